What follows belongs to an exercise in optimizing a design on an open flow for small area, a short achievable clock period and few clock cycles per item; a production flow would make more cautious choices. In this exercise RTL edits were held to simulation tests only and were not proved equivalent to the original. Order is by start time. A run may have started before the one above it ended, and the first run may already hold edits. Not every run is shown, and edits may drop behaviour that the tests do not exercise. Power figures rest on the tool's default switching activity, not on a simulated workload.

## flow/run.sh

```bash
#!/bin/bash
# synth_recipe.tcl (not shown) runs the flow's synth.tcl, then flattens the netlist and writes it again
# the make line also repeats each setting of config.mk as NAME=value (left out here)
make -C /OpenROAD-flow-scripts/flow DESIGN_CONFIG=/design/flow/config.mk WORK_HOME=/design/flow/orfs CLKGATE_MAP_FILE= SYNTH_SCRIPT=/design/flow/synth_recipe.tcl finish
```

## flow/config.mk

```make
export PLATFORM = sky130hd
export DESIGN_NAME = emg_window_rms_alert_top
export DESIGN_NICKNAME = emg_window_rms_alert_top
export VERILOG_FILES = /design/flow/design.v
export SDC_FILE = /design/flow/constraint.sdc
export NUM_CORES = 4
export LEC_CHECK = 0
export CAP_MARGIN = 20
export CORE_MARGIN = 2
export CORE_UTILIZATION = 40
export SLEW_MARGIN = 20
```

## flow/constraint.sdc

```tcl
create_clock -name core_clock -period 10.0 [get_ports {clock}]
set_input_delay 2.0000 -clock core_clock [delete_from_list [all_inputs] [get_ports {clock}]]
set_output_delay 2.0000 -clock core_clock [all_outputs]
set_load 0.01 [all_outputs]
```

## flow/design.v

```verilog
package emgrms_pkg;
   localparam int SAMPLE_W  = 12;
   localparam int RUN_W     = 16;
   localparam int RUNS_W    = 8;
   localparam int CSR_IDX_W = 8;
   localparam int CSR_DAT_W = 12;
   localparam int REQ_DAT_W = 16;
   localparam int RSP_DAT_W = 32;
   localparam logic [RUN_W-1:0] RUN_MAX = {RUN_W{1'b1}};
   localparam logic [CSR_IDX_W-1:0] REG_BIAS_LEVEL      = 8'd0;
   localparam logic [CSR_IDX_W-1:0] REG_ALERT_THRESHOLD = 8'd1;
   localparam logic [CSR_IDX_W-1:0] REG_RUNS_TO_ALERT   = 8'd2;
   localparam logic [SAMPLE_W-1:0] BIAS_RESET      = 12'd2048;
   localparam logic [SAMPLE_W-1:0] THRESHOLD_RESET = 12'd500;
   localparam logic [RUNS_W-1:0]   RUNS_RESET      = 8'd5;
   localparam int RSP_RUN_LSB   = SAMPLE_W;
   localparam int RSP_ALERT_BIT = SAMPLE_W + RUN_W;
endpackage
module emg_window_rms_alert_top #(
   parameter int WINDOW_LEN = 128
) (
   input  logic                                 clock,
   input  logic                                 reset,
   input  logic                                 req_tvalid,
   output logic                                 req_tready,
   input  logic [emgrms_pkg::REQ_DAT_W-1:0]     req_tdata,
   output logic                                 rsp_tvalid,
   input  logic                                 rsp_tready,
   output logic [emgrms_pkg::RSP_DAT_W-1:0]     rsp_tdata,
   input  logic                                 csr_valid,
   output logic                                 csr_ready,
   input  logic [emgrms_pkg::CSR_IDX_W-1:0]     csr_index,
   input  logic [emgrms_pkg::CSR_DAT_W-1:0]     csr_data
);
   localparam int SW     = emgrms_pkg::SAMPLE_W;           
   localparam int RW     = emgrms_pkg::RUN_W;              
   localparam int SLOT_W = $clog2(WINDOW_LEN);             
   localparam int FILL_W = $clog2(WINDOW_LEN + 1);         
   localparam int SQ_W   = 2 * SW;                         
   localparam int SUM_W  = SQ_W + SLOT_W;                  
   localparam int DEL_W  = SQ_W + 1;                       
   localparam int RAD_W  = SUM_W - SLOT_W;                 
   localparam int REM_W  = SW + 2;                         
   localparam int NSTG   = 6;                              
   function automatic int stage_end(input int s);
      case (s)
         0: stage_end = 2;
         1: stage_end = 4;
         2: stage_end = 6;
         3: stage_end = 8;
         4: stage_end = 10;
         default: stage_end = 12;
      endcase
   endfunction
   logic [SW-1:0]                 bias_ff;
   logic [SW-1:0]                 thr_ff;
   logic [emgrms_pkg::RUNS_W-1:0] runs_ff;
   always_ff @(posedge clock) begin
      if (reset) begin
         bias_ff <= emgrms_pkg::BIAS_RESET;
         thr_ff  <= emgrms_pkg::THRESHOLD_RESET;
         runs_ff <= emgrms_pkg::RUNS_RESET;
      end else if (csr_valid) begin
         case (csr_index)
            emgrms_pkg::REG_BIAS_LEVEL:      bias_ff <= csr_data;
            emgrms_pkg::REG_ALERT_THRESHOLD: thr_ff  <= csr_data;
            emgrms_pkg::REG_RUNS_TO_ALERT:   runs_ff <= csr_data[emgrms_pkg::RUNS_W-1:0];
            default: ;
         endcase
      end
   end
   assign csr_ready = 1'b1;
   logic skid_v;         
   logic rdy_ff;         
   logic adv;
   assign adv        = ~skid_v;
   assign req_tready = rdy_ff;
   logic          in_v;
   logic [SW-1:0] in_d;
   always_ff @(posedge clock) begin
      if (reset)    in_v <= 1'b0;
      else if (adv) in_v <= req_tvalid;
      if (adv) in_d <= req_tdata[SW-1:0];
   end
   logic [SW:0]            dif_a;
   logic [SW-1:0]          dif_b;
   logic [SW-1:0]          rect;
   logic [WINDOW_LEN*SW-1:0] win;
   logic [FILL_W-1:0]      fill;
   logic                   full;
   logic                   v1, q1;
   logic [SW-1:0]          r1, o1;
   assign dif_a = {1'b0, in_d} - {1'b0, bias_ff};
   assign dif_b = bias_ff - in_d;
   assign rect  = dif_a[SW] ? dif_b : dif_a[SW-1:0];
   assign full  = (fill == FILL_W'(WINDOW_LEN));
   always_ff @(posedge clock) begin
      if (adv && in_v) begin
         win <= {win[(WINDOW_LEN-1)*SW-1:0], rect};
      end
   end
   always_ff @(posedge clock) begin
      if (reset) begin
         fill <= '0;
         v1   <= 1'b0;
      end else if (adv) begin
         if (in_v && !full) fill <= fill + 1'b1;
         v1 <= in_v;
      end
      if (adv) begin
         r1 <= rect;
         o1 <= full ? win[WINDOW_LEN*SW-1 -: SW] : '0;
         q1 <= full;
      end
   end
   logic [SQ_W-1:0]  sq_new, sq_old;
   logic [DEL_W-1:0] delta;
   logic [DEL_W-1:0] d2;
   logic             v2, q2;
   assign sq_new = SQ_W'(r1) * SQ_W'(r1);
   assign sq_old = SQ_W'(o1) * SQ_W'(o1);
   assign delta  = {1'b0, sq_new} - {1'b0, sq_old};
   always_ff @(posedge clock) begin
      if (reset)    v2 <= 1'b0;
      else if (adv) v2 <= v1;
      if (adv) begin
         d2 <= delta;
         q2 <= q1;
      end
   end
   logic [SUM_W-1:0] sum;
   logic             v3;
   always_ff @(posedge clock) begin
      if (reset) begin
         sum <= '0;
         v3  <= 1'b0;
      end else if (adv) begin
         if (v2) sum <= sum + {{(SUM_W-DEL_W){d2[DEL_W-1]}}, d2};
         v3 <= v2 && q2;
      end
   end
   for (genvar s = 0; s < NSTG; s++) begin : g_root
      localparam int T0 = (s == 0) ? 0 : stage_end(s - 1);
      localparam int T1 = stage_end(s);
      logic [RAD_W-1:0] rad_i, rad_c, rad_r;
      logic [REM_W-1:0] rem_i, rem_c, rem_r;
      logic [SW-1:0]    q_i, q_c, q_r;
      logic             v_i, v_r;
      if (s == 0) begin : g_in
         assign rad_i = sum[SUM_W-1:SLOT_W];
         assign rem_i = '0;
         assign q_i   = '0;
         assign v_i   = v3;
      end else begin : g_in
         assign rad_i = g_root[s-1].rad_r;
         assign rem_i = g_root[s-1].rem_r;
         assign q_i   = g_root[s-1].q_r;
         assign v_i   = g_root[s-1].v_r;
      end
      always_comb begin
         logic [REM_W-1:0] rem_sh;
         logic [REM_W:0]   diff;
         rad_c = rad_i;
         rem_c = rem_i;
         q_c   = q_i;
         for (int t = T0; t < T1; t++) begin
            rem_sh = {rem_c[REM_W-3:0], rad_c[RAD_W-1:RAD_W-2]};
            rad_c  = rad_c << 2;
            diff   = {1'b0, rem_sh} - {1'b0, q_c, 2'b01};
            if (!diff[REM_W]) begin
               rem_c = diff[REM_W-1:0];
               q_c   = {q_c[SW-2:0], 1'b1};
            end else begin
               rem_c = rem_sh;
               q_c   = {q_c[SW-2:0], 1'b0};
            end
            rem_c = rem_c & REM_W'((1 << (t + 2)) - 1);
            q_c   = q_c & SW'((1 << (t + 1)) - 1);
         end
      end
      always_ff @(posedge clock) begin
         if (reset)    v_r <= 1'b0;
         else if (adv) v_r <= v_i;
         if (adv) begin
            rad_r <= rad_c;
            rem_r <= rem_c;
            q_r   <= q_c;
         end
      end
   end
   logic          lv;
   logic [SW-1:0] lq;
   logic [SW-1:0] sk_lvl;
   logic [SW-1:0] lvl_in;
   logic          over_in;
   logic [RW-1:0] run_inc, run_nx;
   logic          alert_nx;
   logic          load, skid_nx;
   logic          ov;
   logic [SW-1:0] od_lvl;
   logic [RW-1:0] od_run;
   logic          od_alert;
   assign lv = g_root[NSTG-1].v_r;
   assign lq = g_root[NSTG-1].q_r;
   assign lvl_in   = skid_v ? sk_lvl : lq;
   assign over_in  = (lvl_in >= thr_ff);
   assign run_inc  = (od_run == emgrms_pkg::RUN_MAX) ? od_run : od_run + 1'b1;
   assign run_nx   = over_in ? run_inc : '0;
   assign alert_nx = od_alert | (over_in && (run_inc >= RW'(runs_ff)));
   assign load    = skid_v ? rsp_tready : (lv && (!ov || rsp_tready));
   assign skid_nx = skid_v ? !rsp_tready : (lv && ov && !rsp_tready);
   always_ff @(posedge clock) begin
      if (reset) begin
         ov       <= 1'b0;
         od_run   <= '0;
         od_alert <= 1'b0;
         skid_v   <= 1'b0;
         rdy_ff   <= 1'b1;
      end else begin
         if (load) begin
            ov       <= 1'b1;
            od_run   <= run_nx;
            od_alert <= alert_nx;
         end else if (rsp_tready) begin
            ov <= 1'b0;
         end
         skid_v <= skid_nx;
         rdy_ff <= !skid_nx;
      end
      if (load) od_lvl <= lvl_in;
      if (adv)  sk_lvl <= lq;
   end
   assign rsp_tvalid = ov;
   assign rsp_tdata  = {3'b000, od_alert, od_run, od_lvl};
endmodule
```

==> run notes, run 1 <==
# TYPE chip_impl_metric gauge
chip_impl_info{name="timing.critical_path.to_type",value="flop"} 1
chip_impl_metric{name="clkTransAtPathRegs",unit="ns"} 0.06
chip_impl_metric{name="post_cts_hold_buffer_count",unit=""} 0
chip_impl_metric{name="routed_wire_length_per_instance",unit="µm"} 16.31
chip_impl_metric{name="slew-limit-headroom",unit="%"} 29.05
chip_impl_metric{name="cts.sink_count",unit=""} 1861
chip_impl_metric{name="drt_iter0_drc",unit=""} 2437
chip_impl_metric{name="r2r_setup_slack",unit="ns"} 2.57
chip_impl_metric{name="synth_edf_count",unit=""} 1748
chip_impl_metric{name="timing.final.setup_violations",unit=""} 0
chip_impl_metric{name="number_of_buffers_created_by_cts",unit=""} 180
chip_impl_metric{name="h-tree-depth",unit=""} 4
chip_impl_metric{name="route.detailed.drc",unit=""} 0
chip_impl_metric{name="worstRegToRegCells",unit=""} 23
chip_impl_metric{name="worst-endpoint-arrival",unit="ns"} 7.95
chip_impl_metric{name="finalInstanceArea",unit="µm²"} 81680
chip_impl_metric{name="placed_cell_area",unit="µm²"} 75810
chip_impl_metric{name="crit_required",unit="ns"} 10.51
chip_impl_metric{name="async_reset_ff_share",unit="%"} 0
chip_impl_info{name="cts_root_buf",value="sky130_fd_sc_hd__clkbuf_16"} 1
chip_impl_metric{name="share_of_layout_cells_above_drive_strength_1",unit="%"} 7.470
chip_impl_metric{name="worst_slew_pin_slew",unit="ns"} 1.064
chip_impl_metric{name="synth_warnings",unit=""} 1
chip_impl_metric{name="worst_hold_path.num_cells",unit=""} 0
chip_impl_metric{name="grt_overflow",unit=""} 0
chip_impl_info{name="synthFlopType",value="sky130_fd_sc_hd__edfxtp_1"} 1
chip_impl_metric{name="netlist_instances",unit=""} 4153
chip_impl_metric{name="dieArea",unit="µm²"} 183900
chip_impl_metric{name="leak_pwr",unit="nW"} 29.73
chip_impl_metric{name="routed_via_density",unit=""} 4.740
chip_impl_metric{name="synth_seq_area_share",unit="%"} 75.85
chip_impl_metric{name="area.growth.synth_to_final",unit="%"} 13.15
chip_impl_metric{name="antenna_found_initial",unit=""} 6
chip_impl_metric{name="report.final.slew_viol_count",unit=""} 0
chip_impl_metric{name="maxCapViolations",unit=""} 0
chip_impl_metric{name="grtUsageTotal",unit="%"} 12.21
chip_impl_metric{name="netlist_area",unit="µm²"} 72190
chip_impl_metric{name="placement.io_buffers",unit=""} 67
chip_impl_metric{name="crit_path_max_fanout",unit=""} 10
chip_impl_metric{name="layout_worst_path_cycle_share",unit="%"} 74.33
chip_impl_metric{name="post-cts-setup-buffers",unit=""} 0
chip_impl_metric{name="final-hold-violation-count",unit=""} 0
chip_impl_metric{name="clkLatencyLatePin",unit="ns"} 0.80
chip_impl_metric{name="placement_rows",unit=""} 155
chip_impl_info{name="cts_tree",value="built"} 1
chip_impl_metric{name="post-dp-hpwl",unit="mm"} 69.36
chip_impl_metric{name="timing.setup.tns",unit="ns"} 0
chip_impl_metric{name="antenna_left",unit=""} 0
chip_impl_metric{name="cts_max_path_buffers",unit=""} 3
chip_impl_metric{name="drt-total-wl",unit="mm"} 111.8
chip_impl_metric{name="average_instance_area_after_synthesis",unit="µm²"} 17.38
chip_impl_metric{name="synthDominantCellAreaShare",unit="%"} 72.71
chip_impl_metric{name="drtPass1Iterations",unit=""} 6
chip_impl_metric{name="vdd_drop_max",unit="mV"} 0.9240
chip_impl_metric{name="die_h",unit="µm"} 428.8
chip_impl_metric{name="min_period",unit="ns"} 7.433
chip_impl_info{name="synth_top_area_cell",value="sky130_fd_sc_hd__edfxtp_1"} 1
chip_impl_metric{name="powerDensity",unit="nW/µm²"} 346.6
chip_impl_metric{name="flip_flop_and_latch_count_after_synthesis",unit=""} 1861
chip_impl_info{name="worstSetupPathType",value="flop to flop"} 1
chip_impl_metric{name="initial_core_util",unit="%"} 40.37
chip_impl_info{name="run_status",value="timing/DRC/antenna clean"} 1
chip_impl_metric{name="dr_total_vias",unit=""} 32504
chip_impl_info{name="start_kind",value="flop"} 1
chip_impl_info{name="holdCritPathClass",value="flop to flop"} 1
chip_impl_info{name="synth_commonest_cells",value="sky130_fd_sc_hd__edfxtp_1 (1,748), sky130_fd_sc_hd__inv_1 (471), sky130_fd_sc_hd__ha_1 (259), sky130_fd_sc_hd__nand2_1 (216), sky130_fd_sc_hd__fa_1 (208)"} 1
chip_impl_metric{name="num-nets-final",unit=""} 4867
chip_impl_metric{name="first_pass_grt_wire_length",unit="mm"} 178.6
chip_impl_metric{name="maximum_clock_frequency",unit="MHz"} 134.5
chip_impl_info{name="synth.most_common_cell",value="sky130_fd_sc_hd__edfxtp_1"} 1
chip_impl_metric{name="final.setup_skew",unit="ns"} 0.04756
chip_impl_metric{name="first_global_vias",unit=""} 32691
chip_impl_metric{name="netlist-cell-type-count",unit=""} 89
chip_impl_metric{name="cts_repair_resize_count",unit=""} 0
chip_impl_info{name="rsz0062_at_grt",value="no"} 1
chip_impl_metric{name="die_width",unit="µm"} 428.8
chip_impl_info{name="synth.top_cells.by_area",value="sky130_fd_sc_hd__edfxtp_1 (73%), sky130_fd_sc_hd__fa_1 (5.8%), sky130_fd_sc_hd__ha_1 (4.5%)"} 1
chip_impl_metric{name="gp_congestion",unit=""} 0.7943
chip_impl_metric{name="area_of_the_placeable_core",unit="µm²"} 178800
chip_impl_metric{name="ioPinCount",unit=""} 76
chip_impl_metric{name="maximum_number_of_pins_on_one_net_before_global_route_repair",unit=""} 201
-- layout make-up --
cell class                 count  area [µm²]
clock inverter                90       985.9
timing repair buffer          93       962.2
tap                         2355        2947
fill                       15260       97130
inverter                     473        1785
multi-input combinational   1750       15390
sequential                  1861       54760
clock buffer                 231        4845
antenna                        4       10.01
-- critical path, stage by stage (launching register included) --
cell and delay, ns:
sky130_fd_sc_hd__edfxtp_1 0.71, sky130_fd_sc_hd__inv_1 0.25, sky130_fd_sc_hd__nor2_1 0.28, sky130_fd_sc_hd__fa_1 0.45, sky130_fd_sc_hd__inv_1 0.07, sky130_fd_sc_hd__ha_1 0.22
sky130_fd_sc_hd__inv_1 0.07, sky130_fd_sc_hd__fa_1 0.41, sky130_fd_sc_hd__inv_1 0.07, sky130_fd_sc_hd__fa_1 0.47, sky130_fd_sc_hd__fa_1 0.56, sky130_fd_sc_hd__fa_1 0.57
sky130_fd_sc_hd__inv_1 0.06, sky130_fd_sc_hd__fa_1 0.53, sky130_fd_sc_hd__inv_1 0.04, sky130_fd_sc_hd__ha_1 0.34, sky130_fd_sc_hd__and3_1 0.21, sky130_fd_sc_hd__a221o_1 0.34
sky130_fd_sc_hd__o41ai_2 0.37, sky130_fd_sc_hd__o311ai_1 0.25, sky130_fd_sc_hd__a211o_1 0.37, sky130_fd_sc_hd__a31o_2 0.23, sky130_fd_sc_hd__a21oi_1 0.18, sky130_fd_sc_hd__xnor2_1 0.08
-- sequential cells by signal, indices dropped and copies added, names as in the netlist, 12 cells and up --
signal,count
thr_ff,12
g_root.rem_r,35
g_root.rad_r,60
in_d,12
sk_lvl,12
sum,31
o1,12
bias_ff,12
od_lvl,12
od_run,16
g_root.q_r,42
r1,12
d2,25
win,1536
-- power by group --
group	total [mW]	internal (mW)	leakage, nW	switching (mW)
clock network	6.60	3.82	2.82	2.78
registers	9.89	9.67	17.7	0.216
logic	11.8	5.21	9.24	6.60
total	28.3	18.7	29.7	9.60
-- per-layer routing --
metal  track usage (%)  wire length, µm  vias up
met3             2.603             4630      216
li1                  -                -    15513
met2             18.18            49150      515
met4             4.877             3752        2
met5                 0                9        -
met1             17.49            54270    16258
-- cell usage in the layout (no fill, tap or decap), drive strengths merged, types with 70 or more instances in the layout --
master     n
edfxtp  1748
nor2     156
clkbuf   231
nand2    216
a21oi    112
o21ai     82
ha       259
xnor2     70
dfxtp    113
fa       208
inv      475
-- through the flow --
step | power, mW | hold slack, ns | utilization (%) | std cells | worst slack, ns
after floorplan | 19.43 | 0.4003 | - | 4155 | -14.47
after global placement | 21.88 | 0.4007 | 42.40 | 6531 | 2.610
after detailed placement | 21.99 | 0.4045 | 42.40 | 6531 | 2.616
after CTS | 28.77 | 0.3918 | 45.66 | 6852 | 2.545
after global routing | 30.62 | 0.3993 | 45.68 | 6854 | 2.247
final | 28.31 | 0.3898 | 45.68 | 6857 | 2.567
-- final timing paths --
check | startpoint | endpoint
worst max-delay path | o1[6] | d2[23]
worst max register to register | o1[6] | d2[23]
worst min-delay path | g_root[0].rad_r[16] | g_root[1].rad_r[20]
worst min register to register | g_root[0].rad_r[16] | g_root[1].rad_r[20]
-- logic make-up (layout without fill, tap and decap cells) --
family / Yosys count / after routing / share of synthesized area [%]
AOI/OAI and AO/OA: 432 / 432 / 4.177
DFF: 1861 / 1861 / 75.85
xor gates and xnor gates: 114 / 114 / 1.383
other: 2 / 8 / 0.01040
buffers and inverters: 544 / 887 / 2.860
muxes: 77 / 77 / 1.135
and+or+nand+nor: 655 / 655 / 4.316
adders and majority gates: 468 / 468 / 10.27
Testbench counts, summed over its fixed seeds: cycles 5,208, items 4,096.
==> run 2, diff against run 1 <==
--- a/flow/design.v
+++ b/flow/design.v
@@ -39,17 +39,29 @@
    localparam int SQ_W   = 2 * SW;                         
    localparam int SUM_W  = SQ_W + SLOT_W;                  
-   localparam int DEL_W  = SQ_W + 1;                       
    localparam int RAD_W  = SUM_W - SLOT_W;                 
    localparam int REM_W  = SW + 2;                         
-   localparam int NSTG   = 6;                              
+   localparam int NSTG   = 5;                              
+   localparam int QD     = NSTG + 5;                       
+   localparam int QA_W   = $clog2(QD);
+   localparam int CR_W   = $clog2(QD + 1);
    function automatic int stage_end(input int s);
       case (s)
-         0: stage_end = 2;
-         1: stage_end = 4;
-         2: stage_end = 6;
-         3: stage_end = 8;
-         4: stage_end = 10;
+         0: stage_end = 3;
+         1: stage_end = 5;
+         2: stage_end = 7;
+         3: stage_end = 9;
          default: stage_end = 12;
       endcase
+   endfunction
+   function automatic logic [SQ_W-1:0] square(input logic [SW-1:0] x);
+      logic [SQ_W-1:0] acc;
+      logic [SQ_W-1:0] diag;
+      diag = '0;
+      for (int i = 0; i < SW; i++) diag[2*i] = x[i];
+      acc = diag;
+      for (int i = 0; i < SW - 1; i++) begin
+         acc = acc + ((SQ_W'(x >> (i + 1)) & {SQ_W{x[i]}}) << (2 * i + 2));
+      end
+      square = acc;
    endfunction
    logic [SW-1:0]                 bias_ff;
@@ -71,61 +83,69 @@
    end
    assign csr_ready = 1'b1;
-   logic skid_v;         
-   logic rdy_ff;         
-   logic adv;
-   assign adv        = ~skid_v;
+   logic              rdy_ff;
+   logic              acc;
+   logic [SLOT_W-1:0] gap;         
+   logic [SLOT_W-1:0] gap_nx;
+   logic [FILL_W-1:0] fill;        
+   logic [FILL_W-1:0] fill_nx;
+   logic              full;
+   logic [CR_W-1:0]   cred;        
+   logic [CR_W-1:0]   cred_nx;
+   logic              pop;
    assign req_tready = rdy_ff;
-   logic          in_v;
+   assign acc        = req_tvalid && rdy_ff;
+   assign full       = (fill == FILL_W'(WINDOW_LEN));
+   assign gap_nx     = acc ? '0 : gap + 1'b1;
+   assign fill_nx    = (acc && !full) ? fill + 1'b1 : fill;
+   assign cred_nx    = cred + CR_W'(acc && full) - CR_W'(pop);
+   always_ff @(posedge clock) begin
+      if (reset) begin
+         gap    <= '0;
+         fill   <= '0;
+         cred   <= '0;
+         rdy_ff <= 1'b1;
+      end else begin
+         gap    <= gap_nx;
+         fill   <= fill_nx;
+         cred   <= cred_nx;
+         rdy_ff <= ((gap_nx == '0) || (fill_nx == '0)) && (cred_nx < CR_W'(QD));
+      end
+   end
+   logic          in_v, in_q;
    logic [SW-1:0] in_d;
    always_ff @(posedge clock) begin
-      if (reset)    in_v <= 1'b0;
-      else if (adv) in_v <= req_tvalid;
-      if (adv) in_d <= req_tdata[SW-1:0];
-   end
-   logic [SW:0]            dif_a;
-   logic [SW-1:0]          dif_b;
-   logic [SW-1:0]          rect;
+      if (reset) in_v <= 1'b0;
+      else       in_v <= acc;
+      in_q <= full;
+      in_d <= req_tdata[SW-1:0];
+   end
+   logic [SW:0]              dif_a;
+   logic [SW-1:0]            dif_b;
+   logic [SW-1:0]            rect;
    logic [WINDOW_LEN*SW-1:0] win;
-   logic [FILL_W-1:0]      fill;
-   logic                   full;
-   logic                   v1, q1;
-   logic [SW-1:0]          r1, o1;
-   assign dif_a = {1'b0, in_d} - {1'b0, bias_ff};
-   assign dif_b = bias_ff - in_d;
-   assign rect  = dif_a[SW] ? dif_b : dif_a[SW-1:0];
-   assign full  = (fill == FILL_W'(WINDOW_LEN));
-   always_ff @(posedge clock) begin
-      if (adv && in_v) begin
-         win <= {win[(WINDOW_LEN-1)*SW-1:0], rect};
-      end
-   end
-   always_ff @(posedge clock) begin
-      if (reset) begin
-         fill <= '0;
-         v1   <= 1'b0;
-      end else if (adv) begin
-         if (in_v && !full) fill <= fill + 1'b1;
-         v1 <= in_v;
-      end
-      if (adv) begin
-         r1 <= rect;
-         o1 <= full ? win[WINDOW_LEN*SW-1 -: SW] : '0;
-         q1 <= full;
-      end
-   end
-   logic [SQ_W-1:0]  sq_new, sq_old;
-   logic [DEL_W-1:0] delta;
-   logic [DEL_W-1:0] d2;
-   logic             v2, q2;
-   assign sq_new = SQ_W'(r1) * SQ_W'(r1);
-   assign sq_old = SQ_W'(o1) * SQ_W'(o1);
-   assign delta  = {1'b0, sq_new} - {1'b0, sq_old};
-   always_ff @(posedge clock) begin
-      if (reset)    v2 <= 1'b0;
-      else if (adv) v2 <= v1;
-      if (adv) begin
-         d2 <= delta;
-         q2 <= q1;
-      end
+   logic [SW-1:0]            win_last;
+   logic                     v1, q1;
+   logic [SW-1:0]            o1;
+   assign dif_a    = {1'b0, in_d} - {1'b0, bias_ff};
+   assign dif_b    = bias_ff - in_d;
+   assign rect     = dif_a[SW] ? dif_b : dif_a[SW-1:0];
+   assign win_last = win[WINDOW_LEN*SW-1 -: SW];
+   always_ff @(posedge clock) begin
+      win <= {win[(WINDOW_LEN-1)*SW-1:0], in_v ? rect : win_last};
+   end
+   always_ff @(posedge clock) begin
+      if (reset) v1 <= 1'b0;
+      else       v1 <= in_v;
+      q1 <= in_q;
+      o1 <= (in_v && in_q) ? win_last : '0;
+   end
+   logic [SQ_W-1:0] sq_new, sq_old;
+   logic            v2, q2;
+   always_ff @(posedge clock) begin
+      if (reset) v2 <= 1'b0;
+      else       v2 <= v1;
+      q2     <= q1;
+      sq_new <= square(win[SW-1:0]);
+      sq_old <= square(o1);
    end
    logic [SUM_W-1:0] sum;
@@ -135,6 +155,6 @@
          sum <= '0;
          v3  <= 1'b0;
-      end else if (adv) begin
-         if (v2) sum <= sum + {{(SUM_W-DEL_W){d2[DEL_W-1]}}, d2};
+      end else begin
+         if (v2) sum <= sum + SUM_W'(sq_new) - SUM_W'(sq_old);
          v3 <= v2 && q2;
       end
@@ -179,8 +199,8 @@
          end
       end
-      always_ff @(posedge clock) begin
-         if (reset)    v_r <= 1'b0;
-         else if (adv) v_r <= v_i;
-         if (adv) begin
+      if (s < NSTG - 1) begin : g_reg
+         always_ff @(posedge clock) begin
+            if (reset) v_r <= 1'b0;
+            else       v_r <= v_i;
             rad_r <= rad_c;
             rem_r <= rem_c;
@@ -189,34 +209,44 @@
       end
    end
+   logic [SW-1:0] qmem [QD];
+   logic [QA_W:0] wp, rp;          
+   logic          q_empty;
    logic          lv;
    logic [SW-1:0] lq;
-   logic [SW-1:0] sk_lvl;
+   assign lv      = g_root[NSTG-1].v_i;
+   assign lq      = g_root[NSTG-1].q_c;
+   assign q_empty = (wp == rp);
+   function automatic logic [QA_W:0] ptr_inc(input logic [QA_W:0] p);
+      if (p[QA_W-1:0] == QA_W'(QD - 1)) ptr_inc = {~p[QA_W], {QA_W{1'b0}}};
+      else                              ptr_inc = p + 1'b1;
+   endfunction
+   always_ff @(posedge clock) begin
+      if (lv) qmem[wp[QA_W-1:0]] <= lq;
+   end
+   logic          ov;
+   logic [SW-1:0] od_lvl;
+   logic [RW-1:0] od_run;
+   logic          od_alert;
    logic [SW-1:0] lvl_in;
    logic          over_in;
    logic [RW-1:0] run_inc, run_nx;
    logic          alert_nx;
-   logic          load, skid_nx;
-   logic          ov;
-   logic [SW-1:0] od_lvl;
-   logic [RW-1:0] od_run;
-   logic          od_alert;
-   assign lv = g_root[NSTG-1].v_r;
-   assign lq = g_root[NSTG-1].q_r;
-   assign lvl_in   = skid_v ? sk_lvl : lq;
+   assign pop      = !q_empty && (!ov || rsp_tready);
+   assign lvl_in   = qmem[rp[QA_W-1:0]];
    assign over_in  = (lvl_in >= thr_ff);
    assign run_inc  = (od_run == emgrms_pkg::RUN_MAX) ? od_run : od_run + 1'b1;
    assign run_nx   = over_in ? run_inc : '0;
    assign alert_nx = od_alert | (over_in && (run_inc >= RW'(runs_ff)));
-   assign load    = skid_v ? rsp_tready : (lv && (!ov || rsp_tready));
-   assign skid_nx = skid_v ? !rsp_tready : (lv && ov && !rsp_tready);
-   always_ff @(posedge clock) begin
-      if (reset) begin
+   always_ff @(posedge clock) begin
+      if (reset) begin
+         wp       <= '0;
+         rp       <= '0;
          ov       <= 1'b0;
          od_run   <= '0;
          od_alert <= 1'b0;
-         skid_v   <= 1'b0;
-         rdy_ff   <= 1'b1;
       end else begin
-         if (load) begin
+         if (lv) wp <= ptr_inc(wp);
+         if (pop) begin
+            rp       <= ptr_inc(rp);
             ov       <= 1'b1;
             od_run   <= run_nx;
@@ -225,9 +255,6 @@
             ov <= 1'b0;
          end
-         skid_v <= skid_nx;
-         rdy_ff <= !skid_nx;
-      end
-      if (load) od_lvl <= lvl_in;
-      if (adv)  sk_lvl <= lq;
+      end
+      if (pop) od_lvl <= lvl_in;
    end
    assign rsp_tvalid = ov;
--- a/flow/config.mk
+++ b/flow/config.mk
@@ -9,3 +9,4 @@
 export CORE_MARGIN = 2
 export CORE_UTILIZATION = 40
+export SETUP_SLACK_MARGIN = 5
 export SLEW_MARGIN = 20
==> run 2 against run 1 <==
Worst hold slack got worse by 0.098 ns. Sequential power decreased by 12%. Die area fell by 21%. Still clean. Count of clock-buffer cells in the layout grew 10. Highest routed layer is now met4. First-iteration DRC count shrank 48%.
==> run notes, run 2 <==
# TYPE chip_impl_metric gauge
chip_impl_metric{name="maximum_number_of_pins_on_one_net_before_global_route_repair",unit=""} 72
chip_impl_metric{name="h-tree-depth",unit=""} 4
chip_impl_info{name="synthFlopType",value="sky130_fd_sc_hd__dfxtp_1"} 1
chip_impl_metric{name="post-dp-hpwl",unit="mm"} 54.60
chip_impl_info{name="cts_tree",value="built"} 1
chip_impl_metric{name="timing.setup.tns",unit="ns"} 0
chip_impl_metric{name="route.met3.wl",unit="mm"} 3.188
chip_impl_metric{name="flip_flop_and_latch_count_after_synthesis",unit=""} 1963
chip_impl_metric{name="powerDensity",unit="nW/µm²"} 313.0
chip_impl_metric{name="drt-total-wl",unit="mm"} 87.09
chip_impl_metric{name="drt_iter0_drc",unit=""} 1274
chip_impl_metric{name="drtPass1Iterations",unit=""} 6
chip_impl_info{name="run_status",value="timing/DRC/antenna clean"} 1
chip_impl_info{name="cts_root_buf",value="sky130_fd_sc_hd__clkbuf_16"} 1
chip_impl_metric{name="worstRegToRegCells",unit=""} 22
chip_impl_metric{name="maximum_clock_frequency",unit="MHz"} 181.4
chip_impl_info{name="layout.cells.most_common_list",value="sky130_fd_sc_hd__dfxtp_1 (1,794), sky130_fd_sc_hd__inv_1 (285), sky130_fd_sc_hd__ha_1 (266)"} 1
chip_impl_metric{name="dpl.cell_count",unit=""} 6091
chip_impl_metric{name="cts_max_path_buffers",unit=""} 3
chip_impl_info{name="crit-reg2reg-capture",value="qmem[9][0]"} 1
chip_impl_info{name="timing.rr.start",value="g_root[3].q_r[3]"} 1
chip_impl_info{name="start_kind",value="flop"} 1
chip_impl_metric{name="wirelength_met1",unit="mm"} 44.15
chip_impl_metric{name="grt_overflow",unit=""} 0
chip_impl_metric{name="clkTransAtPathRegs",unit="ns"} 0.06
chip_impl_metric{name="cts.sink_count",unit=""} 1963
chip_impl_metric{name="first_pass_grt_wire_length",unit="mm"} 144.4
chip_impl_metric{name="netlist-cell-type-count",unit=""} 88
chip_impl_metric{name="finalInstanceArea",unit="µm²"} 66180
chip_impl_metric{name="route.detailed.drc",unit=""} 0
chip_impl_metric{name="num-nets-final",unit=""} 4833
chip_impl_metric{name="routed_via_density",unit=""} 4.359
chip_impl_metric{name="worst_hold_path.num_cells",unit=""} 0
chip_impl_metric{name="synth_edf_count",unit=""} 132
chip_impl_info{name="timing.critical_path.to_type",value="flop"} 1
chip_impl_metric{name="min_period",unit="ns"} 5.513
chip_impl_metric{name="worst_slew_pin_slew",unit="ns"} 0.9580
chip_impl_info{name="cpMaxStageDelayCell",value="sky130_fd_sc_hd__or4_4"} 1
chip_impl_metric{name="report.final.slew_viol_count",unit=""} 0
chip_impl_metric{name="r2r_setup_slack",unit="ns"} 4.49
chip_impl_metric{name="gp_congestion",unit=""} 0.8059
chip_impl_info{name="rsz0062_at_grt",value="yes"} 1
chip_impl_metric{name="netlist_area",unit="µm²"} 56890
chip_impl_metric{name="largest_register_ff_count",unit=""} 1536
chip_impl_metric{name="antenna_left",unit=""} 0
chip_impl_metric{name="slew-limit-headroom",unit="%"} 35.65
chip_impl_metric{name="share_of_layout_cells_above_drive_strength_1",unit="%"} 10.30
chip_impl_metric{name="dieArea",unit="µm²"} 145200
chip_impl_metric{name="netlist_instances",unit=""} 4207
chip_impl_metric{name="maxCapViolations",unit=""} 0
chip_impl_metric{name="initial_core_util",unit="%"} 40.23
chip_impl_metric{name="leak_pwr",unit="nW"} 27.18
chip_impl_metric{name="critPathMaxStageDelay",unit="ns"} 0.60
chip_impl_metric{name="vdd_drop_max",unit="mV"} 0.3049
chip_impl_metric{name="synth_seq_area_share",unit="%"} 71.40
chip_impl_metric{name="worst-endpoint-arrival",unit="ns"} 6.09
chip_impl_info{name="worstSetupPathType",value="flop to flop"} 1
chip_impl_metric{name="placement_rows",unit=""} 138
chip_impl_metric{name="synth_warnings",unit=""} 1
chip_impl_metric{name="async_reset_ff_share",unit="%"} 0
chip_impl_metric{name="cp_num_buf_inv",unit=""} 3
chip_impl_metric{name="pre_cts_slack",unit="ns"} 3.659
chip_impl_metric{name="crit_required",unit="ns"} 10.58
chip_impl_info{name="critical-path-top-delay-family",value="compound AO/OA/AOI/OAI gates"} 1
chip_impl_info{name="top_layer_used",value="met4"} 1
chip_impl_metric{name="timing.final.setup_violations",unit=""} 0
chip_impl_metric{name="first_global_vias",unit=""} 28039
chip_impl_metric{name="grtUsageTotal",unit="%"} 12.15
chip_impl_metric{name="average_instance_area_after_synthesis",unit="µm²"} 13.52
chip_impl_metric{name="placement.io_buffers",unit=""} 67
chip_impl_metric{name="routed_wire_length_per_instance",unit="µm"} 13.52
chip_impl_metric{name="placed_cell_area",unit="µm²"} 59780
chip_impl_metric{name="die_h",unit="µm"} 381.1
chip_impl_info{name="synth_top_area_cell",value="sky130_fd_sc_hd__dfxtp_1"} 1
chip_impl_metric{name="final.setup_skew",unit="ns"} 0.04169
chip_impl_metric{name="antenna_found_initial",unit=""} 3
chip_impl_info{name="holdCritPathClass",value="flop to flop"} 1
chip_impl_info{name="timing.hold.worst.start",value="g_root[0].rad_r[17]"} 1
chip_impl_metric{name="finalWorstSetupSlack",unit="ns"} 4.487
chip_impl_info{name="mostFrequentLayoutCell",value="sky130_fd_sc_hd__dfxtp_1"} 1
chip_impl_metric{name="clkLatencyLatePin",unit="ns"} 0.78
chip_impl_info{name="synth.most_common_cell",value="sky130_fd_sc_hd__dfxtp_1"} 1
chip_impl_metric{name="die_width",unit="µm"} 381.1
chip_impl_info{name="min_delay_worst_endpoint",value="g_root[1].rad_r[21]"} 1
chip_impl_info{name="synth_commonest_cells",value="sky130_fd_sc_hd__dfxtp_1 (1,831), sky130_fd_sc_hd__inv_1 (290), sky130_fd_sc_hd__ha_1 (271), sky130_fd_sc_hd__nor2_1 (204), sky130_fd_sc_hd__nand2_1 (193)"} 1
chip_impl_metric{name="number_of_buffers_created_by_cts",unit=""} 171
chip_impl_info{name="synth.top_cells.by_area",value="sky130_fd_sc_hd__dfxtp_1 (64%), sky130_fd_sc_hd__edfxtp_1 (7.0%), sky130_fd_sc_hd__ha_1 (6.0%)"} 1
chip_impl_metric{name="ioPinCount",unit=""} 76
chip_impl_metric{name="dr_total_vias",unit=""} 28084
chip_impl_info{name="registers.top_by_ff_count",value="win"} 1
chip_impl_metric{name="synthDominantCellAreaShare",unit="%"} 64.43
chip_impl_info{name="critical_path.cell_chain",value="inv_6, ha_4, a21o_1, a211o_1, o211a_4, or2_4, clkinv_8, o21ai_4, ha_2, or4_4, o211ai_1, o21ai_1, or4_4, nand2_8, clkinv_8, mux2_4, ha_4, and3_4, nand4_1, a211oi_4, a21oi_4, o221ai_4"} 1
chip_impl_metric{name="crit_path_max_fanout",unit=""} 6
chip_impl_metric{name="area_of_the_placeable_core",unit="µm²"} 141400
chip_impl_metric{name="layout_worst_path_cycle_share",unit="%"} 55.13
chip_impl_metric{name="instances_no_fill",unit=""} 6443
chip_impl_metric{name="area.growth.synth_to_final",unit="%"} 16.34
chip_impl_metric{name="met2WireLength",unit="mm"} 37.81
chip_impl_metric{name="final-hold-violation-count",unit=""} 0
## run 2: cell count changes in the layout (fill, tap and decap cells not counted), moves of 25 or more
cell / delta
sky130_fd_sc_hd__inv_1: -184
sky130_fd_sc_hd__clkbuf_8: +25
sky130_fd_sc_hd__dfxtp_1: +1683
sky130_fd_sc_hd__nor2_1: +48
sky130_fd_sc_hd__buf_4: +43
sky130_fd_sc_hd__a21oi_1: +58
sky130_fd_sc_hd__nor2b_1: +25
sky130_fd_sc_hd__edfxtp_1: -1616
sky130_fd_sc_hd__fa_1: -108
## run 2: logic make-up after synthesis
group,Yosys count,synth area share (%)
AND/OR/NAND/NOR,743,6.352
flip-flops,1963,71.40
AO/OA/AOI/OAI,515,5.901
adder cells (fa/ha/maj),371,9.480
other,2,0.01320
XOR/XNOR,145,2.232
multiplexers,80,1.966
buffers and inverters,388,2.653
## run 2: report_power, final
group          total (mW)  switching, mW  internal (mW)
clock network        6.46           2.82           3.64
registers            8.75          0.216           8.54
logic                5.50           3.03           2.47
total                20.7           6.06           14.7
## run 2: repair_timing
action                     in CTS  in global routing
setup endpoints to repair      18                 18
pin swaps                      20                 25
hold buffers                    0                  0
gates resized for setup        47                 52
gates cloned                    2                  0
setup buffers                  26                 19
## run 2: worst max path at each step
stage | from | end | slack [ns] | cells after the start
after floorplan | g_root[3].q_r[3] | qmem[0][0] | 4.89 | 25
after global placement | g_root[3].q_r[4] | qmem[8][0] | 3.71 | 21
after global routing | g_root[3].q_r[3] | qmem[8][0] | 4.33 | 22
after detailed placement | g_root[3].q_r[4] | qmem[6][0] | 3.66 | 23
final | g_root[3].q_r[3] | qmem[9][0] | 4.49 | 22
after CTS | g_root[3].q_r[0] | qmem[9][0] | 4.38 | 24
## run 2: metal layers
metal  vias to the layer above  GRT usage, %
met5                         -             0
met4                         0         4.165
met3                       149         2.675
met2                       347         18.36
met1                     13242         17.20
li1                      14346             -
## run 2: worst reg2reg max path, stage by stage (launching register included)
cell                       delay, ns
sky130_fd_sc_hd__dfxtp_4        0.37
sky130_fd_sc_hd__inv_6          0.05
sky130_fd_sc_hd__ha_4           0.20
sky130_fd_sc_hd__a21o_1         0.21
sky130_fd_sc_hd__a211o_1        0.31
sky130_fd_sc_hd__o211a_4        0.26
sky130_fd_sc_hd__or2_4          0.27
sky130_fd_sc_hd__clkinv_8       0.08
sky130_fd_sc_hd__o21ai_4        0.06
sky130_fd_sc_hd__ha_2           0.19
sky130_fd_sc_hd__or4_4          0.41
sky130_fd_sc_hd__o211ai_1       0.24
sky130_fd_sc_hd__o21ai_1        0.14
sky130_fd_sc_hd__or4_4          0.60
sky130_fd_sc_hd__nand2_8        0.13
sky130_fd_sc_hd__clkinv_8       0.09
sky130_fd_sc_hd__mux2_4         0.31
sky130_fd_sc_hd__ha_4           0.26
sky130_fd_sc_hd__and3_4         0.20
sky130_fd_sc_hd__nand4_1        0.14
sky130_fd_sc_hd__a211oi_4       0.38
sky130_fd_sc_hd__a21oi_4        0.16
sky130_fd_sc_hd__o221ai_4       0.28
## run 2: area by class of cell
cell class                      count  area [µm²]
Clock inverter                     63       809.5
Inverter                          295        1144
Clock buffer                      241        4856
Sequential cell                  1963       40720
Antenna cell                        1       2.502
Tap cell                         1890        2365
Fill cell                       12323       75230
Timing Repair Buffer              130        1142
Multi-Input combinational cell   1860       15140
## run 2: stage by stage
step	util [%]	total power, mW	hold slack, ns
after floorplan	-	12.49	0.3096
after global placement	42.27	13.45	0.3099
after detailed placement	42.27	13.48	0.3121
after CTS	46.56	20.53	0.2835
after global routing	46.80	21.89	0.2921
final	46.80	20.71	0.2920
Testbench counts for the RTL of run 2, summed over its fixed seeds: cycles 5,200, items 4,096.
==> run 3, diff against run 2 <==
--- a/flow/design.v
+++ b/flow/design.v
@@ -37,10 +37,10 @@
    localparam int SLOT_W = $clog2(WINDOW_LEN);             
    localparam int FILL_W = $clog2(WINDOW_LEN + 1);         
-   localparam int SQ_W   = 2 * SW;                         
-   localparam int SUM_W  = SQ_W + SLOT_W;                  
+   localparam int SUM_W  = 2 * SW + SLOT_W;                
    localparam int RAD_W  = SUM_W - SLOT_W;                 
    localparam int REM_W  = SW + 2;                         
-   localparam int NSTG   = 5;                              
-   localparam int QD     = NSTG + 5;                       
+   localparam int ROWS   = 2;                       
+   localparam int NSTG   = 6;                              
+   localparam int QD     = NSTG + 4;                       
    localparam int QA_W   = $clog2(QD);
    localparam int CR_W   = $clog2(QD + 1);
@@ -51,18 +51,8 @@
          2: stage_end = 7;
          3: stage_end = 9;
+         4: stage_end = 11;
          default: stage_end = 12;
       endcase
    endfunction
-   function automatic logic [SQ_W-1:0] square(input logic [SW-1:0] x);
-      logic [SQ_W-1:0] acc;
-      logic [SQ_W-1:0] diag;
-      diag = '0;
-      for (int i = 0; i < SW; i++) diag[2*i] = x[i];
-      acc = diag;
-      for (int i = 0; i < SW - 1; i++) begin
-         acc = acc + ((SQ_W'(x >> (i + 1)) & {SQ_W{x[i]}}) << (2 * i + 2));
-      end
-      square = acc;
-   endfunction
    logic [SW-1:0]                 bias_ff;
    logic [SW-1:0]                 thr_ff;
@@ -86,17 +76,16 @@
    logic              acc;
    logic [SLOT_W-1:0] gap;         
-   logic [SLOT_W-1:0] gap_nx;
    logic [FILL_W-1:0] fill;        
-   logic [FILL_W-1:0] fill_nx;
    logic              full;
    logic [CR_W-1:0]   cred;        
-   logic [CR_W-1:0]   cred_nx;
    logic              pop;
+   logic              cr_lt_m1, cr_lt;
+   logic              in_step;
    assign req_tready = rdy_ff;
    assign acc        = req_tvalid && rdy_ff;
    assign full       = (fill == FILL_W'(WINDOW_LEN));
-   assign gap_nx     = acc ? '0 : gap + 1'b1;
-   assign fill_nx    = (acc && !full) ? fill + 1'b1 : fill;
-   assign cred_nx    = cred + CR_W'(acc && full) - CR_W'(pop);
+   assign cr_lt_m1   = (cred < CR_W'(QD - 1));
+   assign cr_lt      = (cred < CR_W'(QD));
+   assign in_step    = (gap == {SLOT_W{1'b1}}) || (fill == '0);
    always_ff @(posedge clock) begin
       if (reset) begin
@@ -106,18 +95,17 @@
          rdy_ff <= 1'b1;
       end else begin
-         gap    <= gap_nx;
-         fill   <= fill_nx;
-         cred   <= cred_nx;
-         rdy_ff <= ((gap_nx == '0) || (fill_nx == '0)) && (cred_nx < CR_W'(QD));
+         gap <= acc ? '0 : gap + 1'b1;
+         if (acc && !full) fill <= fill + 1'b1;
+         if (acc && full && !pop)      cred <= cred + 1'b1;
+         else if (!(acc && full) && pop) cred <= cred - 1'b1;
+         if (acc) begin
+            if (full) rdy_ff <= pop ? cr_lt : cr_lt_m1;
+            else      rdy_ff <= pop || cr_lt;
+         end else begin
+            rdy_ff <= in_step && (pop || cr_lt);
+         end
       end
    end
-   logic          in_v, in_q;
-   logic [SW-1:0] in_d;
-   always_ff @(posedge clock) begin
-      if (reset) in_v <= 1'b0;
-      else       in_v <= acc;
-      in_q <= full;
-      in_d <= req_tdata[SW-1:0];
-   end
+   logic [SW-1:0]            raw;
    logic [SW:0]              dif_a;
    logic [SW-1:0]            dif_b;
@@ -127,28 +115,579 @@
    logic                     v1, q1;
    logic [SW-1:0]            o1;
-   assign dif_a    = {1'b0, in_d} - {1'b0, bias_ff};
-   assign dif_b    = bias_ff - in_d;
+   assign raw      = req_tdata[SW-1:0];
+   assign dif_a    = {1'b0, raw} - {1'b0, bias_ff};
+   assign dif_b    = bias_ff - raw;
    assign rect     = dif_a[SW] ? dif_b : dif_a[SW-1:0];
    assign win_last = win[WINDOW_LEN*SW-1 -: SW];
    always_ff @(posedge clock) begin
-      win <= {win[(WINDOW_LEN-1)*SW-1:0], in_v ? rect : win_last};
+      win <= {win[(WINDOW_LEN-1)*SW-1:0], acc ? rect : win_last};
    end
    always_ff @(posedge clock) begin
       if (reset) v1 <= 1'b0;
-      else       v1 <= in_v;
-      q1 <= in_q;
-      o1 <= (in_v && in_q) ? win_last : '0;
+      else       v1 <= acc;
+      q1 <= full;
+      o1 <= (acc && full) ? win_last : '0;
    end
-   logic [SQ_W-1:0] sq_new, sq_old;
-   logic            v2, q2;
+   logic [SW-1:0]    sq_x, sq_y;
+   logic [SUM_W-1:0] tree_r [ROWS];
+   logic [SUM_W-1:0] r2 [ROWS];
+   logic             v2, q2;
+   assign sq_x = win[SW-1:0];
+   assign sq_y = o1;
+   logic dd_1;
+   logic dd_2;
+   logic dd_3;
+   logic dd_4;
+   logic dd_5;
+   logic dd_6;
+   logic dd_7;
+   logic dd_8;
+   logic dd_9;
+   logic dd_10;
+   logic dd_11;
+   logic dd_12;
+   logic dd_13;
+   logic dd_14;
+   logic dd_15;
+   logic dd_16;
+   logic dd_17;
+   logic dd_18;
+   logic dd_19;
+   logic dd_20;
+   logic dd_21;
+   logic dd_22;
+   logic dd_23;
+   logic dd_24;
+   logic dd_25;
+   logic dd_26;
+   logic dd_27;
+   logic dd_28;
+   logic dd_29;
+   logic dd_30;
+   logic dd_31;
+   logic dd_32;
+   logic dd_33;
+   logic dd_34;
+   logic dd_35;
+   logic dd_36;
+   logic dd_37;
+   logic dd_38;
+   logic dd_39;
+   logic dd_40;
+   logic dd_41;
+   logic dd_42;
+   logic dd_43;
+   logic dd_44;
+   logic dd_45;
+   logic dd_46;
+   logic dd_47;
+   logic dd_48;
+   logic dd_49;
+   logic dd_50;
+   logic dd_51;
+   logic dd_52;
+   logic dd_53;
+   logic dd_54;
+   logic dd_55;
+   logic dd_56;
+   logic dd_57;
+   logic dd_58;
+   logic dd_59;
+   logic dd_60;
+   logic dd_61;
+   logic dd_62;
+   logic dd_63;
+   logic dd_64;
+   logic dd_65;
+   logic dd_66;
+   logic dd_67;
+   logic dd_68;
+   logic dd_69;
+   logic dd_70;
+   logic dd_71;
+   logic dd_72;
+   logic dd_73;
+   logic dd_74;
+   logic dd_75;
+   logic dd_76;
+   logic dd_77;
+   logic dd_78;
+   logic dd_79;
+   logic dd_80;
+   logic dd_81;
+   logic dd_82;
+   logic dd_83;
+   logic dd_84;
+   logic dd_85;
+   logic dd_86;
+   logic dd_87;
+   logic dd_88;
+   logic dd_89;
+   logic dd_90;
+   logic dd_91;
+   logic dd_92;
+   logic dd_93;
+   logic dd_94;
+   logic dd_95;
+   logic dd_96;
+   logic dd_97;
+   logic dd_98;
+   logic dd_99;
+   logic dd_100;
+   logic dd_101;
+   logic dd_102;
+   logic dd_103;
+   logic dd_104;
+   logic dd_105;
+   logic dd_106;
+   logic dd_107;
+   logic dd_108;
+   logic dd_109;
+   logic dd_110;
+   logic dd_111;
+   logic dd_112;
+   logic dd_113;
+   logic dd_114;
+   logic dd_115;
+   logic dd_116;
+   logic dd_117;
+   logic dd_118;
+   logic dd_119;
+   logic dd_120;
+   logic dd_121;
+   logic dd_122;
+   logic dd_123;
+   logic dd_124;
+   logic dd_125;
+   logic dd_126;
+   logic dd_127;
+   logic dd_128;
+   logic dd_129;
+   logic dd_130;
+   logic dd_131;
+   logic dd_132;
+   logic dd_133;
+   logic dd_134;
+   logic dd_135;
+   logic dd_136;
+   logic dd_137;
+   logic dd_138;
+   logic dd_139;
+   logic dd_140;
+   logic dd_141;
+   logic dd_142;
+   logic dd_143;
+   logic dd_144;
+   logic dd_145;
+   logic dd_146;
+   logic dd_147;
+   logic dd_148;
+   logic dd_149;
+   logic dd_150;
+   logic dd_151;
+   logic dd_152;
+   logic dd_153;
+   logic dd_154;
+   logic dd_155;
+   logic dd_156;
+   logic dd_157;
+   logic dd_158;
+   logic dd_159;
+   logic dd_160;
+   logic dd_161;
+   logic dd_162;
+   logic dd_163;
+   logic dd_164;
+   logic dd_165;
+   logic dd_166;
+   logic dd_167;
+   logic dd_168;
+   logic dd_169;
+   logic dd_170;
+   logic dd_171;
+   logic dd_172;
+   logic dd_173;
+   logic dd_174;
+   logic dd_175;
+   logic dd_176;
+   logic dd_177;
+   logic dd_178;
+   logic dd_179;
+   logic dd_180;
+   logic dd_181;
+   logic dd_182;
+   logic dd_183;
+   logic dd_184;
+   logic dd_185;
+   logic dd_186;
+   logic dd_187;
+   logic dd_188;
+   logic dd_189;
+   logic dd_190;
+   logic dd_191;
+   logic dd_192;
+   logic dd_193;
+   logic dd_194;
+   logic dd_195;
+   logic dd_196;
+   logic dd_197;
+   logic dd_198;
+   logic dd_199;
+   logic dd_200;
+   logic dd_201;
+   logic dd_202;
+   logic dd_203;
+   logic dd_204;
+   logic dd_205;
+   logic dd_206;
+   logic dd_207;
+   logic dd_208;
+   logic dd_209;
+   logic dd_210;
+   logic dd_211;
+   logic dd_212;
+   logic dd_213;
+   logic dd_214;
+   logic dd_215;
+   logic dd_216;
+   logic dd_217;
+   logic dd_218;
+   logic dd_219;
+   logic dd_220;
+   logic dd_221;
+   logic dd_222;
+   logic dd_223;
+   logic dd_224;
+   logic dd_225;
+   logic dd_226;
+   logic dd_227;
+   logic dd_228;
+   logic dd_229;
+   logic dd_230;
+   logic dd_231;
+   logic dd_232;
+   logic dd_233;
+   logic dd_234;
+   logic dd_235;
+   logic dd_236;
+   logic dd_237;
+   logic dd_238;
+   logic dd_239;
+   logic dd_240;
+   logic dd_241;
+   logic dd_242;
+   logic dd_243;
+   logic dd_244;
+   logic dd_245;
+   logic dd_246;
+   logic dd_247;
+   logic dd_248;
+   logic dd_249;
+   logic dd_250;
+   logic dd_251;
+   logic dd_252;
+   logic dd_253;
+   logic dd_254;
+   logic dd_255;
+   logic dd_256;
+   logic dd_257;
+   logic dd_258;
+   logic dd_259;
+   logic dd_260;
+   logic dd_261;
+   logic dd_262;
+   logic dd_263;
+   logic dd_264;
+   logic dd_265;
+   logic dd_266;
+   logic dd_267;
+   logic dd_268;
+   logic dd_269;
+   logic dd_270;
+   assign dd_1 = (sq_x[4] & sq_x[3]) ^ (sq_x[0] & sq_x[8]) ^ (sq_x[1] & sq_x[7]);
+   assign dd_2 = ((sq_x[4] & sq_x[3]) & (sq_x[0] & sq_x[8])) | ((sq_x[4] & sq_x[3]) & (sq_x[1] & sq_x[7])) | ((sq_x[0] & sq_x[8]) & (sq_x[1] & sq_x[7]));
+   assign dd_3 = (sq_x[5] & ~sq_x[4]) ^ (sq_x[0] & sq_x[9]) ^ (sq_x[1] & sq_x[8]);
+   assign dd_4 = ((sq_x[5] & ~sq_x[4]) & (sq_x[0] & sq_x[9])) | ((sq_x[5] & ~sq_x[4]) & (sq_x[1] & sq_x[8])) | ((sq_x[0] & sq_x[9]) & (sq_x[1] & sq_x[8]));
+   assign dd_5 = (sq_x[5] & sq_x[4]) ^ (sq_x[0] & sq_x[10]) ^ (sq_x[1] & sq_x[9]);
+   assign dd_6 = ((sq_x[5] & sq_x[4]) & (sq_x[0] & sq_x[10])) | ((sq_x[5] & sq_x[4]) & (sq_x[1] & sq_x[9])) | ((sq_x[0] & sq_x[10]) & (sq_x[1] & sq_x[9]));
+   assign dd_7 = (sq_x[2] & sq_x[8]) ^ (sq_x[3] & sq_x[7]) ^ (sq_x[4] & sq_x[6]);
+   assign dd_8 = ((sq_x[2] & sq_x[8]) & (sq_x[3] & sq_x[7])) | ((sq_x[2] & sq_x[8]) & (sq_x[4] & sq_x[6])) | ((sq_x[3] & sq_x[7]) & (sq_x[4] & sq_x[6]));
+   assign dd_9 = ~(sq_y[5] & sq_y[4]) ^ ~(sq_y[0] & sq_y[10]);
+   assign dd_10 = ~(sq_y[5] & sq_y[4]) & ~(sq_y[0] & sq_y[10]);
+   assign dd_11 = (sq_x[6] & ~sq_x[5]) ^ (sq_x[0] & sq_x[11]) ^ (sq_x[1] & sq_x[10]);
+   assign dd_12 = ((sq_x[6] & ~sq_x[5]) & (sq_x[0] & sq_x[11])) | ((sq_x[6] & ~sq_x[5]) & (sq_x[1] & sq_x[10])) | ((sq_x[0] & sq_x[11]) & (sq_x[1] & sq_x[10]));
+   assign dd_13 = (sq_x[2] & sq_x[9]) ^ (sq_x[3] & sq_x[8]) ^ (sq_x[4] & sq_x[7]);
+   assign dd_14 = ((sq_x[2] & sq_x[9]) & (sq_x[3] & sq_x[8])) | ((sq_x[2] & sq_x[9]) & (sq_x[4] & sq_x[7])) | ((sq_x[3] & sq_x[8]) & (sq_x[4] & sq_x[7]));
+   assign dd_15 = ~(sq_y[6] & ~sq_y[5]) ^ ~(sq_y[0] & sq_y[11]) ^ ~(sq_y[1] & sq_y[10]);
+   assign dd_16 = (~(sq_y[6] & ~sq_y[5]) & ~(sq_y[0] & sq_y[11])) | (~(sq_y[6] & ~sq_y[5]) & ~(sq_y[1] & sq_y[10])) | (~(sq_y[0] & sq_y[11]) & ~(sq_y[1] & sq_y[10]));
+   assign dd_17 = (sq_x[6] & sq_x[5]) ^ (sq_x[1] & sq_x[11]) ^ (sq_x[2] & sq_x[10]);
+   assign dd_18 = ((sq_x[6] & sq_x[5]) & (sq_x[1] & sq_x[11])) | ((sq_x[6] & sq_x[5]) & (sq_x[2] & sq_x[10])) | ((sq_x[1] & sq_x[11]) & (sq_x[2] & sq_x[10]));
+   assign dd_19 = (sq_x[3] & sq_x[9]) ^ (sq_x[4] & sq_x[8]) ^ (sq_x[5] & sq_x[7]);
+   assign dd_20 = ((sq_x[3] & sq_x[9]) & (sq_x[4] & sq_x[8])) | ((sq_x[3] & sq_x[9]) & (sq_x[5] & sq_x[7])) | ((sq_x[4] & sq_x[8]) & (sq_x[5] & sq_x[7]));
+   assign dd_21 = ~(sq_y[6] & sq_y[5]) ^ ~(sq_y[1] & sq_y[11]) ^ ~(sq_y[2] & sq_y[10]);
+   assign dd_22 = (~(sq_y[6] & sq_y[5]) & ~(sq_y[1] & sq_y[11])) | (~(sq_y[6] & sq_y[5]) & ~(sq_y[2] & sq_y[10])) | (~(sq_y[1] & sq_y[11]) & ~(sq_y[2] & sq_y[10]));
+   assign dd_23 = (sq_x[7] & ~sq_x[6]) ^ (sq_x[2] & sq_x[11]) ^ (sq_x[3] & sq_x[10]);
+   assign dd_24 = ((sq_x[7] & ~sq_x[6]) & (sq_x[2] & sq_x[11])) | ((sq_x[7] & ~sq_x[6]) & (sq_x[3] & sq_x[10])) | ((sq_x[2] & sq_x[11]) & (sq_x[3] & sq_x[10]));
+   assign dd_25 = (sq_x[4] & sq_x[9]) ^ (sq_x[5] & sq_x[8]) ^ ~(sq_y[7] & ~sq_y[6]);
+   assign dd_26 = ((sq_x[4] & sq_x[9]) & (sq_x[5] & sq_x[8])) | ((sq_x[4] & sq_x[9]) & ~(sq_y[7] & ~sq_y[6])) | ((sq_x[5] & sq_x[8]) & ~(sq_y[7] & ~sq_y[6]));
+   assign dd_27 = ~(sq_y[2] & sq_y[11]) ^ ~(sq_y[3] & sq_y[10]);
+   assign dd_28 = ~(sq_y[2] & sq_y[11]) & ~(sq_y[3] & sq_y[10]);
+   assign dd_29 = (sq_x[7] & sq_x[6]) ^ (sq_x[3] & sq_x[11]) ^ (sq_x[4] & sq_x[10]);
+   assign dd_30 = ((sq_x[7] & sq_x[6]) & (sq_x[3] & sq_x[11])) | ((sq_x[7] & sq_x[6]) & (sq_x[4] & sq_x[10])) | ((sq_x[3] & sq_x[11]) & (sq_x[4] & sq_x[10]));
+   assign dd_31 = (sq_x[5] & sq_x[9]) ^ (sq_x[6] & sq_x[8]) ^ ~(sq_y[7] & sq_y[6]);
+   assign dd_32 = ((sq_x[5] & sq_x[9]) & (sq_x[6] & sq_x[8])) | ((sq_x[5] & sq_x[9]) & ~(sq_y[7] & sq_y[6])) | ((sq_x[6] & sq_x[8]) & ~(sq_y[7] & sq_y[6]));
+   assign dd_33 = ~(sq_y[3] & sq_y[11]) ^ ~(sq_y[4] & sq_y[10]);
+   assign dd_34 = ~(sq_y[3] & sq_y[11]) & ~(sq_y[4] & sq_y[10]);
+   assign dd_35 = (sq_x[8] & ~sq_x[7]) ^ (sq_x[4] & sq_x[11]) ^ (sq_x[5] & sq_x[10]);
+   assign dd_36 = ((sq_x[8] & ~sq_x[7]) & (sq_x[4] & sq_x[11])) | ((sq_x[8] & ~sq_x[7]) & (sq_x[5] & sq_x[10])) | ((sq_x[4] & sq_x[11]) & (sq_x[5] & sq_x[10]));
+   assign dd_37 = (sq_x[8] & sq_x[7]) ^ (sq_x[5] & sq_x[11]);
+   assign dd_38 = (sq_x[8] & sq_x[7]) & (sq_x[5] & sq_x[11]);
+   assign dd_39 = (sq_x[2] & sq_x[1]) ^ (sq_x[0] & sq_x[4]);
+   assign dd_40 = (sq_x[2] & sq_x[1]) & (sq_x[0] & sq_x[4]);
+   assign dd_41 = (sq_x[3] & ~sq_x[2]) ^ (sq_x[0] & sq_x[5]);
+   assign dd_42 = (sq_x[3] & ~sq_x[2]) & (sq_x[0] & sq_x[5]);
+   assign dd_43 = (sq_x[3] & sq_x[2]) ^ (sq_x[0] & sq_x[6]) ^ (sq_x[1] & sq_x[5]);
+   assign dd_44 = ((sq_x[3] & sq_x[2]) & (sq_x[0] & sq_x[6])) | ((sq_x[3] & sq_x[2]) & (sq_x[1] & sq_x[5])) | ((sq_x[0] & sq_x[6]) & (sq_x[1] & sq_x[5]));
+   assign dd_45 = (sq_x[2] & sq_x[4]) ^ ~(sq_y[3] & sq_y[2]) ^ ~(sq_y[0] & sq_y[6]);
+   assign dd_46 = ((sq_x[2] & sq_x[4]) & ~(sq_y[3] & sq_y[2])) | ((sq_x[2] & sq_x[4]) & ~(sq_y[0] & sq_y[6])) | (~(sq_y[3] & sq_y[2]) & ~(sq_y[0] & sq_y[6]));
+   assign dd_47 = (sq_x[4] & ~sq_x[3]) ^ (sq_x[0] & sq_x[7]) ^ (sq_x[1] & sq_x[6]);
+   assign dd_48 = ((sq_x[4] & ~sq_x[3]) & (sq_x[0] & sq_x[7])) | ((sq_x[4] & ~sq_x[3]) & (sq_x[1] & sq_x[6])) | ((sq_x[0] & sq_x[7]) & (sq_x[1] & sq_x[6]));
+   assign dd_49 = (sq_x[2] & sq_x[5]) ^ ~(sq_y[4] & ~sq_y[3]) ^ ~(sq_y[0] & sq_y[7]);
+   assign dd_50 = ((sq_x[2] & sq_x[5]) & ~(sq_y[4] & ~sq_y[3])) | ((sq_x[2] & sq_x[5]) & ~(sq_y[0] & sq_y[7])) | (~(sq_y[4] & ~sq_y[3]) & ~(sq_y[0] & sq_y[7]));
+   assign dd_51 = (sq_x[2] & sq_x[6]) ^ (sq_x[3] & sq_x[5]) ^ ~(sq_y[4] & sq_y[3]);
+   assign dd_52 = ((sq_x[2] & sq_x[6]) & (sq_x[3] & sq_x[5])) | ((sq_x[2] & sq_x[6]) & ~(sq_y[4] & sq_y[3])) | ((sq_x[3] & sq_x[5]) & ~(sq_y[4] & sq_y[3]));
+   assign dd_53 = ~(sq_y[0] & sq_y[8]) ^ ~(sq_y[1] & sq_y[7]) ^ ~(sq_y[2] & sq_y[6]);
+   assign dd_54 = (~(sq_y[0] & sq_y[8]) & ~(sq_y[1] & sq_y[7])) | (~(sq_y[0] & sq_y[8]) & ~(sq_y[2] & sq_y[6])) | (~(sq_y[1] & sq_y[7]) & ~(sq_y[2] & sq_y[6]));
+   assign dd_55 = ~(sq_y[3] & sq_y[5]) ^ 1'b1;
+   assign dd_56 = ~(sq_y[3] & sq_y[5]) & 1'b1;
+   assign dd_57 = (sq_x[2] & sq_x[7]) ^ (sq_x[3] & sq_x[6]) ^ ~(sq_y[5] & ~sq_y[4]);
+   assign dd_58 = ((sq_x[2] & sq_x[7]) & (sq_x[3] & sq_x[6])) | ((sq_x[2] & sq_x[7]) & ~(sq_y[5] & ~sq_y[4])) | ((sq_x[3] & sq_x[6]) & ~(sq_y[5] & ~sq_y[4]));
+   assign dd_59 = ~(sq_y[0] & sq_y[9]) ^ ~(sq_y[1] & sq_y[8]) ^ ~(sq_y[2] & sq_y[7]);
+   assign dd_60 = (~(sq_y[0] & sq_y[9]) & ~(sq_y[1] & sq_y[8])) | (~(sq_y[0] & sq_y[9]) & ~(sq_y[2] & sq_y[7])) | (~(sq_y[1] & sq_y[8]) & ~(sq_y[2] & sq_y[7]));
+   assign dd_61 = ~(sq_y[3] & sq_y[6]) ^ dd_3 ^ dd_2;
+   assign dd_62 = (~(sq_y[3] & sq_y[6]) & dd_3) | (~(sq_y[3] & sq_y[6]) & dd_2) | (dd_3 & dd_2);
+   assign dd_63 = ~(sq_y[1] & sq_y[9]) ^ ~(sq_y[2] & sq_y[8]) ^ ~(sq_y[3] & sq_y[7]);
+   assign dd_64 = (~(sq_y[1] & sq_y[9]) & ~(sq_y[2] & sq_y[8])) | (~(sq_y[1] & sq_y[9]) & ~(sq_y[3] & sq_y[7])) | (~(sq_y[2] & sq_y[8]) & ~(sq_y[3] & sq_y[7]));
+   assign dd_65 = ~(sq_y[4] & sq_y[6]) ^ 1'b1 ^ dd_5;
+   assign dd_66 = (~(sq_y[4] & sq_y[6]) & 1'b1) | (~(sq_y[4] & sq_y[6]) & dd_5) | (1'b1 & dd_5);
+   assign dd_67 = dd_7 ^ dd_9 ^ dd_4;
+   assign dd_68 = (dd_7 & dd_9) | (dd_7 & dd_4) | (dd_9 & dd_4);
+   assign dd_69 = ~(sq_y[2] & sq_y[9]) ^ ~(sq_y[3] & sq_y[8]) ^ ~(sq_y[4] & sq_y[7]);
+   assign dd_70 = (~(sq_y[2] & sq_y[9]) & ~(sq_y[3] & sq_y[8])) | (~(sq_y[2] & sq_y[9]) & ~(sq_y[4] & sq_y[7])) | (~(sq_y[3] & sq_y[8]) & ~(sq_y[4] & sq_y[7]));
+   assign dd_71 = dd_11 ^ dd_13 ^ dd_15;
+   assign dd_72 = (dd_11 & dd_13) | (dd_11 & dd_15) | (dd_13 & dd_15);
+   assign dd_73 = dd_6 ^ dd_8 ^ dd_10;
+   assign dd_74 = (dd_6 & dd_8) | (dd_6 & dd_10) | (dd_8 & dd_10);
+   assign dd_75 = ~(sq_y[3] & sq_y[9]) ^ ~(sq_y[4] & sq_y[8]) ^ ~(sq_y[5] & sq_y[7]);
+   assign dd_76 = (~(sq_y[3] & sq_y[9]) & ~(sq_y[4] & sq_y[8])) | (~(sq_y[3] & sq_y[9]) & ~(sq_y[5] & sq_y[7])) | (~(sq_y[4] & sq_y[8]) & ~(sq_y[5] & sq_y[7]));
+   assign dd_77 = dd_17 ^ dd_19 ^ dd_21;
+   assign dd_78 = (dd_17 & dd_19) | (dd_17 & dd_21) | (dd_19 & dd_21);
+   assign dd_79 = dd_12 ^ dd_14 ^ dd_16;
+   assign dd_80 = (dd_12 & dd_14) | (dd_12 & dd_16) | (dd_14 & dd_16);
+   assign dd_81 = ~(sq_y[4] & sq_y[9]) ^ ~(sq_y[5] & sq_y[8]) ^ 1'b1;
+   assign dd_82 = (~(sq_y[4] & sq_y[9]) & ~(sq_y[5] & sq_y[8])) | (~(sq_y[4] & sq_y[9]) & 1'b1) | (~(sq_y[5] & sq_y[8]) & 1'b1);
+   assign dd_83 = dd_23 ^ dd_25 ^ dd_27;
+   assign dd_84 = (dd_23 & dd_25) | (dd_23 & dd_27) | (dd_25 & dd_27);
+   assign dd_85 = dd_18 ^ dd_20 ^ dd_22;
+   assign dd_86 = (dd_18 & dd_20) | (dd_18 & dd_22) | (dd_20 & dd_22);
+   assign dd_87 = ~(sq_y[5] & sq_y[9]) ^ ~(sq_y[6] & sq_y[8]) ^ 1'b1;
+   assign dd_88 = (~(sq_y[5] & sq_y[9]) & ~(sq_y[6] & sq_y[8])) | (~(sq_y[5] & sq_y[9]) & 1'b1) | (~(sq_y[6] & sq_y[8]) & 1'b1);
+   assign dd_89 = dd_29 ^ dd_31 ^ dd_33;
+   assign dd_90 = (dd_29 & dd_31) | (dd_29 & dd_33) | (dd_31 & dd_33);
+   assign dd_91 = dd_24 ^ dd_26 ^ dd_28;
+   assign dd_92 = (dd_24 & dd_26) | (dd_24 & dd_28) | (dd_26 & dd_28);
+   assign dd_93 = (sq_x[6] & sq_x[9]) ^ ~(sq_y[8] & ~sq_y[7]) ^ ~(sq_y[4] & sq_y[11]);
+   assign dd_94 = ((sq_x[6] & sq_x[9]) & ~(sq_y[8] & ~sq_y[7])) | ((sq_x[6] & sq_x[9]) & ~(sq_y[4] & sq_y[11])) | (~(sq_y[8] & ~sq_y[7]) & ~(sq_y[4] & sq_y[11]));
+   assign dd_95 = ~(sq_y[5] & sq_y[10]) ^ ~(sq_y[6] & sq_y[9]) ^ dd_35;
+   assign dd_96 = (~(sq_y[5] & sq_y[10]) & ~(sq_y[6] & sq_y[9])) | (~(sq_y[5] & sq_y[10]) & dd_35) | (~(sq_y[6] & sq_y[9]) & dd_35);
+   assign dd_97 = dd_30 ^ dd_32 ^ dd_34;
+   assign dd_98 = (dd_30 & dd_32) | (dd_30 & dd_34) | (dd_32 & dd_34);
+   assign dd_99 = (sq_x[6] & sq_x[10]) ^ (sq_x[7] & sq_x[9]) ^ ~(sq_y[8] & sq_y[7]);
+   assign dd_100 = ((sq_x[6] & sq_x[10]) & (sq_x[7] & sq_x[9])) | ((sq_x[6] & sq_x[10]) & ~(sq_y[8] & sq_y[7])) | ((sq_x[7] & sq_x[9]) & ~(sq_y[8] & sq_y[7]));
+   assign dd_101 = ~(sq_y[5] & sq_y[11]) ^ ~(sq_y[6] & sq_y[10]) ^ ~(sq_y[7] & sq_y[9]);
+   assign dd_102 = (~(sq_y[5] & sq_y[11]) & ~(sq_y[6] & sq_y[10])) | (~(sq_y[5] & sq_y[11]) & ~(sq_y[7] & sq_y[9])) | (~(sq_y[6] & sq_y[10]) & ~(sq_y[7] & sq_y[9]));
+   assign dd_103 = 1'b1 ^ dd_37 ^ dd_36;
+   assign dd_104 = (1'b1 & dd_37) | (1'b1 & dd_36) | (dd_37 & dd_36);
+   assign dd_105 = (sq_x[9] & ~sq_x[8]) ^ (sq_x[6] & sq_x[11]) ^ (sq_x[7] & sq_x[10]);
+   assign dd_106 = ((sq_x[9] & ~sq_x[8]) & (sq_x[6] & sq_x[11])) | ((sq_x[9] & ~sq_x[8]) & (sq_x[7] & sq_x[10])) | ((sq_x[6] & sq_x[11]) & (sq_x[7] & sq_x[10]));
+   assign dd_107 = ~(sq_y[9] & ~sq_y[8]) ^ ~(sq_y[6] & sq_y[11]) ^ ~(sq_y[7] & sq_y[10]);
+   assign dd_108 = (~(sq_y[9] & ~sq_y[8]) & ~(sq_y[6] & sq_y[11])) | (~(sq_y[9] & ~sq_y[8]) & ~(sq_y[7] & sq_y[10])) | (~(sq_y[6] & sq_y[11]) & ~(sq_y[7] & sq_y[10]));
+   assign dd_109 = (sq_x[9] & sq_x[8]) ^ (sq_x[7] & sq_x[11]) ^ (sq_x[8] & sq_x[10]);
+   assign dd_110 = ((sq_x[9] & sq_x[8]) & (sq_x[7] & sq_x[11])) | ((sq_x[9] & sq_x[8]) & (sq_x[8] & sq_x[10])) | ((sq_x[7] & sq_x[11]) & (sq_x[8] & sq_x[10]));
+   assign dd_111 = ~(sq_y[9] & sq_y[8]) ^ ~(sq_y[7] & sq_y[11]);
+   assign dd_112 = ~(sq_y[9] & sq_y[8]) & ~(sq_y[7] & sq_y[11]);
+   assign dd_113 = (sq_x[1] & sq_x[0]) ^ (sq_x[0] & sq_x[2]);
+   assign dd_114 = (sq_x[1] & sq_x[0]) & (sq_x[0] & sq_x[2]);
+   assign dd_115 = (sq_x[2] & ~sq_x[1]) ^ (sq_x[0] & sq_x[3]);
+   assign dd_116 = (sq_x[2] & ~sq_x[1]) & (sq_x[0] & sq_x[3]);
+   assign dd_117 = (sq_x[1] & sq_x[3]) ^ ~(sq_y[2] & sq_y[1]) ^ ~(sq_y[0] & sq_y[4]);
+   assign dd_118 = ((sq_x[1] & sq_x[3]) & ~(sq_y[2] & sq_y[1])) | ((sq_x[1] & sq_x[3]) & ~(sq_y[0] & sq_y[4])) | (~(sq_y[2] & sq_y[1]) & ~(sq_y[0] & sq_y[4]));
+   assign dd_119 = ~(sq_y[1] & sq_y[3]) ^ 1'b1;
+   assign dd_120 = ~(sq_y[1] & sq_y[3]) & 1'b1;
+   assign dd_121 = (sq_x[1] & sq_x[4]) ^ ~(sq_y[3] & ~sq_y[2]) ^ ~(sq_y[0] & sq_y[5]);
+   assign dd_122 = ((sq_x[1] & sq_x[4]) & ~(sq_y[3] & ~sq_y[2])) | ((sq_x[1] & sq_x[4]) & ~(sq_y[0] & sq_y[5])) | (~(sq_y[3] & ~sq_y[2]) & ~(sq_y[0] & sq_y[5]));
+   assign dd_123 = ~(sq_y[1] & sq_y[4]) ^ dd_41 ^ dd_40;
+   assign dd_124 = (~(sq_y[1] & sq_y[4]) & dd_41) | (~(sq_y[1] & sq_y[4]) & dd_40) | (dd_41 & dd_40);
+   assign dd_125 = ~(sq_y[1] & sq_y[5]) ^ ~(sq_y[2] & sq_y[4]) ^ 1'b1;
+   assign dd_126 = (~(sq_y[1] & sq_y[5]) & ~(sq_y[2] & sq_y[4])) | (~(sq_y[1] & sq_y[5]) & 1'b1) | (~(sq_y[2] & sq_y[4]) & 1'b1);
+   assign dd_127 = dd_43 ^ dd_45 ^ dd_42;
+   assign dd_128 = (dd_43 & dd_45) | (dd_43 & dd_42) | (dd_45 & dd_42);
+   assign dd_129 = ~(sq_y[1] & sq_y[6]) ^ ~(sq_y[2] & sq_y[5]) ^ dd_47;
+   assign dd_130 = (~(sq_y[1] & sq_y[6]) & ~(sq_y[2] & sq_y[5])) | (~(sq_y[1] & sq_y[6]) & dd_47) | (~(sq_y[2] & sq_y[5]) & dd_47);
+   assign dd_131 = dd_49 ^ dd_44 ^ dd_46;
+   assign dd_132 = (dd_49 & dd_44) | (dd_49 & dd_46) | (dd_44 & dd_46);
+   assign dd_133 = dd_1 ^ dd_51 ^ dd_53;
+   assign dd_134 = (dd_1 & dd_51) | (dd_1 & dd_53) | (dd_51 & dd_53);
+   assign dd_135 = dd_55 ^ dd_48 ^ dd_50;
+   assign dd_136 = (dd_55 & dd_48) | (dd_55 & dd_50) | (dd_48 & dd_50);
+   assign dd_137 = dd_57 ^ dd_59 ^ dd_61;
+   assign dd_138 = (dd_57 & dd_59) | (dd_57 & dd_61) | (dd_59 & dd_61);
+   assign dd_139 = dd_52 ^ dd_54 ^ dd_56;
+   assign dd_140 = (dd_52 & dd_54) | (dd_52 & dd_56) | (dd_54 & dd_56);
+   assign dd_141 = dd_63 ^ dd_65 ^ dd_67;
+   assign dd_142 = (dd_63 & dd_65) | (dd_63 & dd_67) | (dd_65 & dd_67);
+   assign dd_143 = dd_58 ^ dd_60 ^ dd_62;
+   assign dd_144 = (dd_58 & dd_60) | (dd_58 & dd_62) | (dd_60 & dd_62);
+   assign dd_145 = dd_69 ^ dd_71 ^ dd_73;
+   assign dd_146 = (dd_69 & dd_71) | (dd_69 & dd_73) | (dd_71 & dd_73);
+   assign dd_147 = dd_64 ^ dd_66 ^ dd_68;
+   assign dd_148 = (dd_64 & dd_66) | (dd_64 & dd_68) | (dd_66 & dd_68);
+   assign dd_149 = dd_75 ^ dd_77 ^ dd_79;
+   assign dd_150 = (dd_75 & dd_77) | (dd_75 & dd_79) | (dd_77 & dd_79);
+   assign dd_151 = dd_70 ^ dd_72 ^ dd_74;
+   assign dd_152 = (dd_70 & dd_72) | (dd_70 & dd_74) | (dd_72 & dd_74);
+   assign dd_153 = dd_81 ^ dd_83 ^ dd_85;
+   assign dd_154 = (dd_81 & dd_83) | (dd_81 & dd_85) | (dd_83 & dd_85);
+   assign dd_155 = dd_76 ^ dd_78 ^ dd_80;
+   assign dd_156 = (dd_76 & dd_78) | (dd_76 & dd_80) | (dd_78 & dd_80);
+   assign dd_157 = dd_87 ^ dd_89 ^ dd_91;
+   assign dd_158 = (dd_87 & dd_89) | (dd_87 & dd_91) | (dd_89 & dd_91);
+   assign dd_159 = dd_82 ^ dd_84 ^ dd_86;
+   assign dd_160 = (dd_82 & dd_84) | (dd_82 & dd_86) | (dd_84 & dd_86);
+   assign dd_161 = dd_93 ^ dd_95 ^ dd_97;
+   assign dd_162 = (dd_93 & dd_95) | (dd_93 & dd_97) | (dd_95 & dd_97);
+   assign dd_163 = dd_88 ^ dd_90 ^ dd_92;
+   assign dd_164 = (dd_88 & dd_90) | (dd_88 & dd_92) | (dd_90 & dd_92);
+   assign dd_165 = dd_99 ^ dd_101 ^ dd_103;
+   assign dd_166 = (dd_99 & dd_101) | (dd_99 & dd_103) | (dd_101 & dd_103);
+   assign dd_167 = dd_94 ^ dd_96 ^ dd_98;
+   assign dd_168 = (dd_94 & dd_96) | (dd_94 & dd_98) | (dd_96 & dd_98);
+   assign dd_169 = dd_38 ^ dd_105 ^ dd_107;
+   assign dd_170 = (dd_38 & dd_105) | (dd_38 & dd_107) | (dd_105 & dd_107);
+   assign dd_171 = dd_100 ^ dd_102 ^ dd_104;
+   assign dd_172 = (dd_100 & dd_102) | (dd_100 & dd_104) | (dd_102 & dd_104);
+   assign dd_173 = ~(sq_y[8] & sq_y[10]) ^ 1'b1 ^ dd_109;
+   assign dd_174 = (~(sq_y[8] & sq_y[10]) & 1'b1) | (~(sq_y[8] & sq_y[10]) & dd_109) | (1'b1 & dd_109);
+   assign dd_175 = dd_111 ^ dd_106 ^ dd_108;
+   assign dd_176 = (dd_111 & dd_106) | (dd_111 & dd_108) | (dd_106 & dd_108);
+   assign dd_177 = (sq_x[10] & ~sq_x[9]) ^ (sq_x[8] & sq_x[11]) ^ ~(sq_y[10] & ~sq_y[9]);
+   assign dd_178 = ((sq_x[10] & ~sq_x[9]) & (sq_x[8] & sq_x[11])) | ((sq_x[10] & ~sq_x[9]) & ~(sq_y[10] & ~sq_y[9])) | ((sq_x[8] & sq_x[11]) & ~(sq_y[10] & ~sq_y[9]));
+   assign dd_179 = ~(sq_y[8] & sq_y[11]) ^ dd_110 ^ dd_112;
+   assign dd_180 = (~(sq_y[8] & sq_y[11]) & dd_110) | (~(sq_y[8] & sq_y[11]) & dd_112) | (dd_110 & dd_112);
+   assign dd_181 = (sq_x[10] & sq_x[9]) ^ (sq_x[9] & sq_x[11]) ^ ~(sq_y[10] & sq_y[9]);
+   assign dd_182 = ((sq_x[10] & sq_x[9]) & (sq_x[9] & sq_x[11])) | ((sq_x[10] & sq_x[9]) & ~(sq_y[10] & sq_y[9])) | ((sq_x[9] & sq_x[11]) & ~(sq_y[10] & sq_y[9]));
+   assign dd_183 = ~(sq_y[9] & sq_y[11]) ^ 1'b1;
+   assign dd_184 = ~(sq_y[9] & sq_y[11]) & 1'b1;
+   assign dd_185 = ~(sq_y[1] & sq_y[0]) ^ ~(sq_y[0] & sq_y[2]);
+   assign dd_186 = ~(sq_y[1] & sq_y[0]) & ~(sq_y[0] & sq_y[2]);
+   assign dd_187 = ~(sq_y[2] & ~sq_y[1]) ^ ~(sq_y[0] & sq_y[3]) ^ dd_115;
+   assign dd_188 = (~(sq_y[2] & ~sq_y[1]) & ~(sq_y[0] & sq_y[3])) | (~(sq_y[2] & ~sq_y[1]) & dd_115) | (~(sq_y[0] & sq_y[3]) & dd_115);
+   assign dd_189 = dd_39 ^ dd_117 ^ dd_119;
+   assign dd_190 = (dd_39 & dd_117) | (dd_39 & dd_119) | (dd_117 & dd_119);
+   assign dd_191 = dd_121 ^ dd_123 ^ dd_118;
+   assign dd_192 = (dd_121 & dd_123) | (dd_121 & dd_118) | (dd_123 & dd_118);
+   assign dd_193 = dd_125 ^ dd_127 ^ dd_122;
+   assign dd_194 = (dd_125 & dd_127) | (dd_125 & dd_122) | (dd_127 & dd_122);
+   assign dd_195 = dd_129 ^ dd_131 ^ dd_126;
+   assign dd_196 = (dd_129 & dd_131) | (dd_129 & dd_126) | (dd_131 & dd_126);
+   assign dd_197 = dd_133 ^ dd_135 ^ dd_130;
+   assign dd_198 = (dd_133 & dd_135) | (dd_133 & dd_130) | (dd_135 & dd_130);
+   assign dd_199 = dd_137 ^ dd_139 ^ dd_134;
+   assign dd_200 = (dd_137 & dd_139) | (dd_137 & dd_134) | (dd_139 & dd_134);
+   assign dd_201 = dd_141 ^ dd_143 ^ dd_138;
+   assign dd_202 = (dd_141 & dd_143) | (dd_141 & dd_138) | (dd_143 & dd_138);
+   assign dd_203 = dd_145 ^ dd_147 ^ dd_142;
+   assign dd_204 = (dd_145 & dd_147) | (dd_145 & dd_142) | (dd_147 & dd_142);
+   assign dd_205 = dd_149 ^ dd_151 ^ dd_146;
+   assign dd_206 = (dd_149 & dd_151) | (dd_149 & dd_146) | (dd_151 & dd_146);
+   assign dd_207 = dd_153 ^ dd_155 ^ dd_150;
+   assign dd_208 = (dd_153 & dd_155) | (dd_153 & dd_150) | (dd_155 & dd_150);
+   assign dd_209 = dd_157 ^ dd_159 ^ dd_154;
+   assign dd_210 = (dd_157 & dd_159) | (dd_157 & dd_154) | (dd_159 & dd_154);
+   assign dd_211 = dd_161 ^ dd_163 ^ dd_158;
+   assign dd_212 = (dd_161 & dd_163) | (dd_161 & dd_158) | (dd_163 & dd_158);
+   assign dd_213 = dd_165 ^ dd_167 ^ dd_162;
+   assign dd_214 = (dd_165 & dd_167) | (dd_165 & dd_162) | (dd_167 & dd_162);
+   assign dd_215 = dd_169 ^ dd_171 ^ dd_166;
+   assign dd_216 = (dd_169 & dd_171) | (dd_169 & dd_166) | (dd_171 & dd_166);
+   assign dd_217 = dd_173 ^ dd_175 ^ dd_170;
+   assign dd_218 = (dd_173 & dd_175) | (dd_173 & dd_170) | (dd_175 & dd_170);
+   assign dd_219 = dd_177 ^ dd_179 ^ dd_174;
+   assign dd_220 = (dd_177 & dd_179) | (dd_177 & dd_174) | (dd_179 & dd_174);
+   assign dd_221 = dd_181 ^ dd_183 ^ dd_178;
+   assign dd_222 = (dd_181 & dd_183) | (dd_181 & dd_178) | (dd_183 & dd_178);
+   assign dd_223 = (sq_x[11] & ~sq_x[10]) ^ ~(sq_y[11] & ~sq_y[10]) ^ dd_182;
+   assign dd_224 = ((sq_x[11] & ~sq_x[10]) & ~(sq_y[11] & ~sq_y[10])) | ((sq_x[11] & ~sq_x[10]) & dd_182) | (~(sq_y[11] & ~sq_y[10]) & dd_182);
+   assign dd_225 = (sq_x[11] & sq_x[10]) ^ ~(sq_y[11] & sq_y[10]);
+   assign dd_226 = (sq_x[11] & sq_x[10]) & ~(sq_y[11] & sq_y[10]);
+   assign dd_227 = sq_x[0] ^ ~sq_y[0];
+   assign dd_228 = sq_x[0] & ~sq_y[0];
+   assign dd_229 = 1'b1 ^ dd_113;
+   assign dd_230 = 1'b1 & dd_113;
+   assign dd_231 = dd_114 ^ dd_187 ^ dd_186;
+   assign dd_232 = (dd_114 & dd_187) | (dd_114 & dd_186) | (dd_187 & dd_186);
+   assign dd_233 = dd_116 ^ dd_189 ^ dd_188;
+   assign dd_234 = (dd_116 & dd_189) | (dd_116 & dd_188) | (dd_189 & dd_188);
+   assign dd_235 = dd_120 ^ dd_191 ^ dd_190;
+   assign dd_236 = (dd_120 & dd_191) | (dd_120 & dd_190) | (dd_191 & dd_190);
+   assign dd_237 = dd_124 ^ dd_193 ^ dd_192;
+   assign dd_238 = (dd_124 & dd_193) | (dd_124 & dd_192) | (dd_193 & dd_192);
+   assign dd_239 = dd_128 ^ dd_195 ^ dd_194;
+   assign dd_240 = (dd_128 & dd_195) | (dd_128 & dd_194) | (dd_195 & dd_194);
+   assign dd_241 = dd_132 ^ dd_197 ^ dd_196;
+   assign dd_242 = (dd_132 & dd_197) | (dd_132 & dd_196) | (dd_197 & dd_196);
+   assign dd_243 = dd_136 ^ dd_199 ^ dd_198;
+   assign dd_244 = (dd_136 & dd_199) | (dd_136 & dd_198) | (dd_199 & dd_198);
+   assign dd_245 = dd_140 ^ dd_201 ^ dd_200;
+   assign dd_246 = (dd_140 & dd_201) | (dd_140 & dd_200) | (dd_201 & dd_200);
+   assign dd_247 = dd_144 ^ dd_203 ^ dd_202;
+   assign dd_248 = (dd_144 & dd_203) | (dd_144 & dd_202) | (dd_203 & dd_202);
+   assign dd_249 = dd_148 ^ dd_205 ^ dd_204;
+   assign dd_250 = (dd_148 & dd_205) | (dd_148 & dd_204) | (dd_205 & dd_204);
+   assign dd_251 = dd_152 ^ dd_207 ^ dd_206;
+   assign dd_252 = (dd_152 & dd_207) | (dd_152 & dd_206) | (dd_207 & dd_206);
+   assign dd_253 = dd_156 ^ dd_209 ^ dd_208;
+   assign dd_254 = (dd_156 & dd_209) | (dd_156 & dd_208) | (dd_209 & dd_208);
+   assign dd_255 = dd_160 ^ dd_211 ^ dd_210;
+   assign dd_256 = (dd_160 & dd_211) | (dd_160 & dd_210) | (dd_211 & dd_210);
+   assign dd_257 = dd_164 ^ dd_213 ^ dd_212;
+   assign dd_258 = (dd_164 & dd_213) | (dd_164 & dd_212) | (dd_213 & dd_212);
+   assign dd_259 = dd_168 ^ dd_215 ^ dd_214;
+   assign dd_260 = (dd_168 & dd_215) | (dd_168 & dd_214) | (dd_215 & dd_214);
+   assign dd_261 = dd_172 ^ dd_217 ^ dd_216;
+   assign dd_262 = (dd_172 & dd_217) | (dd_172 & dd_216) | (dd_217 & dd_216);
+   assign dd_263 = dd_176 ^ dd_219 ^ dd_218;
+   assign dd_264 = (dd_176 & dd_219) | (dd_176 & dd_218) | (dd_219 & dd_218);
+   assign dd_265 = dd_180 ^ dd_221 ^ dd_220;
+   assign dd_266 = (dd_180 & dd_221) | (dd_180 & dd_220) | (dd_221 & dd_220);
+   assign dd_267 = dd_184 ^ dd_223 ^ dd_222;
+   assign dd_268 = (dd_184 & dd_223) | (dd_184 & dd_222) | (dd_223 & dd_222);
+   assign dd_269 = 1'b1 ^ dd_225 ^ dd_224;
+   assign dd_270 = (1'b1 & dd_225) | (1'b1 & dd_224) | (dd_225 & dd_224);
+   assign tree_r[0] = {1'b1, 1'b1, 1'b1, 1'b1, 1'b1, 1'b1, dd_226, dd_269, dd_267, dd_265, dd_263, dd_261, dd_259, dd_257, dd_255, dd_253, dd_251, dd_249, dd_247, dd_245, dd_243, dd_241, dd_239, dd_237, dd_235, dd_233, dd_231, dd_185, (sq_x[1] & ~sq_x[0]), 1'b1, 1'b1};
+   assign tree_r[1] = {1'b0, 1'b0, 1'b0, 1'b0, 1'b0, 1'b0, dd_270, dd_268, dd_266, dd_264, dd_262, dd_260, dd_258, dd_256, dd_254, dd_252, dd_250, dd_248, dd_246, dd_244, dd_242, dd_240, dd_238, dd_236, dd_234, dd_232, dd_230, dd_229, ~(sq_y[1] & ~sq_y[0]), dd_228, dd_227};
    always_ff @(posedge clock) begin
       if (reset) v2 <= 1'b0;
       else       v2 <= v1;
-      q2     <= q1;
-      sq_new <= square(win[SW-1:0]);
-      sq_old <= square(o1);
+      q2 <= q1;
+      for (int r = 0; r < ROWS; r++) r2[r] <= tree_r[r];
    end
    logic [SUM_W-1:0] sum;
+   logic [SUM_W-1:0] sum_add;
    logic             v3;
+   always_comb begin
+      sum_add = sum;
+      for (int r = 0; r < ROWS; r++) sum_add = sum_add + r2[r];
+   end
    always_ff @(posedge clock) begin
       if (reset) begin
@@ -156,5 +695,5 @@
          v3  <= 1'b0;
       end else begin
-         if (v2) sum <= sum + SUM_W'(sq_new) - SUM_W'(sq_old);
+         if (v2) sum <= sum_add;
          v3 <= v2 && q2;
       end
@@ -211,4 +750,5 @@
    logic [SW-1:0] qmem [QD];
    logic [QA_W:0] wp, rp;          
+   logic [QA_W:0] rp_inc;
    logic          q_empty;
    logic          lv;
@@ -221,4 +761,5 @@
       else                              ptr_inc = p + 1'b1;
    endfunction
+   assign rp_inc = ptr_inc(rp);
    always_ff @(posedge clock) begin
       if (lv) qmem[wp[QA_W-1:0]] <= lq;
@@ -232,10 +773,12 @@
    logic [RW-1:0] run_inc, run_nx;
    logic          alert_nx;
-   assign pop      = !q_empty && (!ov || rsp_tready);
-   assign lvl_in   = qmem[rp[QA_W-1:0]];
-   assign over_in  = (lvl_in >= thr_ff);
-   assign run_inc  = (od_run == emgrms_pkg::RUN_MAX) ? od_run : od_run + 1'b1;
-   assign run_nx   = over_in ? run_inc : '0;
-   assign alert_nx = od_alert | (over_in && (run_inc >= RW'(runs_ff)));
+   logic          run_reach;
+   assign pop       = !q_empty && (!ov || rsp_tready);
+   assign lvl_in    = qmem[rp[QA_W-1:0]];
+   assign over_in   = (lvl_in >= thr_ff);
+   assign run_inc   = (od_run == emgrms_pkg::RUN_MAX) ? od_run : od_run + 1'b1;
+   assign run_reach = (run_inc >= RW'(runs_ff));
+   assign run_nx    = over_in ? run_inc : '0;
+   assign alert_nx  = od_alert | (over_in && run_reach);
    always_ff @(posedge clock) begin
       if (reset) begin
@@ -248,5 +791,5 @@
          if (lv) wp <= ptr_inc(wp);
          if (pop) begin
-            rp       <= ptr_inc(rp);
+            rp       <= rp_inc;
             ov       <= 1'b1;
             od_run   <= run_nx;
==> flow/flow/run.sh (new file) <==
#!/bin/bash
# The standard layout (standard.sh: standard synthesis, floorplan, place,
# CTS, route, finish) with timing repair aimed well below the clock period:
# repair_timing works on every path with less than SETUP_SLACK_MARGIN ns of
# slack, so a margin of 6.6 ns at the 10 ns clock aims at a 3.4 ns path.
# The constraints (constraint.sdc) are not touched. The whole make output is
# kept in standard.log; ORFS keeps each step's log under orfs/logs/.
set -euo pipefail
echo "export SETUP_SLACK_MARGIN = 6.6" >> config.mk
bash standard.sh > standard.log 2>&1
==> flow/standard.sh (new file) <==
#!/bin/bash
# synth_recipe.tcl (not shown) runs the flow's synth.tcl, then flattens the netlist and writes it again
# the make line also repeats each setting of config.mk as NAME=value (left out here)
make -C /OpenROAD-flow-scripts/flow DESIGN_CONFIG=/design/flow/config.mk WORK_HOME=/design/flow/orfs CLKGATE_MAP_FILE= SYNTH_SCRIPT=/design/flow/synth_recipe.tcl "${@:-finish}"
--- a/flow/config.mk
+++ b/flow/config.mk
@@ -9,4 +9,7 @@
 export CORE_MARGIN = 2
 export CORE_UTILIZATION = 40
-export SETUP_SLACK_MARGIN = 5
+export CTS_BUF_LIST = sky130_fd_sc_hd__clkbuf_16
+export CTS_CLUSTER_DIAMETER = 60
+export CTS_CLUSTER_SIZE = 30
 export SLEW_MARGIN = 20
+export SETUP_SLACK_MARGIN = 6.6
removed: flow/run.sh
==> run 3 against run 2 <==
Largest power group unchanged. Flip-flop and latch count grew 15. Critical path depth shrank 9. Highest routed layer is now met5. Fmax grew 52%. Count of clock-buffer cells in the layout shrank 129. Routed wire length grew 6.2%. Combinational power grew 19%.
==> run notes, run 3 <==
# TYPE chip_impl_metric gauge
chip_impl_metric{name="ioPinCount",unit=""} 76
chip_impl_metric{name="cts_max_path_buffers",unit=""} 3
chip_impl_metric{name="drtPass1Iterations",unit=""} 5
chip_impl_metric{name="leak_pwr",unit="nW"} 26.48
chip_impl_metric{name="final.setup_skew",unit="ns"} 0.06792
chip_impl_info{name="mostFrequentLayoutCell",value="sky130_fd_sc_hd__dfxtp_1"} 1
chip_impl_metric{name="gp_congestion",unit=""} 0.8395
chip_impl_info{name="layout.cells.most_common_list",value="sky130_fd_sc_hd__dfxtp_1 (1,790), sky130_fd_sc_hd__inv_1 (264), sky130_fd_sc_hd__buf_4 (171)"} 1
chip_impl_info{name="timing.rr.start",value="g_root[3].q_r[0]"} 1
chip_impl_metric{name="first_pass_grt_wire_length",unit="mm"} 147.1
chip_impl_metric{name="synth_seq_area_share",unit="%"} 72.88
chip_impl_metric{name="worst_slew_pin_slew",unit="ns"} 0.9084
chip_impl_metric{name="powerDensity",unit="nW/µm²"} 311.1
chip_impl_metric{name="antenna_found_initial",unit=""} 2
chip_impl_metric{name="finalInstanceArea",unit="µm²"} 66240
chip_impl_metric{name="crit_path_max_fanout",unit=""} 5
chip_impl_info{name="rsz0062_at_grt",value="yes"} 1
chip_impl_metric{name="area_of_the_placeable_core",unit="µm²"} 139400
chip_impl_metric{name="pre_cts_slack",unit="ns"} 4.738
chip_impl_metric{name="report.final.slew_viol_count",unit=""} 0
chip_impl_info{name="min_delay_worst_endpoint",value="win[1518]"} 1
chip_impl_metric{name="maximum_clock_frequency",unit="MHz"} 275.9
chip_impl_metric{name="layout_worst_path_cycle_share",unit="%"} 36.25
chip_impl_metric{name="timing.setup.tns",unit="ns"} 0
chip_impl_metric{name="area.growth.synth_to_final",unit="%"} 17.98
chip_impl_metric{name="cts.sink_count",unit=""} 1978
chip_impl_metric{name="timing.final.setup_violations",unit=""} 0
chip_impl_metric{name="dr_total_vias",unit=""} 27438
chip_impl_metric{name="dpl.cell_count",unit=""} 5868
chip_impl_info{name="worstSetupPathType",value="primary input to flop"} 1
chip_impl_metric{name="fin_total_pwr",unit="mW"} 20.61
chip_impl_metric{name="netlist_instances",unit=""} 3993
chip_impl_metric{name="placement_rows",unit=""} 137
chip_impl_metric{name="placement.io_buffers",unit=""} 67
chip_impl_metric{name="slew-limit-headroom",unit="%"} 39.17
chip_impl_metric{name="netlist_area",unit="µm²"} 56150
chip_impl_metric{name="grtUsageTotal",unit="%"} 12.95
chip_impl_metric{name="synth_warnings",unit=""} 3
chip_impl_info{name="synth_commonest_cells",value="sky130_fd_sc_hd__dfxtp_1 (1,846), sky130_fd_sc_hd__inv_1 (287), sky130_fd_sc_hd__ha_1 (177), sky130_fd_sc_hd__nand2_1 (152), sky130_fd_sc_hd__nor2_1 (152)"} 1
chip_impl_metric{name="maxCapViolations",unit=""} 0
chip_impl_metric{name="worst-endpoint-arrival",unit="ns"} 4.23
chip_impl_metric{name="finalWorstSetupSlack",unit="ns"} 6.375
chip_impl_metric{name="initial_core_util",unit="%"} 40.29
chip_impl_info{name="cts_tree",value="built"} 1
chip_impl_metric{name="nFillCells",unit=""} 12011
chip_impl_metric{name="placed_cell_area",unit="µm²"} 59180
chip_impl_info{name="synth_top_area_cell",value="sky130_fd_sc_hd__dfxtp_1"} 1
chip_impl_metric{name="worst_hold_path.num_cells",unit=""} 0
chip_impl_metric{name="crit_required",unit="ns"} 10.60
chip_impl_metric{name="routed_via_density",unit=""} 4.400
chip_impl_metric{name="synth_edf_count",unit=""} 132
chip_impl_metric{name="die_h",unit="µm"} 378.7
chip_impl_metric{name="antenna_left",unit=""} 0
chip_impl_info{name="run_status",value="timing/DRC/antenna clean"} 1
chip_impl_metric{name="clkTransAtPathRegs",unit="ns"} 0.10
chip_impl_metric{name="die_width",unit="µm"} 378.7
chip_impl_metric{name="clkLatencyLatePin",unit="ns"} 0.77
chip_impl_metric{name="dieArea",unit="µm²"} 143400
chip_impl_metric{name="average_instance_area_after_synthesis",unit="µm²"} 14.06
chip_impl_metric{name="first_global_vias",unit=""} 27302
chip_impl_info{name="start_kind",value="primary input"} 1
chip_impl_metric{name="antennaDiodeCount",unit=""} 0
chip_impl_metric{name="grt_overflow",unit=""} 0
chip_impl_metric{name="h-tree-depth",unit=""} 3
chip_impl_metric{name="maximum_number_of_pins_on_one_net_before_global_route_repair",unit=""} 59
chip_impl_metric{name="num-nets-final",unit=""} 4644
chip_impl_info{name="timing.critical_path.to_type",value="flop"} 1
chip_impl_metric{name="min_period",unit="ns"} 3.625
chip_impl_info{name="cts_root_buf",value="sky130_fd_sc_hd__clkbuf_16"} 1
chip_impl_metric{name="route.detailed.drc",unit=""} 0
chip_impl_metric{name="netlist-cell-type-count",unit=""} 103
chip_impl_metric{name="vdd_drop_max",unit="mV"} 0.2012
chip_impl_metric{name="worstRegToRegCells",unit=""} 18
chip_impl_metric{name="share_of_layout_cells_above_drive_strength_1",unit="%"} 18.28
chip_impl_info{name="synth.top_cells.by_area",value="sky130_fd_sc_hd__dfxtp_1 (66%), sky130_fd_sc_hd__edfxtp_1 (7.1%), sky130_fd_sc_hd__fa_1 (5.0%)"} 1
chip_impl_metric{name="post-dp-hpwl",unit="mm"} 58.13
chip_impl_info{name="crit-reg2reg-capture",value="g_root[4].rem_r[8]"} 1
chip_impl_metric{name="instances_no_fill",unit=""} 6236
chip_impl_metric{name="r2r_setup_slack",unit="ns"} 6.41
chip_impl_metric{name="flip_flop_and_latch_count_after_synthesis",unit=""} 1978
chip_impl_metric{name="drt_iter0_drc",unit=""} 1491
chip_impl_metric{name="number_of_buffers_created_by_cts",unit=""} 110
chip_impl_info{name="synth.most_common_cell",value="sky130_fd_sc_hd__dfxtp_1"} 1
chip_impl_info{name="registers.top_by_ff_count",value="win"} 1
chip_impl_metric{name="async_reset_ff_share",unit="%"} 0
chip_impl_metric{name="drt-total-wl",unit="mm"} 92.50
chip_impl_metric{name="final-hold-violation-count",unit=""} 0
chip_impl_metric{name="largest_register_ff_count",unit=""} 1536
chip_impl_metric{name="synthDominantCellAreaShare",unit="%"} 65.82
chip_impl_info{name="timing.hold.worst.start",value="win[1506]"} 1
chip_impl_info{name="synthFlopType",value="sky130_fd_sc_hd__dfxtp_1"} 1
chip_impl_info{name="holdCritPathClass",value="flop to flop"} 1
chip_impl_metric{name="routed_wire_length_per_instance",unit="µm"} 14.83
==> run 3: cell count changes in the layout (fill, tap and decap cells not counted), sizes merged, moves of 13 or more <==
cell           previous run  this run
and2                     88       115
dfxtp                  1831      1846
ha                      271       177
clkdlybuf4s50            66        21
nor3                     50        31
fa                      100       139
inv                     301       322
clkdlybuf4s15             0        13
nor2                    204       152
xnor2                    94        59
nand2                   194       153
clkbuf                  242       116
a21oi                   177       131
buf                      63       224
==> run 3: through the flow <==
stage / util [%] / hold WS (ns)
3_5_place_dp: 42.47 / 0.3121
3_3_place_gp: 42.47 / 0.3101
6_report: 47.53 / 0.2956
4_1_cts: 46.76 / 0.2935
2_1_floorplan: - / 0.3096
5_1_grt: 47.53 / 0.2947
==> run 3: worst max path at each step <==
| stage | startpoint | slack, ns | end |
|---|---|---|---|
| after floorplan | req_tdata[0] | 5.81 | win[8] |
| after global placement | req_tdata[0] | 4.76 | win[11] |
| after detailed placement | req_tdata[0] | 4.74 | win[9] |
| after CTS | g_root[2].q_r[0] | 6.44 | g_root[3].rem_r[4] |
| after global routing | g_root[3].q_r[0] | 6.28 | g_root[4].rem_r[8] |
| final | req_tdata[0] | 6.38 | win[8] |
==> run 3: metal layers <==
layer  global-route usage [%]  share of wire (%)  up-vias
met5                        0              0.023        -
met4                    5.713                4.0        4
met3                    2.641                4.9      204
met2                    18.90                 41      467
met1                    18.53                 50    13161
li1                         -                  -    13602
==> run 3: report_power, final <==
| part | internal [mW] | leakage (nW) | switching (mW) |
|---|---|---|---|
| Combinational | 3.31 | 8.34 | 3.23 |
| Sequential | 8.65 | 16.3 | 0.322 |
| Clock | 2.33 | 1.88 | 2.76 |
==> run 3: final cells by class <==
type	instances	area, µm²	share of cell area (%)
Timing Repair Buffer	268	2406	3.632
Clock buffer	112	2803	4.231
Multi-Input combinational cell	1639	15340	23.15
Sequential cell	1978	41080	62.02
Tap cell	1876	2347	3.543
Clock inverter	73	1136	1.715
Inverter	290	1132	1.709
==> run 3: worst max-delay path, stage by stage <==
cell	delay [ns]
sky130_fd_sc_hd__buf_12	0.09
sky130_fd_sc_hd__inv_12	0.03
sky130_fd_sc_hd__ha_4	0.15
sky130_fd_sc_hd__fa_2	0.37
sky130_fd_sc_hd__nor2b_4	0.17
sky130_fd_sc_hd__o21ai_4	0.08
sky130_fd_sc_hd__a21oi_4	0.18
sky130_fd_sc_hd__or3_4	0.22
sky130_fd_sc_hd__o2111ai_4	0.14
sky130_fd_sc_hd__a21bo_1	0.22
sky130_fd_sc_hd__a31o_1	0.21
sky130_fd_sc_hd__a21o_1	0.16
sky130_fd_sc_hd__a31o_1	0.20
==> run 3: kinds of logic after synthesis <==
family | count (synthesis) | synth area share, %
AOI/OAI and AO/OA | 428 | 5.148
buffers and inverters | 380 | 2.701
adders and majority gates | 316 | 8.900
xor gates and xnor gates | 111 | 1.745
DFF | 1978 | 72.88
muxes | 96 | 2.293
other | 2 | 0.01338
and+or+nand+nor | 682 | 6.322
==> run 3: timing repair <==
item                                    CTS  global route
cloned                                    7             1
pin swaps                                80           129
setup buffers                           131            44
hold buffers                              0             0
resized for setup                       398           178
endpoints found under the setup margin  129           102
Testbench counts for the RTL of run 3, summed over its fixed seeds: cycles 5,200, items 4,096.
==> run 4, diff against run 3 <==
--- a/flow/design.v
+++ b/flow/design.v
@@ -41,15 +41,16 @@
    localparam int REM_W  = SW + 2;                         
    localparam int ROWS   = 2;                       
-   localparam int NSTG   = 6;                              
-   localparam int QD     = NSTG + 4;                       
+   localparam int NSTG   = 7;                              
+   localparam int QD     = NSTG + 5;                       
    localparam int QA_W   = $clog2(QD);
    localparam int CR_W   = $clog2(QD + 1);
    function automatic int stage_end(input int s);
       case (s)
-         0: stage_end = 3;
-         1: stage_end = 5;
-         2: stage_end = 7;
+         0: stage_end = 4;
+         1: stage_end = 6;
+         2: stage_end = 8;
          3: stage_end = 9;
-         4: stage_end = 11;
+         4: stage_end = 10;
+         5: stage_end = 11;
          default: stage_end = 12;
       endcase
@@ -107,5 +108,12 @@
       end
    end
-   logic [SW-1:0]            raw;
+   logic          in_v, in_q;
+   logic [SW-1:0] in_d;
+   always_ff @(posedge clock) begin
+      if (reset) in_v <= 1'b0;
+      else       in_v <= acc;
+      in_q <= full;
+      in_d <= req_tdata[SW-1:0];
+   end
    logic [SW:0]              dif_a;
    logic [SW-1:0]            dif_b;
@@ -115,17 +123,16 @@
    logic                     v1, q1;
    logic [SW-1:0]            o1;
-   assign raw      = req_tdata[SW-1:0];
-   assign dif_a    = {1'b0, raw} - {1'b0, bias_ff};
-   assign dif_b    = bias_ff - raw;
+   assign dif_a    = {1'b0, in_d} - {1'b0, bias_ff};
+   assign dif_b    = bias_ff - in_d;
    assign rect     = dif_a[SW] ? dif_b : dif_a[SW-1:0];
    assign win_last = win[WINDOW_LEN*SW-1 -: SW];
    always_ff @(posedge clock) begin
-      win <= {win[(WINDOW_LEN-1)*SW-1:0], acc ? rect : win_last};
+      win <= {win[(WINDOW_LEN-1)*SW-1:0], in_v ? rect : win_last};
    end
    always_ff @(posedge clock) begin
       if (reset) v1 <= 1'b0;
-      else       v1 <= acc;
-      q1 <= full;
-      o1 <= (acc && full) ? win_last : '0;
+      else       v1 <= in_v;
+      q1 <= in_q;
+      o1 <= (in_v && in_q) ? win_last : '0;
    end
    logic [SW-1:0]    sq_x, sq_y;
@@ -706,4 +713,5 @@
       logic [SW-1:0]    q_i, q_c, q_r;
       logic             v_i, v_r;
+      logic             over_c;
       if (s == 0) begin : g_in
          assign rad_i = sum[SUM_W-1:SLOT_W];
@@ -737,4 +745,5 @@
             q_c   = q_c & SW'((1 << (t + 1)) - 1);
          end
+         over_c = (q_c >= thr_ff);
       end
       if (s < NSTG - 1) begin : g_reg
@@ -748,5 +757,5 @@
       end
    end
-   logic [SW-1:0] qmem [QD];
+   logic [SW:0]   qmem [QD];       
    logic [QA_W:0] wp, rp;          
    logic [QA_W:0] rp_inc;
@@ -754,6 +763,8 @@
    logic          lv;
    logic [SW-1:0] lq;
+   logic          lo;
    assign lv      = g_root[NSTG-1].v_i;
    assign lq      = g_root[NSTG-1].q_c;
+   assign lo      = g_root[NSTG-1].over_c;
    assign q_empty = (wp == rp);
    function automatic logic [QA_W:0] ptr_inc(input logic [QA_W:0] p);
@@ -763,5 +774,5 @@
    assign rp_inc = ptr_inc(rp);
    always_ff @(posedge clock) begin
-      if (lv) qmem[wp[QA_W-1:0]] <= lq;
+      if (lv) qmem[wp[QA_W-1:0]] <= {lo, lq};
    end
    logic          ov;
@@ -775,6 +786,5 @@
    logic          run_reach;
    assign pop       = !q_empty && (!ov || rsp_tready);
-   assign lvl_in    = qmem[rp[QA_W-1:0]];
-   assign over_in   = (lvl_in >= thr_ff);
+   assign {over_in, lvl_in} = qmem[rp[QA_W-1:0]];
    assign run_inc   = (od_run == emgrms_pkg::RUN_MAX) ? od_run : od_run + 1'b1;
    assign run_reach = (run_inc >= RW'(runs_ff));
==> run 4 against run 3 <==
Still clean on timing, DRC and antenna. Routed wire length decreased by 2.0%. Global-route usage decreased by 0.68 points. Largest power group unchanged. Worst setup slack improved by 0.014 ns. Critical path depth increased by 9. Combinational power decreased by 44%. Synthesized area increased by 3.3%. Fmax increased by 0.40%. Count of clock-buffer cells in the layout decreased by 6.
==> run notes, run 4 <==
# TYPE chip_impl_metric gauge
chip_impl_metric{name="initial_core_util",unit="%"} 40.33
chip_impl_metric{name="synth_warnings",unit=""} 3
chip_impl_metric{name="timing.setup.tns",unit="ns"} 0
chip_impl_metric{name="synthSimpleGateAreaFrac",unit="%"} 5.796
chip_impl_metric{name="synth-adder-area-share",unit="%"} 8.723
chip_impl_metric{name="largest_register_ff_count",unit=""} 1536
chip_impl_metric{name="netlist_instances",unit=""} 4071
chip_impl_metric{name="routed_via_density",unit=""} 4.398
chip_impl_info{name="start_kind",value="flop"} 1
chip_impl_metric{name="netlist-cell-type-count",unit=""} 89
chip_impl_metric{name="leak_pwr",unit="nW"} 26.52
chip_impl_info{name="registers.top_by_ff_count",value="win"} 1
chip_impl_metric{name="placed_cell_area",unit="µm²"} 60870
chip_impl_metric{name="antenna_found_initial",unit=""} 11
chip_impl_metric{name="post-dp-hpwl",unit="mm"} 56.54
chip_impl_metric{name="pre_cts_slack",unit="ns"} 5.629
chip_impl_info{name="run_status",value="timing/DRC/antenna clean"} 1
chip_impl_metric{name="drt-total-wl",unit="mm"} 90.69
chip_impl_metric{name="clkLatencyLatePin",unit="ns"} 0.77
chip_impl_metric{name="powerDensity",unit="nW/µm²"} 269.9
chip_impl_info{name="crit-reg2reg-capture",value="qmem[9][12]"} 1
chip_impl_metric{name="cts_max_path_buffers",unit=""} 3
chip_impl_metric{name="finalInstanceArea",unit="µm²"} 66120
chip_impl_info{name="synthFlopType",value="sky130_fd_sc_hd__dfxtp_1"} 1
chip_impl_info{name="layout.cells.most_common_list",value="sky130_fd_sc_hd__dfxtp_1 (1,830), sky130_fd_sc_hd__inv_1 (275), sky130_fd_sc_hd__nor2_1 (176)"} 1
chip_impl_metric{name="area.growth.synth_to_final",unit="%"} 13.98
chip_impl_info{name="dominant_combinational_cell_family_by_area_after_synthesis",value="adder cells"} 1
chip_impl_metric{name="synthDominantCellAreaShare",unit="%"} 65.09
chip_impl_metric{name="final.setup_skew",unit="ns"} 0.08392
chip_impl_metric{name="worst-endpoint-arrival",unit="ns"} 4.02
chip_impl_metric{name="final-hold-violation-count",unit=""} 0
chip_impl_metric{name="maximum_clock_frequency",unit="MHz"} 277.0
chip_impl_metric{name="placement_rows",unit=""} 139
chip_impl_metric{name="dieArea",unit="µm²"} 148100
chip_impl_info{name="critical_path.startpoint",value="g_root[5].q_r[0]"} 1
chip_impl_metric{name="drt_iter0_drc",unit=""} 1200
chip_impl_metric{name="antenna_left",unit=""} 0
chip_impl_metric{name="average_instance_area_after_synthesis",unit="µm²"} 14.25
chip_impl_metric{name="synth_compound_area_share",unit="%"} 4.638
chip_impl_metric{name="min_period",unit="ns"} 3.610
chip_impl_metric{name="async_reset_ff_share",unit="%"} 0
chip_impl_metric{name="muxShareOfSynthArea",unit="%"} 3.007
chip_impl_metric{name="netlist_area",unit="µm²"} 58010
chip_impl_metric{name="post_synth_xor_area_fraction",unit="%"} 1.510
chip_impl_info{name="synth_commonest_cells",value="sky130_fd_sc_hd__dfxtp_1 (1,886), sky130_fd_sc_hd__inv_1 (286), sky130_fd_sc_hd__ha_1 (182), sky130_fd_sc_hd__nor2_1 (182), sky130_fd_sc_hd__edfxtp_1 (168)"} 1
chip_impl_metric{name="synth_edf_count",unit=""} 168
chip_impl_metric{name="report.final.slew_viol_count",unit=""} 0
chip_impl_metric{name="route.detailed.drc",unit=""} 0
chip_impl_info{name="synth.top_cells.by_area",value="sky130_fd_sc_hd__dfxtp_1 (65%), sky130_fd_sc_hd__edfxtp_1 (8.7%), sky130_fd_sc_hd__fa_1 (4.8%)"} 1
chip_impl_info{name="synth_top_area_cell",value="sky130_fd_sc_hd__dfxtp_1"} 1
chip_impl_metric{name="finalWorstSetupSlack",unit="ns"} 6.390
chip_impl_info{name="cts_tree",value="built"} 1
chip_impl_metric{name="first_pass_grt_wire_length",unit="mm"} 145.1
chip_impl_metric{name="cts.sink_count",unit=""} 2054
chip_impl_metric{name="ioPinCount",unit=""} 76
chip_impl_metric{name="worst_slew_pin_slew",unit="ns"} 1.009
chip_impl_metric{name="grt_overflow",unit=""} 0
chip_impl_metric{name="drtPass1Iterations",unit=""} 5
chip_impl_metric{name="grtUsageTotal",unit="%"} 12.27
chip_impl_metric{name="die_h",unit="µm"} 384.8
chip_impl_metric{name="clkTransAtPathRegs",unit="ns"} 0.10
chip_impl_metric{name="worstRegToRegCells",unit=""} 22
chip_impl_metric{name="share_of_layout_cells_above_drive_strength_1",unit="%"} 12.89
chip_impl_metric{name="h-tree-depth",unit=""} 3
chip_impl_metric{name="routed_wire_length_per_instance",unit="µm"} 14.54
chip_impl_metric{name="synth_seq_area_share",unit="%"} 73.79
chip_impl_metric{name="area_of_the_placeable_core",unit="µm²"} 143800
chip_impl_info{name="timing.rr.start",value="g_root[5].q_r[0]"} 1
chip_impl_info{name="cts_root_buf",value="sky130_fd_sc_hd__clkbuf_16"} 1
chip_impl_info{name="worstSetupEndpoint",value="qmem[9][12]"} 1
chip_impl_info{name="rsz0062_at_grt",value="yes"} 1
chip_impl_info{name="timing.critical_path.to_type",value="flop"} 1
chip_impl_metric{name="layout_worst_path_cycle_share",unit="%"} 36.10
chip_impl_metric{name="gp_congestion",unit=""} 0.8138
chip_impl_info{name="synth.most_common_cell",value="sky130_fd_sc_hd__dfxtp_1"} 1
chip_impl_metric{name="maxCapViolations",unit=""} 0
chip_impl_metric{name="r2r_setup_slack",unit="ns"} 6.39
chip_impl_info{name="holdCritPathClass",value="flop to flop"} 1
chip_impl_info{name="mostFrequentLayoutCell",value="sky130_fd_sc_hd__dfxtp_1"} 1
chip_impl_metric{name="crit_required",unit="ns"} 10.41
chip_impl_metric{name="first_global_vias",unit=""} 27208
chip_impl_metric{name="vdd_drop_max",unit="mV"} 0.1813
chip_impl_metric{name="die_width",unit="µm"} 384.8
chip_impl_metric{name="timing.final.setup_violations",unit=""} 0
chip_impl_metric{name="num-nets-final",unit=""} 4619
chip_impl_metric{name="dr_total_vias",unit=""} 27423
chip_impl_metric{name="crit_path_max_fanout",unit=""} 6
chip_impl_metric{name="maximum_number_of_pins_on_one_net_before_global_route_repair",unit=""} 53
chip_impl_info{name="worstSetupPathType",value="flop to flop"} 1
chip_impl_metric{name="placement.io_buffers",unit=""} 67
chip_impl_metric{name="number_of_buffers_created_by_cts",unit=""} 106
chip_impl_metric{name="slew-limit-headroom",unit="%"} 32.45
chip_impl_metric{name="flip_flop_and_latch_count_after_synthesis",unit=""} 2054
chip_impl_metric{name="worst_hold_path.num_cells",unit=""} 0
[run 4: timing repair]
| action | in CTS | in global routing |
|---|---|---|
| gates resized for setup | 239 | 110 |
| setup endpoints to repair | 104 | 66 |
| cloned | 2 | 2 |
| hold buffers | 0 | 0 |
| setup buffers | 52 | 33 |
| hold endpoints to repair | 0 | 0 |
| pin swaps | 38 | 74 |
[run 4: metal layers]
metal | global-route usage [%] | vias up | routed length [µm]
met5 | 0 | - | 30
met4 | 4.304 | 4 | 2425
met3 | 2.213 | 164 | 3349
met2 | 19.51 | 390 | 41060
met1 | 16.83 | 13180 | 43820
li1 | - | 13685 | -
[run 4: worst min-delay path by stage]
stage | start | to
4_1_cts | win[960] | win[972]
6_report | win[960] | win[972]
2_1_floorplan | g_root[0].rad_r[8] | g_root[1].rad_r[12]
3_5_place_dp | win[1102] | win[1114]
3_3_place_gp | g_root[0].rad_r[16] | g_root[1].rad_r[20]
5_1_grt | win[655] | win[667]
[run 4: area by class of cell]
cell class                 instances  area (µm²)
antenna                            4       10.01
clock buffer                     106        2653
multi-input combinational       1644       14480
inverter                         289        1095
sequential                      2054       42950
fill                           12541       77710
clock inverter                    73        1194
timing repair buffer             162        1351
tap                             1903        2381
[run 4: stage by stage]
stage / hold WS, ns / cells / utilization, % / total power [mW]
finish: 0.3003 / 6235 / 45.97 / 17.84
global route: 0.3051 / 6234 / 45.97 / 18.81
CTS: 0.2991 / 6196 / 45.47 / 17.72
detailed placement: 0.3121 / 5963 / 42.32 / 12.26
global placement: 0.3104 / 5963 / 42.32 / 12.21
floorplan: 0.3096 / 4073 / - / 11.61
[run 4: power by group]
| group | total, mW | leakage (nW) | switching [mW] | internal, mW |
|---|---|---|---|---|
| Sequential | 9.11 | 16.9 | 0.275 | 8.83 |
| Clock | 5.08 | 1.84 | 2.85 | 2.24 |
| Combinational | 3.65 | 7.81 | 1.86 | 1.80 |
[run 4: cells by family (layout without fill, tap and decap cells)]
| group | Yosys count | after routing |
|---|---|---|
| compound gates | 413 | 416 |
| simple gates | 679 | 680 |
| fa+ha+maj | 321 | 321 |
| xor+xnor | 100 | 100 |
| mux | 123 | 123 |
| flops | 2054 | 2054 |
| other cells | 2 | 8 |
| buf+inv | 379 | 630 |
[run 4: worst max-delay path, cell delays in order (launching register included)]
cell	delay (ns)
sky130_fd_sc_hd__dfxtp_4	0.35
sky130_fd_sc_hd__inv_2	0.05
sky130_fd_sc_hd__ha_4	0.18
sky130_fd_sc_hd__o21a_1	0.10
sky130_fd_sc_hd__o21a_1	0.17
sky130_fd_sc_hd__o21a_1	0.17
sky130_fd_sc_hd__o21ai_1	0.11
sky130_fd_sc_hd__nand2b_1	0.07
sky130_fd_sc_hd__a21oi_1	0.15
sky130_fd_sc_hd__nor2_1	0.07
sky130_fd_sc_hd__a211oi_2	0.26
sky130_fd_sc_hd__o211a_1	0.19
sky130_fd_sc_hd__ha_1	0.23
sky130_fd_sc_hd__nand2b_4	0.14
sky130_fd_sc_hd__a21oi_2	0.10
sky130_fd_sc_hd__nor2b_1	0.05
sky130_fd_sc_hd__o21ai_1	0.14
sky130_fd_sc_hd__a21oi_2	0.07
sky130_fd_sc_hd__o211ai_1	0.16
sky130_fd_sc_hd__a21oi_1	0.09
sky130_fd_sc_hd__a211oi_2	0.14
sky130_fd_sc_hd__buf_4	0.18
sky130_fd_sc_hd__o21ai_4	0.09
Testbench counts for the RTL of run 4, summed over its fixed seeds: cycles 5,216, items 4,096.
==> run 5, diff against run 4 <==
--- a/flow/design.v
+++ b/flow/design.v
@@ -745,5 +745,6 @@
             q_c   = q_c & SW'((1 << (t + 1)) - 1);
          end
-         over_c = (q_c >= thr_ff);
+         over_c = (q_i[SW-2:0] > thr_ff[SW-1:1])
+               || ((q_i[SW-2:0] == thr_ff[SW-1:1]) && (q_c[0] || !thr_ff[0]));
       end
       if (s < NSTG - 1) begin : g_reg
==> flow/flow/run.sh (replaced) <==
#!/bin/bash
# The standard layout (standard.sh: standard synthesis, floorplan, place,
# CTS, route, finish) with two settings changed in config.mk:
#  - timing repair aims well below the clock period: repair_timing works on
#    every path with less than SETUP_SLACK_MARGIN ns of slack, so a margin of
#    7.0 ns at the 10 ns clock aims at a 3.0 ns path;
#  - clock tree: clkbuf_16 only, sink clusters of up to 30 flip-flops within
#    60 um, and no dummy balancing loads.
# The constraints (constraint.sdc) are not touched. The whole make output is
# kept in standard.log; ORFS keeps each step's log under orfs/logs/.
set -euo pipefail
cat >> config.mk <<'CFG'
export SETUP_SLACK_MARGIN = 7.0
export CTS_ARGS = -sink_clustering_enable -repair_clock_nets -sink_clustering_size 30 -sink_clustering_max_diameter 60 -buf_list sky130_fd_sc_hd__clkbuf_16 -dont_use_dummy_load
CFG
bash standard.sh > standard.log 2>&1
--- a/flow/config.mk
+++ b/flow/config.mk
@@ -9,7 +9,5 @@
 export CORE_MARGIN = 2
 export CORE_UTILIZATION = 40
-export CTS_BUF_LIST = sky130_fd_sc_hd__clkbuf_16
-export CTS_CLUSTER_DIAMETER = 60
-export CTS_CLUSTER_SIZE = 30
 export SLEW_MARGIN = 20
-export SETUP_SLACK_MARGIN = 6.6
+export SETUP_SLACK_MARGIN = 7.0
+export CTS_ARGS = -sink_clustering_enable -repair_clock_nets -sink_clustering_size 30 -sink_clustering_max_diameter 60 -buf_list sky130_fd_sc_hd__clkbuf_16 -dont_use_dummy_load
==> run 5 against run 4 <==
Still clean on timing, DRC and antenna. Clock power decreased by 17%. Worst hold slack got worse by 0.035 ns. Worst setup slack improved by 0.23 ns. Global-route usage decreased by 0.59 points. Via count decreased by 0.11%. Synthesized area increased by 0.11%. Count of clock-buffer cells in the layout unchanged. Sequential share of layout area decreased by 0.22 points. Combinational power increased by 11%. Fmax increased by 6.9%. Register-to-register slack improved by 0.23 ns. Utilization increased by 0.17 points. Largest power group unchanged.
==> run notes, run 5 <==
# TYPE chip_impl_metric gauge
chip_impl_info{name="run_status",value="timing/DRC/antenna clean"} 1
chip_impl_metric{name="maximum_number_of_pins_on_one_net_before_global_route_repair",unit=""} 69
chip_impl_metric{name="crit_path_max_fanout",unit=""} 6
chip_impl_metric{name="largest_register_ff_count",unit=""} 1536
chip_impl_metric{name="synthDominantCellAreaShare",unit="%"} 65.02
chip_impl_metric{name="dieArea",unit="µm²"} 148200
chip_impl_metric{name="worstRegToRegCells",unit=""} 10
chip_impl_metric{name="drtPass1Iterations",unit=""} 5
chip_impl_info{name="synth_top_area_cell",value="sky130_fd_sc_hd__dfxtp_1"} 1
chip_impl_metric{name="worst-path-stages",unit=""} 10
chip_impl_info{name="worstSetupPathType",value="flop to flop"} 1
chip_impl_metric{name="layout_worst_path_cycle_share",unit="%"} 33.77
chip_impl_metric{name="drt-total-wl",unit="mm"} 86.59
chip_impl_metric{name="h-tree-depth",unit=""} 3
chip_impl_metric{name="final-hold-violation-count",unit=""} 0
chip_impl_metric{name="ioPinCount",unit=""} 76
chip_impl_info{name="synthFlopType",value="sky130_fd_sc_hd__dfxtp_1"} 1
chip_impl_metric{name="timing.setup.tns",unit="ns"} 0
chip_impl_info{name="layout.cells.most_common_list",value="sky130_fd_sc_hd__dfxtp_1 (1,829), sky130_fd_sc_hd__inv_1 (278), sky130_fd_sc_hd__nor2_1 (181)"} 1
chip_impl_metric{name="placed_cell_area",unit="µm²"} 61090
chip_impl_metric{name="fin_worst_hold_slack",unit="ns"} 0.2650
chip_impl_metric{name="powerDensity",unit="nW/µm²"} 262.0
chip_impl_metric{name="grt_overflow",unit=""} 0
chip_impl_metric{name="leak_pwr",unit="nW"} 26.56
chip_impl_metric{name="maxCapViolations",unit=""} 0
chip_impl_info{name="cts_tree",value="built"} 1
chip_impl_metric{name="netlist_area",unit="µm²"} 58070
chip_impl_info{name="synth_commonest_cells",value="sky130_fd_sc_hd__dfxtp_1 (1,886), sky130_fd_sc_hd__inv_1 (302), sky130_fd_sc_hd__nor2_1 (189), sky130_fd_sc_hd__ha_1 (181), sky130_fd_sc_hd__edfxtp_1 (168)"} 1
chip_impl_info{name="critical_path.cell_chain",value="and2_4, fa_1, inv_1, fa_1, inv_1, fa_1, inv_1, fa_2, inv_2, fa_2"} 1
chip_impl_metric{name="dr_total_vias",unit=""} 27393
chip_impl_info{name="synth.most_common_cell",value="sky130_fd_sc_hd__dfxtp_1"} 1
chip_impl_metric{name="async_reset_ff_share",unit="%"} 0
chip_impl_metric{name="timing.final.setup_violations",unit=""} 0
chip_impl_metric{name="critPathMaxStageDelay",unit="ns"} 0.55
chip_impl_info{name="start_kind",value="flop"} 1
chip_impl_metric{name="antenna_left",unit=""} 0
chip_impl_metric{name="crit_required",unit="ns"} 10.61
chip_impl_info{name="cts_root_buf",value="sky130_fd_sc_hd__clkbuf_16"} 1
chip_impl_metric{name="synth_seq_area_share",unit="%"} 73.71
chip_impl_info{name="crit-reg2reg-capture",value="r2[0][15]"} 1
chip_impl_metric{name="routed_wire_length_per_instance",unit="µm"} 13.90
chip_impl_info{name="critical_path.startpoint",value="win[6]"} 1
chip_impl_info{name="timing.critical_path.to_type",value="flop"} 1
chip_impl_metric{name="die_width",unit="µm"} 385.0
chip_impl_metric{name="antenna_found_initial",unit=""} 4
chip_impl_info{name="cpMaxStageDelayCell",value="sky130_fd_sc_hd__fa_1"} 1
chip_impl_metric{name="maximum_clock_frequency",unit="MHz"} 296.1
chip_impl_metric{name="num-nets-final",unit=""} 4688
chip_impl_metric{name="min_period",unit="ns"} 3.377
chip_impl_metric{name="first_pass_grt_wire_length",unit="mm"} 140.6
chip_impl_metric{name="share_of_layout_cells_above_drive_strength_1",unit="%"} 15.82
chip_impl_metric{name="netlist-cell-type-count",unit=""} 82
chip_impl_metric{name="number_of_buffers_created_by_cts",unit=""} 106
chip_impl_metric{name="synth_warnings",unit=""} 3
chip_impl_metric{name="report.final.slew_viol_count",unit=""} 0
chip_impl_metric{name="final.setup_skew",unit="ns"} 0.1007
chip_impl_info{name="holdCritPathClass",value="flop to flop"} 1
chip_impl_metric{name="post-dp-hpwl",unit="mm"} 53.02
chip_impl_metric{name="grtUsageTotal",unit="%"} 11.67
chip_impl_info{name="worstSetupEndpoint",value="r2[0][15]"} 1
chip_impl_metric{name="drt_iter0_drc",unit=""} 1290
chip_impl_metric{name="placement.io_buffers",unit=""} 67
chip_impl_metric{name="nFillCells",unit=""} 12552
chip_impl_metric{name="r2r_setup_slack",unit="ns"} 6.62
chip_impl_metric{name="average_instance_area_after_synthesis",unit="µm²"} 14.25
chip_impl_info{name="critical-path-top-delay-family",value="adder cells"} 1
chip_impl_metric{name="cts_max_path_buffers",unit=""} 3
chip_impl_metric{name="clkTransAtPathRegs",unit="ns"} 0.09
chip_impl_metric{name="placement_rows",unit=""} 139
chip_impl_metric{name="route.detailed.drc",unit=""} 0
chip_impl_metric{name="worst_slew_pin_slew",unit="ns"} 0.9015
chip_impl_metric{name="slew-limit-headroom",unit="%"} 39.82
chip_impl_metric{name="synth_edf_count",unit=""} 168
chip_impl_metric{name="gp_congestion",unit=""} 0.7927
chip_impl_metric{name="clkLatencyLatePin",unit="ns"} 0.74
chip_impl_metric{name="post_cts_hold_buffer_count",unit=""} 0
chip_impl_metric{name="finalInstanceArea",unit="µm²"} 66360
chip_impl_metric{name="flip_flop_and_latch_count_after_synthesis",unit=""} 2054
chip_impl_info{name="registers.top_by_ff_count",value="win"} 1
chip_impl_info{name="timing.rr.start",value="win[6]"} 1
chip_impl_metric{name="cts.sink_count",unit=""} 2054
chip_impl_metric{name="area_of_the_placeable_core",unit="µm²"} 143800
chip_impl_metric{name="die_h",unit="µm"} 385.0
chip_impl_metric{name="worst-endpoint-arrival",unit="ns"} 3.99
chip_impl_info{name="mostFrequentLayoutCell",value="sky130_fd_sc_hd__dfxtp_1"} 1
chip_impl_info{name="synth.top_cells.by_area",value="sky130_fd_sc_hd__dfxtp_1 (65%), sky130_fd_sc_hd__edfxtp_1 (8.7%), sky130_fd_sc_hd__fa_1 (4.8%)"} 1
chip_impl_metric{name="routed_via_density",unit=""} 4.398
chip_impl_metric{name="initial_core_util",unit="%"} 40.37
chip_impl_metric{name="cp_num_buf_inv",unit=""} 4
chip_impl_metric{name="area.growth.synth_to_final",unit="%"} 14.27
chip_impl_metric{name="first_global_vias",unit=""} 27221
chip_impl_metric{name="netlist_instances",unit=""} 4074
chip_impl_metric{name="vdd_drop_max",unit="mV"} 0.1801
chip_impl_info{name="rsz0062_at_grt",value="yes"} 1
-- run 5: changes by cell type after synthesis, moves of 7 or more --
cell | previous run | this run
sky130_fd_sc_hd__inv_1 | 286 | 302
sky130_fd_sc_hd__a21oi_1 | 142 | 129
sky130_fd_sc_hd__nand3_1 | 38 | 25
sky130_fd_sc_hd__o21a_1 | 26 | 37
sky130_fd_sc_hd__a211o_1 | 4 | 14
sky130_fd_sc_hd__and3_1 | 38 | 28
sky130_fd_sc_hd__nor2_1 | 182 | 189
-- run 5: where the power goes --
group | internal, mW | leakage, nW | switching (mW)
combinational | 2.06 | 8.37 | 2.00
clock | 1.88 | 1.31 | 2.33
sequential | 8.84 | 16.9 | 0.272
total | 12.8 | 26.6 | 4.60
-- run 5: worst register-to-register path, cell delays in order, from the launching register on --
cell and delay, ns:
sky130_fd_sc_hd__dfxtp_4 0.40, sky130_fd_sc_hd__and2_4 0.16, sky130_fd_sc_hd__fa_1 0.55, sky130_fd_sc_hd__inv_1 0.06
sky130_fd_sc_hd__fa_1 0.47, sky130_fd_sc_hd__inv_1 0.05, sky130_fd_sc_hd__fa_1 0.47, sky130_fd_sc_hd__inv_1 0.05
sky130_fd_sc_hd__fa_2 0.53, sky130_fd_sc_hd__inv_2 0.04, sky130_fd_sc_hd__fa_2 0.50
-- run 5: worst min-delay path by stage --
| stage | from | endpoint | slack [ns] | depth (start not counted) |
|---|---|---|---|---|
| 3_5_place_dp | win[240] | win[252] | 0.31 | 0 |
| 4_1_cts | win[1231] | win[1243] | 0.27 | 0 |
| 5_1_grt | win[1231] | win[1243] | 0.26 | 0 |
| 6_report | g_root[1].rad_r[14] | g_root[2].rad_r[18] | 0.26 | 0 |
| 2_1_floorplan | g_root[0].rad_r[8] | g_root[1].rad_r[12] | 0.31 | 0 |
| 3_3_place_gp | win[1432] | win[1444] | 0.31 | 0 |
-- run 5: kinds of logic after synthesis --
| logic type | Yosys count | share of synthesized area (%) |
|---|---|---|
| DFF | 2054 | 73.71 |
| buffers and inverters | 398 | 2.661 |
| and+or+nand+nor | 634 | 5.318 |
| adders and majority gates | 320 | 8.692 |
| muxes | 138 | 3.275 |
| other | 2 | 0.01293 |
| AOI/OAI and AO/OA | 421 | 4.719 |
| xor gates and xnor gates | 107 | 1.614 |
-- run 5: area by class of cell --
class                           count  area, µm²  area share [%]
Antenna cell                        1      2.502        0.003771
Clock buffer                      106       2653           3.997
Inverter                          305       1170           1.763
Multi-Input combinational cell   1627      15070           22.72
Sequential cell                  2054      42970           64.75
Tap cell                         1903       2381           3.588
Timing Repair Buffer              232       2105           3.171
Timing Repair inverter              1      8.758         0.01320
-- run 5: stage by stage --
step | cells | total power [mW] | worst slack [ns] | util, %
floorplan | 4076 | 11.83 | 6.415 | -
global placement | 5961 | 12.39 | 4.720 | 42.47
detailed placement | 5962 | 12.46 | 4.802 | 42.47
CTS | 6186 | 17.26 | 6.641 | 45.52
global route | 6229 | 18.37 | 6.492 | 46.14
finish | 6229 | 17.39 | 6.623 | 46.14
-- run 5: routing by layer --
layer	GRT usage, %	vias up	routed length (µm)
li1	-	13702	-
met1	16.01	13175	41840
met2	18.50	356	39230
met3	2.402	160	3347
met4	3.704	0	2169
met5	0	-	0
-- run 5: repair_timing --
item | in CTS | in global routing
setup buffers | 114 | 40
setup endpoints to repair | 208 | 143
gates cloned | 4 | 2
gates resized for setup | 366 | 145
pin swaps | 77 | 77
Testbench counts for the RTL of run 5, summed over its fixed seeds: cycles 5,216, items 4,096.
==> run 6, diff against run 5 <==
--- a/flow/design.v
+++ b/flow/design.v
@@ -42,5 +42,5 @@
    localparam int ROWS   = 2;                       
    localparam int NSTG   = 7;                              
-   localparam int QD     = NSTG + 5;                       
+   localparam int QD     = NSTG + 4;                       
    localparam int QA_W   = $clog2(QD);
    localparam int CR_W   = $clog2(QD + 1);
@@ -80,5 +80,5 @@
    logic              full;
    logic [CR_W-1:0]   cred;        
-   logic              pop;
+   logic              load;        
    logic              cr_lt_m1, cr_lt;
    logic              in_step;
@@ -98,11 +98,11 @@
          gap <= acc ? '0 : gap + 1'b1;
          if (acc && !full) fill <= fill + 1'b1;
-         if (acc && full && !pop)      cred <= cred + 1'b1;
-         else if (!(acc && full) && pop) cred <= cred - 1'b1;
+         if (acc && full && !load)      cred <= cred + 1'b1;
+         else if (!(acc && full) && load) cred <= cred - 1'b1;
          if (acc) begin
-            if (full) rdy_ff <= pop ? cr_lt : cr_lt_m1;
-            else      rdy_ff <= pop || cr_lt;
+            if (full) rdy_ff <= load ? cr_lt : cr_lt_m1;
+            else      rdy_ff <= load || cr_lt;
          end else begin
-            rdy_ff <= in_step && (pop || cr_lt);
+            rdy_ff <= in_step && (load || cr_lt);
          end
       end
@@ -774,6 +774,9 @@
    endfunction
    assign rp_inc = ptr_inc(rp);
+   logic ld_ok, bypass;
+   assign ld_ok  = !ov || rsp_tready;
+   assign bypass = q_empty && ld_ok;
    always_ff @(posedge clock) begin
-      if (lv) qmem[wp[QA_W-1:0]] <= {lo, lq};
+      if (lv && !bypass) qmem[wp[QA_W-1:0]] <= {lo, lq};
    end
    logic          ov;
@@ -786,6 +789,8 @@
    logic          alert_nx;
    logic          run_reach;
-   assign pop       = !q_empty && (!ov || rsp_tready);
-   assign {over_in, lvl_in} = qmem[rp[QA_W-1:0]];
+   logic          pop;             
+   assign pop       = !q_empty && ld_ok;
+   assign load      = pop || (bypass && lv);
+   assign {over_in, lvl_in} = q_empty ? {lo, lq} : qmem[rp[QA_W-1:0]];
    assign run_inc   = (od_run == emgrms_pkg::RUN_MAX) ? od_run : od_run + 1'b1;
    assign run_reach = (run_inc >= RW'(runs_ff));
@@ -800,7 +805,7 @@
          od_alert <= 1'b0;
       end else begin
-         if (lv) wp <= ptr_inc(wp);
-         if (pop) begin
-            rp       <= rp_inc;
+         if (lv && !bypass) wp <= ptr_inc(wp);
+         if (pop) rp <= rp_inc;
+         if (load) begin
             ov       <= 1'b1;
             od_run   <= run_nx;
@@ -810,5 +815,5 @@
          end
       end
-      if (pop) od_lvl <= lvl_in;
+      if (load) od_lvl <= lvl_in;
    end
    assign rsp_tvalid = ov;
==> run 6 against run 5 <==
Still clean. Worst setup slack got worse by 0.057 ns. Die area decreased by 1.0%. Synthesized cell count decreased by 0.37%. Sequential power shrank 0.9%. Non-clock buffer count rose by 49. Fmax decreased by 1.6%. Critical path type unchanged.
==> run notes, run 6 <==
# TYPE chip_impl_metric gauge
chip_impl_info{name="run_status",value="timing/DRC/antenna clean"} 1
chip_impl_metric{name="ioPinCount",unit=""} 76
chip_impl_metric{name="synthDominantCellAreaShare",unit="%"} 65.72
chip_impl_metric{name="placement.io_buffers",unit=""} 67
chip_impl_metric{name="first_global_vias",unit=""} 27405
chip_impl_metric{name="synth_edf_count",unit=""} 155
chip_impl_info{name="start_kind",value="flop"} 1
chip_impl_metric{name="clkTransAtPathRegs",unit="ns"} 0.10
chip_impl_metric{name="netlist_instances",unit=""} 4059
chip_impl_metric{name="flip_flop_and_latch_count_after_synthesis",unit=""} 2041
chip_impl_metric{name="synth_warnings",unit=""} 3
chip_impl_metric{name="cell_internal_pwr",unit="mW"} 12.77
chip_impl_info{name="cpMaxStageDelayCell",value="sky130_fd_sc_hd__or3_4"} 1
chip_impl_metric{name="timing.final.setup_violations",unit=""} 0
chip_impl_metric{name="number_of_buffers_created_by_cts",unit=""} 105
chip_impl_metric{name="crit_path_max_fanout",unit=""} 7
chip_impl_metric{name="netlist_area",unit="µm²"} 57450
chip_impl_metric{name="worst_slew_pin_slew",unit="ns"} 0.8704
chip_impl_metric{name="area_of_the_placeable_core",unit="µm²"} 143100
chip_impl_metric{name="maximum_number_of_pins_on_one_net_before_global_route_repair",unit=""} 73
chip_impl_metric{name="report.final.slew_viol_count",unit=""} 0
chip_impl_metric{name="share_comb_of_total_power",unit="%"} 24.2
chip_impl_metric{name="vdd_drop_max",unit="mV"} 0.1799
chip_impl_metric{name="average_instance_area_after_synthesis",unit="µm²"} 14.15
chip_impl_metric{name="timing.setup.tns",unit="ns"} 0
chip_impl_metric{name="multi_input_area",unit="µm²"} 15310
chip_impl_metric{name="initial_core_util",unit="%"} 40.14
chip_impl_metric{name="leak_pwr",unit="nW"} 26.42
chip_impl_metric{name="layout_worst_path_cycle_share",unit="%"} 34.34
chip_impl_metric{name="cts_max_path_buffers",unit=""} 3
chip_impl_info{name="layout.cells.most_common_list",value="sky130_fd_sc_hd__dfxtp_1 (1,804), sky130_fd_sc_hd__inv_1 (256), sky130_fd_sc_hd__buf_4 (174)"} 1
chip_impl_metric{name="routed_via_density",unit=""} 4.421
chip_impl_metric{name="area.sequential",unit="µm²"} 42620
chip_impl_metric{name="maxCapViolations",unit=""} 0
chip_impl_metric{name="post-dp-hpwl",unit="mm"} 56.20
chip_impl_info{name="synth.most_common_cell",value="sky130_fd_sc_hd__dfxtp_1"} 1
chip_impl_metric{name="switching_power",unit="mW"} 4.666
chip_impl_metric{name="worst-endpoint-arrival",unit="ns"} 3.98
chip_impl_info{name="critical_path.startpoint",value="g_root[1].q_r[0]"} 1
chip_impl_info{name="registers.top_by_ff_count",value="win"} 1
chip_impl_info{name="critical_path.cell_chain",value="inv_4, ha_4, o21a_1, o21ai_2, a21oi_2, or3_4, buf_12, a21oi_4, ha_4, a21o_1, a21o_1, a21oi_2, o41ai_4, a31o_4, a21boi_4, buf_12, nor2_2, xnor2_1"} 1
chip_impl_metric{name="route.detailed.drc",unit=""} 0
chip_impl_metric{name="clock_power_share",unit="%"} 24.0
chip_impl_metric{name="antenna_found_initial",unit=""} 8
chip_impl_metric{name="largest_register_ff_count",unit=""} 1536
chip_impl_metric{name="maximum_clock_frequency",unit="MHz"} 291.2
chip_impl_info{name="synth_commonest_cells",value="sky130_fd_sc_hd__dfxtp_1 (1,886), sky130_fd_sc_hd__inv_1 (286), sky130_fd_sc_hd__ha_1 (176), sky130_fd_sc_hd__nand2_1 (174), sky130_fd_sc_hd__edfxtp_1 (155)"} 1
chip_impl_metric{name="first_pass_grt_wire_length",unit="mm"} 146.5
chip_impl_metric{name="synth_seq_area_share",unit="%"} 73.82
chip_impl_metric{name="die_width",unit="µm"} 383.0
chip_impl_metric{name="worstRegToRegCells",unit=""} 18
chip_impl_metric{name="num-nets-final",unit=""} 4707
chip_impl_metric{name="pre_cts_slack",unit="ns"} 5.524
chip_impl_metric{name="grtUsageTotal",unit="%"} 12.50
chip_impl_info{name="synth.top_cells.by_area",value="sky130_fd_sc_hd__dfxtp_1 (66%), sky130_fd_sc_hd__edfxtp_1 (8.1%), sky130_fd_sc_hd__fa_1 (4.8%)"} 1
chip_impl_info{name="mostFrequentLayoutCell",value="sky130_fd_sc_hd__dfxtp_1"} 1
chip_impl_info{name="cts_root_buf",value="sky130_fd_sc_hd__clkbuf_16"} 1
chip_impl_metric{name="routed_wire_length_per_instance",unit="µm"} 14.80
chip_impl_metric{name="min_period",unit="ns"} 3.434
chip_impl_info{name="cts_tree",value="built"} 1
chip_impl_metric{name="nFillCells",unit=""} 12452
chip_impl_info{name="crit-reg2reg-capture",value="g_root[2].rem_r[2]"} 1
chip_impl_metric{name="drtPass1Iterations",unit=""} 5
chip_impl_info{name="rsz0062_at_grt",value="yes"} 1
chip_impl_metric{name="async_reset_ff_share",unit="%"} 0
chip_impl_metric{name="slew-limit-headroom",unit="%"} 41.97
chip_impl_metric{name="placement_rows",unit=""} 139
chip_impl_metric{name="final.setup_skew",unit="ns"} 0.07001
chip_impl_metric{name="h-tree-depth",unit=""} 3
chip_impl_info{name="synth_top_area_cell",value="sky130_fd_sc_hd__dfxtp_1"} 1
chip_impl_metric{name="final_core_utilization",unit="%"} 46.54
chip_impl_metric{name="cts.sink_count",unit=""} 2041
chip_impl_metric{name="share_of_layout_cells_above_drive_strength_1",unit="%"} 18.12
chip_impl_metric{name="finalWorstSetupSlack",unit="ns"} 6.566
chip_impl_metric{name="antenna_left",unit=""} 0
chip_impl_info{name="synthFlopType",value="sky130_fd_sc_hd__dfxtp_1"} 1
chip_impl_info{name="timing.critical_path.to_type",value="flop"} 1
chip_impl_metric{name="crit_required",unit="ns"} 10.55
chip_impl_metric{name="area.growth.synth_to_final",unit="%"} 15.95
chip_impl_metric{name="r2r_setup_slack",unit="ns"} 6.57
chip_impl_info{name="worstSetupEndpoint",value="g_root[2].rem_r[2]"} 1
chip_impl_metric{name="dieArea",unit="µm²"} 146700
chip_impl_metric{name="drt-total-wl",unit="mm"} 92.61
chip_impl_metric{name="final-hold-violation-count",unit=""} 0
chip_impl_metric{name="dr_total_vias",unit=""} 27656
chip_impl_metric{name="die_h",unit="µm"} 383.0
chip_impl_info{name="holdCritPathClass",value="flop to flop"} 1
chip_impl_metric{name="drt_iter0_drc",unit=""} 1397
chip_impl_metric{name="post_cts_hold_buffer_count",unit=""} 0
chip_impl_metric{name="netlist-cell-type-count",unit=""} 76
chip_impl_metric{name="share_seq_of_total_power",unit="%"} 51.9
chip_impl_metric{name="netSwitchingFraction",unit="%"} 26.77
chip_impl_metric{name="powerDensity",unit="nW/µm²"} 261.7
chip_impl_info{name="worstSetupPathType",value="flop to flop"} 1
chip_impl_metric{name="critPathMaxStageDelay",unit="ns"} 0.37
chip_impl_metric{name="grt_overflow",unit=""} 0
chip_impl_info{name="timing.rr.start",value="g_root[1].q_r[0]"} 1
chip_impl_metric{name="clkLatencyLatePin",unit="ns"} 0.73
chip_impl_metric{name="gp_congestion",unit=""} 0.8075
run 6: changes by cell type after synthesis, moves of 11 or more:
| cell | before | now |
|---|---|---|
| sky130_fd_sc_hd__nand2_1 | 144 | 174 |
| sky130_fd_sc_hd__inv_1 | 302 | 286 |
| sky130_fd_sc_hd__o211ai_1 | 8 | 38 |
| sky130_fd_sc_hd__edfxtp_1 | 168 | 155 |
| sky130_fd_sc_hd__mux4_2 | 37 | 26 |
| sky130_fd_sc_hd__nor2_1 | 189 | 154 |
run 6: worst max-delay path: cells and delay by family (launching register included):
family | cells | cell delay, ns
adders and majority gates | 2 | 0.44
DFF | 1 | 0.35
AOI/OAI and AO/OA | 10 | 1.61
xor gates and xnor gates | 1 | 0.11
buffers and inverters | 3 | 0.36
and+or+nand+nor | 2 | 0.41
run 6: metal layers:
metal  vias to the layer above  global-route usage (%)  share of wire, %
met4                         2                   4.542               3.3
li1                      13804                       -                 -
met2                       401                   19.30                44
met3                       168                   2.559               3.7
met1                     13281                   17.38                49
met5                         -                       0             0.014
run 6: layout make-up:
| type | instances | share of cell area [%] |
|---|---|---|
| Antenna cell | 4 | 0.01503 |
| Clock buffer | 105 | 3.944 |
| Inverter | 288 | 1.670 |
| Sequential cell | 2041 | 63.98 |
| Timing Repair Buffer | 281 | 3.830 |
| Tap cell | 1903 | 3.574 |
| Multi-Input combinational cell | 1634 | 22.98 |
run 6: repair_timing:
item,in CTS,in global routing
cloned,2,2
resized for setup,384,159
setup buffers,130,69
pin swaps,101,123
setup endpoints to repair,338,216
run 6: how the worst min path moves through the flow:
stage / from / to / slack (ns) / depth (start not counted)
floorplan: g_root[0].rad_r[8] / g_root[1].rad_r[12] / 0.31 / 0
global placement: win[1488] / win[1500] / 0.31 / 0
detailed placement: win[91] / win[103] / 0.31 / 0
CTS: win[1203] / win[1215] / 0.26 / 0
global route: win[1203] / win[1215] / 0.26 / 0
finish: win[1049] / win[1061] / 0.27 / 0
run 6: power groups by stage:
stage | Clock, mW | Sequential [mW] | Combinational [mW]
CTS | 4.35 | 9.05 | 3.73
floorplan | 0 | 9.11 | 2.43
finish | 4.18 | 9.04 | 4.21
global placement | 0 | 9.23 | 2.88
global route | 4.62 | 9.10 | 4.62
detailed placement | 0 | 9.23 | 2.93
run 6: logic make-up after synthesis:
| logic type | Yosys count | synth area share [%] |
|---|---|---|
| other | 2 | 0.01307 |
| xor gates and xnor gates | 103 | 1.570 |
| muxes | 124 | 2.805 |
| DFF | 2041 | 73.82 |
| AOI/OAI and AO/OA | 434 | 4.880 |
| buffers and inverters | 388 | 2.605 |
| and+or+nand+nor | 652 | 5.632 |
| adders and majority gates | 315 | 8.676 |
run 6: stage by stage:
step           std cells  instance area, µm²  power, mW  hold WS (ns)
2_1_floorplan       4061               58250      11.54        0.3096
6_report            6256               66620      17.43        0.2713
3_3_place_gp        5944               60760      12.11        0.3096
4_1_cts             6181               65360      17.12        0.2570
5_1_grt             6254               66610      18.34        0.2598
3_5_place_dp        5944               60760      12.16        0.3121
Testbench counts for the RTL of run 6, summed over its fixed seeds: cycles 5,208, items 4,096.
==> run 7, diff against run 6 <==
--- a/flow/design.v
+++ b/flow/design.v
@@ -41,5 +41,5 @@
    localparam int REM_W  = SW + 2;                         
    localparam int ROWS   = 2;                       
-   localparam int NSTG   = 7;                              
+   localparam int NSTG   = 5;                              
    localparam int QD     = NSTG + 4;                       
    localparam int QA_W   = $clog2(QD);
@@ -50,7 +50,5 @@
          1: stage_end = 6;
          2: stage_end = 8;
-         3: stage_end = 9;
-         4: stage_end = 10;
-         5: stage_end = 11;
+         3: stage_end = 10;
          default: stage_end = 12;
       endcase
@@ -728,8 +726,11 @@
          logic [REM_W-1:0] rem_sh;
          logic [REM_W:0]   diff;
+         logic [SW-1:0]    q_last;
          rad_c = rad_i;
          rem_c = rem_i;
          q_c   = q_i;
+         q_last = q_i;
          for (int t = T0; t < T1; t++) begin
+            q_last = q_c;
             rem_sh = {rem_c[REM_W-3:0], rad_c[RAD_W-1:RAD_W-2]};
             rad_c  = rad_c << 2;
@@ -745,6 +746,6 @@
             q_c   = q_c & SW'((1 << (t + 1)) - 1);
          end
-         over_c = (q_i[SW-2:0] > thr_ff[SW-1:1])
-               || ((q_i[SW-2:0] == thr_ff[SW-1:1]) && (q_c[0] || !thr_ff[0]));
+         over_c = (q_last[SW-2:0] > thr_ff[SW-1:1])
+               || ((q_last[SW-2:0] == thr_ff[SW-1:1]) && (q_c[0] || !thr_ff[0]));
       end
       if (s < NSTG - 1) begin : g_reg
@@ -758,5 +759,5 @@
       end
    end
-   logic [SW:0]   qmem [QD];       
+   logic [QD-1:0][SW:0] qmem;      
    logic [QA_W:0] wp, rp;          
    logic [QA_W:0] rp_inc;
@@ -778,5 +779,7 @@
    assign bypass = q_empty && ld_ok;
    always_ff @(posedge clock) begin
-      if (lv && !bypass) qmem[wp[QA_W-1:0]] <= {lo, lq};
+      for (int i = 0; i < QD; i++) begin
+         if (lv && !bypass && wp[QA_W-1:0] == QA_W'(i)) qmem[i] <= {lo, lq};
+      end
    end
    logic          ov;
@@ -802,4 +805,5 @@
          rp       <= '0;
          ov       <= 1'b0;
+         od_lvl   <= '0;
          od_run   <= '0;
          od_alert <= 1'b0;
@@ -809,4 +813,5 @@
          if (load) begin
             ov       <= 1'b1;
+            od_lvl   <= lvl_in;
             od_run   <= run_nx;
             od_alert <= alert_nx;
@@ -815,5 +820,4 @@
          end
       end
-      if (load) od_lvl <= lvl_in;
    end
    assign rsp_tvalid = ov;
--- a/flow/flow/run.sh
+++ b/flow/flow/run.sh
@@ -1,8 +1,5 @@
 #!/bin/bash
 # The standard layout (standard.sh: standard synthesis, floorplan, place,
-# CTS, route, finish) with two settings changed in config.mk:
-#  - timing repair aims well below the clock period: repair_timing works on
-#    every path with less than SETUP_SLACK_MARGIN ns of slack, so a margin of
-#    7.0 ns at the 10 ns clock aims at a 3.0 ns path;
+# CTS, route, finish) with some settings changed in config.mk:
 #  - clock tree: clkbuf_16 only, sink clusters of up to 30 flip-flops within
 #    60 um, and no dummy balancing loads.
--- a/flow/config.mk
+++ b/flow/config.mk
@@ -6,4 +6,5 @@
 export NUM_CORES = 4
 export LEC_CHECK = 0
+export ABC_AREA = 1
 export CAP_MARGIN = 20
 export CORE_MARGIN = 2
==> run 7 against run 6 <==
Combinational power up 37%. Highest routed layer unchanged. Utilization down 0.089 points. Register-to-register slack better by 0.10 ns. Worst hold slack worse by 0.015 ns. Cell area down 2.8%. Fmax up 2.4%. First-iteration DRC count up 9.9%. Still clean. Cell count up 6.9%. Largest cell class unchanged. Largest power group unchanged.
==> run notes, run 7 <==
# TYPE chip_impl_metric gauge
chip_impl_metric{name="worst_slew_pin_slew",unit="ns"} 0.8395
chip_impl_metric{name="gp_congestion",unit=""} 0.7986
chip_impl_metric{name="maxCapViolations",unit=""} 0
chip_impl_info{name="registers.top_by_ff_count",value="win"} 1
chip_impl_info{name="synth_commonest_cells",value="sky130_fd_sc_hd__dfxtp_1 (1,842), sky130_fd_sc_hd__inv_1 (551), sky130_fd_sc_hd__nand2_1 (505), sky130_fd_sc_hd__nor2_1 (256), sky130_fd_sc_hd__o21ai_0 (227)"} 1
chip_impl_metric{name="area.growth.synth_to_final",unit="%"} 15.39
chip_impl_metric{name="r2r_setup_slack",unit="ns"} 6.67
chip_impl_metric{name="die_width",unit="µm"} 378.5
chip_impl_info{name="synthFlopType",value="sky130_fd_sc_hd__dfxtp_1"} 1
chip_impl_metric{name="synthDominantCellAreaShare",unit="%"} 65.73
chip_impl_metric{name="routed_wire_length_per_instance",unit="µm"} 13.66
chip_impl_metric{name="flip_flop_and_latch_count_after_synthesis",unit=""} 1959
chip_impl_metric{name="grtUsageTotal",unit="%"} 12.64
chip_impl_metric{name="report.final.slew_viol_count",unit=""} 0
chip_impl_metric{name="ioPinCount",unit=""} 76
chip_impl_info{name="cts_root_buf",value="sky130_fd_sc_hd__clkbuf_16"} 1
chip_impl_metric{name="netlist-cell-type-count",unit=""} 66
chip_impl_info{name="cts_tree",value="built"} 1
chip_impl_metric{name="drtPass1Iterations",unit=""} 5
chip_impl_metric{name="share_comb_of_total_power",unit="%"} 31.3
chip_impl_info{name="synth.most_common_cell",value="sky130_fd_sc_hd__dfxtp_1"} 1
chip_impl_metric{name="maximum_clock_frequency",unit="MHz"} 298.3
chip_impl_metric{name="vdd_drop_max",unit="mV"} 0.2247
chip_impl_metric{name="area_of_the_placeable_core",unit="µm²"} 139400
chip_impl_metric{name="netlist_area",unit="µm²"} 56100
chip_impl_metric{name="cts.sink_count",unit=""} 1959
chip_impl_metric{name="final-hold-violation-count",unit=""} 0
chip_impl_metric{name="dr_total_vias",unit=""} 29363
chip_impl_info{name="worstSetupPathType",value="primary input to flop"} 1
chip_impl_info{name="synth.top_cells.by_area",value="sky130_fd_sc_hd__dfxtp_1 (66%), sky130_fd_sc_hd__edfxtp_1 (6.3%), sky130_fd_sc_hd__fa_1 (5.0%)"} 1
chip_impl_info{name="layout.cells.most_common_list",value="sky130_fd_sc_hd__dfxtp_1 (1,753), sky130_fd_sc_hd__inv_1 (485), sky130_fd_sc_hd__nand2_1 (439)"} 1
chip_impl_info{name="holdCritPathClass",value="flop to flop"} 1
chip_impl_metric{name="antenna_found_initial",unit=""} 2
chip_impl_metric{name="antenna_left",unit=""} 0
chip_impl_metric{name="num-nets-final",unit=""} 5177
chip_impl_metric{name="largest_register_ff_count",unit=""} 1536
chip_impl_metric{name="dieArea",unit="µm²"} 143300
chip_impl_info{name="start_kind",value="primary input"} 1
chip_impl_metric{name="synth_seq_area_share",unit="%"} 71.99
chip_impl_metric{name="min_period",unit="ns"} 3.352
chip_impl_info{name="synth_top_area_cell",value="sky130_fd_sc_hd__dfxtp_1"} 1
chip_impl_metric{name="route.detailed.drc",unit=""} 0
chip_impl_metric{name="leak_pwr",unit="nW"} 27.18
chip_impl_metric{name="worst-endpoint-arrival",unit="ns"} 3.89
chip_impl_metric{name="number_of_buffers_created_by_cts",unit=""} 98
chip_impl_metric{name="die_h",unit="µm"} 378.5
chip_impl_metric{name="drt_iter0_drc",unit=""} 1535
chip_impl_metric{name="clock_power_share",unit="%"} 21.5
chip_impl_metric{name="clkTransAtPathRegs",unit="ns"} 0.10
chip_impl_metric{name="first_pass_grt_wire_length",unit="mm"} 147.8
chip_impl_metric{name="first_global_vias",unit=""} 29256
chip_impl_metric{name="crit_required",unit="ns"} 10.54
chip_impl_info{name="rsz0062_at_grt",value="yes"} 1
chip_impl_metric{name="timing.setup.tns",unit="ns"} 0
chip_impl_metric{name="timing.final.setup_violations",unit=""} 0
chip_impl_metric{name="clkLatencyLatePin",unit="ns"} 0.73
chip_impl_metric{name="synth_edf_count",unit=""} 117
chip_impl_metric{name="netSwitchingFraction",unit="%"} 31.30
chip_impl_metric{name="h-tree-depth",unit=""} 3
chip_impl_info{name="mostFrequentLayoutCell",value="sky130_fd_sc_hd__dfxtp_1"} 1
chip_impl_metric{name="share_of_layout_cells_above_drive_strength_1",unit="%"} 16.21
chip_impl_metric{name="average_instance_area_after_synthesis",unit="µm²"} 12.30
chip_impl_metric{name="switching_power",unit="mW"} 5.753
chip_impl_metric{name="nFillCells",unit=""} 12466
chip_impl_metric{name="routed_via_density",unit=""} 4.389
chip_impl_metric{name="final.setup_skew",unit="ns"} 0.09028
chip_impl_metric{name="grt_overflow",unit=""} 0
chip_impl_metric{name="slew-limit-headroom",unit="%"} 43.69
chip_impl_metric{name="critPathMaxStageDelay",unit="ns"} 0.24
chip_impl_info{name="cpMaxStageDelayCell",value="sky130_fd_sc_hd__ha_4"} 1
chip_impl_metric{name="synth_warnings",unit=""} 3
chip_impl_metric{name="maximum_number_of_pins_on_one_net_before_global_route_repair",unit=""} 62
chip_impl_info{name="critical_path.cell_chain",value="clkbuf_2, nor2_4, nor2_4, a21oi_4, ha_4, inv_6, ha_4, and3_4, a211oi_4, nor2_1, nor2_1, nand2_1, o21ai_1, a21oi_1"} 1
chip_impl_metric{name="netlist_instances",unit=""} 4563
chip_impl_metric{name="post-dp-hpwl",unit="mm"} 56.04
chip_impl_metric{name="drt-total-wl",unit="mm"} 91.39
chip_impl_info{name="run_status",value="timing/DRC/antenna clean"} 1
chip_impl_metric{name="placement.io_buffers",unit=""} 67
chip_impl_info{name="timing.critical_path.to_type",value="flop"} 1
chip_impl_metric{name="crit_path_max_fanout",unit=""} 4
chip_impl_metric{name="initial_core_util",unit="%"} 40.26
chip_impl_metric{name="share_seq_of_total_power",unit="%"} 47.2
chip_impl_metric{name="fin_total_pwr",unit="mW"} 18.38
chip_impl_metric{name="cts_max_path_buffers",unit=""} 3
chip_impl_metric{name="async_reset_ff_share",unit="%"} 0
chip_impl_metric{name="powerDensity",unit="nW/µm²"} 283.9
chip_impl_metric{name="layout_worst_path_cycle_share",unit="%"} 33.52
chip_impl_metric{name="cell_internal_pwr",unit="mW"} 12.63
chip_impl_metric{name="placement_rows",unit=""} 137
==> run 7: timing repair <==
item | 4_1_cts | 5_1_grt
hold buffers | 0 | 0
resized for setup | 394 | 301
setup buffers | 91 | 69
gates cloned | 7 | 3
pin swaps | 63 | 144
endpoints found under the setup margin | 273 | 202
==> run 7: kinds of logic (layout without fill, tap and decap cells) <==
logic type	count (synthesis)	count (layout)	synth area share (%)
DFF	1959	1959	71.99
and+or+nand+nor	945	949	6.992
buffers and inverters	667	910	4.596
AOI/OAI and AO/OA	566	567	5.723
adders and majority gates	321	321	9.019
xor gates and xnor gates	103	103	1.668
other	2	5	0.01339
==> run 7: worst paths after layout <==
path,from,to,cells after the start
worst max-delay path,rsp_tready,cred[3],14
worst min-delay path,win[451],win[463],0
worst max register to register,win[7],r2[0][16],9
worst min register to register,win[451],win[463],0
==> run 7: stage by stage <==
stage	cell area (µm²)	util, %	hold WS, ns	instances	worst slack (ns)
2_1_floorplan	56650	-	0.3096	4565	6.145
3_3_place_gp	59140	42.44	0.3096	6421	5.342
3_5_place_dp	59140	42.44	0.3121	6421	5.345
5_1_grt	64740	46.45	0.2512	6690	6.555
4_1_cts	63200	45.35	0.2561	6617	6.687
6_report	64740	46.45	0.2563	6690	6.648
==> run 7: layer usage <==
metal  wire, µm  global-route usage, %
met1      44350                  17.25
met2      40480                  20.15
met3       3829                  2.416
met4       2714                  4.202
met5         13                      0
==> run 7: final cells by class <==
type / instances / area, µm² / area share [%]
diodes: 1 / 2.502 / 0.003866
inverters: 564 / 2185 / 3.375
repair buffers: 243 / 2192 / 3.386
well taps: 1876 / 2347 / 3.626
flip-flops and latches: 1959 / 40590 / 62.69
multi-input cells: 1944 / 14930 / 23.07
repair inverters: 5 / 40.04 / 0.06185
clock buffers: 98 / 2452 / 3.788
==> run 7: power by group through the flow <==
stage | sequential [mW] | combinational (mW) | clock [mW]
6_report | 8.68 | 5.75 | 3.95
3_3_place_gp | 8.88 | 4.03 | 0
5_1_grt | 8.73 | 6.39 | 4.38
3_5_place_dp | 8.88 | 4.11 | 0
4_1_cts | 8.67 | 4.83 | 4.12
2_1_floorplan | 8.76 | 3.28 | 0
==> run 7: worst max-delay path: cells and delay by family <==
| kind | cells | cell delay (ns) |
|---|---|---|
| AND/OR/NAND/NOR | 6 | 0.66 |
| AO/OA/AOI/OAI | 4 | 0.65 |
| adder cells (fa/ha/maj) | 2 | 0.43 |
| buffers and inverters | 2 | 0.14 |
Testbench counts for the RTL of run 7, summed over its fixed seeds: cycles 5,192, items 4,096.
==> run 8, diff against run 7 <==
--- a/flow/design.v
+++ b/flow/design.v
@@ -42,7 +42,6 @@
    localparam int ROWS   = 2;                       
    localparam int NSTG   = 5;                              
-   localparam int QD     = NSTG + 4;                       
+   localparam int QD     = NSTG + 5;                       
    localparam int QA_W   = $clog2(QD);
-   localparam int CR_W   = $clog2(QD + 1);
    function automatic int stage_end(input int s);
       case (s)
@@ -77,5 +76,5 @@
    logic [FILL_W-1:0] fill;        
    logic              full;
-   logic [CR_W-1:0]   cred;        
+   logic [QD-1:0]     cred;
    logic              load;        
    logic              cr_lt_m1, cr_lt;
@@ -84,6 +83,6 @@
    assign acc        = req_tvalid && rdy_ff;
    assign full       = (fill == FILL_W'(WINDOW_LEN));
-   assign cr_lt_m1   = (cred < CR_W'(QD - 1));
-   assign cr_lt      = (cred < CR_W'(QD));
+   assign cr_lt_m1   = !cred[QD-2];
+   assign cr_lt      = !cred[QD-1];
    assign in_step    = (gap == {SLOT_W{1'b1}}) || (fill == '0);
    always_ff @(posedge clock) begin
@@ -96,6 +95,6 @@
          gap <= acc ? '0 : gap + 1'b1;
          if (acc && !full) fill <= fill + 1'b1;
-         if (acc && full && !load)      cred <= cred + 1'b1;
-         else if (!(acc && full) && load) cred <= cred - 1'b1;
+         if (acc && full && !load)      cred <= {cred[QD-2:0], 1'b1};
+         else if (!(acc && full) && load) cred <= {1'b0, cred[QD-1:1]};
          if (acc) begin
             if (full) rdy_ff <= load ? cr_lt : cr_lt_m1;
@@ -775,10 +774,9 @@
    endfunction
    assign rp_inc = ptr_inc(rp);
-   logic ld_ok, bypass;
+   logic ld_ok;
    assign ld_ok  = !ov || rsp_tready;
-   assign bypass = q_empty && ld_ok;
    always_ff @(posedge clock) begin
       for (int i = 0; i < QD; i++) begin
-         if (lv && !bypass && wp[QA_W-1:0] == QA_W'(i)) qmem[i] <= {lo, lq};
+         if (lv && wp[QA_W-1:0] == QA_W'(i)) qmem[i] <= {lo, lq};
       end
    end
@@ -794,6 +792,6 @@
    logic          pop;             
    assign pop       = !q_empty && ld_ok;
-   assign load      = pop || (bypass && lv);
-   assign {over_in, lvl_in} = q_empty ? {lo, lq} : qmem[rp[QA_W-1:0]];
+   assign load      = pop;
+   assign {over_in, lvl_in} = qmem[rp[QA_W-1:0]];
    assign run_inc   = (od_run == emgrms_pkg::RUN_MAX) ? od_run : od_run + 1'b1;
    assign run_reach = (run_inc >= RW'(runs_ff));
@@ -809,5 +807,5 @@
          od_alert <= 1'b0;
       end else begin
-         if (lv && !bypass) wp <= ptr_inc(wp);
+         if (lv) wp <= ptr_inc(wp);
          if (pop) rp <= rp_inc;
          if (load) begin
==> run 8 against run 7 <==
Still clean on timing, DRC and antenna. Sequential share of layout area increased by 0.069 points. Synthesized cell count rose by 3.1%. Die area rose by 1.4%. Fmax down 0.22%. Clock power is 2% higher. Critical path depth shrank 4. Clock skew down 0.0060 ns.
==> run notes, run 8 <==
# TYPE chip_impl_metric gauge
chip_impl_metric{name="cts.sink_count",unit=""} 1978
chip_impl_metric{name="drt-total-wl",unit="mm"} 93.39
chip_impl_metric{name="first_pass_grt_wire_length",unit="mm"} 152.2
chip_impl_metric{name="worst-endpoint-arrival",unit="ns"} 3.99
chip_impl_metric{name="dpl.cell_count",unit=""} 6580
chip_impl_info{name="synth_top_area_cell",value="sky130_fd_sc_hd__dfxtp_1"} 1
chip_impl_metric{name="fin_worst_hold_slack",unit="ns"} 0.2645
chip_impl_metric{name="routed_wire_length_per_instance",unit="µm"} 13.60
chip_impl_metric{name="dr_total_vias",unit=""} 30371
chip_impl_metric{name="timing.setup.tns",unit="ns"} 0
chip_impl_metric{name="die_h",unit="µm"} 381.1
chip_impl_info{name="critical_path.cell_chain",value="buf_8, nand2_4, inv_2, fa_1, inv_1, fa_2, fa_2, fa_2, inv_2, fa_2"} 1
chip_impl_metric{name="final-hold-violation-count",unit=""} 0
chip_impl_metric{name="cp_num_buf_inv",unit=""} 4
chip_impl_metric{name="synth_seq_area_share",unit="%"} 71.92
chip_impl_info{name="start_kind",value="flop"} 1
chip_impl_metric{name="met2WireLength",unit="mm"} 41.34
chip_impl_metric{name="gp_congestion",unit=""} 0.8677
chip_impl_metric{name="final.setup_skew",unit="ns"} 0.08425
chip_impl_info{name="critical-path-top-delay-family",value="adder cells"} 1
chip_impl_info{name="registers.top_by_ff_count",value="win"} 1
chip_impl_metric{name="grt_overflow",unit=""} 0
chip_impl_metric{name="slew-limit-headroom",unit="%"} 31.82
chip_impl_metric{name="routed_via_density",unit=""} 4.423
chip_impl_metric{name="largest_register_ff_count",unit=""} 1536
chip_impl_metric{name="ioPinCount",unit=""} 76
chip_impl_metric{name="synthDominantCellAreaShare",unit="%"} 65.05
chip_impl_metric{name="post-dp-hpwl",unit="mm"} 58.01
chip_impl_info{name="synthFlopType",value="sky130_fd_sc_hd__dfxtp_1"} 1
chip_impl_metric{name="instances_no_fill",unit=""} 6867
chip_impl_info{name="cpMaxStageDelayCell",value="sky130_fd_sc_hd__fa_2"} 1
chip_impl_metric{name="post_cts_hold_buffer_count",unit=""} 0
chip_impl_metric{name="synth_warnings",unit=""} 3
chip_impl_metric{name="worst_slew_pin_slew",unit="ns"} 1.016
chip_impl_metric{name="maxCapViolations",unit=""} 0
chip_impl_info{name="run_status",value="timing/DRC/antenna clean"} 1
chip_impl_metric{name="dieArea",unit="µm²"} 145200
chip_impl_info{name="top_layer_used",value="met5"} 1
chip_impl_metric{name="finalWorstSetupSlack",unit="ns"} 6.640
chip_impl_metric{name="placement_rows",unit=""} 138
chip_impl_metric{name="clkTransAtPathRegs",unit="ns"} 0.10
chip_impl_info{name="synth.most_common_cell",value="sky130_fd_sc_hd__dfxtp_1"} 1
chip_impl_metric{name="critPathMaxStageDelay",unit="ns"} 0.54
chip_impl_metric{name="area_of_the_placeable_core",unit="µm²"} 141400
chip_impl_metric{name="antenna_left",unit=""} 0
chip_impl_info{name="cts_root_buf",value="sky130_fd_sc_hd__clkbuf_16"} 1
chip_impl_metric{name="clkLatencyLatePin",unit="ns"} 0.72
chip_impl_metric{name="placement.io_buffers",unit=""} 67
chip_impl_metric{name="min_period",unit="ns"} 3.360
chip_impl_info{name="mostFrequentLayoutCell",value="sky130_fd_sc_hd__dfxtp_1"} 1
chip_impl_info{name="cts_tree",value="built"} 1
chip_impl_metric{name="synth_edf_count",unit=""} 130
chip_impl_info{name="synth.top_cells.by_area",value="sky130_fd_sc_hd__dfxtp_1 (65%), sky130_fd_sc_hd__edfxtp_1 (6.9%), sky130_fd_sc_hd__fa_1 (4.9%)"} 1
chip_impl_info{name="holdCritPathClass",value="flop to flop"} 1
chip_impl_metric{name="netlist_instances",unit=""} 4704
chip_impl_metric{name="maximum_number_of_pins_on_one_net_before_global_route_repair",unit=""} 67
chip_impl_metric{name="wirelength_met1",unit="mm"} 45.07
chip_impl_info{name="worstSetupPathType",value="flop to flop"} 1
chip_impl_metric{name="flip_flop_and_latch_count_after_synthesis",unit=""} 1978
chip_impl_metric{name="die_width",unit="µm"} 381.1
chip_impl_metric{name="async_reset_ff_share",unit="%"} 0
chip_impl_metric{name="drtPass1Iterations",unit=""} 5
chip_impl_metric{name="leak_pwr",unit="nW"} 27.71
chip_impl_metric{name="fin_total_pwr",unit="mW"} 19.08
chip_impl_metric{name="report.final.slew_viol_count",unit=""} 0
chip_impl_metric{name="area.growth.synth_to_final",unit="%"} 15.20
chip_impl_metric{name="h-tree-depth",unit=""} 3
chip_impl_metric{name="timing.final.setup_violations",unit=""} 0
chip_impl_metric{name="powerDensity",unit="nW/µm²"} 291.3
chip_impl_metric{name="initial_core_util",unit="%"} 40.22
chip_impl_metric{name="crit_path_max_fanout",unit=""} 7
chip_impl_metric{name="cts_max_path_buffers",unit=""} 3
chip_impl_metric{name="num-nets-final",unit=""} 5332
chip_impl_info{name="synth_commonest_cells",value="sky130_fd_sc_hd__dfxtp_1 (1,848), sky130_fd_sc_hd__nand2_1 (641), sky130_fd_sc_hd__inv_1 (567), sky130_fd_sc_hd__nor2_1 (248), sky130_fd_sc_hd__o21ai_0 (219)"} 1
chip_impl_metric{name="crit_required",unit="ns"} 10.63
chip_impl_metric{name="maximum_clock_frequency",unit="MHz"} 297.6
chip_impl_metric{name="drt_iter0_drc",unit=""} 1451
chip_impl_metric{name="grtUsageTotal",unit="%"} 12.75
chip_impl_metric{name="netlist_area",unit="µm²"} 56870
chip_impl_metric{name="route.detailed.drc",unit=""} 0
chip_impl_info{name="rsz0062_at_grt",value="yes"} 1
chip_impl_metric{name="first_global_vias",unit=""} 29925
chip_impl_metric{name="netlist-cell-type-count",unit=""} 59
chip_impl_metric{name="share_of_layout_cells_above_drive_strength_1",unit="%"} 15.01
chip_impl_metric{name="antennaDiodeCount",unit=""} 0
chip_impl_metric{name="average_instance_area_after_synthesis",unit="µm²"} 12.09
chip_impl_info{name="layout.cells.most_common_list",value="sky130_fd_sc_hd__dfxtp_1 (1,766), sky130_fd_sc_hd__nand2_1 (576), sky130_fd_sc_hd__inv_1 (507)"} 1
chip_impl_info{name="crit_top_cell",value="sky130_fd_sc_hd__fa_2"} 1
chip_impl_info{name="timing.critical_path.to_type",value="flop"} 1
chip_impl_metric{name="antenna_found_initial",unit=""} 4
chip_impl_metric{name="vdd_drop_max",unit="mV"} 0.1873
chip_impl_metric{name="layout_worst_path_cycle_share",unit="%"} 33.60
chip_impl_metric{name="route.met3.wl",unit="mm"} 4.448
chip_impl_metric{name="pre_cts_slack",unit="ns"} 5.628
chip_impl_metric{name="number_of_buffers_created_by_cts",unit=""} 102
-- run 8: cell count changes after synthesis, moves of 9 or more --
cell / previous run / this run
sky130_fd_sc_hd__nand3_1: 92 / 120
sky130_fd_sc_hd__nand2_1: 505 / 641
sky130_fd_sc_hd__xor2_1: 70 / 57
sky130_fd_sc_hd__o221ai_1: 26 / 2
sky130_fd_sc_hd__inv_1: 551 / 567
sky130_fd_sc_hd__a221oi_1: 5 / 18
sky130_fd_sc_hd__a31oi_1: 15 / 24
sky130_fd_sc_hd__or2_2: 3 / 13
sky130_fd_sc_hd__a21oi_1: 206 / 178
sky130_fd_sc_hd__edfxtp_1: 117 / 130
-- run 8: repair_timing --
item	4_1_cts	5_1_grt
gates cloned	4	4
resized for setup	388	264
setup buffers	116	61
pin swaps	46	113
setup endpoints to repair	169	154
-- run 8: layout make-up --
type | count | area (µm²)
fillers | 12712 | 75900
flip-flops and latches | 1978 | 41120
multi-input cells | 2055 | 14870
clock buffers | 102 | 2552
well taps | 1890 | 2365
repair buffers | 260 | 2317
inverters | 577 | 2258
repair inverters | 5 | 37.54
-- run 8: logic make-up after synthesis --
| kind of cell | after synthesis | share of synthesized area [%] |
|---|---|---|
| AO/OA/AOI/OAI | 536 | 5.335 |
| adder cells (fa/ha/maj) | 312 | 8.686 |
| AND/OR/NAND/NOR | 1121 | 8.270 |
| flip-flops | 1978 | 71.92 |
| buffers and inverters | 676 | 4.563 |
| other | 2 | 0.01321 |
| XOR/XNOR | 79 | 1.217 |
-- run 8: where the power goes --
| group | total, mW | internal (mW) | switching, mW | leakage (nW) |
|---|---|---|---|---|
| Combinational | 6.23 | 2.67 | 3.57 | 10.2 |
| Clock | 4.03 | 1.81 | 2.22 | 1.26 |
| Sequential | 8.82 | 8.57 | 0.256 | 16.3 |
-- run 8: per-layer routing --
layer | track usage [%] | up-vias
li1 | - | 15288
met1 | 17.60 | 14371
met2 | 20.16 | 545
met3 | 2.519 | 161
met4 | 4.004 | 6
met5 | 0 | -
-- run 8: worst paths after layout --
kind	startpoint	slack [ns]	to	cells past startpoint
setup / recovery	win[4]	6.64	r2[0][16]	10
hold / removal	win[1226]	0.26	win[1238]	0
setup reg to reg	win[4]	6.64	r2[0][16]	10
hold reg to reg	win[1226]	0.26	win[1238]	0
-- run 8: metrics by stage --
step / util (%) / cell area [µm²]
4_1_cts: 45.37 / 64160
3_3_place_gp: 42.33 / 59870
5_1_grt: 46.33 / 65520
6_report: 46.33 / 65520
2_1_floorplan: - / 57350
3_5_place_dp: 42.33 / 59870
Testbench counts for the RTL of run 8, summed over its fixed seeds: cycles 5,200, items 4,096.

==> afterwards: timing with drivers on the ports <==
The results above use ideal ports. As a check the final layouts listed here were re-extracted and re-timed, cells and wires unchanged. Step 1, drivers: a clkbuf_16 drives clock and a buf_2 each remaining input, both assumed. Step 2 moves the port delays by t, midway between the first and last clock arrival at a register: inputs arrive t later, outputs are due t later. That takes back most of the time a late clock gives input paths. Three values: ideal ports, drivers, drivers and shift; two values: the first two.
run	t, ns	setup slack, ns	worst setup path after step 2	cell pins on the clock port's net
run 1	0.857	2.567 / 2.567 / 2.567	register to register	1
run 2	0.831	4.487 / 4.487 / 4.487	register to register	1
run 3	0.803	6.375 / 6.388 / 5.585	input to register	1
run 4	0.810	6.390 / 6.390 / 5.910	input to register	1
run 5	0.768	6.623 / 6.623 / 6.268	input to register	1
run 6	0.787	6.566 / 6.566 / 6.217	input to register	1
run 7	0.755	6.648 / 6.666 / 5.938	input to register	1
run 8	0.763	6.640 / 6.640 / 6.017	input to register	1
After both steps setup and hold are still met in every run listed. The setup slack of run 3, which loses most, moves by +0.013 ns with the drivers and by -0.790 ns with both steps.
